Context: an optimization exercise on an open-source flow, tuned for small area, a short achievable clock period and few clock cycles per item. The choices shown serve that exercise and are no tape-out recipe.
Where RTL was checked, it was by simulation tests only, not by an equivalence proof against the original.
Runs are listed by start time; runs that overlapped did not see each other's results, and the first one shown may already differ from the original design.
Not every run is shown, and edits may drop behaviour that the tests do not exercise.
For runs 5 to 10, only the layout was checked, not whether the RTL still works.
Power is estimated from default activity; no workload was simulated.

<file path="flow/config.mk">
export PLATFORM = sky130hd
export DESIGN_NAME = http_header_field_locator
export DESIGN_NICKNAME = http_header_field_locator
export VERILOG_FILES = /design/flow/design.v
export SDC_FILE = /design/flow/constraint.sdc
export NUM_CORES = 4
export LEC_CHECK = 0
export CAP_MARGIN = 20
export CORE_MARGIN = 2
export CORE_UTILIZATION = 40
export SLEW_MARGIN = 20
</file>
<file path="flow/constraint.sdc">
create_clock -name core_clock -period 4.0 [get_ports {clk}]
set_input_delay 0.8000 -clock core_clock [delete_from_list [all_inputs] [get_ports {clk}]]
set_output_delay 0.8000 -clock core_clock [all_outputs]
set_load 0.01 [all_outputs]
</file>
<file path="flow/design.v">
`default_nettype none
package hhfl_pkg;
  localparam int unsigned MaxPayloadDefault = 65535;
  localparam int unsigned PosW = 16;
  typedef enum logic [1:0] {
    PH_START = 2'd0,
    PH_KEY   = 2'd1,
    PH_VALUE = 2'd2,
    PH_DONE  = 2'd3
  } phase_t;
  localparam logic [7:0] ChCr    = 8'h0d;
  localparam logic [7:0] ChLf    = 8'h0a;
  localparam logic [7:0] ChSpace = 8'h20;
  localparam logic [7:0] ChColon = 8'h3a;
  localparam logic [7:0] ChZero  = 8'h30;
  localparam logic [7:0] ChNine  = 8'h39;
  localparam logic [1:0] MethodGet     = 2'd0;
  localparam logic [1:0] MethodUnknown = 2'd3;
  function automatic logic [7:0] start_char(input logic [1:0] k, input logic [3:0] i);
    logic [63:0] s;
    case (k)
      2'd0: s = "HTTP/1.1";
      2'd1: s = {"GET", 40'd0};
      2'd2: s = {"HEAD", 32'd0};
      default: s = {"POST", 32'd0};
    endcase
    start_char = s[63 - 8 * i[2:0] -: 8];
  endfunction
  function automatic logic [3:0] start_len(input logic [1:0] k);
    case (k)
      2'd0: start_len = 4'd8;
      2'd1: start_len = 4'd3;
      default: start_len = 4'd4;
    endcase
  endfunction
  function automatic logic [7:0] key_char(input logic [1:0] k, input logic [3:0] i);
    logic [103:0] s;
    case (k)
      2'd0: s = {"Host:", 64'd0};
      2'd1: s = {"User-Agent:", 16'd0};
      default: s = "Content-Type:";
    endcase
    key_char = (i < 4'd13) ? s[103 - 8 * i -: 8] : 8'd0;
  endfunction
  function automatic logic [3:0] key_len(input logic [1:0] k);
    case (k)
      2'd0: key_len = 4'd5;
      2'd1: key_len = 4'd11;
      default: key_len = 4'd13;
    endcase
  endfunction
  typedef struct packed {
    logic       ok;
    logic       resp;
    logic [1:0] method;
    logic [15:0] status;
    logic [15:0] uri_off;
    logic [15:0] uri_len;
    logic [15:0] host_off;
    logic [15:0] host_len;
    logic [15:0] agent_off;
    logic [15:0] agent_len;
    logic [15:0] ctype_off;
    logic [15:0] ctype_len;
  } result_t;
endpackage
`default_nettype wire
`default_nettype none
import hhfl_pkg::*;
module hhfl_scan
#(
  parameter int unsigned MAX_PAYLOAD = hhfl_pkg::MaxPayloadDefault
) (
  input  wire logic       clk,
  input  wire logic       rst_n,
  input  wire logic       step,
  input  wire logic [7:0] data_byte,
  input  wire logic       last_byte,
  output hhfl_pkg::result_t result
);
  logic [PosW-1:0] pos_r, pos_nxt;
  hhfl_pkg::phase_t          phase_r, phase_nxt;
  logic            cr_r, cr_nxt, colon_r, colon_nxt;
  logic [1:0]      sp_r, sp_nxt;
  logic [3:0]      tok_r, tok_nxt;
  logic [3:0]      idx_r, idx_nxt;
  logic [15:0]     stat_r, stat_nxt;
  logic            dig_r, dig_nxt;
  logic [2:0]      key_r, key_nxt;
  logic [15:0]     vst_r, vst_nxt, vend_r, vend_nxt, sp1_r, sp1_nxt;
  logic            vseen_r, vseen_nxt;
  logic [15:0]     f_r [8];
  logic [15:0]     f_nxt [8];
  logic [3:0]      fl_r, fl_nxt;
  always_comb begin
    logic        lf, sp, in_range;
    logic [1:0]  kind;
    logic [2:0]  hit;
    logic [15:0] vend;
    pos_nxt = pos_r; phase_nxt = phase_r; cr_nxt = cr_r; colon_nxt = colon_r;
    sp_nxt = sp_r; tok_nxt = tok_r; idx_nxt = idx_r; stat_nxt = stat_r; dig_nxt = dig_r;
    key_nxt = key_r; vst_nxt = vst_r; vend_nxt = vend_r; sp1_nxt = sp1_r;
    vseen_nxt = vseen_r; fl_nxt = fl_r;
    for (int i = 0; i < 8; i++) f_nxt[i] = f_r[i];
    lf = cr_r && (data_byte == ChLf);
    sp = data_byte == ChSpace;
    kind = MethodUnknown;
    hit = 3'd0;
    vend = vseen_r ? vend_r : pos_r - 16'd1;
    in_range = 32'(pos_r) < MAX_PAYLOAD;
    if (in_range) begin
      case (phase_r)
        PH_START: begin
          if (lf) begin
            if (sp_r == 2'd2 && (!fl_r[1] || dig_r)) begin
              fl_nxt[0] = 1'b1;
              if (fl_r[1]) begin
                f_nxt[0] = '0; f_nxt[1] = '0;
              end
              phase_nxt = PH_KEY;
              key_nxt = 3'b111; idx_nxt = '0; vst_nxt = '0; vseen_nxt = 1'b0; vend_nxt = '0;
            end else begin
              fl_nxt = '0; f_nxt[0] = '0; f_nxt[1] = '0;
              phase_nxt = PH_DONE;
            end
          end else if (sp) begin
            if (sp_r == 2'd0) begin
              for (int k = 3; k >= 1; k--)
                if (tok_r[k] && idx_r == hhfl_pkg::start_len(2'(k))) kind = 2'(k - 1);
              if (tok_r[0] && idx_r == hhfl_pkg::start_len(2'd0)) fl_nxt = 4'b0010;
              else fl_nxt = {kind, 2'b00};
              sp1_nxt = pos_r;
              f_nxt[0] = pos_r + 16'd1;
              idx_nxt = '0;
              sp_nxt = 2'd1;
            end else if (sp_r == 2'd1) begin
              f_nxt[1] = pos_r - sp1_r - 16'd1;
              sp_nxt = 2'd2;
            end
          end else if (sp_r == 2'd0) begin
            for (int k = 0; k < 4; k++)
              if (idx_r >= hhfl_pkg::start_len(2'(k)) || hhfl_pkg::start_char(2'(k), idx_r) != data_byte)
                tok_nxt[k] = 1'b0;
            if (idx_r != 4'd15) idx_nxt = idx_r + 4'd1;
          end else if (sp_r == 2'd1 && fl_r[1] && idx_r == 4'd0) begin
            if (data_byte >= ChZero && data_byte <= ChNine) begin
              stat_nxt = {stat_r[12:0], 3'b000} + {stat_r[14:0], 1'b0}
                         + {12'd0, data_byte[3:0]};
              dig_nxt = 1'b1;
            end else begin
              idx_nxt = 4'd1;
            end
          end
        end
        PH_KEY, PH_VALUE: begin
          if (lf) begin
            if (phase_r == PH_KEY) begin
              if (idx_r == 4'd1) phase_nxt = PH_DONE;
            end else begin
              for (int k = 0; k < 3; k++)
                if (key_r[k]) begin
                  f_nxt[2 + 2 * k] = vst_r;
                  f_nxt[3 + 2 * k] = vend - vst_r;
                end
              phase_nxt = PH_KEY;
            end
            key_nxt = 3'b111; idx_nxt = '0; vst_nxt = '0; vseen_nxt = 1'b0; vend_nxt = '0;
          end else if (phase_r == PH_KEY) begin
            if (colon_r && sp) begin
              for (int k = 0; k < 3; k++)
                if (key_r[k] && idx_r == hhfl_pkg::key_len(2'(k))) hit = 3'(1 << k);
              key_nxt = hit;
              vst_nxt = pos_r + 16'd1;
              phase_nxt = PH_VALUE;
            end else begin
              for (int k = 0; k < 3; k++)
                if (idx_r >= hhfl_pkg::key_len(2'(k)) || hhfl_pkg::key_char(2'(k), idx_r) != data_byte)
                  key_nxt[k] = 1'b0;
              if (idx_r != 4'd15) idx_nxt = idx_r + 4'd1;
            end
          end else if (!vseen_r && colon_r && sp) begin
            vend_nxt = pos_r - 16'd1;
            vseen_nxt = 1'b1;
          end
        end
        default: ;
      endcase
      cr_nxt = data_byte == ChCr;
      if (phase_nxt != PH_START && phase_nxt != PH_DONE && !(lf))
        colon_nxt = data_byte == ChColon;
      else
        colon_nxt = 1'b0;
      if (phase_r != PH_START && phase_r != PH_DONE && lf) colon_nxt = 1'b0;
      pos_nxt = pos_r + 16'd1;
    end
    result = '0;
    if (phase_nxt != PH_START && fl_nxt[0]) begin
      result.ok = 1'b1;
      result.resp = fl_nxt[1];
      result.method = fl_nxt[1] ? MethodGet : fl_nxt[3:2];
      result.status = fl_nxt[1] ? stat_nxt : '0;
      result.uri_off = f_nxt[0];   result.uri_len = f_nxt[1];
      result.host_off = f_nxt[2];  result.host_len = f_nxt[3];
      result.agent_off = f_nxt[4]; result.agent_len = f_nxt[5];
      result.ctype_off = f_nxt[6]; result.ctype_len = f_nxt[7];
    end
  end
  always_ff @(posedge clk) begin
    if (!rst_n || (step && last_byte)) begin
      pos_r <= '0; phase_r <= PH_START; cr_r <= 1'b0; colon_r <= 1'b0; sp_r <= '0;
      tok_r <= 4'hf; idx_r <= '0; stat_r <= '0; dig_r <= 1'b0; key_r <= 3'b111;
      vst_r <= '0; vend_r <= '0; sp1_r <= '0; vseen_r <= 1'b0; fl_r <= '0;
      for (int i = 0; i < 8; i++) f_r[i] <= '0;
    end else if (step) begin
      pos_r <= pos_nxt; phase_r <= phase_nxt; cr_r <= cr_nxt; colon_r <= colon_nxt;
      sp_r <= sp_nxt; tok_r <= tok_nxt; idx_r <= idx_nxt; stat_r <= stat_nxt;
      dig_r <= dig_nxt; key_r <= key_nxt; vst_r <= vst_nxt; vend_r <= vend_nxt;
      sp1_r <= sp1_nxt; vseen_r <= vseen_nxt; fl_r <= fl_nxt;
      for (int i = 0; i < 8; i++) f_r[i] <= f_nxt[i];
    end
  end
endmodule
`default_nettype wire
`default_nettype none
import hhfl_pkg::*;
module http_header_field_locator
#(
  parameter int unsigned MAX_PAYLOAD = hhfl_pkg::MaxPayloadDefault
) (
  input  wire logic        clk,
  input  wire logic        rst_n,
  input  wire logic        in_valid,
  output logic             in_stall,
  input  wire logic [7:0]  in_data_byte,
  input  wire logic        in_last_byte,
  output logic             out_valid,
  input  wire logic        out_stall,
  output logic             out_parse_ok,
  output logic             out_resp_flag,
  output logic [1:0]       out_method_kind,
  output logic [15:0]      out_status_code,
  output logic [15:0]      out_uri_offset,
  output logic [15:0]      out_uri_length,
  output logic [15:0]      out_host_offset,
  output logic [15:0]      out_host_length,
  output logic [15:0]      out_agent_offset,
  output logic [15:0]      out_agent_length,
  output logic [15:0]      out_ctype_offset,
  output logic [15:0]      out_ctype_length
);
  logic       iv_r;
  logic [7:0] ib_r;
  logic       il_r;
  logic       ov_r;
  hhfl_pkg::result_t res_r, res;
  logic       step, out_free, in_take;
  assign out_free = !ov_r || !out_stall;
  assign step     = iv_r && (!il_r || out_free);
  assign in_stall = iv_r && !step;
  assign in_take  = in_valid && !in_stall;
  hhfl_scan #(.MAX_PAYLOAD(MAX_PAYLOAD)) u_scan (
    .clk(clk), .rst_n(rst_n), .step(step),
    .data_byte(ib_r), .last_byte(il_r), .result(res)
  );
  always_ff @(posedge clk) begin
    if (!rst_n) begin
      iv_r <= 1'b0;
    end else if (in_take) begin
      iv_r <= 1'b1;
    end else if (step) begin
      iv_r <= 1'b0;
    end
    if (in_take) begin
      ib_r <= in_data_byte;
      il_r <= in_last_byte;
    end
  end
  always_ff @(posedge clk) begin
    if (!rst_n) begin
      ov_r <= 1'b0;
    end else if (step && il_r) begin
      ov_r <= 1'b1;
    end else if (!out_stall) begin
      ov_r <= 1'b0;
    end
    if (step && il_r) begin
      res_r <= res;
    end
  end
  assign out_valid        = ov_r;
  assign out_parse_ok     = res_r.ok;
  assign out_resp_flag    = res_r.resp;
  assign out_method_kind  = res_r.method;
  assign out_status_code  = res_r.status;
  assign out_uri_offset   = res_r.uri_off;
  assign out_uri_length   = res_r.uri_len;
  assign out_host_offset  = res_r.host_off;
  assign out_host_length  = res_r.host_len;
  assign out_agent_offset = res_r.agent_off;
  assign out_agent_length = res_r.agent_len;
  assign out_ctype_offset = res_r.ctype_off;
  assign out_ctype_length = res_r.ctype_len;
endmodule
`default_nettype wire
</file>
<file path="flow/run.sh">
#!/bin/bash
# synth_recipe.tcl (not shown) runs the flow's synth.tcl, then flattens the netlist and writes it again
# the make line also repeats each setting of config.mk as NAME=value (left out here)
make -C /OpenROAD-flow-scripts/flow DESIGN_CONFIG=/design/flow/config.mk WORK_HOME=/design/flow/orfs CLKGATE_MAP_FILE= SYNTH_SCRIPT=/design/flow/synth_recipe.tcl finish
</file>
==> flow_summary_export.csv, run 1 <==
group,metric,value,unit
die,chipWidth,228,µm
yosys,netlist_area,0.0202,mm²
route,detailed_routing_iterations_pass_1,8,
sta,tightestPinTransition,0.882,ns
sta,finalSetupTns,0,ns
yosys,synth.ff_latch_count,390,
yosys,synth_top_area_frac,0.234,
sta,timing.max_slew.rel_slack,0.408,
sta,max_slew_violations,0,
die,floorplan.die_area,0.0522,mm²
global_route,grt_max_degree,98,
global_route,grt_antenna_before_repair,0,
yosys,synth_top_area_cell,"edfxtp_1",
route,vias,17000,
setup_path,critPathKind,"reg2reg",
placed_design,numPlacedInstances,3060,
clock_tree,cts_root_buf,"clkbuf_16",
setup_path,critical_path.max_stage_delay,0.42,ns
yosys,synth-edff-count,157,
route,totalWireLength,55700,µm
die,boundaryPins,163,
sta,post-route-min-period,3.76,ns
finish,layout-drive-gt1-share,0.0824,
sta,finalCritPeriodShare,0.940,
die,start_util,0.403,
route,starting_drc_count_in_detailed_routing,1684,
sta,max_freq,0.266,GHz
global_route,vias_in_the_first_global_route,16200,
global_route,grt_overflow,0,
route,wire_per_inst,17.8,µm
route,postRouteAntennaNets,0,
setup_path,crit_end_element,"flip-flop",
power_and_ir_drop,seq_power_share,0.480,
flow_run,timing.max_cap.violations,0,
yosys,post_synth_inst_count,2328,
sta,whs,0.450,ns
outcome,run_status,"finished clean",
placed_design,portBuffers,162,
placed_design,detailedPlacementHpwl,38400,µm
global_route,wire_length_of_the_first_global_routing_pass,87900,µm
yosys,synth_top_flop_cell,"dfxtp_1",
power_and_ir_drop,power.clock.fraction,0.431,
sta,skew_final,0.0229,ns
clock_tree,cts_hold_repair.buffers,0,
power_and_ir_drop,netSwitchingPower,0.00210,W
power_and_ir_drop,cell_internal_pwr,0.00672,W
placed_design,gp_congestion,0.895,
yosys,ys.warnings.count,4,
yosys,synth.yosys.seq_area_share,0.465,
setup_path,startpoint_type,"flip-flop",
finish,number_of_antenna_repair_diodes,0,
finish,area_taken_by_multi_input_logic_gates,0.00970,mm²
finish,final_net_count,2520,
die,rows,82,
die,die_y,228,µm
setup_path,crit_required,4.29,ns
yosys,synth.lib_cells_used.distinct,83,
power_and_ir_drop,swShare,0.238,
finish,fillerInstances,4719,
setup_path,family_of_cells_with_the_greatest_summed_delay_on_the_critical_path,"compound AO/OA/AOI/OAI gates",
setup_path,cpMaxStageDelayCell,"or3_2",
yosys,post_synth_main_area_contributors,"edfxtp_1, dfxtp_1, nand2_1",
setup_path,critical_path.n_buffers_inverters,1,
power_and_ir_drop,vdd_ir_drop_max,0.000256,V
clock_tree,h-tree-depth,2,
yosys,postSynthAreaPerCell,8.66,µm²
finish,top_library_cells_by_usage_in_the_layout_fill_and_taps_aside,"nand2_1, a21oi_1, dfxtp_1",
power_and_ir_drop,p_per_area,371,mW/mm²
finish,area_growth_syn_to_layout,17.8,%
route,wl_met1,25000,µm
power_and_ir_drop,total_power,0.00882,W
sta,timing_hold_violations_final,0,
clock_tree,cts-buffers-inserted,42,
yosys,syn_nets,2416,
sta,rsz0062_at_grt,"false",
clock_tree,cts_tree,"done",
power_and_ir_drop,power_leakage,7.62,nW
clock_tree,cts_buffer_depth,3,
finish,combined_flip_flop_and_latch_cell_area,0.00938,mm²
setup_path,crit_fanout,6,
route,met2_length,26100,µm
setup_path,cp_data_arrival_time,4.04,ns
clock_tree,cts.sinks,390,
route,remaining_drc_errors,0,
clock_tree,clk_latency,0.57,ns
sta,setup-violations-final,0,
clock_tree,cts.reportedPaths.clkPinSlew,0.06,ns
power_and_ir_drop,power.combinational.fraction,0.089,
setup_path,timing.critical_path.cells,"nor4_2 -> buf_4 -> nand2_1 -> or3_2 -> xnor2_1 -> mux2_2 -> ha_1 -> a21o_1 -> a21oi_1 -> o211ai_1 -> a211oi_2 -> o31ai_2 -> a21oi_2 -> xnor2_2 -> o22ai_1",
route,dr.max_layer_used,"met4",
finish,layout_commonest_cell,"nand2_1",
route,via_per_inst,5.42,
die,coreArea,0.0500,mm²
yosys,asyncSetResetFlopFracSynth,0,
finish,finalNonFillerCells,3136,
route,routed-wl-met3,2970,µm
min_path,hold_path.class,"reg2reg",
global_route,global_route.usage.total,0.207,
worst register-to-register path: cells and delay by family, from the launching register on:
family,cells,cell delay [ns]
AOI/OAI and AO/OA,7,1.29
and+or+nand+nor,3,0.74
xor gates and xnor gates,2,0.36
DFF,1,0.32
adders and majority gates,1,0.32
muxes,1,0.28
buffers and inverters,1,0.16
per-layer routing:
metal | GRT usage | vias to the layer above
met5 | 0 | -
met4 | 0.0662 | 0
met3 | 0.0311 | 98
met2 | 0.343 | 543
met1 | 0.277 | 8062
li1 | - | 8290
power groups by stage:
stage | Sequential, W | Combinational, W | Clock, W
floorplan | 0.00433 | 0.000447 | 0
CTS | 0.00423 | 0.000769 | 0.00389
detailed placement | 0.00432 | 0.000766 | 0
global placement | 0.00432 | 0.000757 | 0
finish | 0.00423 | 0.000784 | 0.00380
global route | 0.00424 | 0.000846 | 0.00403
Yosys cell counts, drive strengths merged (11+ instances only):
cell type / n
mux2: 15
nand4: 14
ha: 71
nand3: 39
nor3b: 13
xnor2: 67
a21oi: 311
o21ai: 54
nor3: 35
clkbuf: 98
edfxtp: 157
a22oi: 65
nor2: 194
xor2: 31
inv: 65
nand2: 529
o22ai: 15
dfxtp: 233
o21a: 12
or3: 17
a21o: 15
nand2b: 11
buf: 76
a211oi: 38
nor4: 12
final cells by class:
cell class | instances | share of cell area
Tap cell | 672 | 0.0354
Sequential cell | 390 | 0.395
Inverter | 66 | 0.0104
Multi-Input combinational cell | 1697 | 0.408
Clock buffer | 67 | 0.0543
Clock inverter | 9 | 0.00232
Timing Repair Buffer | 235 | 0.0940
stage by stage:
stage	setup WS (ns)	utilization	cell area, µm²
4_1_cts	0.0466	0.474	23700
5_1_grt	0.0474	0.475	23700
3_3_place_gp	0.0767	0.447	22300
3_5_place_dp	0.0831	0.447	22300
2_1_floorplan	0.0811	-	20200
6_report	0.241	0.475	23700
cells by family after synthesis:
logic type               synth area share
XOR/XNOR                           0.0426
AO/OA/AOI/OAI                       0.174
adder cells (fa/ha/maj)            0.0481
flip-flops                          0.465
multiplexers                       0.0129
AND/OR/NAND/NOR                     0.200
buffers and inverters              0.0577
path summary, 6_finish.rpt:
path / from / to / slack (ns) / cells past startpoint
setup / recovery: u_scan.pos_r[2] / res_r[79] / 0.24 / 15
setup reg to reg: u_scan.pos_r[2] / res_r[79] / 0.24 / 15
hold reg to reg: u_scan.f_r[7][8] / u_scan.f_r[7][8] / 0.45 / 2
hold / removal: u_scan.f_r[7][8] / u_scan.f_r[7][8] / 0.45 / 2
timing repair:
action | CTS | global route
setup endpoints to repair | 0 | 16
gates resized for setup | 0 | 9
setup buffers | 0 | 0
registers in the layout (all words and copies together) (netlist names), 8 cells and up:
| signal | cells |
|---|---|
| u_scan.f_r | 128 |
| u_scan.vend_r | 16 |
| u_scan.stat_r | 16 |
| ib_r | 8 |
| u_scan.vst_r | 16 |
| res_r | 148 |
| u_scan.sp1_r | 16 |
| u_scan.pos_r | 16 |
Testbench counts, summed over its fixed seeds: cycles 57,812, bytes 57,796.
==> run 2, diff against run 1 <==
==> flow/design.v (replaced) <==
`default_nettype none
package hhfl_pkg;
  localparam int unsigned PosW = 16;
  localparam logic [1:0] PH_START = 2'd0;
  localparam logic [1:0] PH_KEY   = 2'd1;
  localparam logic [1:0] PH_VALUE = 2'd2;
  localparam logic [1:0] PH_DONE  = 2'd3;
  localparam logic [7:0] ChCr    = 8'h0d;
  localparam logic [7:0] ChLf    = 8'h0a;
  localparam logic [7:0] ChSpace = 8'h20;
  localparam logic [7:0] ChColon = 8'h3a;
  localparam logic [7:0] ChZero  = 8'h30;
  localparam logic [7:0] ChNine  = 8'h39;
  function automatic logic [7:0] start_char(input logic [1:0] k, input logic [3:0] i);
    logic [63:0] s;
    case (k)
      2'd0: s = "HTTP/1.1";
      2'd1: s = {"GET", 40'd0};
      2'd2: s = {"HEAD", 32'd0};
      default: s = {"POST", 32'd0};
    endcase
    start_char = s[63 - 8 * i[2:0] -: 8];
  endfunction
  function automatic logic [3:0] start_len(input logic [1:0] k);
    case (k)
      2'd0: start_len = 4'd8;
      2'd1: start_len = 4'd3;
      default: start_len = 4'd4;
    endcase
  endfunction
  function automatic logic [7:0] key_char(input logic [1:0] k, input logic [3:0] i);
    logic [103:0] s;
    case (k)
      2'd0: s = {"Host:", 64'd0};
      2'd1: s = {"User-Agent:", 16'd0};
      default: s = "Content-Type:";
    endcase
    key_char = (i < 4'd13) ? s[103 - 8 * i -: 8] : 8'd0;
  endfunction
  function automatic logic [3:0] key_len(input logic [1:0] k);
    case (k)
      2'd0: key_len = 4'd5;
      2'd1: key_len = 4'd11;
      default: key_len = 4'd13;
    endcase
  endfunction
endpackage
`default_nettype wire
`default_nettype none
module hhfl_scan (
  input  wire logic        clk,
  input  wire logic        rst_n,
  input  wire logic        step,       
  input  wire logic        fresh,      
  input  wire logic        last_byte,
  input  wire logic [7:0]  data_byte,
  input  wire logic        is_cr,
  input  wire logic        is_lf,
  input  wire logic        is_sp,
  input  wire logic        is_colon,
  input  wire logic        is_digit,
  output logic             ok,
  output logic             resp,
  output logic [1:0]       method,
  output logic [15:0]      word0,      
  output logic [15:0]      uri_len,
  output logic [15:0]      f_host_off,
  output logic [15:0]      f_host_len,
  output logic [15:0]      f_agent_off,
  output logic [15:0]      f_agent_len,
  output logic [15:0]      f_ctype_off,
  output logic [15:0]      f_ctype_len
);
  logic [15:0] pos_r;
  logic        full_r;               
  logic [1:0]  phase_r;
  logic        cr_r, colon_r;
  logic [1:0]  sp_r;
  logic [3:0]  m_r;                  
  logic [3:0]  idx_r;
  logic        dig_r;
  logic        vseen_r;
  logic [15:0] vst_r;                
  logic [15:0] cnt_r;                
  logic [15:0] pos_inc;
  logic        lf, adv, clr;
  assign pos_inc = pos_r + 16'd1;
  assign lf  = cr_r && is_lf;
  assign adv = step && !full_r;
  assign clr = !rst_n || (step && last_byte);
  logic [1:0]  phase_nxt;
  logic [1:0]  sp_nxt;
  logic [3:0]  m_nxt, idx_nxt;
  logic        dig_nxt, vseen_nxt;
  logic        st_end_ok, first_sp, resp_now, dig_acc, set_val, cnt_inc, commit;
  logic [1:0]  kind;
  always_comb begin
    phase_nxt = phase_r; sp_nxt = sp_r; m_nxt = m_r; idx_nxt = idx_r;
    dig_nxt = dig_r; vseen_nxt = vseen_r;
    st_end_ok = 1'b0; first_sp = 1'b0; dig_acc = 1'b0; set_val = 1'b0;
    cnt_inc = 1'b0; commit = 1'b0;
    resp_now = m_r[0] && idx_r == 4'd8;
    kind = 2'd3;
    for (int k = 3; k >= 1; k--)
      if (m_r[k] && idx_r == hhfl_pkg::start_len(2'(k))) kind = 2'(k - 1);
    case (phase_r)
      hhfl_pkg::PH_START: begin
        if (lf) begin
          if (sp_r == 2'd2 && (!resp || dig_r)) begin
            st_end_ok = 1'b1;
            phase_nxt = hhfl_pkg::PH_KEY;
            m_nxt = 4'b0111; idx_nxt = '0;
          end else begin
            phase_nxt = hhfl_pkg::PH_DONE;
          end
        end else if (is_sp) begin
          if (sp_r == 2'd0) begin
            first_sp = 1'b1;
            idx_nxt = '0;
            sp_nxt = 2'd1;
          end else if (sp_r == 2'd1) begin
            sp_nxt = 2'd2;
          end
        end else if (sp_r == 2'd0) begin
          for (int k = 0; k < 4; k++)
            if (idx_r >= hhfl_pkg::start_len(2'(k)) || hhfl_pkg::start_char(2'(k), idx_r) != data_byte)
              m_nxt[k] = 1'b0;
          if (idx_r != 4'd15) idx_nxt = idx_r + 4'd1;
        end else if (sp_r == 2'd1 && resp && idx_r == 4'd0) begin
          if (is_digit) begin
            dig_acc = 1'b1;
            dig_nxt = 1'b1;
          end else begin
            idx_nxt = 4'd1;
          end
        end
      end
      hhfl_pkg::PH_KEY, hhfl_pkg::PH_VALUE: begin
        if (lf) begin
          if (phase_r == hhfl_pkg::PH_KEY) begin
            if (idx_r == 4'd1) phase_nxt = hhfl_pkg::PH_DONE;
          end else begin
            commit = 1'b1;
            phase_nxt = hhfl_pkg::PH_KEY;
          end
          m_nxt = 4'b0111; idx_nxt = '0; vseen_nxt = 1'b0;
        end else if (phase_r == hhfl_pkg::PH_KEY) begin
          if (colon_r && is_sp) begin
            for (int k = 0; k < 3; k++)
              m_nxt[k] = m_r[k] && idx_r == hhfl_pkg::key_len(2'(k));
            set_val = 1'b1;
            phase_nxt = hhfl_pkg::PH_VALUE;
          end else begin
            for (int k = 0; k < 3; k++)
              if (idx_r >= hhfl_pkg::key_len(2'(k)) || hhfl_pkg::key_char(2'(k), idx_r) != data_byte)
                m_nxt[k] = 1'b0;
            if (idx_r != 4'd15) idx_nxt = idx_r + 4'd1;
          end
        end else if (!vseen_r) begin
          if (colon_r && is_sp) vseen_nxt = 1'b1;
          else cnt_inc = 1'b1;
        end
      end
      default: ;
    endcase
  end
  always_ff @(posedge clk) begin
    if (clr) begin
      pos_r <= '0; full_r <= 1'b0; phase_r <= hhfl_pkg::PH_START; cr_r <= 1'b0;
      colon_r <= 1'b0; sp_r <= '0; m_r <= 4'hf; idx_r <= '0; dig_r <= 1'b0;
      vseen_r <= 1'b0;
    end else if (adv) begin
      pos_r <= pos_inc; full_r <= &pos_r[15:1];
      phase_r <= phase_nxt; cr_r <= is_cr;
      colon_r <= (phase_r == hhfl_pkg::PH_KEY || phase_r == hhfl_pkg::PH_VALUE) && is_colon;
      sp_r <= sp_nxt; m_r <= m_nxt; idx_r <= idx_nxt; dig_r <= dig_nxt;
      vseen_r <= vseen_nxt;
    end
  end
  always_ff @(posedge clk) begin
    if (adv && set_val) begin
      vst_r <= pos_inc;
      cnt_r <= '1;
    end else if (adv && cnt_inc) begin
      cnt_r <= cnt_r + 16'd1;
    end
  end
  always_ff @(posedge clk) begin
    if (adv && first_sp) begin
      resp <= resp_now;
      method <= resp_now ? 2'd0 : kind;
      word0 <= resp_now ? 16'd0 : pos_inc;
      uri_len <= '1;
    end else begin
      if (adv && dig_acc)
        word0 <= {word0[12:0], 3'b000} + {word0[14:0], 1'b0} + {12'd0, data_byte[3:0]};
      if (adv && phase_r == hhfl_pkg::PH_START && sp_r == 2'd1)
        uri_len <= uri_len + 16'd1;
    end
    if (step && fresh) ok <= 1'b0;
    else if (adv && st_end_ok) ok <= 1'b1;
  end
  logic [15:0] vst_g, cnt_g;
  assign vst_g = fresh ? 16'd0 : vst_r;
  assign cnt_g = fresh ? 16'd0 : cnt_r;
  always_ff @(posedge clk) begin
    if (adv && (fresh || (commit && m_r[0]))) begin
      f_host_off <= vst_g; f_host_len <= cnt_g;
    end
    if (adv && (fresh || (commit && m_r[1]))) begin
      f_agent_off <= vst_g; f_agent_len <= cnt_g;
    end
    if (adv && (fresh || (commit && m_r[2]))) begin
      f_ctype_off <= vst_g; f_ctype_len <= cnt_g;
    end
  end
endmodule
`default_nettype wire
`default_nettype none
module http_header_field_locator (
  input  wire logic        clk,
  input  wire logic        rst_n,
  input  wire logic        in_valid,
  output logic             in_stall,
  input  wire logic [7:0]  in_data_byte,
  input  wire logic        in_last_byte,
  output logic             out_valid,
  input  wire logic        out_stall,
  output logic             out_parse_ok,
  output logic             out_resp_flag,
  output logic [1:0]       out_method_kind,
  output logic [15:0]      out_status_code,
  output logic [15:0]      out_uri_offset,
  output logic [15:0]      out_uri_length,
  output logic [15:0]      out_host_offset,
  output logic [15:0]      out_host_length,
  output logic [15:0]      out_agent_offset,
  output logic [15:0]      out_agent_length,
  output logic [15:0]      out_ctype_offset,
  output logic [15:0]      out_ctype_length
);
  logic       iv_r, il_r, ov_r, fresh_r;
  logic [7:0] ib_r;
  logic       cr_r, lf_r, sp_r, colon_r, digit_r;
  logic       step;
  assign step     = iv_r && !ov_r;
  assign in_stall = iv_r && ov_r;
  always_ff @(posedge clk) begin
    if (!rst_n) iv_r <= 1'b0;
    else if (in_valid && !in_stall) iv_r <= 1'b1;
    else if (step) iv_r <= 1'b0;
    if (!in_stall) begin
      ib_r    <= in_data_byte;
      il_r    <= in_last_byte;
      cr_r    <= in_data_byte == hhfl_pkg::ChCr;
      lf_r    <= in_data_byte == hhfl_pkg::ChLf;
      sp_r    <= in_data_byte == hhfl_pkg::ChSpace;
      colon_r <= in_data_byte == hhfl_pkg::ChColon;
      digit_r <= in_data_byte >= hhfl_pkg::ChZero && in_data_byte <= hhfl_pkg::ChNine;
    end
  end
  always_ff @(posedge clk) begin
    if (!rst_n) begin
      ov_r <= 1'b0;
      fresh_r <= 1'b1;
    end else begin
      if (step && il_r) ov_r <= 1'b1;
      else if (!out_stall) ov_r <= 1'b0;
      if (step) fresh_r <= il_r;
    end
  end
  logic        ok, resp;
  logic [1:0]  method;
  logic [15:0] word0, uri_len;
  hhfl_scan u_scan (
    .clk(clk), .rst_n(rst_n), .step(step), .fresh(fresh_r), .last_byte(il_r),
    .data_byte(ib_r), .is_cr(cr_r), .is_lf(lf_r), .is_sp(sp_r), .is_colon(colon_r),
    .is_digit(digit_r),
    .ok(ok), .resp(resp), .method(method), .word0(word0), .uri_len(uri_len),
    .f_host_off(out_host_offset), .f_host_len(out_host_length),
    .f_agent_off(out_agent_offset), .f_agent_len(out_agent_length),
    .f_ctype_off(out_ctype_offset), .f_ctype_len(out_ctype_length)
  );
  assign out_valid       = ov_r;
  assign out_parse_ok    = ok;
  assign out_resp_flag   = ok && resp;
  assign out_method_kind = ok ? method : 2'd0;
  assign out_status_code = (ok && resp) ? word0 : 16'd0;
  assign out_uri_offset  = (ok && !resp) ? word0 : 16'd0;
  assign out_uri_length  = (ok && !resp) ? uri_len : 16'd0;
endmodule
`default_nettype wire
==> run 2 against run 1 <==
Net effect: still clean on timing, DRC and antenna; fmax is 8.9% higher; sequential share of layout area is 2.4 points higher; critical path depth is 5 lower; clock power is 44% lower; flip-flop and latch count is 176 lower; worst hold slack worse by 0.0048 ns; synthesized area is 46% lower; global-route usage is 1.9 points lower; register-to-register slack better by 0.31 ns; via count is 52% lower; critical endpoint is now u_scan.word0[15].
==> flow_summary_export.csv, run 2 <==
group,metric,value,unit
yosys,synth_comb_area_leader,"simple AND/OR/NAND/NOR gates",
sta,timing_hold_violations_final,0,
die,floorplan.die_area,0.0288,mm²
finish,number_of_antenna_repair_diodes,0,
yosys,synth_simple_gate_area_frac,0.208,
sta,tightestPinTransition,0.788,ns
yosys,postSynthAreaPerCell,10.6,µm²
route,remaining_drc_errors,0,
yosys,synth_xor_area_frac,0.0685,
sta,timing.max_slew.rel_slack,0.474,
yosys,synth_compound_gate_area_share,0.106,
yosys,synthMostInstantiatedCell,"edfxtp_1",
finish,layout_commonest_cell,"clkdlybuf4s50_1",
setup_path,crit_path_frequent_cell,"a21o_1",
die,chipWidth,170,µm
clock_tree,cts-buffers-inserted,24,
yosys,synth-adder-area-share,0.0493,
sta,finalSetupTns,0,ns
setup_path,crit_start,"ib_r[3]",
finish,area_growth_syn_to_layout,24.8,%
die,boundaryPins,163,
power_and_ir_drop,p_per_area,372,mW/mm²
min_path,hold_path.class,"reg2reg",
sta,rsz0062_at_grt,"false",
sta,max_slew_violations,0,
clock_tree,cts.reportedPaths.clkPinSlew,0.06,ns
die,coreArea,0.0270,mm²
yosys,synth.lib_cells_used.distinct,83,
power_and_ir_drop,total_power,0.00508,W
yosys,synth-edff-count,145,
setup_path,critical_path.max_stage_delay,0.60,ns
yosys,synth_top_area_cell,"edfxtp_1",
power_and_ir_drop,cell_internal_pwr,0.00384,W
yosys,synth_top_flop_cell,"edfxtp_1",
finish,layout-drive-gt1-share,0.0771,
yosys,post_synth_inst_count,1036,
route,via_per_inst,5.32,
global_route,grt_max_degree,35,
yosys,asyncSetResetFlopFracSynth,0,
setup_path,r2r_slack,0.55,ns
outcome,run_status,"finished clean",
global_route,grt_antenna_before_repair,0,
sta,whs,0.445,ns
yosys,post_synth_main_area_contributors,"edfxtp_1, dfxtp_1, ha_1",
setup_path,critPathKind,"reg2reg",
sta,setup-violations-final,0,
finish,fillerInstances,2449,
route,postRouteAntennaNets,0,
setup_path,startpoint_type,"flip-flop",
global_route,vias_in_the_first_global_route,7960,
sta,finalCritPeriodShare,0.863,
clock_tree,cts_tree,"done",
route,totalWireLength,27200,µm
route,vias,8228,
route,starting_drc_count_in_detailed_routing,643,
yosys,synthMuxAreaShare,0.0121,
die,die_y,170,µm
power_and_ir_drop,power.clock.fraction,0.415,
placed_design,portBuffers,162,
route,detailed_routing_iterations_pass_1,5,
setup_path,cp_data_arrival_time,3.71,ns
yosys,netlist_area,0.0110,mm²
setup_path,family_of_cells_with_the_greatest_summed_delay_on_the_critical_path,"compound AO/OA/AOI/OAI gates",
die,start_util,0.407,
setup_path,r2r.worst_path.cells,10,
yosys,synth.ff_latch_count,214,
power_and_ir_drop,swShare,0.244,
clock_tree,cts_buffer_depth,3,
setup_path,critical_path.n_buffers_inverters,0,
clock_tree,cts.sinks,214,
finish,top_library_cells_by_usage_in_the_layout_fill_and_taps_aside,"clkdlybuf4s50_1, edfxtp_1, nand2_1",
flow_run,timing.max_cap.violations,0,
global_route,wire_length_of_the_first_global_routing_pass,43300,µm
setup_path,crit_required,4.26,ns
power_and_ir_drop,seq_power_share,0.496,
clock_tree,h-tree-depth,1,
setup_path,crit_end_element,"flip-flop",
min_path,worstHoldPathCells,2,
global_route,global_route.usage.total,0.188,
setup_path,cpMaxStageDelayCell,"fa_1",
yosys,ys.warnings.count,2,
power_and_ir_drop,netSwitchingPower,0.00124,W
sta,skew_final,0.00754,ns
yosys,synth_top_area_frac,0.397,
setup_path,critical_path.reg2reg.startpoint,"ib_r[3]",
placed_design,gp_congestion,0.892,
min_path,worstHoldEndpoint,"u_scan.dig_r",
placed_design,detailedPlacementHpwl,19200,µm
finish,layout.core_utilization,0.508,
route,wire_per_inst,17.6,µm
power_and_ir_drop,power_leakage,5.10,nW
clock_tree,clk_latency,0.53,ns
clock_tree,cts_hold_repair.buffers,0,
yosys,synth.yosys.seq_area_share,0.523,
power_and_ir_drop,vdd_ir_drop_max,0.000317,V
setup_path,crit_fanout,12,
sta,max_freq,0.290,GHz
sta,post-route-min-period,3.45,ns
global_route,grt_overflow,0,
setup_path,timing.critical_path.cells,"fa_1 -> ha_1 -> a21o_1 -> a21o_1 -> a21o_1 -> o31a_1 -> a2111oi_4 -> a21oi_1 -> xnor2_1 -> o21ai_0",
sta,final.setup.worst_slack,0.549,ns
yosys,post_synth_most_frequent_cells,"edfxtp_1, nand2_1, nor2_1",
placed_design,place_worst_setup_slack,0.599,ns
setup_path,r2r_end,"u_scan.word0[15]",
clock_tree,cts_root_buf,"clkbuf_16",
yosys,syn_nets,1091,
clock_tree,post-cts-setup-buffers,0,
min_path,worstHoldStart,"u_scan.dig_r",
finish,final_net_count,1244,
die,rows,60,
clock_tree,post_cts.resized_instances,0,
power_and_ir_drop,power.combinational.fraction,0.089,
-- run 2: cell types whose count changed after synthesis, sizes merged, moves of 25 or more --
cell	previous run	this run
a211oi	38	7
a21oi	311	46
a22oi	65	2
and2	4	43
buf	76	27
clkbuf	98	29
dfxtp	233	69
ha	71	40
inv	65	23
nand2	529	92
nor2	194	76
nor2b	10	38
xnor2	67	42
-- run 2: area by class of cell --
cell class              count  area [µm²]  share of cell area
repair buffers            183        1780               0.130
clock buffers              33         676              0.0494
clock inverters            11        81.3             0.00594
well taps                 341         427              0.0312
multi-input cells         743        4900               0.358
flip-flops and latches    214        5740               0.419
inverters                  23        86.3             0.00631
-- run 2: cells by family (layout without fill, tap and decap cells) --
| kind of cell | after synthesis | count (layout) |
|---|---|---|
| AO/OA/AOI/OAI | 172 | 172 |
| AND/OR/NAND/NOR | 432 | 432 |
| buffers and inverters | 79 | 250 |
| adder cells (fa/ha/maj) | 42 | 42 |
| multiplexers | 13 | 13 |
| XOR/XNOR | 84 | 84 |
| flip-flops | 214 | 214 |
-- run 2: power groups by stage --
stage,Sequential [W],Clock [W],Combinational [W]
floorplan,0.00256,0,0.000269
global placement,0.00257,0,0.000453
detailed placement,0.00257,0,0.000456
CTS,0.00252,0.00216,0.000457
global route,0.00253,0.00224,0.000500
finish,0.00252,0.00211,0.000455
-- run 2: layer usage --
layer	GRT usage	share of wire
met1	0.254	0.45
met2	0.309	0.47
met3	0.0319	0.053
met4	0.0569	0.026
met5	0	0
-- run 2: tightest hold or removal path: cells and delay by family, from the launching register on --
family / cells / cell delay (ns)
flops: 1 / 0.31
compound gates: 1 / 0.05
buf+inv: 1 / 0.05
-- run 2: worst max-delay path by stage --
stage / to / slack, ns / cells after the start
final: u_scan.word0[15] / 0.55 / 10
after global routing: u_scan.word0[14] / 0.31 / 10
after CTS: u_scan.word0[15] / 0.58 / 10
after detailed placement: u_scan.word0[15] / 0.60 / 10
after global placement: u_scan.word0[15] / 0.64 / 10
after floorplan: u_scan.f_agent_len[0] / 0.87 / 6
-- run 2: through the flow --
| step | area, µm² | std cells |
|---|---|---|
| 2_1_floorplan | 11000 | 1036 |
| 3_3_place_gp | 12900 | 1504 |
| 3_5_place_dp | 12900 | 1504 |
| 4_1_cts | 13700 | 1548 |
| 5_1_grt | 13700 | 1548 |
| 6_report | 13700 | 1548 |
Testbench counts for the RTL of run 2, summed over its fixed seeds: cycles 58,188, bytes 57,796.
==> run 3, diff against run 2 <==
--- a/flow/config.mk
+++ b/flow/config.mk
@@ -5,7 +5,9 @@
 export SDC_FILE = /design/flow/constraint.sdc
 export NUM_CORES = 4
 export LEC_CHECK = 0
+export ABC_AREA = 1
 export CAP_MARGIN = 20
 export CORE_MARGIN = 2
 export CORE_UTILIZATION = 40
+export SETUP_SLACK_MARGIN = 2.0
 export SLEW_MARGIN = 20
==> run 3 against run 2 <==
Net effect: still clean on timing, DRC and antenna; clock power is essentially flat; first-iteration DRC count is 32% higher; power increased by 7.5%; setup slack better by 0.92 ns; fmax is 36% higher; synthesized cell count is 16% higher; largest cell class unchanged.
==> flow_summary_export.csv, run 3 <==
group,metric,value,unit
setup_path,r2r_end,"u_scan.word0[12]",
sta,timing.max_slew.rel_slack,0.629,
setup_path,critPathKind,"reg2reg",
clock_tree,cts_buffer_depth,3,
placed_design,numPlacedInstances,1687,
die,rows,60,
yosys,synthMostInstantiatedCell,"nand2_1",
min_path,worstHoldStart,"u_scan.m_r[3]",
clock_tree,cts.sinks,214,
sta,setup-violations-final,0,
power_and_ir_drop,vdd_ir_drop_max,0.000356,V
yosys,synth.yosys.seq_area_share,0.533,
route,detailed_routing_iterations_pass_1,5,
setup_path,cp_data_arrival_time,2.81,ns
clock_tree,h-tree-depth,1,
clock_tree,cts_tree,"done",
die,coreArea,0.0267,mm²
sta,finalSetupTns,0,ns
route,wire_per_inst,16.7,µm
yosys,ys.warnings.count,2,
route,totalWireLength,30800,µm
outcome,run_status,"finished clean",
finish,layout_commonest_cell,"nand2_1",
placed_design,gp_congestion,0.912,
placed_design,portBuffers,162,
min_path,worstHoldEndpoint,"u_scan.m_r[3]",
placed_design,place_worst_setup_slack,1.16,ns
route,via_per_inst,5.17,
clock_tree,cts.reportedPaths.clkPinSlew,0.06,ns
min_path,hold_path.class,"reg2reg",
yosys,post_synth_inst_count,1206,
setup_path,crit_end_element,"flip-flop",
clock_tree,cts-buffers-inserted,24,
sta,skew_final,0.0127,ns
finish,area_growth_syn_to_layout,46.6,%
finish,layout-drive-gt1-share,0.296,
yosys,post_synth_main_area_contributors,"edfxtp_1, dfxtp_1, nand2_1",
global_route,grt_antenna_before_repair,0,
sta,max_freq,0.395,GHz
finish,top_library_cells_by_usage_in_the_layout_fill_and_taps_aside,"nand2_1, inv_1, edfxtp_1",
yosys,synth_top_area_cell,"edfxtp_1",
setup_path,critical_path.reg2reg.startpoint,"u_scan.word0[0]",
global_route,grt_overflow,0,
finish,finalNonFillerCells,1850,
die,chipWidth,168,µm
min_path,worstHoldPathCells,2,
clock_tree,clk_latency,0.52,ns
clock_tree,cts_hold_repair.buffers,0,
flow_run,timing.max_cap.violations,0,
die,start_util,0.404,
yosys,synth_top_area_frac,0.405,
sta,final.setup.worst_slack,1.47,ns
sta,whs,0.455,ns
power_and_ir_drop,p_per_area,347,mW/mm²
finish,combined_flip_flop_and_latch_cell_area,0.00577,mm²
setup_path,crit_fanout,3,
finish,area_taken_by_multi_input_logic_gates,0.00536,mm²
route,starting_drc_count_in_detailed_routing,848,
yosys,netlist_area,0.0108,mm²
power_and_ir_drop,power_leakage,6.68,nW
yosys,synth.ff_latch_count,214,
sta,post-route-min-period,2.53,ns
global_route,grt_max_degree,35,
route,vias,9565,
setup_path,r2r_slack,1.47,ns
sta,tightestPinTransition,0.551,ns
setup_path,startpoint_type,"flip-flop",
global_route,global_route.usage.total,0.198,
yosys,postSynthAreaPerCell,8.92,µm²
route,postRouteAntennaNets,0,
global_route,wire_length_of_the_first_global_routing_pass,45400,µm
finish,number_of_antenna_repair_diodes,0,
sta,max_slew_violations,0,
yosys,post_synth_most_frequent_cells,"nand2_1, inv_1, nor2_1",
yosys,syn_nets,1261,
clock_tree,cts_root_buf,"clkbuf_16",
setup_path,r2r.worst_path.cells,12,
route,remaining_drc_errors,0,
setup_path,crit_required,4.28,ns
yosys,asyncSetResetFlopFracSynth,0,
finish,fillerInstances,2209,
yosys,synth_top_flop_cell,"edfxtp_1",
finish,layout.core_utilization,0.592,
finish,final_net_count,1546,
sta,finalCritPeriodShare,0.632,
die,floorplan.die_area,0.0282,mm²
sta,rsz0062_at_grt,"true",
die,boundaryPins,163,
sta,timing_hold_violations_final,0,
die,die_y,168,µm
yosys,synth.lib_cells_used.distinct,53,
global_route,vias_in_the_first_global_route,8802,
yosys,synth-edff-count,145,
placed_design,detailedPlacementHpwl,18800,µm
==> run 3: cell types whose count changed after synthesis, moves of 17 or more <==
cell and delta:
inv_1 +157, nand2_1 +111, nor2_1 +88, and2_1 -43, nor2b_1 -38, xnor2_1 -37, and3_1 -29, nand3_1 +27
a21oi_1 +18, or3_1 -17
==> run 3: how the worst max path moves through the flow <==
stage / end / from / cells past startpoint
after floorplan: u_scan.word0[12] / u_scan.word0[2] / 12
after global placement: out_uri_length[5] / u_scan.ok / 3
after detailed placement: u_scan.m_r[0] / u_scan.idx_r[2] / 12
after CTS: out_uri_length[13] / u_scan.resp / 5
after global routing: u_scan.word0[12] / u_scan.word0[0] / 12
final: u_scan.word0[12] / u_scan.word0[0] / 12
==> run 3: cells by family (layout without fill, tap and decap cells) <==
logic type / count (synthesis) / after routing / share of synthesized area
buf+inv: 215 / 511 / 0.0801
simple gates: 528 / 535 / 0.220
compound gates: 177 / 177 / 0.0923
fa+ha+maj: 42 / 42 / 0.0502
xor+xnor: 30 / 30 / 0.0244
flops: 214 / 214 / 0.533
==> run 3: layer usage <==
| layer | GRT usage | routed length (µm) | up-vias |
|---|---|---|---|
| met2 | 0.319 | 14300 | 395 |
| met1 | 0.273 | 13500 | 4461 |
| met5 | 0 | 0 | - |
| li1 | - | - | 4631 |
| met4 | 0.0688 | 869 | 0 |
| met3 | 0.0317 | 2180 | 78 |
==> run 3: repair_timing <==
item,CTS,global route
endpoints found under the setup margin,305,163
pin swaps,66,80
cloned,9,2
gates resized for setup,500,248
setup buffers,71,37
==> run 3: cell type report <==
| type | instances | area share |
|---|---|---|
| timing repair buffer | 281 | 0.169 |
| timing repair inverter | 2 | 0.00103 |
| multi-input combinational | 784 | 0.340 |
| clock inverter | 12 | 0.00817 |
| sequential | 214 | 0.366 |
| inverter | 184 | 0.0486 |
| clock buffer | 32 | 0.0406 |
| tap | 341 | 0.0271 |
==> run 3: report_power, final <==
group	internal [W]	switching [W]	total (W)	leakage, nW
combinational	0.000306	0.000481	0.000787	4.34
sequential	0.00247	0.0000738	0.00254	1.97
clock	0.00126	0.000877	0.00214	0.364
total	0.00403	0.00143	0.00547	6.68
==> run 3: worst max-delay path: stages (launching register included) <==
cell      delay (ns)
edfxtp_1        0.46
fa_2            0.51
fa_2            0.41
nand2_2         0.09
nand2_2         0.08
nand2_4         0.08
nand2_4         0.06
a21oi_2         0.14
inv_2           0.07
a31oi_4         0.20
nand2_2         0.08
nand3_2         0.06
nand2_1         0.05
==> run 3: stage by stage <==
stage / power [W] / instance area (µm²)
2_1_floorplan: 0.00298 / 10900
3_3_place_gp: 0.00320 / 12800
3_5_place_dp: 0.00320 / 12800
4_1_cts: 0.00541 / 14500
5_1_grt: 0.00568 / 15800
6_report: 0.00547 / 15800
==> run 4, diff against run 3 <==
--- a/flow/config.mk
+++ b/flow/config.mk
@@ -5,7 +5,6 @@
 export SDC_FILE = /design/flow/constraint.sdc
 export NUM_CORES = 4
 export LEC_CHECK = 0
-export ABC_AREA = 1
 export CAP_MARGIN = 20
 export CORE_MARGIN = 2
 export CORE_UTILIZATION = 40
==> run 4 against run 3 <==
Net effect: power shrank 1.8%; clock skew shrank 0.0023 ns; sequential share of layout area shrank 0.17 points.
==> flow_summary_export.csv, run 4 <==
group,metric,value,unit
yosys,post_synth_most_frequent_cells,"edfxtp_1, nand2_1, nor2_1",
finish,final_net_count,1369,
power_and_ir_drop,p_per_area,340,mW/mm²
setup_path,critical_path.max_stage_delay,0.59,ns
sta,post-route-min-period,3.12,ns
clock_tree,cts-buffers-inserted,24,
sta,tightestPinTransition,0.595,ns
sta,finalCritPeriodShare,0.779,
clock_tree,cts_root_buf,"clkbuf_16",
setup_path,crit_path_frequent_cell,"a21o_1",
die,die_y,170,µm
setup_path,critPathKind,"reg2reg",
setup_path,crit_end_element,"flip-flop",
finish,layout_commonest_cell,"edfxtp_1",
power_and_ir_drop,vdd_ir_drop_max,0.000280,V
clock_tree,cts_hold_repair.buffers,0,
route,remaining_drc_errors,0,
sta,max_freq,0.321,GHz
yosys,synth_simple_gate_area_frac,0.208,
clock_tree,cts_buffer_depth,3,
route,starting_drc_count_in_detailed_routing,654,
yosys,synth_xor_area_frac,0.0685,
yosys,synth_compound_gate_area_share,0.106,
finish,top_library_cells_by_usage_in_the_layout_fill_and_taps_aside,"edfxtp_1, nand2_1, buf_4",
yosys,syn_nets,1091,
yosys,synth_top_area_cell,"edfxtp_1",
sta,timing_hold_violations_final,0,
placed_design,portBuffers,162,
placed_design,detailedPlacementHpwl,19700,µm
clock_tree,h-tree-depth,1,
placed_design,gp_congestion,0.905,
setup_path,crit_start,"u_scan.word0[0]",
route,totalWireLength,31800,µm
die,coreArea,0.0270,mm²
clock_tree,clk_latency,0.52,ns
yosys,synth.lib_cells_used.distinct,83,
yosys,synth-edff-count,145,
setup_path,critical_path.reg2reg.startpoint,"u_scan.word0[0]",
yosys,asyncSetResetFlopFracSynth,0,
clock_tree,cts.reportedPaths.clkPinSlew,0.06,ns
yosys,synth-adder-area-share,0.0493,
sta,max_slew_violations,0,
setup_path,r2r.worst_path.cells,10,
yosys,post_synth_main_area_contributors,"edfxtp_1, dfxtp_1, ha_1",
yosys,netlist_area,0.0110,mm²
setup_path,timing.critical_path.cells,"fa_1 -> ha_1 -> a21o_1 -> a21o_1 -> a21o_1 -> o31a_1 -> a2111oi_4 -> buf_4 -> xor2_2 -> o21ai_1",
yosys,synthMuxAreaShare,0.0121,
route,postRouteAntennaNets,0,
global_route,grt_antenna_before_repair,0,
sta,setup-violations-final,0,
min_path,worstHoldStart,"u_scan.m_r[3]",
yosys,post_synth_inst_count,1036,
finish,layout-drive-gt1-share,0.301,
route,vias,9102,
yosys,synthMostInstantiatedCell,"edfxtp_1",
min_path,hold_path.class,"reg2reg",
global_route,grt_overflow,0,
yosys,synth.ff_latch_count,214,
die,rows,60,
finish,number_of_antenna_repair_diodes,0,
global_route,wire_length_of_the_first_global_routing_pass,47700,µm
die,boundaryPins,163,
yosys,synth_comb_area_leader,"simple AND/OR/NAND/NOR gates",
route,wire_per_inst,19.0,µm
setup_path,cpMaxStageDelayCell,"fa_1",
yosys,synth_top_area_frac,0.397,
finish,area_growth_syn_to_layout,44.2,%
route,detailed_routing_iterations_pass_1,5,
global_route,grt_max_degree,38,
global_route,vias_in_the_first_global_route,8501,
die,start_util,0.407,
setup_path,worst-path-stages,10,
setup_path,r2r_slack,0.88,ns
yosys,ys.warnings.count,2,
sta,whs,0.467,ns
setup_path,critical_path.n_buffers_inverters,1,
setup_path,family_of_cells_with_the_greatest_summed_delay_on_the_critical_path,"compound AO/OA/AOI/OAI gates",
clock_tree,cts_tree,"done",
setup_path,crit_fanout,3,
setup_path,worst_setup_path_endpoint,"u_scan.word0[11]",
yosys,postSynthAreaPerCell,10.6,µm²
yosys,synth_top_flop_cell,"edfxtp_1",
clock_tree,cts.sinks,214,
sta,timing.max_slew.rel_slack,0.601,
setup_path,crit_required,4.26,ns
setup_path,startpoint_type,"flip-flop",
sta,finalSetupTns,0,ns
route,via_per_inst,5.44,
power_and_ir_drop,power_leakage,6.22,nW
die,chipWidth,170,µm
setup_path,cp_data_arrival_time,3.38,ns
flow_run,timing.max_cap.violations,0,
die,floorplan.die_area,0.0288,mm²
yosys,synth.yosys.seq_area_share,0.523,
sta,rsz0062_at_grt,"true",
outcome,run_status,"finished clean",
sta,skew_final,0.0104,ns
setup_path,r2r_end,"u_scan.word0[11]",
global_route,global_route.usage.total,0.209,
-- run 4: cell count changes after synthesis, sizes merged, moves of 15 or more --
cell and change:
inv -160, nand2 -116, nor2 -92, and2 +43, xnor2 +39, nor2b +38, and3 +29, nand3 -29
a21oi -17, o21ai -17, or3 +17, buf +16, xor2 +15
-- run 4: logic make-up (layout without fill, tap and decap cells) --
group / after synthesis / after routing
muxes: 13 / 13
DFF: 214 / 214
buffers and inverters: 79 / 370
and+or+nand+nor: 432 / 437
xor gates and xnor gates: 84 / 84
AOI/OAI and AO/OA: 172 / 172
adders and majority gates: 42 / 42
-- run 4: area by class of cell --
| cell class | count | area [µm²] |
|---|---|---|
| clock buffers | 32 | 661 |
| clock inverters | 12 | 153 |
| fillers | 2223 | 11100 |
| inverters | 23 | 136 |
| multi-input cells | 748 | 5630 |
| flip-flops and latches | 214 | 5760 |
| well taps | 341 | 427 |
| repair buffers | 303 | 3050 |
-- run 4: worst min path at each step --
stage	cells after the start	to	slack [ns]
3_5_place_dp	2	u_scan.dig_r	0.44
3_3_place_gp	2	u_scan.dig_r	0.44
4_1_cts	2	u_scan.dig_r	0.45
6_report	1	u_scan.m_r[3]	0.47
2_1_floorplan	2	u_scan.dig_r	0.42
5_1_grt	1	u_scan.m_r[3]	0.48
-- run 4: layer usage --
layer  wire [µm]  up-vias  track usage  share of wire
li1            -     4318            -              -
met1       14100     4388        0.293           0.44
met2       15100      342        0.344           0.47
met3        1960       54       0.0313          0.062
met4         694        0       0.0461          0.022
met5           0        -            0              0
-- run 4: what timing repair did --
action	CTS	global route
setup endpoints to repair	335	235
gates cloned	8	5
pin swaps	45	62
gates resized for setup	491	136
setup buffers	75	40
-- run 4: per-stage QoR --
step | instances | total power [W] | area [µm²] | worst slack [ns] | utilization
6_report | 1673 | 0.00537 | 15800 | 0.884 | 0.587
5_1_grt | 1673 | 0.00555 | 15800 | 0.780 | 0.587
4_1_cts | 1628 | 0.00534 | 15000 | 0.928 | 0.555
3_5_place_dp | 1501 | 0.00303 | 13000 | 0.812 | 0.484
3_3_place_gp | 1501 | 0.00303 | 13000 | 0.864 | 0.484
2_1_floorplan | 1036 | 0.00285 | 11200 | 1.03 | -
-- run 4: worst reg2reg max path, cell delays in order (launching register included) --
cell and delay [ns]:
edfxtp_1 0.41, fa_1 0.59, ha_1 0.23, a21o_1 0.16, a21o_1 0.17, a21o_1 0.18
o31a_1 0.33, a2111oi_4 0.42, buf_4 0.19, xor2_2 0.11, o21ai_1 0.08
-- run 4: power breakdown --
part           switching, W  internal, W  total (W)
Sequential        0.0000872      0.00244    0.00253
Clock              0.000888      0.00136    0.00225
Combinational      0.000319     0.000274   0.000593
Total               0.00129      0.00407    0.00537
==> run 5, diff against run 4 <==
--- a/flow/design.v
+++ b/flow/design.v
@@ -59,17 +59,18 @@
   input  wire logic        is_sp,
   input  wire logic        is_colon,
   input  wire logic        is_digit,
-  output logic             ok,
-  output logic             resp,
-  output logic [1:0]       method,
-  output logic [15:0]      word0,      
-  output logic [15:0]      uri_len,
-  output logic [15:0]      f_host_off,
-  output logic [15:0]      f_host_len,
-  output logic [15:0]      f_agent_off,
-  output logic [15:0]      f_agent_len,
-  output logic [15:0]      f_ctype_off,
-  output logic [15:0]      f_ctype_len
+  output logic             r_ok,
+  output logic             r_resp,
+  output logic [1:0]       r_method,
+  output logic [15:0]      r_status,
+  output logic [15:0]      r_uri_off,
+  output logic [15:0]      r_uri_len,
+  output logic [15:0]      r_host_off,
+  output logic [15:0]      r_host_len,
+  output logic [15:0]      r_agent_off,
+  output logic [15:0]      r_agent_len,
+  output logic [15:0]      r_ctype_off,
+  output logic [15:0]      r_ctype_len
 );
   logic [15:0] pos_r;
   logic        full_r;               
@@ -83,11 +84,12 @@
   logic [15:0] vst_r;                
   logic [15:0] cnt_r;                
   logic [15:0] pos_inc;
-  logic        lf, adv, clr;
+  logic        lf, adv, clr, resp;
   assign pos_inc = pos_r + 16'd1;
-  assign lf  = cr_r && is_lf;
-  assign adv = step && !full_r;
-  assign clr = !rst_n || (step && last_byte);
+  assign lf   = cr_r && is_lf;
+  assign adv  = step && !full_r;
+  assign clr  = !rst_n || (step && last_byte);
+  assign resp = m_r[2];
   logic [1:0]  phase_nxt;
   logic [1:0]  sp_nxt;
   logic [3:0]  m_nxt, idx_nxt;
@@ -105,6 +107,7 @@
       if (m_r[k] && idx_r == hhfl_pkg::start_len(2'(k))) kind = 2'(k - 1);
     case (phase_r)
       hhfl_pkg::PH_START: begin
+        if (sp_r == 2'd1) cnt_inc = 1'b1;
         if (lf) begin
           if (sp_r == 2'd2 && (!resp || dig_r)) begin
             st_end_ok = 1'b1;
@@ -116,6 +119,7 @@
         end else if (is_sp) begin
           if (sp_r == 2'd0) begin
             first_sp = 1'b1;
+            m_nxt = {1'b0, resp_now, resp_now ? 2'd0 : kind};
             idx_nxt = '0;
             sp_nxt = 2'd1;
           end else if (sp_r == 2'd1) begin
@@ -178,40 +182,38 @@
     end
   end
   always_ff @(posedge clk) begin
-    if (adv && set_val) begin
-      vst_r <= pos_inc;
+    if (adv && (set_val || first_sp)) begin
+      vst_r <= (first_sp && resp_now) ? 16'd0 : pos_inc;
       cnt_r <= '1;
-    end else if (adv && cnt_inc) begin
-      cnt_r <= cnt_r + 16'd1;
-    end
-  end
-  always_ff @(posedge clk) begin
-    if (adv && first_sp) begin
-      resp <= resp_now;
-      method <= resp_now ? 2'd0 : kind;
-      word0 <= resp_now ? 16'd0 : pos_inc;
-      uri_len <= '1;
     end else begin
       if (adv && dig_acc)
-        word0 <= {word0[12:0], 3'b000} + {word0[14:0], 1'b0} + {12'd0, data_byte[3:0]};
-      if (adv && phase_r == hhfl_pkg::PH_START && sp_r == 2'd1)
-        uri_len <= uri_len + 16'd1;
-    end
-    if (step && fresh) ok <= 1'b0;
-    else if (adv && st_end_ok) ok <= 1'b1;
+        vst_r <= {vst_r[12:0], 3'b000} + {vst_r[14:0], 1'b0} + {12'd0, data_byte[3:0]};
+      if (adv && cnt_inc)
+        cnt_r <= cnt_r + 16'd1;
+    end
   end
   logic [15:0] vst_g, cnt_g;
   assign vst_g = fresh ? 16'd0 : vst_r;
   assign cnt_g = fresh ? 16'd0 : cnt_r;
   always_ff @(posedge clk) begin
+    if (adv && (fresh || st_end_ok)) begin
+      r_ok <= !fresh;
+      r_resp <= !fresh && resp;
+      r_method <= fresh ? 2'd0 : m_r[1:0];
+    end
+    if (adv && (fresh || (st_end_ok && resp)))
+      r_status <= vst_g;
+    if (adv && (fresh || (st_end_ok && !resp))) begin
+      r_uri_off <= vst_g; r_uri_len <= cnt_g;
+    end
     if (adv && (fresh || (commit && m_r[0]))) begin
-      f_host_off <= vst_g; f_host_len <= cnt_g;
+      r_host_off <= vst_g; r_host_len <= cnt_g;
     end
     if (adv && (fresh || (commit && m_r[1]))) begin
-      f_agent_off <= vst_g; f_agent_len <= cnt_g;
+      r_agent_off <= vst_g; r_agent_len <= cnt_g;
     end
     if (adv && (fresh || (commit && m_r[2]))) begin
-      f_ctype_off <= vst_g; f_ctype_len <= cnt_g;
+      r_ctype_off <= vst_g; r_ctype_len <= cnt_g;
     end
   end
 endmodule
@@ -239,17 +241,33 @@
   output logic [15:0]      out_ctype_offset,
   output logic [15:0]      out_ctype_length
 );
-  logic       iv_r, il_r, ov_r, fresh_r;
+  logic       iv_r, il_r, ov_r, stall_r, fresh_r;
   logic [7:0] ib_r;
   logic       cr_r, lf_r, sp_r, colon_r, digit_r;
-  logic       step;
+  logic       step, iv_nxt, ov_nxt;
   assign step     = iv_r && !ov_r;
-  assign in_stall = iv_r && ov_r;
-  always_ff @(posedge clk) begin
-    if (!rst_n) iv_r <= 1'b0;
-    else if (in_valid && !in_stall) iv_r <= 1'b1;
-    else if (step) iv_r <= 1'b0;
-    if (!in_stall) begin
+  assign in_stall = stall_r;         
+  always_comb begin
+    iv_nxt = iv_r;
+    if (in_valid && !stall_r) iv_nxt = 1'b1;
+    else if (step) iv_nxt = 1'b0;
+    ov_nxt = ov_r;
+    if (step && il_r) ov_nxt = 1'b1;
+    else if (!out_stall) ov_nxt = 1'b0;
+  end
+  always_ff @(posedge clk) begin
+    if (!rst_n) begin
+      iv_r <= 1'b0;
+      ov_r <= 1'b0;
+      stall_r <= 1'b0;
+      fresh_r <= 1'b1;
+    end else begin
+      iv_r <= iv_nxt;
+      ov_r <= ov_nxt;
+      stall_r <= iv_nxt && ov_nxt;
+      if (step) fresh_r <= il_r;
+    end
+    if (!stall_r) begin
       ib_r    <= in_data_byte;
       il_r    <= in_last_byte;
       cr_r    <= in_data_byte == hhfl_pkg::ChCr;
@@ -259,34 +277,16 @@
       digit_r <= in_data_byte >= hhfl_pkg::ChZero && in_data_byte <= hhfl_pkg::ChNine;
     end
   end
-  always_ff @(posedge clk) begin
-    if (!rst_n) begin
-      ov_r <= 1'b0;
-      fresh_r <= 1'b1;
-    end else begin
-      if (step && il_r) ov_r <= 1'b1;
-      else if (!out_stall) ov_r <= 1'b0;
-      if (step) fresh_r <= il_r;
-    end
-  end
-  logic        ok, resp;
-  logic [1:0]  method;
-  logic [15:0] word0, uri_len;
   hhfl_scan u_scan (
     .clk(clk), .rst_n(rst_n), .step(step), .fresh(fresh_r), .last_byte(il_r),
     .data_byte(ib_r), .is_cr(cr_r), .is_lf(lf_r), .is_sp(sp_r), .is_colon(colon_r),
     .is_digit(digit_r),
-    .ok(ok), .resp(resp), .method(method), .word0(word0), .uri_len(uri_len),
-    .f_host_off(out_host_offset), .f_host_len(out_host_length),
-    .f_agent_off(out_agent_offset), .f_agent_len(out_agent_length),
-    .f_ctype_off(out_ctype_offset), .f_ctype_len(out_ctype_length)
+    .r_ok(out_parse_ok), .r_resp(out_resp_flag), .r_method(out_method_kind),
+    .r_status(out_status_code), .r_uri_off(out_uri_offset), .r_uri_len(out_uri_length),
+    .r_host_off(out_host_offset), .r_host_len(out_host_length),
+    .r_agent_off(out_agent_offset), .r_agent_len(out_agent_length),
+    .r_ctype_off(out_ctype_offset), .r_ctype_len(out_ctype_length)
   );
-  assign out_valid       = ov_r;
-  assign out_parse_ok    = ok;
-  assign out_resp_flag   = ok && resp;
-  assign out_method_kind = ok ? method : 2'd0;
-  assign out_status_code = (ok && resp) ? word0 : 16'd0;
-  assign out_uri_offset  = (ok && !resp) ? word0 : 16'd0;
-  assign out_uri_length  = (ok && !resp) ? uri_len : 16'd0;
+  assign out_valid = ov_r;
 endmodule
 `default_nettype wire
--- a/flow/config.mk
+++ b/flow/config.mk
@@ -5,8 +5,9 @@
 export SDC_FILE = /design/flow/constraint.sdc
 export NUM_CORES = 4
 export LEC_CHECK = 0
+export ABC_AREA = 1
 export CAP_MARGIN = 20
 export CORE_MARGIN = 2
 export CORE_UTILIZATION = 40
-export SETUP_SLACK_MARGIN = 2.0
+export SETUP_SLACK_MARGIN = 2.5
 export SLEW_MARGIN = 20
==> run 5 against run 4 <==
Net effect: power increased by 12%; flip-flop and latch count increased by 17; sequential power increased by 13%; clock power decreased by 4%; sequential share of layout area increased by 4.3 points; critical path depth increased by 1; critical path type unchanged; worst hold slack got worse by 0.011 ns; design area increased by 0.23%.
==> flow_summary_export.csv, run 5 <==
group,metric,value,unit
clock_tree,cts.sinks,231,
route,detailed_routing_iterations_pass_1,6,
yosys,synth_top_flop_cell,"edfxtp_1",
finish,layout_commonest_cell,"edfxtp_1",
clock_tree,cts_tree,"done",
setup_path,family_of_cells_with_the_greatest_summed_delay_on_the_critical_path,"adder cells",
setup_path,crit_required,4.28,ns
sta,post-route-min-period,2.43,ns
clock_tree,cts_root_buf,"clkbuf_16",
finish,top_library_cells_by_usage_in_the_layout_fill_and_taps_aside,"edfxtp_1, nand2_1, buf_2",
yosys,post_synth_most_frequent_cells,"nand2_1, edfxtp_1, inv_1",
finish,layout.core_utilization,0.593,
route,totalWireLength,33300,µm
die,rows,60,
clock_tree,clk_latency,0.53,ns
placed_design,detailedPlacementHpwl,19500,µm
route,via_per_inst,5.30,
yosys,asyncSetResetFlopFracSynth,0,
clock_tree,cts_buffer_depth,3,
clock_tree,cts.reportedPaths.clkPinSlew,0.06,ns
yosys,post_synth_main_area_contributors,"edfxtp_1, dfxtp_1, nand2_1",
sta,timing.max_slew.rel_slack,0.575,
global_route,grt_max_degree,21,
outcome,run_status,"finished clean",
placed_design,portBuffers,162,
setup_path,startpoint_type,"flip-flop",
sta,max_freq,0.411,GHz
global_route,global_route.usage.total,0.218,
setup_path,critical_path.max_stage_delay,0.64,ns
finish,layout-drive-gt1-share,0.435,
power_and_ir_drop,power_leakage,6.58,nW
clock_tree,h-tree-depth,1,
yosys,syn_nets,1113,
flow_run,timing.max_cap.violations,0,
setup_path,crit_path_frequent_cell,"nand2_2",
finish,final_net_count,1446,
sta,final.setup.worst_slack,1.57,ns
route,routed-wl-met3,2400,µm
finish,number_of_antenna_repair_diodes,0,
sta,timing_hold_violations_final,0,
die,start_util,0.404,
setup_path,cpMaxStageDelayCell,"fa_2",
route,starting_drc_count_in_detailed_routing,1094,
sta,rsz0062_at_grt,"true",
placed_design,place_worst_setup_slack,1.45,ns
route,postRouteAntennaNets,0,
yosys,synth-edff-count,178,
sta,finalCritPeriodShare,0.608,
global_route,wire_length_of_the_first_global_routing_pass,48800,µm
setup_path,crit_fanout,2,
yosys,post_synth_inst_count,1059,
clock_tree,cts-buffers-inserted,25,
sta,tightestPinTransition,0.636,ns
setup_path,crit_end_element,"flip-flop",
global_route,vias_in_the_first_global_route,8802,
yosys,synth_top_area_cell,"edfxtp_1",
yosys,synth.ff_latch_count,231,
route,remaining_drc_errors,0,
yosys,synth.yosys.seq_area_share,0.593,
die,chipWidth,168,µm
setup_path,timing.critical_path.cells,"fa_2 -> ha_4 -> nand2_2 -> nor2_4 -> nand2_1 -> nand2_2 -> nand2_2 -> a21oi_2 -> or2_4 -> o21ai_1 -> o21ai_1",
yosys,postSynthAreaPerCell,10.2,µm²
route,met2_length,16000,µm
yosys,synthMostInstantiatedCell,"nand2_1",
sta,max_slew_violations,0,
die,die_y,168,µm
die,floorplan.die_area,0.0284,mm²
sta,whs,0.457,ns
setup_path,cp_data_arrival_time,2.71,ns
sta,setup-violations-final,0,
finish,area_growth_syn_to_layout,46.6,%
sta,skew_final,0.0108,ns
route,dr.max_layer_used,"met4",
route,wl_met1,13700,µm
sta,finalSetupTns,0,ns
min_path,hold_path.class,"reg2reg",
die,coreArea,0.0267,mm²
yosys,ys.warnings.count,2,
yosys,synth.lib_cells_used.distinct,54,
power_and_ir_drop,vdd_ir_drop_max,0.000279,V
yosys,netlist_area,0.0108,mm²
setup_path,critical_path.n_buffers_inverters,0,
global_route,grt_antenna_before_repair,0,
global_route,grt_overflow,0,
route,wire_per_inst,19.0,µm
yosys,synth_top_area_frac,0.494,
power_and_ir_drop,p_per_area,380,mW/mm²
route,vias,9289,
die,boundaryPins,163,
placed_design,gp_congestion,0.923,
setup_path,critPathKind,"reg2reg",
[run 5: cell count changes after synthesis, moves of 32 or more]
| cell | change |
|---|---|
| xnor2_1 | -34 |
| and2_1 | -43 |
| nor2b_1 | -38 |
| inv_1 | +100 |
| edfxtp_1 | +33 |
| nand2_1 | +91 |
| nor2_1 | +32 |
[run 5: per-layer routing]
layer,global-route usage,vias to the layer above
met5,0,-
met4,0.0611,0
met3,0.0331,87
met2,0.371,471
met1,0.292,4401
li1,-,4330
[run 5: worst min-delay path, stage by stage, from the launching register on]
cell     delay, ns
dfxtp_1       0.32
nand2_1       0.05
nand3_1       0.05
[run 5: report_power, final]
group          switching [W]  internal, W  total (W)  leakage [nW]
sequential          0.000100      0.00275    0.00285          2.12
combinational       0.000606     0.000411    0.00102          4.09
clock               0.000932      0.00123    0.00216         0.372
total                0.00164      0.00439    0.00603          6.58
[run 5: logic make-up (layout without fill, tap and decap cells)]
group	after synthesis	after routing	share of synthesized area
simple gates	459	461	0.197
xor+xnor	27	27	0.0219
fa+ha+maj	41	41	0.0488
flops	231	231	0.593
buf+inv	154	504	0.0596
compound gates	147	147	0.0796
[run 5: final timing paths]
kind	startpoint	endpoint	slack, ns	cells past startpoint
max	ib_r[3]	u_scan.vst_r[9]	1.57	11
min	u_scan.cnt_r[15]	u_scan.cnt_r[15]	0.46	2
max reg2reg	ib_r[3]	u_scan.vst_r[9]	1.57	11
min reg2reg	u_scan.cnt_r[15]	u_scan.cnt_r[15]	0.46	2
[run 5: area by class of cell]
cell class	instances	area, µm²
fillers	2126	10900
flip-flops and latches	231	6450
multi-input cells	676	4920
repair buffers	326	2710
clock buffers	33	656
inverters	130	562
well taps	341	427
clock inverters	13	106
repair inverters	2	12.5
[run 5: timing repair]
item / 4_1_cts / 5_1_grt
setup buffers: 107 / 42
endpoints found under the setup margin: 463 / 368
pin swaps: 65 / 76
endpoints found under the hold margin: 0 / 0
hold buffers: 0 / 0
gates cloned: 13 / 1
gates resized for setup: 786 / 129
[run 5: per-stage QoR]
stage               cell area (µm²)  total power, W  cells
floorplan                     11200         0.00338   1059
global placement              13100         0.00370   1543
detailed placement            13100         0.00370   1543
CTS                           15000         0.00596   1709
global route                  15800         0.00626   1752
finish                        15800         0.00603   1752
==> run 6, diff against run 5 <==
--- a/flow/config.mk
+++ b/flow/config.mk
@@ -9,5 +9,5 @@
 export CAP_MARGIN = 20
 export CORE_MARGIN = 2
 export CORE_UTILIZATION = 40
-export SETUP_SLACK_MARGIN = 2.5
+export SETUP_SLACK_MARGIN = 2.0
 export SLEW_MARGIN = 20
==> run 6 against run 5 <==
Net effect: global-route usage fell by 3.0 points; non-clock buffer count fell by 101; sequential power barely moved; largest cell class unchanged; synthesized area did not move; cell count fell by 5.8%; critical path type unchanged; register-to-register slack improved by 0.02 ns.
==> flow_summary_export.csv, run 6 <==
group,metric,value,unit
finish,fillerInstances,2320,
sta,setup-violations-final,0,
power_and_ir_drop,netSwitchingPower,0.00153,W
yosys,postSynthAreaPerCell,10.2,µm²
setup_path,crit_path_frequent_cell,"nand2_1",
global_route,global_route.usage.total,0.188,
global_route,grt_overflow,0,
yosys,asyncSetResetFlopFracSynth,0,
placed_design,portBuffers,162,
min_path,hold_path.class,"reg2reg",
outcome,run_status,"finished clean",
global_route,grt_max_degree,33,
setup_path,crit_fanout,2,
clock_tree,cts.sinks,231,
finish,finalNonFillerCells,1650,
yosys,post_synth_most_frequent_cells,"nand2_1, edfxtp_1, inv_1",
setup_path,timing.critical_path.cells,"fa_2 -> ha_4 -> nand2_4 -> nor2_4 -> nand2_1 -> nand2_1 -> nand2_1 -> a21oi_1 -> or2_4 -> o21ai_2 -> o21ai_1",
placed_design,numPlacedInstances,1546,
placed_design,gp_congestion,0.920,
yosys,synth.ff_latch_count,231,
finish,layout.core_utilization,0.551,
setup_path,family_of_cells_with_the_greatest_summed_delay_on_the_critical_path,"adder cells",
clock_tree,cts_hold_repair.buffers,0,
power_and_ir_drop,seq_power_share,0.459,
power_and_ir_drop,power.combinational.fraction,0.135,
power_and_ir_drop,total_power,0.00619,W
clock_tree,clk_latency,0.53,ns
sta,finalSetupTns,0,ns
finish,top_library_cells_by_usage_in_the_layout_fill_and_taps_aside,"edfxtp_1, nand2_1, inv_1",
yosys,synth-edff-count,178,
yosys,ys.warnings.count,2,
yosys,synth_top_area_frac,0.494,
flow_run,timing.max_cap.violations,0,
yosys,post_synth_main_area_contributors,"edfxtp_1, dfxtp_1, nand2_1",
sta,tightestPinTransition,0.582,ns
setup_path,critical_path.n_buffers_inverters,0,
route,via_per_inst,5.16,
sta,finalCritPeriodShare,0.604,
placed_design,detailedPlacementHpwl,18800,µm
setup_path,startpoint_type,"flip-flop",
route,wire_per_inst,16.8,µm
sta,max_freq,0.414,GHz
sta,timing_hold_violations_final,0,
setup_path,cpMaxStageDelayCell,"fa_2",
finish,layout-drive-gt1-share,0.234,
sta,max_slew_violations,0,
die,coreArea,0.0267,mm²
clock_tree,cts_buffer_depth,3,
global_route,vias_in_the_first_global_route,7902,
die,boundaryPins,163,
global_route,grt_antenna_before_repair,0,
clock_tree,cts_tree,"done",
finish,final_net_count,1344,
power_and_ir_drop,swShare,0.247,
yosys,synth_top_area_cell,"edfxtp_1",
power_and_ir_drop,p_per_area,421,mW/mm²
route,detailed_routing_iterations_pass_1,6,
finish,number_of_antenna_repair_diodes,0,
route,vias,8510,
sta,post-route-min-period,2.41,ns
die,rows,60,
setup_path,critical_path.max_stage_delay,0.62,ns
setup_path,critPathKind,"reg2reg",
setup_path,crit_required,4.28,ns
global_route,wire_length_of_the_first_global_routing_pass,42400,µm
die,floorplan.die_area,0.0284,mm²
finish,layout_commonest_cell,"edfxtp_1",
power_and_ir_drop,power_leakage,5.96,nW
setup_path,cp_data_arrival_time,2.69,ns
yosys,synth.yosys.seq_area_share,0.593,
power_and_ir_drop,vdd_ir_drop_max,0.000347,V
yosys,netlist_area,0.0108,mm²
finish,area_growth_syn_to_layout,36.2,%
route,remaining_drc_errors,0,
clock_tree,cts_root_buf,"clkbuf_16",
sta,timing.max_slew.rel_slack,0.609,
yosys,synthMostInstantiatedCell,"nand2_1",
sta,whs,0.459,ns
route,totalWireLength,27800,µm
clock_tree,h-tree-depth,1,
route,starting_drc_count_in_detailed_routing,747,
clock_tree,cts.reportedPaths.clkPinSlew,0.06,ns
yosys,syn_nets,1113,
power_and_ir_drop,cell_internal_pwr,0.00466,W
yosys,synth.lib_cells_used.distinct,54,
clock_tree,cts-buffers-inserted,25,
setup_path,crit_end_element,"flip-flop",
yosys,synth_top_flop_cell,"edfxtp_1",
die,start_util,0.404,
yosys,post_synth_inst_count,1059,
route,postRouteAntennaNets,0,
sta,skew_final,0.00864,ns
die,die_y,168,µm
sta,rsz0062_at_grt,"true",
die,chipWidth,168,µm
power_and_ir_drop,power.clock.fraction,0.405,
## run 6: power by group through the flow
| stage | sequential [W] | clock [W] | combinational, W |
|---|---|---|---|
| 6_report | 0.00284 | 0.00251 | 0.000838 |
| 5_1_grt | 0.00286 | 0.00267 | 0.000920 |
| 4_1_cts | 0.00284 | 0.00257 | 0.000812 |
| 3_5_place_dp | 0.00290 | 0 | 0.000770 |
| 3_3_place_gp | 0.00290 | 0 | 0.000763 |
| 2_1_floorplan | 0.00291 | 0 | 0.000438 |
## run 6: cells by family after synthesis
kind of cell	Yosys count	synth area share
simple gates	459	0.197
flops	231	0.593
buf+inv	154	0.0596
compound gates	147	0.0796
fa+ha+maj	41	0.0488
xor+xnor	27	0.0219
## run 6: final timing paths
path                              startpoint              end  slack (ns)  depth (start not counted)
worst min register to register  u_scan.dig_r     u_scan.dig_r        0.46                          2
worst max register to register       ib_r[3]  u_scan.vst_r[9]        1.59                         11
worst max-delay path                 ib_r[3]  u_scan.vst_r[9]        1.59                         11
worst min-delay path            u_scan.dig_r     u_scan.dig_r        0.46                          2
## run 6: cell type report
| cell class | instances | area, µm² | share of cell area |
|---|---|---|---|
| clock inverter | 13 | 209 | 0.0142 |
| inverter | 130 | 542 | 0.0368 |
| multi-input combinational | 676 | 4360 | 0.296 |
| sequential | 231 | 6420 | 0.436 |
| timing repair inverter | 1 | 6.26 | 0.000425 |
| timing repair buffer | 225 | 2040 | 0.138 |
| tap | 341 | 427 | 0.0290 |
| clock buffer | 33 | 717 | 0.0487 |
## run 6: what timing repair did
action	CTS	global route
pin swaps	33	34
gates cloned	3	2
resized for setup	353	138
setup buffers	38	15
endpoints found under the setup margin	337	260
## run 6: through the flow
stage	worst slack (ns)	area, µm²
floorplan	1.69	11000
global placement	1.42	12900
detailed placement	1.40	12900
CTS	1.54	14400
global route	1.51	14700
finish	1.59	14700
## run 6: metal layers
| layer | track usage | part of all wire | vias up |
|---|---|---|---|
| met5 | 0 | 0 | - |
| met4 | 0.0705 | 0.028 | 0 |
| met3 | 0.0339 | 0.069 | 55 |
| met2 | 0.307 | 0.47 | 340 |
| met1 | 0.250 | 0.43 | 3993 |
| li1 | - | - | 4122 |
## run 6: worst min-delay path, stage by stage, from the launching register on
cell	delay, ns
dfxtp_1	0.31
inv_1	0.05
a21oi_1	0.05
==> run 7, diff against run 6 <==
--- a/flow/design.v
+++ b/flow/design.v
@@ -181,16 +181,35 @@
       vseen_r <= vseen_nxt;
     end
   end
+  logic [15:0] csc_r;
+  logic [15:0] acc_a, acc_b, acc_c, acc_e, s1, c1, s2, c2;
+  logic [8:0]  lo_sum;
+  logic [7:0]  hi_sum;
+  always_comb begin
+    acc_a = {vst_r[12:0], data_byte[2:0]};
+    acc_b = {vst_r[14:0], 1'b0};
+    acc_c = {csc_r[12:1], data_byte[3], 3'b000};
+    acc_e = {csc_r[14:0], 1'b0};
+    s1 = acc_a ^ acc_b ^ acc_c;
+    c1 = {(acc_a[14:0] & acc_b[14:0]) | (acc_a[14:0] & acc_c[14:0]) | (acc_b[14:0] & acc_c[14:0]), 1'b0};
+    s2 = s1 ^ c1 ^ acc_e;
+    c2 = {(s1[14:0] & c1[14:0]) | (s1[14:0] & acc_e[14:0]) | (c1[14:0] & acc_e[14:0]), 1'b0};
+    lo_sum = {1'b0, vst_r[7:0]} + {1'b0, csc_r[7:0]};
+    hi_sum = vst_r[15:8] + csc_r[15:8];
+  end
   always_ff @(posedge clk) begin
     if (adv && (set_val || first_sp)) begin
       vst_r <= (first_sp && resp_now) ? 16'd0 : pos_inc;
-      cnt_r <= '1;
+      csc_r <= '0;
+    end else if (adv && dig_acc) begin
+      vst_r <= s2;
+      csc_r <= c2;
     end else begin
-      if (adv && dig_acc)
-        vst_r <= {vst_r[12:0], 3'b000} + {vst_r[14:0], 1'b0} + {12'd0, data_byte[3:0]};
-      if (adv && cnt_inc)
-        cnt_r <= cnt_r + 16'd1;
+      vst_r <= {hi_sum, lo_sum[7:0]};
+      csc_r <= {7'd0, lo_sum[8], 8'd0};
     end
+    if (adv && (set_val || first_sp)) cnt_r <= '1;
+    else if (adv && cnt_inc) cnt_r <= cnt_r + 16'd1;
   end
   logic [15:0] vst_g, cnt_g;
   assign vst_g = fresh ? 16'd0 : vst_r;
==> run 7 against run 6 <==
Net effect: combinational power rose by about 30%; core utilization down 1.5 points; design area grew 1.1%; synthesized area increased by 4.5%; cell count is 5.1% higher; via count is 2.9% higher; first-iteration DRC count is 1.5% lower; die area grew 4.4%; power grew 5.1%; largest power group unchanged.
==> flow_summary_export.csv, run 7 <==
group,metric,value,unit
yosys,synth.yosys.seq_area_share,0.579,
finish,area_growth_syn_to_layout,31.8,%
power_and_ir_drop,netSwitchingPower,0.00179,W
yosys,synth_top_flop_cell,"edfxtp_1",
finish,layout-drive-gt1-share,0.174,
sta,setup-violations-final,0,
placed_design,detailedPlacementHpwl,21800,µm
setup_path,cpMaxStageDelayCell,"dfxtp_4",
setup_path,timing.critical_path.cells,"inv_8 -> ha_4 -> ha_4 -> inv_6 -> nand2_1 -> nand2_1 -> o21ai_0 -> nand2_1 -> nand3_1 -> nand2_1 -> nor2_2 -> nand3_1 -> o21bai_1 -> nand2_1 -> nand3_1",
die,chipWidth,172,µm
global_route,vias_in_the_first_global_route,8356,
outcome,run_status,"finished clean",
finish,number_of_antenna_repair_diodes,0,
sta,finalSetupTns,0,ns
route,via_per_inst,5.05,
setup_path,critical_path.reg2reg.startpoint,"u_scan.idx_r[0]",
setup_path,family_of_cells_with_the_greatest_summed_delay_on_the_critical_path,"simple AND/OR/NAND/NOR gates",
yosys,synth-edff-count,165,
setup_path,crit_end_element,"flip-flop",
setup_path,worst_setup_path_endpoint,"u_scan.m_r[2]",
power_and_ir_drop,power_leakage,6.14,nW
sta,whs,0.457,ns
clock_tree,cts.reportedPaths.clkPinSlew,0.07,ns
setup_path,critPathKind,"reg2reg",
yosys,netlist_area,0.0113,mm²
clock_tree,cts_tree,"done",
sta,max_freq,0.486,GHz
min_path,hold_path.class,"reg2reg",
yosys,ys.warnings.count,2,
placed_design,placed_cell_area,0.0134,mm²
yosys,asyncSetResetFlopFracSynth,0,
yosys,postSynthAreaPerCell,10.2,µm²
clock_tree,cts_hold_repair.buffers,0,
sta,finalCritPeriodShare,0.514,
route,postRouteAntennaNets,0,
finish,top_library_cells_by_usage_in_the_layout_fill_and_taps_aside,"nand2_1, edfxtp_1, inv_1",
sta,post-route-min-period,2.06,ns
placed_design,portBuffers,162,
yosys,post_synth_inst_count,1112,
sta,skew_final,0.0107,ns
clock_tree,cts.sinks,244,
setup_path,critical_path.max_stage_delay,0.38,ns
yosys,post_synth_most_frequent_cells,"nand2_1, edfxtp_1, inv_1",
clock_tree,cts-buffers-inserted,26,
power_and_ir_drop,swShare,0.275,
flow_run,timing.max_cap.violations,0,
die,coreArea,0.0278,mm²
die,die_y,172,µm
power_and_ir_drop,power.combinational.fraction,0.167,
sta,rsz0062_at_grt,"true",
die,boundaryPins,163,
finish,final_net_count,1404,
power_and_ir_drop,p_per_area,437,mW/mm²
setup_path,critical_path.n_buffers_inverters,2,
global_route,grt_antenna_before_repair,0,
die,floorplan.die_area,0.0296,mm²
setup_path,crit_required,4.47,ns
power_and_ir_drop,cell_internal_pwr,0.00472,W
setup_path,r2r_slack,1.94,ns
sta,tightestPinTransition,0.540,ns
route,starting_drc_count_in_detailed_routing,736,
route,vias,8757,
die,rows,61,
global_route,grt_max_degree,33,
route,totalWireLength,30600,µm
setup_path,worst-path-stages,15,
power_and_ir_drop,power.clock.fraction,0.365,
yosys,post_synth_main_area_contributors,"edfxtp_1, dfxtp_1, nand2_1",
power_and_ir_drop,vdd_ir_drop_max,0.000232,V
global_route,wire_length_of_the_first_global_routing_pass,47000,µm
setup_path,r2r.worst_path.cells,15,
yosys,synth_top_area_frac,0.439,
setup_path,cp_data_arrival_time,2.52,ns
clock_tree,cts_buffer_depth,3,
placed_design,numPlacedInstances,1632,
setup_path,r2r_end,"u_scan.m_r[2]",
sta,timing.max_slew.rel_slack,0.640,
clock_tree,h-tree-depth,1,
power_and_ir_drop,seq_power_share,0.468,
route,remaining_drc_errors,0,
setup_path,crit_path_frequent_cell,"nand2_1",
yosys,synthMostInstantiatedCell,"nand2_1",
sta,timing_hold_violations_final,0,
clock_tree,cts_root_buf,"clkbuf_16",
route,detailed_routing_iterations_pass_1,5,
placed_design,gp_congestion,0.939,
global_route,grt_overflow,0,
setup_path,crit_fanout,8,
route,wire_per_inst,17.6,µm
die,start_util,0.407,
setup_path,startpoint_type,"flip-flop",
finish,final_area,0.0149,mm²
yosys,synth.ff_latch_count,244,
setup_path,crit_start,"u_scan.idx_r[0]",
clock_tree,clk_latency,0.53,ns
sta,max_slew_violations,0,
yosys,syn_nets,1179,
finish,finalNonFillerCells,1734,
yosys,synth_top_area_cell,"edfxtp_1",
global_route,global_route.usage.total,0.204,
yosys,synth.lib_cells_used.distinct,55,
finish,layout_commonest_cell,"nand2_1",
[run 7: cell count changes in the layout (fill, tap and decap cells not counted), sizes merged, moves of 7 or more]
cell         delta
dfxtp          +26
nand3          -24
fa             +21
inv            +19
nor2           +19
edfxtp         -13
clkbuf         -10
dlygate4sd2     +8
ha              -8
nand2           -8
xor2            +7
[run 7: cell type report]
cell class                 count  area (µm²)
clock buffer                  31         669
clock inverter                16         171
fill                        2473       12900
inverter                     146         593
multi-input combinational    696        4420
sequential                   244        6570
tap                          378         473
timing repair buffer         222        1980
timing repair inverter         1        6.26
[run 7: worst min path at each step]
stage                  endpoint  slack, ns              from  depth (start not counted)
3_3_place_gp   u_scan.cnt_r[15]       0.44  u_scan.cnt_r[15]                          2
6_report       u_scan.cnt_r[15]       0.46  u_scan.cnt_r[15]                          2
4_1_cts        u_scan.cnt_r[15]       0.46  u_scan.cnt_r[15]                          2
3_5_place_dp   u_scan.cnt_r[15]       0.44  u_scan.cnt_r[15]                          2
5_1_grt        u_scan.cnt_r[15]       0.48  u_scan.cnt_r[15]                          2
2_1_floorplan  u_scan.cnt_r[15]       0.43  u_scan.cnt_r[15]                          2
[run 7: through the flow]
step	util	setup slack [ns]	total power, W
2_1_floorplan	-	2.01	0.00370
5_1_grt	0.536	1.82	0.00680
3_5_place_dp	0.483	1.10	0.00412
4_1_cts	0.524	1.95	0.00651
6_report	0.536	1.94	0.00651
3_3_place_gp	0.483	1.13	0.00412
[run 7: power groups by stage]
stage / combinational, W / clock (W) / sequential, W
after floorplan: 0.000614 / 0 / 0.00309
after global placement: 0.00102 / 0 / 0.00310
after detailed placement: 0.00101 / 0 / 0.00311
after CTS: 0.00105 / 0.00242 / 0.00304
after global routing: 0.00121 / 0.00252 / 0.00307
final: 0.00109 / 0.00237 / 0.00305
[run 7: tightest hold or removal path, delay by kind of cell, from the launching register on]
kind | cells | cell delay (ns)
and+or+nand+nor | 2 | 0.10
DFF | 1 | 0.33
[run 7: routing by layer]
layer	track usage	vias up	part of all wire	routed length, µm
met5	0	-	0	0
met4	0.0566	0	0.021	639
met3	0.0263	44	0.056	1720
met2	0.315	292	0.45	13600
met1	0.302	4200	0.48	14600
li1	-	4221	-	-
[run 7: cell families (layout without fill, tap and decap cells)]
kind of cell	count (synthesis)	count (layout)	synth area share
AOI/OAI and AO/OA	161	161	0.0848
xor gates and xnor gates	35	35	0.0271
adders and majority gates	54	54	0.0751
buffers and inverters	173	416	0.0608
DFF	244	244	0.579
and+or+nand+nor	445	446	0.173
[run 7: repair_timing]
action / in CTS / in global routing
setup endpoints to repair: 354 / 210
gates cloned: 2 / 1
pin swaps: 12 / 23
setup buffers: 30 / 22
gates resized for setup: 322 / 125
==> run 8, diff against run 7 <==
--- a/flow/config.mk
+++ b/flow/config.mk
@@ -9,5 +9,5 @@
 export CAP_MARGIN = 20
 export CORE_MARGIN = 2
 export CORE_UTILIZATION = 40
-export SETUP_SLACK_MARGIN = 2.0
+export SETUP_SLACK_MARGIN = 2.4
 export SLEW_MARGIN = 20
==> run 8 against run 7 <==
Net effect: still clean; clock skew is 0.0060 ns higher; synthesized area did not move; core utilization is 4.3 points higher; synthesized cell count did not move; fmax fell by 1.1%; critical path type unchanged; critical endpoint is now u_scan.idx_r[0].
==> flow_summary_export.csv, run 8 <==
group,metric,value,unit
yosys,syn_nets,1179,
clock_tree,clk_latency,0.54,ns
setup_path,startpoint_type,"flip-flop",
yosys,post_synth_main_area_contributors,"edfxtp_1, dfxtp_1, nand2_1",
power_and_ir_drop,swShare,0.280,
power_and_ir_drop,vdd_ir_drop_max,0.000248,V
min_path,worstHoldEndpoint,"u_scan.cnt_r[15]",
global_route,wire_length_of_the_first_global_routing_pass,50900,µm
yosys,synth_top_flop_cell,"edfxtp_1",
sta,rsz0062_at_grt,"true",
finish,layout-drive-gt1-share,0.366,
finish,number_of_antenna_repair_diodes,0,
route,wire_per_inst,18.6,µm
finish,final_area,0.0161,mm²
global_route,grt_max_degree,25,
sta,max_freq,0.481,GHz
power_and_ir_drop,p_per_area,421,mW/mm²
yosys,asyncSetResetFlopFracSynth,0,
yosys,post_synth_inst_count,1112,
die,chipWidth,172,µm
placed_design,numPlacedInstances,1631,
flow_run,timing.max_cap.violations,0,
power_and_ir_drop,seq_power_share,0.451,
route,remaining_drc_errors,0,
global_route,grt_antenna_before_repair,0,
placed_design,detailedPlacementHpwl,20900,µm
min_path,worstHoldStart,"u_scan.cnt_r[15]",
power_and_ir_drop,power.combinational.fraction,0.189,
clock_tree,cts-buffers-inserted,26,
yosys,synth_top_area_cell,"edfxtp_1",
global_route,grt_overflow,0,
sta,timing_hold_violations_final,0,
clock_tree,cts_hold_repair.buffers,0,
yosys,postSynthAreaPerCell,10.2,µm²
finish,top_library_cells_by_usage_in_the_layout_fill_and_taps_aside,"edfxtp_1, nand2_1, buf_2",
clock_tree,h-tree-depth,1,
finish,fillerInstances,2308,
setup_path,r2r_end,"u_scan.idx_r[0]",
yosys,synth.yosys.seq_area_share,0.579,
route,starting_drc_count_in_detailed_routing,1262,
finish,area_growth_syn_to_layout,42.4,%
min_path,worstHoldPathCells,2,
global_route,global_route.usage.total,0.223,
clock_tree,cts.sinks,244,
yosys,synth.ff_latch_count,244,
setup_path,critPathKind,"reg2reg",
die,floorplan.die_area,0.0296,mm²
sta,post-route-min-period,2.08,ns
finish,finalNonFillerCells,1821,
sta,finalCritPeriodShare,0.520,
setup_path,timing.critical_path.cells,"buf_4 -> ha_1 -> inv_1 -> nor2_4 -> xor2_1 -> nand2_1 -> a211oi_4 -> a211oi_2",
setup_path,r2r.worst_path.cells,8,
route,vias,9403,
route,postRouteAntennaNets,0,
clock_tree,cts.reportedPaths.clkPinSlew,0.06,ns
sta,timing.max_slew.rel_slack,0.623,
sta,setup-violations-final,0,
die,die_y,172,µm
yosys,synth-edff-count,165,
route,detailed_routing_iterations_pass_1,6,
yosys,synthMostInstantiatedCell,"nand2_1",
setup_path,r2r_slack,1.92,ns
placed_design,portBuffers,162,
finish,layout_commonest_cell,"edfxtp_1",
yosys,netlist_area,0.0113,mm²
clock_tree,cts_buffer_depth,3,
power_and_ir_drop,netSwitchingPower,0.00190,W
setup_path,cpMaxStageDelayCell,"dfxtp_4",
sta,finalSetupTns,0,ns
yosys,synth.lib_cells_used.distinct,55,
placed_design,gp_congestion,0.906,
route,totalWireLength,33900,µm
setup_path,crit_required,4.40,ns
clock_tree,cts_root_buf,"clkbuf_16",
power_and_ir_drop,power.clock.fraction,0.360,
finish,area_taken_by_multi_input_logic_gates,0.00489,mm²
power_and_ir_drop,cell_internal_pwr,0.00488,W
global_route,vias_in_the_first_global_route,8981,
min_path,hold_path.class,"reg2reg",
sta,max_slew_violations,0,
finish,final_net_count,1490,
clock_tree,cts_tree,"done",
yosys,post_synth_most_frequent_cells,"nand2_1, edfxtp_1, inv_1",
setup_path,critical_path.reg2reg.startpoint,"u_scan.idx_r[0]",
die,boundaryPins,163,
outcome,run_status,"finished clean",
sta,tightestPinTransition,0.563,ns
die,rows,61,
setup_path,crit_fanout,15,
setup_path,cp_data_arrival_time,2.48,ns
sta,skew_final,0.0166,ns
setup_path,crit_end_element,"flip-flop",
yosys,synth_top_area_frac,0.439,
finish,combined_flip_flop_and_latch_cell_area,0.00659,mm²
die,coreArea,0.0278,mm²
power_and_ir_drop,power_leakage,6.77,nW
route,via_per_inst,5.16,
die,start_util,0.407,
yosys,ys.warnings.count,2,
setup_path,critical_path.max_stage_delay,0.39,ns
placed_design,placed_cell_area,0.0135,mm²
run 8: cell counts after synthesis:
No cell type changed its count.
run 8: cells by family (layout without fill, tap and decap cells):
group,Yosys count,in the layout,synth area share
AND/OR/NAND/NOR,445,447,0.173
adder cells (fa/ha/maj),54,54,0.0751
flip-flops,244,244,0.579
XOR/XNOR,35,35,0.0271
buffers and inverters,173,502,0.0608
AO/OA/AOI/OAI,161,161,0.0848
run 8: worst max-delay path by stage:
stage / from / depth (start not counted) / slack, ns / to
2_1_floorplan: u_scan.phase_r[0] / 6 / 2.04 / u_scan.r_ctype_len[0]
4_1_cts: u_scan.idx_r[0] / 14 / 1.92 / u_scan.m_r[1]
6_report: u_scan.idx_r[0] / 8 / 1.92 / u_scan.idx_r[0]
3_3_place_gp: rst_n / 6 / 1.31 / u_scan.idx_r[1]
3_5_place_dp: rst_n / 6 / 1.23 / u_scan.idx_r[1]
5_1_grt: u_scan.idx_r[0] / 13 / 1.79 / u_scan.m_r[2]
run 8: final cells by class:
type                    instances  share of cell area
clock buffers                  32              0.0432
repair inverters                2            0.000856
repair buffers                306               0.162
well taps                     378              0.0294
inverters                     146              0.0394
clock inverters                16              0.0115
flip-flops and latches        244               0.409
multi-input cells             697               0.304
run 8: worst max-delay path, delay by kind of cell (launching register included):
kind	cells	cell delay, ns
compound gates	2	0.38
xor+xnor	1	0.23
fa+ha+maj	1	0.22
buf+inv	2	0.36
flops	1	0.39
simple gates	2	0.37
run 8: power groups by stage:
stage	logic, W	clock network (W)	registers (W)
2_1_floorplan	0.000629	0	0.00309
3_3_place_gp	0.00101	0	0.00310
3_5_place_dp	0.00102	0	0.00310
4_1_cts	0.00121	0.00249	0.00304
5_1_grt	0.00140	0.00259	0.00308
6_report	0.00128	0.00244	0.00305
run 8: repair_timing:
action / 4_1_cts / 5_1_grt
pin swaps: 51 / 44
gates cloned: 16 / 0
endpoints found under the setup margin: 482 / 354
gates resized for setup: 806 / 76
setup buffers: 104 / 22
run 8: stage by stage:
stage	util	hold WS, ns	setup slack (ns)	total power (W)
after floorplan	-	0.428	2.04	0.00372
after global placement	0.486	0.437	1.31	0.00411
after detailed placement	0.486	0.451	1.23	0.00412
after CTS	0.562	0.467	1.92	0.00674
after global routing	0.579	0.499	1.79	0.00707
final	0.579	0.466	1.92	0.00677
run 8: per-layer routing:
layer  global-route usage  vias to the layer above  share of wire
met5                    0                        -              0
met4               0.0515                        0          0.027
met3               0.0387                       82          0.083
met2                0.356                      486           0.45
met1                0.318                     4427           0.44
li1                     -                     4408              -
==> run 9, diff against run 8 <==
--- a/flow/design.v
+++ b/flow/design.v
@@ -44,6 +44,24 @@
       default: key_len = 4'd13;
     endcase
   endfunction
+  function automatic logic start_match(input logic [1:0] k, input logic [3:0] i,
+                                       input logic [7:0] b);
+    start_match = 1'b0;
+    for (int j = 0; j < 8; j++)
+      if (i == 4'(j) && 4'(j) < start_len(k) && b == start_char(k, 4'(j)))
+        start_match = 1'b1;
+  endfunction
+  function automatic logic key_match(input logic [1:0] k, input logic [3:0] i,
+                                     input logic [7:0] b);
+    key_match = 1'b0;
+    for (int j = 0; j < 13; j++)
+      if (i == 4'(j) && 4'(j) < key_len(k) && b == key_char(k, 4'(j)))
+        key_match = 1'b1;
+  endfunction
+  function automatic logic [15:0] inc16(input logic [15:0] x);
+    for (int j = 0; j < 16; j++)
+      inc16[j] = x[j] ^ ((x & ((16'd1 << j) - 16'd1)) == ((16'd1 << j) - 16'd1));
+  endfunction
 endpackage
 `default_nettype wire
 `default_nettype none
@@ -74,9 +92,9 @@
 );
   logic [15:0] pos_r;
   logic        full_r;               
-  logic [1:0]  phase_r;
+  logic        st_r, kp_r, vp_r;
   logic        cr_r, colon_r;
-  logic [1:0]  sp_r;
+  logic        sp1_r, sp2_r;         
   logic [3:0]  m_r;                  
   logic [3:0]  idx_r;
   logic        dig_r;
@@ -85,100 +103,94 @@
   logic [15:0] cnt_r;                
   logic [15:0] pos_inc;
   logic        lf, adv, clr, resp;
-  assign pos_inc = pos_r + 16'd1;
+  assign pos_inc = hhfl_pkg::inc16(pos_r);
   assign lf   = cr_r && is_lf;
   assign adv  = step && !full_r;
   assign clr  = !rst_n || (step && last_byte);
   assign resp = m_r[2];
-  logic [1:0]  phase_nxt;
-  logic [1:0]  sp_nxt;
+  logic        st_nxt, kp_nxt, vp_nxt, sp1_nxt, sp2_nxt;
   logic [3:0]  m_nxt, idx_nxt;
   logic        dig_nxt, vseen_nxt;
   logic        st_end_ok, first_sp, resp_now, dig_acc, set_val, cnt_inc, commit;
   logic [1:0]  kind;
   always_comb begin
-    phase_nxt = phase_r; sp_nxt = sp_r; m_nxt = m_r; idx_nxt = idx_r;
-    dig_nxt = dig_r; vseen_nxt = vseen_r;
+    st_nxt = st_r; kp_nxt = kp_r; vp_nxt = vp_r; sp1_nxt = sp1_r; sp2_nxt = sp2_r;
+    m_nxt = m_r; idx_nxt = idx_r; dig_nxt = dig_r; vseen_nxt = vseen_r;
     st_end_ok = 1'b0; first_sp = 1'b0; dig_acc = 1'b0; set_val = 1'b0;
     cnt_inc = 1'b0; commit = 1'b0;
     resp_now = m_r[0] && idx_r == 4'd8;
     kind = 2'd3;
     for (int k = 3; k >= 1; k--)
       if (m_r[k] && idx_r == hhfl_pkg::start_len(2'(k))) kind = 2'(k - 1);
-    case (phase_r)
-      hhfl_pkg::PH_START: begin
-        if (sp_r == 2'd1) cnt_inc = 1'b1;
-        if (lf) begin
-          if (sp_r == 2'd2 && (!resp || dig_r)) begin
-            st_end_ok = 1'b1;
-            phase_nxt = hhfl_pkg::PH_KEY;
-            m_nxt = 4'b0111; idx_nxt = '0;
-          end else begin
-            phase_nxt = hhfl_pkg::PH_DONE;
-          end
-        end else if (is_sp) begin
-          if (sp_r == 2'd0) begin
-            first_sp = 1'b1;
-            m_nxt = {1'b0, resp_now, resp_now ? 2'd0 : kind};
-            idx_nxt = '0;
-            sp_nxt = 2'd1;
-          end else if (sp_r == 2'd1) begin
-            sp_nxt = 2'd2;
-          end
-        end else if (sp_r == 2'd0) begin
-          for (int k = 0; k < 4; k++)
-            if (idx_r >= hhfl_pkg::start_len(2'(k)) || hhfl_pkg::start_char(2'(k), idx_r) != data_byte)
-              m_nxt[k] = 1'b0;
-          if (idx_r != 4'd15) idx_nxt = idx_r + 4'd1;
-        end else if (sp_r == 2'd1 && resp && idx_r == 4'd0) begin
-          if (is_digit) begin
-            dig_acc = 1'b1;
-            dig_nxt = 1'b1;
-          end else begin
-            idx_nxt = 4'd1;
-          end
+    if (st_r) begin
+      if (sp1_r && !sp2_r) cnt_inc = 1'b1;
+      if (lf) begin
+        st_nxt = 1'b0;
+        if (sp2_r && (!resp || dig_r)) begin
+          st_end_ok = 1'b1;
+          kp_nxt = 1'b1;
+          m_nxt = 4'b0111; idx_nxt = '0;
+        end
+      end else if (is_sp) begin
+        if (!sp1_r) begin
+          first_sp = 1'b1;
+          m_nxt = {1'b0, resp_now, resp_now ? 2'd0 : kind};
+          idx_nxt = '0;
+          sp1_nxt = 1'b1;
+        end else begin
+          sp2_nxt = 1'b1;
+        end
+      end else if (!sp1_r) begin
+        for (int k = 0; k < 4; k++)
+          if (!hhfl_pkg::start_match(2'(k), idx_r, data_byte)) m_nxt[k] = 1'b0;
+        if (idx_r != 4'd15) idx_nxt = idx_r + 4'd1;
+      end else if (!sp2_r && resp && idx_r == 4'd0) begin
+        if (is_digit) begin
+          dig_acc = 1'b1;
+          dig_nxt = 1'b1;
+        end else begin
+          idx_nxt = 4'd1;
         end
       end
-      hhfl_pkg::PH_KEY, hhfl_pkg::PH_VALUE: begin
-        if (lf) begin
-          if (phase_r == hhfl_pkg::PH_KEY) begin
-            if (idx_r == 4'd1) phase_nxt = hhfl_pkg::PH_DONE;
-          end else begin
-            commit = 1'b1;
-            phase_nxt = hhfl_pkg::PH_KEY;
-          end
-          m_nxt = 4'b0111; idx_nxt = '0; vseen_nxt = 1'b0;
-        end else if (phase_r == hhfl_pkg::PH_KEY) begin
-          if (colon_r && is_sp) begin
-            for (int k = 0; k < 3; k++)
-              m_nxt[k] = m_r[k] && idx_r == hhfl_pkg::key_len(2'(k));
-            set_val = 1'b1;
-            phase_nxt = hhfl_pkg::PH_VALUE;
-          end else begin
-            for (int k = 0; k < 3; k++)
-              if (idx_r >= hhfl_pkg::key_len(2'(k)) || hhfl_pkg::key_char(2'(k), idx_r) != data_byte)
-                m_nxt[k] = 1'b0;
-            if (idx_r != 4'd15) idx_nxt = idx_r + 4'd1;
-          end
-        end else if (!vseen_r) begin
-          if (colon_r && is_sp) vseen_nxt = 1'b1;
-          else cnt_inc = 1'b1;
+    end
+    if (kp_r || vp_r) begin
+      if (lf) begin
+        if (kp_r) begin
+          if (idx_r == 4'd1) kp_nxt = 1'b0;
+        end else begin
+          commit = 1'b1;
+          vp_nxt = 1'b0; kp_nxt = 1'b1;
+        end
+        m_nxt = 4'b0111; idx_nxt = '0; vseen_nxt = 1'b0;
+      end else if (kp_r) begin
+        if (colon_r && is_sp) begin
+          for (int k = 0; k < 3; k++)
+            m_nxt[k] = m_r[k] && idx_r == hhfl_pkg::key_len(2'(k));
+          set_val = 1'b1;
+          kp_nxt = 1'b0; vp_nxt = 1'b1;
+        end else begin
+          for (int k = 0; k < 3; k++)
+            if (!hhfl_pkg::key_match(2'(k), idx_r, data_byte)) m_nxt[k] = 1'b0;
+          if (idx_r != 4'd15) idx_nxt = idx_r + 4'd1;
         end
+      end else if (!vseen_r) begin
+        if (colon_r && is_sp) vseen_nxt = 1'b1;
+        else cnt_inc = 1'b1;
       end
-      default: ;
-    endcase
+    end
   end
   always_ff @(posedge clk) begin
     if (clr) begin
-      pos_r <= '0; full_r <= 1'b0; phase_r <= hhfl_pkg::PH_START; cr_r <= 1'b0;
-      colon_r <= 1'b0; sp_r <= '0; m_r <= 4'hf; idx_r <= '0; dig_r <= 1'b0;
-      vseen_r <= 1'b0;
+      pos_r <= '0; full_r <= 1'b0; st_r <= 1'b1; kp_r <= 1'b0; vp_r <= 1'b0;
+      cr_r <= 1'b0; colon_r <= 1'b0; sp1_r <= 1'b0; sp2_r <= 1'b0; m_r <= 4'hf;
+      idx_r <= '0; dig_r <= 1'b0; vseen_r <= 1'b0;
     end else if (adv) begin
       pos_r <= pos_inc; full_r <= &pos_r[15:1];
-      phase_r <= phase_nxt; cr_r <= is_cr;
-      colon_r <= (phase_r == hhfl_pkg::PH_KEY || phase_r == hhfl_pkg::PH_VALUE) && is_colon;
-      sp_r <= sp_nxt; m_r <= m_nxt; idx_r <= idx_nxt; dig_r <= dig_nxt;
-      vseen_r <= vseen_nxt;
+      st_r <= st_nxt; kp_r <= kp_nxt; vp_r <= vp_nxt;
+      cr_r <= is_cr;
+      colon_r <= (kp_r || vp_r) && is_colon;
+      sp1_r <= sp1_nxt; sp2_r <= sp2_nxt; m_r <= m_nxt; idx_r <= idx_nxt;
+      dig_r <= dig_nxt; vseen_r <= vseen_nxt;
     end
   end
   logic [15:0] csc_r;
@@ -209,7 +221,7 @@
       csc_r <= {7'd0, lo_sum[8], 8'd0};
     end
     if (adv && (set_val || first_sp)) cnt_r <= '1;
-    else if (adv && cnt_inc) cnt_r <= cnt_r + 16'd1;
+    else if (adv && cnt_inc) cnt_r <= hhfl_pkg::inc16(cnt_r);
   end
   logic [15:0] vst_g, cnt_g;
   assign vst_g = fresh ? 16'd0 : vst_r;
==> run 9 against run 8 <==
Net effect: first-iteration DRC count decreased by 30%; clock-buffer cell count unchanged; global-route usage decreased by 0.64 points; clock skew about the same; critical endpoint is now out_ctype_offset[2]; largest power group unchanged.
==> flow_summary_export.csv, run 9 <==
group,metric,value,unit
setup_path,cp_data_arrival_time,1.11,ns
clock_tree,clk_latency,0.54,ns
die,start_util,0.408,
global_route,grt_antenna_before_repair,0,
yosys,postSynthAreaPerCell,10.4,µm²
setup_path,startpoint_type,"flip-flop",
min_path,hold_path.class,"reg2reg",
route,vias,8846,
finish,area_growth_syn_to_layout,45.3,%
placed_design,portBuffers,162,
global_route,global_route.usage.total,0.216,
die,chipWidth,170,µm
sta,final.setup.worst_slack,2.09,ns
placed_design,place_worst_setup_slack,1.44,ns
sta,setup-violations-final,0,
sta,timing.max_slew.rel_slack,0.621,
global_route,wire_length_of_the_first_global_routing_pass,48600,µm
setup_path,critical_path.n_buffers_inverters,1,
power_and_ir_drop,total_power,0.00633,W
yosys,synth.lib_cells_used.distinct,50,
sta,whs,0.486,ns
placed_design,detailedPlacementHpwl,19600,µm
setup_path,worst-path-stages,1,
sta,tightestPinTransition,0.568,ns
yosys,synth_top_area_frac,0.449,
finish,top_library_cells_by_usage_in_the_layout_fill_and_taps_aside,"edfxtp_1, nand2_1, buf_2",
sta,max_slew_violations,0,
yosys,synth_compound_gate_area_share,0.0722,
clock_tree,cts_tree,"done",
power_and_ir_drop,p_per_area,395,mW/mm²
clock_tree,h-tree-depth,1,
yosys,netlist_area,0.0110,mm²
die,coreArea,0.0270,mm²
power_and_ir_drop,power_leakage,6.89,nW
setup_path,cpMaxStageDelayCell,"edfxtp_1",
clock_tree,cts_root_buf,"clkbuf_16",
sta,post-route-min-period,1.91,ns
global_route,grt_max_degree,25,
setup_path,r2r.worst_path.cells,12,
setup_path,crit_end_element,"primary output",
route,via_per_inst,5.13,
die,rows,60,
sta,max_freq,0.523,GHz
clock_tree,cts-buffers-inserted,26,
yosys,post_synth_main_area_contributors,"edfxtp_1, dfxtp_1, nand2_1",
yosys,synth_simple_gate_area_frac,0.175,
yosys,synth_xor_area_frac,0.0212,
setup_path,critical_path.max_stage_delay,0.41,ns
clock_tree,cts.reportedPaths.clkPinSlew,0.06,ns
yosys,synthMostInstantiatedCell,"nand2_1",
yosys,synth.ff_latch_count,245,
die,boundaryPins,163,
flow_run,timing.max_cap.violations,0,
route,detailed_routing_iterations_pass_1,6,
route,wire_per_inst,19.0,µm
clock_tree,cts_buffer_depth,3,
setup_path,critical_path.reg2reg.startpoint,"lf_r",
route,remaining_drc_errors,0,
yosys,synth-edff-count,165,
yosys,synth_top_flop_cell,"edfxtp_1",
global_route,grt_overflow,0,
global_route,vias_in_the_first_global_route,8662,
setup_path,crit_start,"u_scan.r_ctype_off[2]",
yosys,synth_top_area_cell,"edfxtp_1",
finish,number_of_antenna_repair_diodes,0,
setup_path,critPathKind,"reg2out",
setup_path,r2r_slack,2.17,ns
yosys,synthMuxAreaShare,0,
setup_path,worst_setup_path_endpoint,"out_ctype_offset[2]",
sta,timing_hold_violations_final,0,
setup_path,crit_required,3.20,ns
sta,skew_final,0.0167,ns
placed_design,gp_congestion,0.955,
finish,layout-drive-gt1-share,0.419,
sta,finalSetupTns,0,ns
power_and_ir_drop,vdd_ir_drop_max,0.000333,V
sta,finalCritPeriodShare,0.478,
setup_path,timing.critical_path.cells,"buf_2",
route,postRouteAntennaNets,0,
clock_tree,cts.sinks,245,
clock_tree,cts_hold_repair.buffers,0,
yosys,asyncSetResetFlopFracSynth,0,
setup_path,crit_fanout,1,
route,totalWireLength,32800,µm
yosys,synth_comb_area_leader,"simple AND/OR/NAND/NOR gates",
setup_path,family_of_cells_with_the_greatest_summed_delay_on_the_critical_path,"flip-flops",
sta,rsz0062_at_grt,"true",
yosys,synth.yosys.seq_area_share,0.594,
route,starting_drc_count_in_detailed_routing,888,
yosys,post_synth_most_frequent_cells,"nand2_1, edfxtp_1, inv_1",
die,floorplan.die_area,0.0289,mm²
setup_path,r2r_end,"u_scan.vst_r[0]",
die,die_y,170,µm
outcome,run_status,"finished clean",
yosys,synth-adder-area-share,0.0769,
finish,layout_commonest_cell,"edfxtp_1",
yosys,ys.warnings.count,2,
yosys,post_synth_inst_count,1059,
finish,final_net_count,1431,
yosys,syn_nets,1126,
==> run 9: changes by cell type after synthesis, moves of 4 or more <==
cell | previous run | this run
xor2_1 | 28 | 19
nand3_1 | 70 | 60
o211ai_1 | 7 | 13
o21ai_0 | 56 | 34
or2_2 | 0 | 4
nor2_2 | 3 | 8
nor2_1 | 125 | 118
nor3_1 | 17 | 10
a21oi_1 | 49 | 54
nor4_1 | 7 | 2
nand2_1 | 184 | 189
clkbuf_1 | 15 | 10
a211oi_1 | 8 | 2
==> run 9: cell type report <==
class                   count  area [µm²]
clock buffers              32         673
fillers                  2185       11000
clock inverters            16         179
well taps                 341         427
multi-input cells         649        4920
flip-flops and latches    245        6620
repair buffers            293        2600
inverters                 147         608
repair inverters            2        17.5
==> run 9: kinds of logic (layout without fill, tap and decap cells) <==
| group | count (synthesis) | after routing |
|---|---|---|
| buffers and inverters | 169 | 490 |
| adders and majority gates | 54 | 54 |
| AOI/OAI and AO/OA | 136 | 136 |
| and+or+nand+nor | 430 | 434 |
| DFF | 245 | 245 |
| xor gates and xnor gates | 25 | 25 |
==> run 9: power by group <==
part	total, W	switching [W]	internal (W)	leakage, nW
clock	0.00242	0.00102	0.00140	0.396
sequential	0.00298	0.000105	0.00288	2.25
combinational	0.000933	0.000526	0.000407	4.24
total	0.00633	0.00165	0.00468	6.89
==> run 9: layer usage <==
| layer | vias to the layer above | GRT usage | share of wire |
|---|---|---|---|
| met5 | - | 0 | 0 |
| met4 | 0 | 0.0572 | 0.030 |
| met3 | 70 | 0.0258 | 0.049 |
| met2 | 301 | 0.385 | 0.50 |
| met1 | 4292 | 0.279 | 0.42 |
| li1 | 4183 | - | - |
==> run 9: metrics by stage <==
step,cell area [µm²],utilization,instances
final,16000,0.593,1725
after global routing,16000,0.593,1725
after CTS,15100,0.560,1688
after detailed placement,13100,0.485,1547
after global placement,13100,0.485,1547
after floorplan,11200,-,1059
==> run 9: worst register-to-register path: stages (launching register included) <==
cell	delay, ns
edfxtp_1	0.41
nand2_4	0.12
inv_6	0.05
buf_12	0.13
buf_12	0.12
nor2_4	0.12
nand2_4	0.09
o21ai_4	0.07
nand2_4	0.13
nor2_4	0.16
buf_12	0.16
inv_4	0.04
o22ai_1	0.09
==> run 9: worst min path at each step <==
stage,startpoint,endpoint,depth (start not counted)
global route,u_scan.cr_r,u_scan.cr_r,2
global placement,u_scan.m_r[3],u_scan.m_r[3],2
finish,u_scan.cr_r,u_scan.cr_r,2
floorplan,u_scan.m_r[3],u_scan.m_r[3],2
CTS,u_scan.m_r[3],u_scan.m_r[3],2
detailed placement,u_scan.m_r[3],u_scan.m_r[3],2
==> run 9: repair_timing <==
action,CTS,global route
endpoints found under the setup margin,372,359
resized for setup,839,162
pin swaps,60,64
setup buffers,78,34
cloned,15,3
==> run 10, diff against run 9 <==
==> flow/flow/run.sh (new file) <==
#!/bin/bash
# The standard layout (standard.sh), with the input and output port buffers
# made of sky130_fd_sc_hd__buf_2 cells rather than the cell buffer_ports picks.
set -euo pipefail
bash standard.sh 'BUFFER_PORTS_ARGS=-buffer_cell sky130_fd_sc_hd__buf_2' finish > standard_finish.log 2>&1
==> flow/standard.sh (new file) <==
#!/bin/bash
# synth_recipe.tcl (not shown) runs the flow's synth.tcl, then flattens the netlist and writes it again
# the make line also repeats each setting of config.mk as NAME=value (left out here)
make -C /OpenROAD-flow-scripts/flow DESIGN_CONFIG=/design/flow/config.mk WORK_HOME=/design/flow/orfs CLKGATE_MAP_FILE= SYNTH_SCRIPT=/design/flow/synth_recipe.tcl "${@:-finish}"
removed: flow/run.sh
==> run 10 against run 9 <==
Net effect: still clean on timing, DRC and antenna; worst hold slack got worse by 0.028 ns; cell count rose by 0.64%; synthesized area stayed put; critical path type unchanged; largest power group unchanged.
==> flow_summary_export.csv, run 10 <==
group,metric,value,unit
outcome,run_status,"finished clean",
yosys,synth_top_flop_cell,"edfxtp_1",
setup_path,cp_data_arrival_time,1.15,ns
sta,timing_hold_violations_final,0,
power_and_ir_drop,power_leakage,6.93,nW
power_and_ir_drop,p_per_area,394,mW/mm²
clock_tree,h-tree-depth,1,
global_route,grt_antenna_before_repair,0,
finish,final_net_count,1442,
clock_tree,cts_buffer_depth,3,
yosys,netlist_area,0.0110,mm²
finish,top_library_cells_by_usage_in_the_layout_fill_and_taps_aside,"edfxtp_1, buf_2, nand2_1",
yosys,asyncSetResetFlopFracSynth,0,
route,wire_per_inst,19.0,µm
finish,number_of_antenna_repair_diodes,0,
yosys,post_synth_most_frequent_cells,"nand2_1, edfxtp_1, inv_1",
route,via_per_inst,5.23,
global_route,global_route.usage.total,0.219,
route,postRouteAntennaNets,0,
setup_path,startpoint_type,"flip-flop",
setup_path,critical_path.max_stage_delay,0.45,ns
yosys,synthMostInstantiatedCell,"nand2_1",
setup_path,critPathKind,"reg2out",
die,floorplan.die_area,0.0289,mm²
yosys,ys.warnings.count,2,
setup_path,crit_fanout,1,
yosys,synth.yosys.seq_area_share,0.594,
route,detailed_routing_iterations_pass_1,6,
yosys,synth_top_area_frac,0.449,
clock_tree,clk_latency,0.53,ns
die,boundaryPins,163,
setup_path,cpMaxStageDelayCell,"edfxtp_1",
yosys,post_synth_main_area_contributors,"edfxtp_1, dfxtp_1, nand2_1",
yosys,synth.ff_latch_count,245,
clock_tree,cts.sinks,245,
die,rows,60,
route,starting_drc_count_in_detailed_routing,888,
yosys,syn_nets,1126,
setup_path,critical_path.n_buffers_inverters,1,
placed_design,gp_congestion,0.943,
power_and_ir_drop,vdd_ir_drop_max,0.000299,V
clock_tree,cts.reportedPaths.clkPinSlew,0.07,ns
clock_tree,cts-buffers-inserted,26,
yosys,synth.lib_cells_used.distinct,50,
placed_design,detailedPlacementHpwl,19600,µm
die,start_util,0.408,
sta,max_slew_violations,0,
sta,rsz0062_at_grt,"true",
yosys,post_synth_inst_count,1059,
finish,layout_commonest_cell,"edfxtp_1",
setup_path,crit_required,3.20,ns
sta,tightestPinTransition,0.691,ns
setup_path,timing.critical_path.cells,"buf_2",
placed_design,portBuffers,162,
sta,final.setup.worst_slack,2.05,ns
die,coreArea,0.0270,mm²
finish,area_growth_syn_to_layout,45.5,%
route,vias,9087,
yosys,synth-edff-count,165,
power_and_ir_drop,total_power,0.00633,W
route,remaining_drc_errors,0,
global_route,grt_max_degree,38,
setup_path,family_of_cells_with_the_greatest_summed_delay_on_the_critical_path,"flip-flops",
clock_tree,cts_hold_repair.buffers,0,
sta,setup-violations-final,0,
die,chipWidth,170,µm
global_route,vias_in_the_first_global_route,8801,
global_route,wire_length_of_the_first_global_routing_pass,49100,µm
setup_path,crit_end_element,"primary output",
placed_design,place_worst_setup_slack,1.40,ns
flow_run,timing.max_cap.violations,0,
sta,skew_final,0.0195,ns
finish,layout-drive-gt1-share,0.419,
yosys,synth_top_area_cell,"edfxtp_1",
sta,max_freq,0.513,GHz
die,die_y,170,µm
sta,post-route-min-period,1.95,ns
sta,timing.max_slew.rel_slack,0.538,
sta,finalCritPeriodShare,0.488,
min_path,hold_path.class,"in2reg",
yosys,postSynthAreaPerCell,10.4,µm²
global_route,grt_overflow,0,
sta,finalSetupTns,0,ns
route,totalWireLength,32900,µm
clock_tree,cts_root_buf,"clkbuf_16",
clock_tree,cts_tree,"done",
-- run 10: cell counts after synthesis --
No cell type changed its count.
-- run 10: worst paths after layout --
check / from / end / slack (ns) / cells past startpoint
setup / recovery: u_scan.r_ok / out_parse_ok / 2.05 / 1
hold / removal: in_last_byte / il_r / 0.46 / 1
setup reg to reg: lf_r / u_scan.r_ctype_off[4] / 2.09 / 9
hold reg to reg: u_scan.m_r[3] / u_scan.m_r[3] / 0.48 / 2
-- run 10: metrics by stage --
stage / utilization / hold WS (ns) / cells / instance area, µm²
final: 0.594 / 0.458 / 1736 / 16100
after global routing: 0.594 / 0.443 / 1736 / 16100
after CTS: 0.570 / 0.437 / 1704 / 15400
after detailed placement: 0.455 / 0.467 / 1545 / 12300
after global placement: 0.455 / 0.461 / 1545 / 12300
after floorplan: - / 0.419 / 1059 / 11200
-- run 10: per-layer routing --
metal | up-vias | part of all wire | global-route usage
li1 | 4211 | - | -
met1 | 4389 | 0.42 | 0.296
met2 | 401 | 0.49 | 0.381
met3 | 86 | 0.059 | 0.0251
met4 | 0 | 0.029 | 0.0491
met5 | - | 0 | 0
-- run 10: final cells by class --
cell class              instances  area, µm²
repair inverters                1       7.51
flip-flops and latches        245       6620
inverters                     147        606
clock inverters                13        133
well taps                     341        427
fillers                      2137      11000
clock buffers                  35        734
repair buffers                303       2690
multi-input cells             651       4840
-- run 10: timing repair --
item | 4_1_cts | 5_1_grt
pin swaps | 55 | 44
setup buffers | 91 | 31
setup endpoints to repair | 369 | 365
cloned | 20 | 1
gates resized for setup | 253 | 108
-- run 10: where the power goes --
group	leakage (nW)	total, W	internal (W)	switching (W)
Combinational	4.26	0.000942	0.000406	0.000535
Clock	0.423	0.00241	0.00142	0.000988
Sequential	2.25	0.00298	0.00288	0.000104
Total	6.93	0.00633	0.00470	0.00163
-- run 10: kinds of logic (layout without fill, tap and decap cells) --
| logic type | count (synthesis) | in the layout | synth area share |
|---|---|---|---|
| xor+xnor | 25 | 25 | 0.0212 |
| simple gates | 430 | 435 | 0.175 |
| buf+inv | 169 | 499 | 0.0609 |
| fa+ha+maj | 54 | 54 | 0.0769 |
| compound gates | 136 | 137 | 0.0722 |
| flops | 245 | 245 | 0.594 |
-- run 10: worst reg2reg max path, cell delays in order, from the launching register on --
cell,delay [ns]
edfxtp_1,0.37
nand2_4,0.10
inv_6,0.08
ha_4,0.12
a21oi_2,0.04
or2_4,0.29
a21oi_4,0.21
buf_12,0.17
buf_12,0.13
buf_12,0.12
==> run 11, diff against run 10 <==
==> flow/design.v (replaced) <==
`default_nettype none
package hhfl_pkg;
  localparam int unsigned PosW = 16;
  localparam logic [1:0] PH_START = 2'd0;
  localparam logic [1:0] PH_KEY   = 2'd1;
  localparam logic [1:0] PH_VALUE = 2'd2;
  localparam logic [1:0] PH_DONE  = 2'd3;
  localparam logic [7:0] ChCr    = 8'h0d;
  localparam logic [7:0] ChLf    = 8'h0a;
  localparam logic [7:0] ChSpace = 8'h20;
  localparam logic [7:0] ChColon = 8'h3a;
  localparam logic [7:0] ChZero  = 8'h30;
  localparam logic [7:0] ChNine  = 8'h39;
  function automatic logic [7:0] start_char(input logic [1:0] k, input logic [3:0] i);
    logic [63:0] s;
    case (k)
      2'd0: s = "HTTP/1.1";
      2'd1: s = {"GET", 40'd0};
      2'd2: s = {"HEAD", 32'd0};
      default: s = {"POST", 32'd0};
    endcase
    start_char = s[63 - 8 * i[2:0] -: 8];
  endfunction
  function automatic logic [3:0] start_len(input logic [1:0] k);
    case (k)
      2'd0: start_len = 4'd8;
      2'd1: start_len = 4'd3;
      default: start_len = 4'd4;
    endcase
  endfunction
  function automatic logic [7:0] key_char(input logic [1:0] k, input logic [3:0] i);
    logic [103:0] s;
    case (k)
      2'd0: s = {"Host:", 64'd0};
      2'd1: s = {"User-Agent:", 16'd0};
      default: s = "Content-Type:";
    endcase
    key_char = (i < 4'd13) ? s[103 - 8 * i -: 8] : 8'd0;
  endfunction
  function automatic logic [3:0] key_len(input logic [1:0] k);
    case (k)
      2'd0: key_len = 4'd5;
      2'd1: key_len = 4'd11;
      default: key_len = 4'd13;
    endcase
  endfunction
  function automatic logic start_match(input logic [1:0] k, input logic [3:0] i,
                                       input logic [7:0] b);
    start_match = 1'b0;
    for (int j = 0; j < 8; j++)
      if (i == 4'(j) && 4'(j) < start_len(k) && b == start_char(k, 4'(j)))
        start_match = 1'b1;
  endfunction
  function automatic logic key_match(input logic [1:0] k, input logic [3:0] i,
                                     input logic [7:0] b);
    key_match = 1'b0;
    for (int j = 0; j < 13; j++)
      if (i == 4'(j) && 4'(j) < key_len(k) && b == key_char(k, 4'(j)))
        key_match = 1'b1;
  endfunction
  function automatic logic [15:0] inc16(input logic [15:0] x);
    for (int j = 0; j < 16; j++)
      inc16[j] = x[j] ^ ((x & ((16'd1 << j) - 16'd1)) == ((16'd1 << j) - 16'd1));
  endfunction
endpackage
`default_nettype wire
`default_nettype none
module hhfl_scan (
  input  wire logic        clk,
  input  wire logic        rst_n,
  input  wire logic        step,       
  input  wire logic        clear,      
  input  wire logic        last_byte,
  input  wire logic [7:0]  data_byte,
  input  wire logic        is_cr,
  input  wire logic        line_end,   
  input  wire logic        is_sp,
  input  wire logic        is_colon,
  input  wire logic        is_digit,
  output logic             cr_r,       
  output logic             early_nxt,  
  output logic             r_ok,
  output logic             r_resp,
  output logic [1:0]       r_method,
  output logic [15:0]      r_status,
  output logic [15:0]      r_uri_off,
  output logic [15:0]      r_uri_len,
  output logic [15:0]      r_host_off,
  output logic [15:0]      r_host_len,
  output logic [15:0]      r_agent_off,
  output logic [15:0]      r_agent_len,
  output logic [15:0]      r_ctype_off,
  output logic [15:0]      r_ctype_len
);
  logic [15:0] pos_r;
  logic        full_r;               
  logic        st_r, kp_r, vp_r;
  logic        colon_r;              
  logic        sp1_r, sp2_r;         
  logic [3:0]  m_r;                  
  logic [3:0]  idx_r;
  logic        drun_r;               
  logic        dig_r;                
  logic        vseen_r;              
  logic [15:0] vst_r;                
  logic [15:0] csc_r;                
  logic [15:0] cnt_r;                
  logic [15:0] pos_inc;
  logic        adv, clr, resp, hdr, colsp;
  assign pos_inc = hhfl_pkg::inc16(pos_r);
  assign adv   = step && !full_r;
  assign clr   = !rst_n || (step && last_byte);
  assign resp  = m_r[2];
  assign hdr   = kp_r || vp_r;
  assign colsp = colon_r && is_sp;
  logic       st_end, st_end_ok, first_sp, load_v, dig_acc, cnt_inc, commit, key_end;
  logic       resp_now;
  logic [1:0] kind;
  assign st_end    = st_r && line_end;
  assign st_end_ok = st_end && sp2_r && (!resp || dig_r);
  assign first_sp  = st_r && !sp1_r && is_sp;
  assign key_end   = kp_r && colsp;
  assign load_v    = first_sp || key_end;
  assign dig_acc   = drun_r && is_digit;
  assign cnt_inc   = (st_r && sp1_r && !sp2_r) || (vp_r && !vseen_r && !colsp);
  assign commit    = vp_r && line_end;
  always_comb begin
    resp_now = m_r[0] && idx_r == 4'd8;
    kind = 2'd3;
    for (int k = 3; k >= 1; k--)
      if (m_r[k] && idx_r == hhfl_pkg::start_len(2'(k))) kind = 2'(k - 1);
  end
  logic [3:0] m_nxt, idx_nxt;
  logic [3:0] idx_sat;
  assign idx_sat = (idx_r == 4'd15) ? idx_r : idx_r + 4'd1;
  always_comb begin
    m_nxt = m_r; idx_nxt = idx_r;
    if ((st_r || hdr) && line_end) begin
      m_nxt = 4'b0111; idx_nxt = '0;
    end else if (st_r && !sp1_r) begin
      if (is_sp) begin
        m_nxt = {1'b0, resp_now, resp_now ? 2'd0 : kind};
        idx_nxt = '0;
      end else begin
        for (int k = 0; k < 4; k++)
          m_nxt[k] = m_r[k] && hhfl_pkg::start_match(2'(k), idx_r, data_byte);
        idx_nxt = idx_sat;
      end
    end else if (kp_r) begin
      if (colsp) begin
        for (int k = 0; k < 3; k++)
          m_nxt[k] = m_r[k] && idx_r == hhfl_pkg::key_len(2'(k));
      end else begin
        for (int k = 0; k < 3; k++)
          m_nxt[k] = m_r[k] && hhfl_pkg::key_match(2'(k), idx_r, data_byte);
        idx_nxt = idx_sat;
      end
    end
  end
  logic early_r;
  assign early_nxt = clr ? 1'b1 : adv ? pos_r[15:1] == 15'd0 : early_r;
  always_ff @(posedge clk) early_r <= early_nxt;
  always_ff @(posedge clk) begin
    if (clr) begin
      pos_r <= '0; full_r <= 1'b0; st_r <= 1'b1; kp_r <= 1'b0; vp_r <= 1'b0;
      cr_r <= 1'b0; colon_r <= 1'b0; sp1_r <= 1'b0; sp2_r <= 1'b0; m_r <= 4'hf;
      idx_r <= '0; drun_r <= 1'b0; dig_r <= 1'b0; vseen_r <= 1'b0;
    end else if (adv) begin
      pos_r <= pos_inc; full_r <= &pos_r[15:1];
      if (st_end) st_r <= 1'b0;
      if (st_end_ok || commit || (kp_r && line_end && idx_r != 4'd1)) kp_r <= 1'b1;
      else if (key_end || (kp_r && line_end)) kp_r <= 1'b0;
      if (key_end) vp_r <= 1'b1;
      else if (commit) vp_r <= 1'b0;
      cr_r <= is_cr;
      colon_r <= hdr && is_colon;
      if (first_sp) sp1_r <= 1'b1;
      if (st_r && sp1_r && is_sp) sp2_r <= 1'b1;
      m_r <= m_nxt; idx_r <= idx_nxt;
      if (first_sp) drun_r <= resp_now;
      else if (!is_digit) drun_r <= 1'b0;
      if (dig_acc) dig_r <= 1'b1;
      if (line_end) vseen_r <= 1'b0;
      else if (vp_r && colsp) vseen_r <= 1'b1;
    end
  end
  logic [15:0] acc_a, acc_b, acc_c, acc_e, s1, c1, s2, c2;
  logic [8:0]  lo_sum;
  logic [7:0]  hi_sum;
  always_comb begin
    acc_a = {vst_r[12:0], data_byte[2:0]};
    acc_b = {vst_r[14:0], 1'b0};
    acc_c = {csc_r[12:1], data_byte[3], 3'b000};
    acc_e = {csc_r[14:0], 1'b0};
    s1 = acc_a ^ acc_b ^ acc_c;
    c1 = {(acc_a[14:0] & acc_b[14:0]) | (acc_a[14:0] & acc_c[14:0]) | (acc_b[14:0] & acc_c[14:0]), 1'b0};
    s2 = s1 ^ c1 ^ acc_e;
    c2 = {(s1[14:0] & c1[14:0]) | (s1[14:0] & acc_e[14:0]) | (c1[14:0] & acc_e[14:0]), 1'b0};
    lo_sum = {1'b0, vst_r[7:0]} + {1'b0, csc_r[7:0]};
    hi_sum = vst_r[15:8] + csc_r[15:8];
  end
  always_ff @(posedge clk) begin
    if (adv && load_v) begin
      vst_r <= (first_sp && resp_now) ? 16'd0 : pos_inc;
      csc_r <= '0;
    end else if (adv && dig_acc) begin
      vst_r <= s2;
      csc_r <= c2;
    end else begin
      vst_r <= {hi_sum, lo_sum[7:0]};
      csc_r <= {7'd0, lo_sum[8], 8'd0};
    end
    if (adv && load_v) cnt_r <= '1;
    else if (adv && cnt_inc) cnt_r <= hhfl_pkg::inc16(cnt_r);
  end
  logic [15:0] vst_g, cnt_g;
  assign vst_g = clear ? 16'd0 : vst_r;
  assign cnt_g = clear ? 16'd0 : cnt_r;
  always_ff @(posedge clk) begin
    if (clear || (adv && st_end_ok)) begin
      r_ok <= !clear;
      r_resp <= !clear && resp;
      r_method <= clear ? 2'd0 : m_r[1:0];
    end
    if (clear || (adv && st_end_ok && resp))
      r_status <= vst_g;
    if (clear || (adv && st_end_ok && !resp)) begin
      r_uri_off <= vst_g; r_uri_len <= cnt_g;
    end
    if (clear || (adv && commit && m_r[0])) begin
      r_host_off <= vst_g; r_host_len <= cnt_g;
    end
    if (clear || (adv && commit && m_r[1])) begin
      r_agent_off <= vst_g; r_agent_len <= cnt_g;
    end
    if (clear || (adv && commit && m_r[2])) begin
      r_ctype_off <= vst_g; r_ctype_len <= cnt_g;
    end
  end
endmodule
`default_nettype wire
`default_nettype none
module http_header_field_locator (
  input  wire logic        clk,
  input  wire logic        rst_n,
  input  wire logic        in_valid,
  output logic             in_stall,
  input  wire logic [7:0]  in_data_byte,
  input  wire logic        in_last_byte,
  output logic             out_valid,
  input  wire logic        out_stall,
  output logic             out_parse_ok,
  output logic             out_resp_flag,
  output logic [1:0]       out_method_kind,
  output logic [15:0]      out_status_code,
  output logic [15:0]      out_uri_offset,
  output logic [15:0]      out_uri_length,
  output logic [15:0]      out_host_offset,
  output logic [15:0]      out_host_length,
  output logic [15:0]      out_agent_offset,
  output logic [15:0]      out_agent_length,
  output logic [15:0]      out_ctype_offset,
  output logic [15:0]      out_ctype_length
);
  logic       iv_r, il_r, ov_r, stall_r, step_r, fresh_r;
  logic [7:0] ib_r;
  logic       cr_r, le_r, sp_r, colon_r, digit_r;
  logic       pcr;                   
  logic       early_nxt;             
  logic       iv_nxt, il_nxt, ov_nxt, step_nxt, clear;
  assign in_stall = stall_r;
  always_comb begin
    iv_nxt = iv_r;
    il_nxt = il_r;
    if (in_valid && !stall_r) begin
      iv_nxt = 1'b1;
      il_nxt = in_last_byte;
    end else if (step_r) begin
      iv_nxt = 1'b0;
    end
    ov_nxt = ov_r;
    if (step_r && il_r) ov_nxt = 1'b1;
    else if (!out_stall) ov_nxt = 1'b0;
    step_nxt = iv_nxt && (!ov_nxt || (early_nxt && !il_nxt));
  end
  assign clear = (ov_r && !out_stall) || (fresh_r && step_r && !ov_r);
  always_ff @(posedge clk) begin
    if (!rst_n) begin
      iv_r <= 1'b0;
      ov_r <= 1'b0;
      stall_r <= 1'b0;
      step_r <= 1'b0;
      fresh_r <= 1'b1;
    end else begin
      iv_r <= iv_nxt;
      ov_r <= ov_nxt;
      stall_r <= iv_nxt && !step_nxt;
      step_r <= step_nxt;
      if (step_r) fresh_r <= il_r;
    end
    if (!stall_r) begin
      ib_r    <= in_data_byte;
      il_r    <= in_last_byte;
      cr_r    <= in_data_byte == hhfl_pkg::ChCr;
      le_r    <= in_data_byte == hhfl_pkg::ChLf && (iv_r ? (cr_r && !il_r) : pcr);
      sp_r    <= in_data_byte == hhfl_pkg::ChSpace;
      colon_r <= in_data_byte == hhfl_pkg::ChColon;
      digit_r <= in_data_byte >= hhfl_pkg::ChZero && in_data_byte <= hhfl_pkg::ChNine;
    end
  end
  hhfl_scan u_scan (
    .clk(clk), .rst_n(rst_n), .step(step_r), .clear(clear), .last_byte(il_r),
    .data_byte(ib_r), .is_cr(cr_r), .line_end(le_r), .cr_r(pcr), .early_nxt(early_nxt), .is_sp(sp_r), .is_colon(colon_r),
    .is_digit(digit_r),
    .r_ok(out_parse_ok), .r_resp(out_resp_flag), .r_method(out_method_kind),
    .r_status(out_status_code), .r_uri_off(out_uri_offset), .r_uri_len(out_uri_length),
    .r_host_off(out_host_offset), .r_host_len(out_host_length),
    .r_agent_off(out_agent_offset), .r_agent_len(out_agent_length),
    .r_ctype_off(out_ctype_offset), .r_ctype_len(out_ctype_length)
  );
  assign out_valid = ov_r;
endmodule
`default_nettype wire
==> flow/run.sh (new file) <==
#!/bin/bash
# synth_recipe.tcl (not shown) runs the flow's synth.tcl, then flattens the netlist and writes it again
# the make line also repeats each setting of config.mk as NAME=value (left out here)
make -C /OpenROAD-flow-scripts/flow DESIGN_CONFIG=/design/flow/config.mk WORK_HOME=/design/flow/orfs CLKGATE_MAP_FILE= SYNTH_SCRIPT=/design/flow/synth_recipe.tcl finish
--- a/flow/config.mk
+++ b/flow/config.mk
@@ -7,7 +7,7 @@
 export LEC_CHECK = 0
 export ABC_AREA = 1
 export CAP_MARGIN = 20
-export CORE_MARGIN = 2
-export CORE_UTILIZATION = 40
+export CORE_AREA = 2 2 168.09 168.09
+export DIE_AREA = 0 0 170.09 170.09
 export SETUP_SLACK_MARGIN = 2.4
 export SLEW_MARGIN = 20
removed: flow/flow/run.sh
removed: flow/standard.sh
==> run 11 against run 10 <==
Net effect: cell count fell by 5.6%; routed wire length decreased by 14%; still clean; critical path depth unchanged; core utilization decreased by 4.2 points; setup slack gained 0.037 ns; highest routed layer unchanged; power rose by 11%; flip-flop and latch count rose by 3; design area is 7.1% lower; register-to-register slack improved by 0.13 ns; die area unchanged.
==> flow_summary_export.csv, run 11 <==
group,metric,value,unit
setup_path,cpMaxStageDelayCell,"edfxtp_1",
sta,whs,0.446,ns
setup_path,timing.critical_path.cells,"buf_2",
yosys,postSynthAreaPerCell,10.8,µm²
finish,layout.core_utilization,0.552,
die,start_util,0.395,
global_route,grt_antenna_before_repair,0,
finish,combined_flip_flop_and_latch_cell_area,0.00670,mm²
power_and_ir_drop,power_leakage,6.17,nW
yosys,netlist_area,0.0107,mm²
setup_path,crit_fanout,1,
setup_path,family_of_cells_with_the_greatest_summed_delay_on_the_critical_path,"flip-flops",
yosys,synthMostInstantiatedCell,"nand2_1",
global_route,grt_overflow,0,
die,chipWidth,170,µm
clock_tree,clk_latency,0.53,ns
power_and_ir_drop,p_per_area,472,mW/mm²
yosys,synth_top_flop_cell,"edfxtp_1",
yosys,post_synth_main_area_contributors,"edfxtp_1, dfxtp_1, nand2_1",
sta,rsz0062_at_grt,"true",
sta,post-route-min-period,1.91,ns
die,boundaryPins,163,
placed_design,detailedPlacementHpwl,18200,µm
min_path,hold_path.class,"reg2reg",
finish,number_of_antenna_repair_diodes,0,
placed_design,gp_congestion,0.928,
setup_path,cp_data_arrival_time,1.11,ns
yosys,post_synth_inst_count,990,
yosys,ys.warnings.count,2,
route,remaining_drc_errors,0,
route,vias,8140,
setup_path,crit_end_element,"primary output",
clock_tree,cts.sinks,248,
finish,layout-drive-gt1-share,0.416,
yosys,asyncSetResetFlopFracSynth,0,
setup_path,critical_path.n_buffers_inverters,1,
finish,area_growth_syn_to_layout,39.6,%
global_route,vias_in_the_first_global_route,7649,
sta,setup-violations-final,0,
setup_path,startpoint_type,"flip-flop",
route,totalWireLength,28300,µm
clock_tree,cts_buffer_depth,3,
yosys,synth_top_area_frac,0.464,
sta,tightestPinTransition,0.333,ns
route,starting_drc_count_in_detailed_routing,734,
route,postRouteAntennaNets,0,
finish,final_net_count,1344,
global_route,wire_length_of_the_first_global_routing_pass,41700,µm
setup_path,critPathKind,"reg2out",
clock_tree,cts_hold_repair.buffers,0,
sta,skew_final,0.0146,ns
sta,finalCritPeriodShare,0.479,
sta,timing.max_slew.rel_slack,0.777,
clock_tree,cts_tree,"done",
finish,area_taken_by_multi_input_logic_gates,0.00439,mm²
finish,fillerInstances,2316,
finish,top_library_cells_by_usage_in_the_layout_fill_and_taps_aside,"edfxtp_1, buf_2, nand2_1",
clock_tree,cts_root_buf,"clkbuf_16",
clock_tree,cts.reportedPaths.clkPinSlew,0.06,ns
setup_path,critical_path.max_stage_delay,0.42,ns
yosys,synth-edff-count,165,
yosys,synth.lib_cells_used.distinct,51,
sta,finalSetupTns,0,ns
die,floorplan.die_area,0.0289,mm²
global_route,grt_max_degree,36,
route,via_per_inst,4.97,
power_and_ir_drop,vdd_ir_drop_max,0.000281,V
outcome,run_status,"finished clean",
route,wire_per_inst,17.3,µm
placed_design,portBuffers,162,
yosys,post_synth_most_frequent_cells,"nand2_1, edfxtp_1, inv_1, nor2_1, dfxtp_1",
flow_run,timing.max_cap.violations,0,
yosys,synth.yosys.seq_area_share,0.619,
sta,timing_hold_violations_final,0,
sta,max_slew_violations,0,
sta,max_freq,0.522,GHz
die,rows,60,
yosys,syn_nets,1056,
die,die_y,170,µm
route,detailed_routing_iterations_pass_1,6,
setup_path,crit_required,3.20,ns
clock_tree,cts-buffers-inserted,26,
die,coreArea,0.0270,mm²
global_route,global_route.usage.total,0.184,
finish,layout_commonest_cell,"edfxtp_1",
clock_tree,h-tree-depth,1,
yosys,synth_top_area_cell,"edfxtp_1",
yosys,synth.ff_latch_count,248,
## run 11: cell count changes in the layout (fill, tap and decap cells not counted), sizes merged, moves of 6 or more
cell,before,now
a21oi,55,45
buf,300,258
clkbuf,37,31
clkdlybuf4s50,0,10
inv,145,123
nand2,205,181
nand4,13,5
nor2,133,123
o21ai,41,53
xor2,20,12
## run 11: per-stage QoR
step	instances	power [W]	cell area (µm²)	setup WS (ns)
after floorplan	990	0.00398	10900	2.12
after global placement	1483	0.00453	12900	1.38
after detailed placement	1483	0.00455	12900	1.35
after CTS	1593	0.00694	14000	2.05
after global routing	1638	0.00735	14900	2.03
final	1638	0.00703	14900	2.09
## run 11: final cells by class
type,count,area share
clock buffer,30,0.0446
sequential,248,0.449
timing repair buffer,271,0.134
tap,341,0.0286
multi-input combinational,605,0.295
inverter,124,0.0357
clock inverter,17,0.0121
timing repair inverter,2,0.00117
## run 11: path summary, 6_finish.rpt
check | cells past startpoint | slack [ns] | to | startpoint
worst max register to register | 5 | 2.22 | u_scan.vst_r[9] | u_scan.vst_r[8]
worst min register to register | 2 | 0.45 | u_scan.m_r[1] | u_scan.m_r[1]
worst min-delay path | 2 | 0.45 | u_scan.m_r[1] | u_scan.m_r[1]
worst max-delay path | 1 | 2.09 | out_parse_ok | u_scan.r_ok
## run 11: cell families (layout without fill, tap and decap cells)
kind of cell	count (synthesis)	in the layout	share of synthesized area
compound gates	135	136	0.0749
xor+xnor	18	18	0.0148
fa+ha+maj	53	53	0.0783
buf+inv	139	444	0.0512
flops	248	248	0.619
mux	1	1	0.000937
simple gates	396	397	0.160
## run 11: repair_timing
item	CTS	global route
resized for setup	719	164
pin swaps	47	55
setup buffers	57	44
setup endpoints to repair	523	309
endpoints found under the hold margin	0	0
cloned	6	1
## run 11: power breakdown
| part | switching (W) | internal, W |
|---|---|---|
| Clock | 0.000975 | 0.00139 |
| Combinational | 0.000774 | 0.000560 |
| Sequential | 0.000187 | 0.00314 |
| Total | 0.00194 | 0.00510 |
## run 11: layer usage
metal	wire [µm]	track usage	vias up
met5	0	0	-
met4	599	0.0435	0
met3	1640	0.0284	50
met2	13600	0.306	279
met1	12400	0.255	3872
li1	-	-	3939
Testbench counts for the RTL of run 11, summed over its fixed seeds: cycles 57,812, bytes 57,796.
==> run 12, diff against run 11 <==
--- a/flow/config.mk
+++ b/flow/config.mk
@@ -9,5 +9,5 @@
 export CAP_MARGIN = 20
 export CORE_AREA = 2 2 168.09 168.09
 export DIE_AREA = 0 0 170.09 170.09
-export SETUP_SLACK_MARGIN = 2.4
+export SETUP_SLACK_MARGIN = 2.1
 export SLEW_MARGIN = 20
==> run 12 against run 11 <==
Net effect: register-to-register slack lost 0.03 ns; critical path type unchanged; non-clock buffer count fell by 86; sequential share of layout area up 4.9 points; synthesized area did not move; via count down 7.6%; clock skew increased by 0.0069 ns; synthesized cell count did not move; sequential power hardly changed; core utilization fell by 5.9 points; clock power hardly changed; design area shrank 11%; still clean on timing, DRC and antenna.
==> flow_summary_export.csv, run 12 <==
group,metric,value,unit
outcome,run_status,"finished clean",
sta,skew_final,0.0215,ns
die,start_util,0.395,
route,met2_length,11300,µm
setup_path,crit_fanout,1,
finish,layout_commonest_cell,"nand2_1",
global_route,vias_in_the_first_global_route,7193,
global_route,wire_length_of_the_first_global_routing_pass,39200,µm
die,boundaryPins,163,
clock_tree,cts.sinks,248,
clock_tree,h-tree-depth,1,
placed_design,detailedPlacementHpwl,17700,µm
yosys,ys.warnings.count,2,
finish,area_growth_syn_to_layout,24.6,%
yosys,syn_nets,1056,
route,postRouteAntennaNets,0,
route,vias,7520,
yosys,synth.ff_latch_count,248,
route,starting_drc_count_in_detailed_routing,494,
finish,layout.core_utilization,0.492,
setup_path,crit_end_element,"primary output",
setup_path,cpMaxStageDelayCell,"edfxtp_1",
finish,area_taken_by_multi_input_logic_gates,0.00374,mm²
sta,max_slew_violations,0,
sta,final.setup.worst_slack,2.08,ns
placed_design,place_worst_setup_slack,1.08,ns
yosys,synth.lib_cells_used.distinct,51,
power_and_ir_drop,swShare,0.263,
sta,timing_hold_violations_final,0,
global_route,grt_antenna_before_repair,0,
sta,finalSetupTns,0,ns
setup_path,critical_path.n_buffers_inverters,1,
clock_tree,cts_buffer_depth,3,
finish,number_of_antenna_repair_diodes,0,
finish,fillerInstances,2491,
finish,combined_flip_flop_and_latch_cell_area,0.00664,mm²
flow_run,timing.max_cap.violations,0,
die,chipWidth,170,µm
yosys,synth_top_area_cell,"edfxtp_1",
sta,max_freq,0.522,GHz
die,die_y,170,µm
route,routed-wl-met3,1380,µm
setup_path,family_of_cells_with_the_greatest_summed_delay_on_the_critical_path,"flip-flops",
clock_tree,cts_root_buf,"clkbuf_16",
sta,rsz0062_at_grt,"true",
power_and_ir_drop,vdd_ir_drop_max,0.000250,V
min_path,hold_path.class,"reg2reg",
yosys,synth-edff-count,165,
power_and_ir_drop,p_per_area,507,mW/mm²
sta,timing.max_slew.rel_slack,0.625,
yosys,post_synth_main_area_contributors,"edfxtp_1, dfxtp_1, nand2_1",
die,rows,60,
sta,post-route-min-period,1.92,ns
yosys,postSynthAreaPerCell,10.8,µm²
clock_tree,cts_tree,"done",
power_and_ir_drop,seq_power_share,0.489,
yosys,synthMostInstantiatedCell,"nand2_1",
power_and_ir_drop,netSwitchingPower,0.00178,W
route,dr.max_layer_used,"met4",
route,via_per_inst,4.85,
die,coreArea,0.0270,mm²
route,wire_per_inst,16.1,µm
placed_design,portBuffers,162,
setup_path,startpoint_type,"flip-flop",
setup_path,timing.critical_path.cells,"buf_2",
power_and_ir_drop,power.combinational.fraction,0.157,
die,floorplan.die_area,0.0289,mm²
clock_tree,clk_latency,0.53,ns
setup_path,crit_required,3.20,ns
clock_tree,cts.reportedPaths.clkPinSlew,0.06,ns
global_route,grt_overflow,0,
clock_tree,cts_hold_repair.buffers,0,
yosys,synth_top_area_frac,0.464,
sta,finalCritPeriodShare,0.479,
setup_path,cp_data_arrival_time,1.12,ns
yosys,post_synth_most_frequent_cells,"nand2_1, edfxtp_1, inv_1, nor2_1, dfxtp_1",
finish,top_library_cells_by_usage_in_the_layout_fill_and_taps_aside,"nand2_1, edfxtp_1, buf_2",
yosys,post_synth_inst_count,990,
route,totalWireLength,25000,µm
route,remaining_drc_errors,0,
global_route,grt_max_degree,35,
finish,final_net_count,1255,
finish,final_area,0.0133,mm²
clock_tree,cts-buffers-inserted,26,
global_route,global_route.usage.total,0.171,
placed_design,gp_congestion,0.898,
sta,setup-violations-final,0,
power_and_ir_drop,power_leakage,5.56,nW
yosys,synth_top_flop_cell,"edfxtp_1",
power_and_ir_drop,power.clock.fraction,0.354,
yosys,netlist_area,0.0107,mm²
setup_path,critPathKind,"reg2out",
power_and_ir_drop,cell_internal_pwr,0.00498,W
setup_path,critical_path.max_stage_delay,0.42,ns
placed_design,placed_cell_area,0.0128,mm²
route,detailed_routing_iterations_pass_1,5,
yosys,asyncSetResetFlopFracSynth,0,
yosys,synth.yosys.seq_area_share,0.619,
route,wl_met1,11800,µm
power_and_ir_drop,total_power,0.00675,W
finish,layout-drive-gt1-share,0.246,
sta,tightestPinTransition,0.562,ns
## run 12: routing by layer
metal  GRT usage  up-vias
met5           0        -
met4      0.0390        0
met3      0.0277       29
met2       0.277      209
met1       0.242     3523
li1            -     3759
## run 12: kinds of logic (layout without fill, tap and decap cells)
kind of cell | count (synthesis) | after routing | share of synthesized area
fa+ha+maj | 53 | 53 | 0.0783
compound gates | 135 | 135 | 0.0749
simple gates | 396 | 396 | 0.160
buf+inv | 139 | 358 | 0.0512
flops | 248 | 248 | 0.619
xor+xnor | 18 | 18 | 0.0148
mux | 1 | 1 | 0.000937
## run 12: power groups by stage
stage / clock network, W / registers [W] / logic, W
after CTS: 0.00244 / 0.00331 / 0.00102
after floorplan: 0 / 0.00341 / 0.000513
after global routing: 0.00255 / 0.00334 / 0.00119
after global placement: 0 / 0.00337 / 0.00111
after detailed placement: 0 / 0.00337 / 0.00113
final: 0.00239 / 0.00330 / 0.00106
## run 12: area by class of cell
class / instances / share of cell area
Sequential cell: 248 / 0.499
Multi-Input combinational cell: 603 / 0.281
Timing Repair Buffer: 185 / 0.0858
Clock buffer: 31 / 0.0503
Inverter: 124 / 0.0373
Tap cell: 341 / 0.0321
Clock inverter: 17 / 0.0145
Timing Repair inverter: 1 / 0.000376
## run 12: through the flow
stage	cells	hold slack (ns)
after global routing	1550	0.485
after floorplan	990	0.418
after detailed placement	1484	0.441
after global placement	1484	0.432
final	1550	0.446
after CTS	1535	0.452
## run 12: repair_timing
item / 4_1_cts / 5_1_grt
resized for setup: 640 / 42
setup buffers: 3 / 14
gates cloned: 0 / 1
setup endpoints to repair: 474 / 257
pin swaps: 4 / 4
## run 12: final timing paths
check                                          from                 to  slack, ns  cells past startpoint
worst max-delay path            u_scan.r_uri_off[4]  out_uri_offset[4]       2.08                      1
worst min-delay path                  u_scan.m_r[1]      u_scan.m_r[1]       0.45                      2
worst max register to register                 sp_r    u_scan.vst_r[6]       2.19                      8
worst min register to register        u_scan.m_r[1]      u_scan.m_r[1]       0.45                      2
==> run 13, diff against run 12 <==
--- a/flow/config.mk
+++ b/flow/config.mk
@@ -8,6 +8,7 @@
 export ABC_AREA = 1
 export CAP_MARGIN = 20
 export CORE_AREA = 2 2 168.09 168.09
+export CTS_BUF_LIST = sky130_fd_sc_hd__clkbuf_8
 export DIE_AREA = 0 0 170.09 170.09
 export SETUP_SLACK_MARGIN = 2.1
 export SLEW_MARGIN = 20
==> run 13 against run 12 <==
Net effect: worst hold slack about the same; core utilization is 0.35 points lower; clock-buffer cell count is 13 higher; critical path type unchanged; via count rose by 1.6%; sequential power is essentially flat; non-clock buffer count unchanged; global-route usage increased by 0.21 points; critical endpoint is now out_host_offset[0]; sequential share of layout area up 0.35 points; largest cell class unchanged.
==> flow_summary_export.csv, run 13 <==
group,metric,value,unit
sta,max_slew_violations,0,
setup_path,crit_fanout,1,
clock_tree,clk_latency,0.54,ns
yosys,synth_top_area_cell,"edfxtp_1",
yosys,synth_top_area_frac,0.464,
finish,top_library_cells_by_usage_in_the_layout_fill_and_taps_aside,"nand2_1, edfxtp_1, buf_2",
clock_tree,cts.sinks,248,
sta,final.setup.worst_slack,2.07,ns
clock_tree,cts_buffer_depth,3,
yosys,syn_nets,1056,
flow_run,timing.max_cap.violations,0,
power_and_ir_drop,cell_internal_pwr,0.00461,W
yosys,asyncSetResetFlopFracSynth,0,
sta,timing_hold_violations_final,0,
route,totalWireLength,25200,µm
sta,timing.max_slew.rel_slack,0.641,
setup_path,family_of_cells_with_the_greatest_summed_delay_on_the_critical_path,"flip-flops",
yosys,synthMostInstantiatedCell,"nand2_1",
die,floorplan.die_area,0.0289,mm²
setup_path,r2r.worst_path.cells,6,
finish,layout_commonest_cell,"nand2_1",
power_and_ir_drop,power_leakage,5.61,nW
die,rows,60,
setup_path,crit_required,3.20,ns
sta,max_freq,0.519,GHz
setup_path,critPathKind,"reg2out",
placed_design,portBuffers,162,
power_and_ir_drop,vdd_ir_drop_max,0.000213,V
yosys,post_synth_main_area_contributors,"edfxtp_1, dfxtp_1, nand2_1",
clock_tree,cts.reportedPaths.clkPinSlew,0.05,ns
route,vias,7640,
global_route,grt_overflow,0,
power_and_ir_drop,swShare,0.280,
sta,post-route-min-period,1.93,ns
min_path,hold_path.class,"reg2reg",
sta,tightestPinTransition,0.538,ns
power_and_ir_drop,power.clock.fraction,0.319,
finish,final_net_count,1270,
die,die_y,170,µm
sta,finalCritPeriodShare,0.482,
clock_tree,cts_tree,"done",
finish,area_growth_syn_to_layout,23.7,%
outcome,run_status,"finished clean",
clock_tree,cts_hold_repair.buffers,0,
finish,fillerInstances,2501,
power_and_ir_drop,netSwitchingPower,0.00180,W
sta,skew_final,0.0119,ns
power_and_ir_drop,p_per_area,485,mW/mm²
setup_path,r2r_slack,2.17,ns
die,chipWidth,170,µm
yosys,post_synth_inst_count,990,
placed_design,detailedPlacementHpwl,17700,µm
die,boundaryPins,163,
setup_path,timing.critical_path.cells,"buf_2",
yosys,synth_top_flop_cell,"edfxtp_1",
sta,setup-violations-final,0,
placed_design,place_worst_setup_slack,1.08,ns
finish,layout-drive-gt1-share,0.253,
global_route,grt_antenna_before_repair,0,
finish,number_of_antenna_repair_diodes,0,
yosys,synth.lib_cells_used.distinct,51,
sta,finalSetupTns,0,ns
die,start_util,0.395,
power_and_ir_drop,power.combinational.fraction,0.166,
route,via_per_inst,4.84,
yosys,synth.yosys.seq_area_share,0.619,
yosys,postSynthAreaPerCell,10.8,µm²
die,coreArea,0.0270,mm²
setup_path,worst-path-stages,1,
clock_tree,h-tree-depth,2,
placed_design,gp_congestion,0.898,
yosys,netlist_area,0.0107,mm²
global_route,vias_in_the_first_global_route,7382,
setup_path,critical_path.max_stage_delay,0.42,ns
route,starting_drc_count_in_detailed_routing,518,
setup_path,cpMaxStageDelayCell,"edfxtp_1",
sta,rsz0062_at_grt,"true",
route,postRouteAntennaNets,0,
setup_path,cp_data_arrival_time,1.13,ns
setup_path,startpoint_type,"flip-flop",
setup_path,crit_end_element,"primary output",
power_and_ir_drop,seq_power_share,0.515,
yosys,synth.ff_latch_count,248,
route,detailed_routing_iterations_pass_1,5,
global_route,global_route.usage.total,0.173,
clock_tree,cts_root_buf,"clkbuf_8",
yosys,synth-edff-count,165,
route,remaining_drc_errors,0,
global_route,grt_max_degree,35,
route,wire_per_inst,16.0,µm
yosys,ys.warnings.count,2,
min_path,worstHoldPathCells,2,
clock_tree,cts-buffers-inserted,41,
yosys,post_synth_most_frequent_cells,"nand2_1, edfxtp_1, inv_1, nor2_1, dfxtp_1",
setup_path,critical_path.n_buffers_inverters,1,
global_route,wire_length_of_the_first_global_routing_pass,39400,µm
## run 13: cell families (layout without fill, tap and decap cells)
group / Yosys count / after routing / synth area share
muxes: 1 / 1 / 0.000937
DFF: 248 / 248 / 0.619
xor gates and xnor gates: 18 / 18 / 0.0148
AOI/OAI and AO/OA: 135 / 135 / 0.0749
buffers and inverters: 139 / 386 / 0.0512
adders and majority gates: 53 / 53 / 0.0783
and+or+nand+nor: 396 / 396 / 0.160
## run 13: layer usage
layer  global-route usage  vias to the layer above  share of wire
met4               0.0531                        0          0.021
met5                    0                        -              0
met3               0.0370                       45          0.066
met2                0.275                      273           0.45
li1                     -                     3800              -
met1                0.239                     3522           0.46
## run 13: power by group through the flow
| stage | Clock [W] | Combinational [W] | Sequential [W] |
|---|---|---|---|
| after global routing | 0.00223 | 0.00120 | 0.00334 |
| after floorplan | 0 | 0.000513 | 0.00341 |
| after CTS | 0.00211 | 0.00102 | 0.00331 |
| final | 0.00204 | 0.00106 | 0.00330 |
| after global placement | 0 | 0.00111 | 0.00337 |
| after detailed placement | 0 | 0.00113 | 0.00337 |
## run 13: final timing paths
kind                        start                 end
max          u_scan.r_host_off[0]  out_host_offset[0]
min                 u_scan.m_r[1]       u_scan.m_r[1]
max reg2reg                step_r  u_scan.r_status[7]
min reg2reg         u_scan.m_r[1]       u_scan.m_r[1]
## run 13: what timing repair did
item,4_1_cts,5_1_grt
setup endpoints to repair,474,304
pin swaps,3,5
gates cloned,0,1
endpoints found under the hold margin,0,0
gates resized for setup,641,48
setup buffers,3,14
## run 13: metrics by stage
| stage | cells | util | power (W) | area, µm² | hold WS (ns) |
|---|---|---|---|---|---|
| 3_5_place_dp | 1484 | 0.472 | 0.00450 | 12800 | 0.441 |
| 5_1_grt | 1578 | 0.489 | 0.00677 | 13200 | 0.485 |
| 6_report | 1578 | 0.489 | 0.00641 | 13200 | 0.446 |
| 3_3_place_gp | 1484 | 0.472 | 0.00448 | 12800 | 0.432 |
| 4_1_cts | 1563 | 0.479 | 0.00644 | 12900 | 0.451 |
| 2_1_floorplan | 990 | - | 0.00393 | 10700 | 0.418 |
## run 13: cell type report
type,count,area [µm²],area share
clock buffer,44,606,0.0458
clock inverter,32,163,0.0123
inverter,124,497,0.0376
multi-input combinational,603,3750,0.284
sequential,248,6640,0.502
tap,341,427,0.0323
timing repair buffer,185,1130,0.0854
timing repair inverter,1,8.76,0.000663
==> run 14, diff against run 13 <==
--- a/flow/config.mk
+++ b/flow/config.mk
@@ -8,7 +8,6 @@
 export ABC_AREA = 1
 export CAP_MARGIN = 20
 export CORE_AREA = 2 2 168.09 168.09
-export CTS_BUF_LIST = sky130_fd_sc_hd__clkbuf_8
 export DIE_AREA = 0 0 170.09 170.09
-export SETUP_SLACK_MARGIN = 2.1
+export SETUP_SLACK_MARGIN = 1.95
 export SLEW_MARGIN = 20
==> run 14 against run 13 <==
Net effect: core utilization rose by 1.3 points; worst hold slack worse by 0.00095 ns; cell count shrank 2.7%; critical path type unchanged; largest power group unchanged.
==> flow_summary_export.csv, run 14 <==
group,metric,value,unit
die,coreArea,0.0270,mm²
clock_tree,cts_tree,"done",
finish,number_of_antenna_repair_diodes,0,
route,wire_per_inst,16.0,µm
power_and_ir_drop,power_leakage,5.61,nW
yosys,synth.lib_cells_used.distinct,51,
yosys,postSynthAreaPerCell,10.8,µm²
clock_tree,cts_root_buf,"clkbuf_16",
global_route,grt_antenna_before_repair,0,
sta,final.setup.worst_slack,1.98,ns
setup_path,startpoint_type,"flip-flop",
min_path,worstHoldPathCells,2,
yosys,synth-edff-count,165,
sta,max_slew_violations,0,
clock_tree,cts.reportedPaths.clkPinSlew,0.06,ns
sta,post-route-min-period,2.02,ns
setup_path,r2r.worst_path.cells,4,
setup_path,cp_data_arrival_time,1.22,ns
setup_path,crit_fanout,1,
yosys,synth_top_flop_cell,"edfxtp_1",
route,starting_drc_count_in_detailed_routing,502,
clock_tree,cts_buffer_depth,3,
setup_path,r2r_slack,2.09,ns
setup_path,timing.critical_path.cells,"dlygate4sd2_1",
placed_design,detailedPlacementHpwl,17700,µm
min_path,worstHoldStart,"u_scan.m_r[1]",
finish,layout-drive-gt1-share,0.0803,
placed_design,placed_cell_area,0.0128,mm²
setup_path,family_of_cells_with_the_greatest_summed_delay_on_the_critical_path,"flip-flops",
placed_design,portBuffers,162,
die,boundaryPins,163,
yosys,syn_nets,1056,
setup_path,worst-path-stages,1,
yosys,synth.ff_latch_count,248,
sta,finalCritPeriodShare,0.504,
setup_path,crit_end_element,"primary output",
yosys,synthMostInstantiatedCell,"nand2_1",
route,via_per_inst,4.91,
sta,max_freq,0.496,GHz
die,chipWidth,170,µm
sta,rsz0062_at_grt,"true",
sta,timing.max_slew.rel_slack,0.633,
sta,setup-violations-final,0,
route,remaining_drc_errors,0,
setup_path,critPathKind,"reg2out",
finish,top_library_cells_by_usage_in_the_layout_fill_and_taps_aside,"nand2_1, edfxtp_1, inv_1",
setup_path,critical_path.reg2reg.startpoint,"u_scan.vst_r[6]",
power_and_ir_drop,p_per_area,486,mW/mm²
power_and_ir_drop,vdd_ir_drop_max,0.000290,V
route,postRouteAntennaNets,0,
clock_tree,cts-buffers-inserted,25,
sta,skew_final,0.0210,ns
die,die_y,170,µm
yosys,post_synth_main_area_contributors,"edfxtp_1, dfxtp_1, nand2_1",
global_route,global_route.usage.total,0.168,
die,start_util,0.395,
outcome,run_status,"finished clean",
global_route,wire_length_of_the_first_global_routing_pass,38300,µm
global_route,grt_overflow,0,
route,detailed_routing_iterations_pass_1,5,
min_path,worstHoldEndpoint,"u_scan.m_r[1]",
setup_path,cpMaxStageDelayCell,"edfxtp_1",
global_route,vias_in_the_first_global_route,7046,
yosys,synth_top_area_frac,0.464,
yosys,post_synth_most_frequent_cells,"nand2_1, edfxtp_1, inv_1, nor2_1, dfxtp_1",
sta,timing_hold_violations_final,0,
setup_path,critical_path.max_stage_delay,0.38,ns
min_path,hold_path.class,"reg2reg",
finish,area_growth_syn_to_layout,27.1,%
setup_path,crit_required,3.20,ns
setup_path,critical_path.n_buffers_inverters,1,
flow_run,timing.max_cap.violations,0,
route,vias,7541,
placed_design,gp_congestion,0.887,
yosys,post_synth_inst_count,990,
finish,final_area,0.0136,mm²
sta,finalSetupTns,0,ns
yosys,ys.warnings.count,2,
yosys,synth_top_area_cell,"edfxtp_1",
sta,tightestPinTransition,0.549,ns
yosys,synth.yosys.seq_area_share,0.619,
clock_tree,clk_latency,0.54,ns
global_route,grt_max_degree,34,
yosys,asyncSetResetFlopFracSynth,0,
route,totalWireLength,24500,µm
die,floorplan.die_area,0.0289,mm²
placed_design,place_worst_setup_slack,0.774,ns
finish,final_net_count,1242,
clock_tree,cts.sinks,248,
die,rows,60,
finish,layout_commonest_cell,"nand2_1",
clock_tree,h-tree-depth,1,
sta,whs,0.445,ns
yosys,netlist_area,0.0107,mm²
setup_path,r2r_end,"u_scan.vst_r[7]",
==> run 14: changes by cell type in the layout (fill, tap and decap cells not counted), moves of 8 or more <==
cell | before | now
clkbuf_8 | 44 | 5
clkdlybuf4s15_1 | 0 | 58
buf_2 | 146 | 0
dfxtp_1 | 73 | 81
inv_1 | 136 | 115
dlygate4sd2_1 | 0 | 91
nor2_2 | 26 | 6
buf_4 | 16 | 7
clkbuf_16 | 0 | 25
nor2_1 | 86 | 112
==> run 14: kinds of logic (layout without fill, tap and decap cells) <==
family                   after synthesis  after routing  synth area share
AO/OA/AOI/OAI                        135            135            0.0749
flip-flops                           248            248             0.619
adder cells (fa/ha/maj)               53             53            0.0783
XOR/XNOR                              18             18            0.0148
AND/OR/NAND/NOR                      396            396             0.160
multiplexers                           1              1          0.000937
buffers and inverters                139            344            0.0512
==> run 14: worst max path at each step <==
stage,endpoint,start
2_1_floorplan,u_scan.r_ctype_len[0],step_r
3_3_place_gp,u_scan.r_ctype_off[13],out_stall
3_5_place_dp,u_scan.r_ctype_off[15],out_stall
4_1_cts,out_status_code[0],u_scan.r_status[0]
5_1_grt,u_scan.cnt_r[9],step_r
6_report,out_agent_offset[13],u_scan.r_agent_off[13]
==> run 14: layer usage <==
metal / vias to the layer above / part of all wire / global-route usage
met3: 30 / 0.060 / 0.0267
met5: - / 0 / 0
li1: 3733 / - / -
met4: 0 / 0.018 / 0.0357
met2: 239 / 0.45 / 0.270
met1: 3539 / 0.47 / 0.242
==> run 14: repair_timing <==
item / CTS / global route
gates resized for setup: 195 / 41
setup buffers: 3 / 1
pin swaps: 2 / 0
hold buffers: 0 / 0
endpoints found under the setup margin: 432 / 134
==> run 14: final cells by class <==
cell class / instances / area [µm²]
clock inverters: 11 / 91.3
repair buffers: 174 / 1650
multi-input cells: 603 / 3590
well taps: 341 / 427
flip-flops and latches: 248 / 6620
fillers: 2469 / 13500
inverters: 124 / 480
clock buffers: 35 / 713
==> run 14: per-stage QoR <==
step	util	total power (W)	instances
5_1_grt	0.502	0.00693	1536
4_1_cts	0.500	0.00667	1535
2_1_floorplan	-	0.00392	990
6_report	0.502	0.00660	1536
3_5_place_dp	0.473	0.00451	1486
3_3_place_gp	0.473	0.00449	1486
==> run 14: power by group <==
group | leakage [nW] | switching (W) | total, W | internal, W
Sequential | 2.25 | 0.000163 | 0.00330 | 0.00313
Clock | 0.394 | 0.000939 | 0.00225 | 0.00131
Combinational | 2.96 | 0.000641 | 0.00106 | 0.000415
==> run 15, diff against run 14 <==
--- a/flow/config.mk
+++ b/flow/config.mk
@@ -5,9 +5,9 @@
 export SDC_FILE = /design/flow/constraint.sdc
 export NUM_CORES = 4
 export LEC_CHECK = 0
-export ABC_AREA = 1
+export ABC_AREA = 0
 export CAP_MARGIN = 20
 export CORE_AREA = 2 2 168.09 168.09
 export DIE_AREA = 0 0 170.09 170.09
-export SETUP_SLACK_MARGIN = 1.95
+export SETUP_SLACK_MARGIN = 2.1
 export SLEW_MARGIN = 20
==> run 15 against run 14 <==
Net effect: clock skew is 0.0012 ns higher; synthesized area grew 0.32%; synthesized cell count shrank 14%; sequential power grew 3%; largest power group unchanged; die area unchanged; routed wire length is 5.5% higher; flip-flop and latch count unchanged.
==> flow_summary_export.csv, run 15 <==
group,metric,value,unit
route,vias,7381,
finish,final_net_count,1130,
sta,timing_hold_violations_final,0,
global_route,vias_in_the_first_global_route,7101,
global_route,grt_max_degree,33,
placed_design,numPlacedInstances,1332,
sta,post-route-min-period,1.93,ns
finish,number_of_antenna_repair_diodes,0,
die,rows,60,
yosys,syn_nets,920,
finish,fillerInstances,2429,
clock_tree,cts_buffer_depth,3,
sta,setup-violations-final,0,
setup_path,crit_end_element,"flip-flop",
setup_path,cp_data_arrival_time,2.41,ns
yosys,synth.yosys.seq_area_share,0.618,
finish,finalNonFillerCells,1423,
yosys,synth-edff-count,165,
die,floorplan.die_area,0.0289,mm²
finish,combined_flip_flop_and_latch_cell_area,0.00666,mm²
finish,layout-drive-gt1-share,0.319,
sta,final.setup.worst_slack,2.07,ns
sta,rsz0062_at_grt,"true",
placed_design,place_worst_setup_slack,1.20,ns
yosys,postSynthAreaPerCell,12.5,µm²
finish,area_taken_by_multi_input_logic_gates,0.00429,mm²
setup_path,critPathKind,"reg2reg",
placed_design,gp_congestion,0.896,
yosys,synth_top_area_frac,0.462,
die,die_y,170,µm
sta,skew_final,0.0222,ns
die,chipWidth,170,µm
global_route,wire_length_of_the_first_global_routing_pass,39200,µm
route,remaining_drc_errors,0,
clock_tree,cts_root_buf,"clkbuf_16",
route,totalWireLength,25900,µm
clock_tree,h-tree-depth,1,
clock_tree,cts.sinks,248,
finish,layout.core_utilization,0.504,
finish,area_growth_syn_to_layout,27.1,%
yosys,synth.ff_latch_count,248,
setup_path,startpoint_type,"flip-flop",
power_and_ir_drop,power_leakage,5.27,nW
placed_design,portBuffers,162,
outcome,run_status,"finished clean",
die,boundaryPins,163,
sta,timing.max_slew.rel_slack,0.663,
clock_tree,cts-buffers-inserted,25,
yosys,synth.lib_cells_used.distinct,73,
placed_design,detailedPlacementHpwl,17200,µm
setup_path,r2r_slack,2.07,ns
yosys,synth_top_area_cell,"edfxtp_1",
die,start_util,0.396,
yosys,post_synth_most_frequent_cells,"edfxtp_1, nand2_1, dfxtp_1",
setup_path,crit_required,4.48,ns
min_path,hold_path.class,"reg2reg",
finish,layout_commonest_cell,"edfxtp_1",
setup_path,critical_path.reg2reg.startpoint,"ib_r[7]",
clock_tree,clk_latency,0.54,ns
yosys,synthMostInstantiatedCell,"edfxtp_1",
global_route,grt_antenna_before_repair,0,
sta,tightestPinTransition,0.501,ns
sta,max_slew_violations,0,
yosys,ys.warnings.count,2,
route,starting_drc_count_in_detailed_routing,693,
route,via_per_inst,5.19,
min_path,worstHoldEndpoint,"u_scan.cr_r",
finish,top_library_cells_by_usage_in_the_layout_fill_and_taps_aside,"edfxtp_1, buf_2, nand2_1",
clock_tree,cts_hold_repair.buffers,0,
yosys,post_synth_inst_count,854,
setup_path,r2r_end,"u_scan.m_r[0]",
yosys,post_synth_main_area_contributors,"edfxtp_1, dfxtp_1, fa_1",
sta,max_freq,0.518,GHz
global_route,global_route.usage.total,0.171,
route,detailed_routing_iterations_pass_1,7,
yosys,asyncSetResetFlopFracSynth,0,
setup_path,r2r.worst_path.cells,5,
clock_tree,cts.reportedPaths.clkPinSlew,0.06,ns
yosys,synth_top_flop_cell,"edfxtp_1",
power_and_ir_drop,p_per_area,498,mW/mm²
global_route,grt_overflow,0,
sta,finalSetupTns,0,ns
setup_path,crit_fanout,6,
clock_tree,cts_tree,"done",
die,coreArea,0.0270,mm²
min_path,worstHoldStart,"u_scan.cr_r",
min_path,worstHoldPathCells,2,
power_and_ir_drop,vdd_ir_drop_max,0.000309,V
sta,finalCritPeriodShare,0.483,
yosys,netlist_area,0.0107,mm²
flow_run,timing.max_cap.violations,0,
route,postRouteAntennaNets,0,
route,wire_per_inst,18.2,µm
==> run 15: kinds of logic (layout without fill, tap and decap cells) <==
group,count (synthesis),count (layout),synth area share
AND/OR/NAND/NOR,302,303,0.152
flip-flops,248,248,0.618
AO/OA/AOI/OAI,131,131,0.0827
buffers and inverters,67,292,0.0256
adder cells (fa/ha/maj),53,53,0.0780
XOR/XNOR,43,43,0.0352
multiplexers,10,12,0.00946
==> run 15: routing by layer <==
| metal | up-vias | share of wire | GRT usage |
|---|---|---|---|
| met2 | 286 | 0.46 | 0.273 |
| met5 | - | 0 | 0 |
| met1 | 3513 | 0.45 | 0.243 |
| met3 | 47 | 0.071 | 0.0300 |
| li1 | 3535 | - | - |
| met4 | 0 | 0.019 | 0.0416 |
==> run 15: metrics by stage <==
| stage | instance area (µm²) | power [W] | hold WS [ns] |
|---|---|---|---|
| floorplan | 10800 | 0.00407 | 0.418 |
| global placement | 12800 | 0.00467 | 0.453 |
| detailed placement | 12800 | 0.00467 | 0.452 |
| CTS | 13100 | 0.00677 | 0.466 |
| global route | 13600 | 0.00713 | 0.471 |
| finish | 13600 | 0.00678 | 0.458 |
==> run 15: how the worst max path moves through the flow <==
| stage | from | slack [ns] | cells after the start | endpoint |
|---|---|---|---|---|
| global placement | step_r | 1.22 | 4 | u_scan.vst_r[1] |
| detailed placement | step_r | 1.20 | 4 | u_scan.vst_r[1] |
| CTS | u_scan.idx_r[1] | 2.05 | 6 | u_scan.vst_r[8] |
| floorplan | step_r | 2.04 | 5 | u_scan.r_host_len[0] |
| finish | ib_r[7] | 2.07 | 5 | u_scan.m_r[0] |
| global route | ib_r[3] | 2.02 | 7 | u_scan.m_r[1] |
==> run 15: power by group <==
| part | switching [W] | internal, W | total [W] |
|---|---|---|---|
| sequential | 0.000207 | 0.00318 | 0.00339 |
| clock | 0.000962 | 0.00125 | 0.00221 |
| combinational | 0.000677 | 0.000502 | 0.00118 |
| total | 0.00185 | 0.00493 | 0.00678 |
==> run 15: worst max-delay path: stages, from the launching register on <==
cell,delay (ns)
edfxtp_1,0.53
nand4b_1,0.48
nor4_1,0.39
nand2_1,0.14
a31o_2,0.26
nand4_1,0.08
==> run 15: final cells by class <==
type | count | share of cell area
well taps | 341 | 0.0313
clock buffers | 30 | 0.0480
inverters | 32 | 0.00900
repair buffers | 215 | 0.0986
flip-flops and latches | 248 | 0.489
clock inverters | 15 | 0.00928
multi-input cells | 542 | 0.315
==> run 15: repair_timing <==
action | in CTS | in global routing
endpoints found under the setup margin | 427 | 185
resized for setup | 646 | 76
gates cloned | 1 | 2
pin swaps | 4 | 24
setup buffers | 21 | 22
==> run 16, diff against run 15 <==
--- a/flow/config.mk
+++ b/flow/config.mk
@@ -5,9 +5,9 @@
 export SDC_FILE = /design/flow/constraint.sdc
 export NUM_CORES = 4
 export LEC_CHECK = 0
-export ABC_AREA = 0
+export ABC_AREA = 1
 export CAP_MARGIN = 20
-export CORE_AREA = 2 2 168.09 168.09
-export DIE_AREA = 0 0 170.09 170.09
+export CORE_AREA = 2 2 148 148
+export DIE_AREA = 0 0 150 150
 export SETUP_SLACK_MARGIN = 2.1
 export SLEW_MARGIN = 20
==> run 16 against run 15 <==
Net effect: critical path type is now reg2out; highest routed layer unchanged; via count grew 3.9%; die area shrank 22%; routed wire length shrank 2.3%; clock power grew 6%; core utilization grew 13 points; power shrank 0.57%; register-to-register slack gained 0.08 ns; cell count grew 5.2%; combinational power shrank 8%.
==> flow_summary_export.csv, run 16 <==
group,metric,value,unit
yosys,postSynthAreaPerCell,10.8,µm²
global_route,met1_usage,0.336,
yosys,synth_top_area_frac,0.464,
placed_design,detailedPlacementHpwl,17700,µm
die,die_y,150,µm
sta,whs,0.452,ns
power_and_ir_drop,netSwitchingPower,0.00181,W
sta,tightestPinTransition,0.560,ns
route,detailed_routing_iterations_pass_1,5,
setup_path,timing.critical_path.cells,"buf_2",
min_path,worstHoldStart,"u_scan.m_r[3]",
yosys,synth.ff_latch_count,248,
finish,area_growth_syn_to_layout,24.9,%
global_route,top_usage_layer,"met2",
setup_path,cpMaxStageDelayCell,"edfxtp_1",
yosys,synth.yosys.seq_area_share,0.619,
global_route,grt_antenna_before_repair,0,
flow_run,timing.max_cap.violations,0,
min_path,worstHoldPathCells,2,
setup_path,cp_data_arrival_time,1.12,ns
global_route,global_route.usage.total,0.224,
setup_path,crit_end_element,"primary output",
setup_path,critical_path.reg2reg.startpoint,"sp_r",
power_and_ir_drop,swShare,0.269,
power_and_ir_drop,vdd_ir_drop_max,0.000472,V
placed_design,portBuffers,162,
route,postRouteAntennaNets,0,
yosys,syn_nets,1056,
finish,final_net_count,1268,
clock_tree,cts_tree,"done",
min_path,hold_path.class,"reg2reg",
route,totalWireLength,25300,µm
finish,finalNonFillerCells,1497,
setup_path,r2r_slack,2.15,ns
power_and_ir_drop,seq_power_share,0.489,
power_and_ir_drop,total_power,0.00674,W
global_route,globalRouteMet3Util,0.0296,
setup_path,r2r.worst_path.cells,8,
power_and_ir_drop,cell_internal_pwr,0.00493,W
yosys,ys.warnings.count,2,
die,start_util,0.510,
sta,max_slew_violations,0,
yosys,netlist_area,0.0107,mm²
setup_path,critPathKind,"reg2out",
yosys,post_synth_main_area_contributors,"edfxtp_1, dfxtp_1, nand2_1",
die,boundaryPins,163,
global_route,grt_overflow,0,
clock_tree,cts-buffers-inserted,26,
sta,rsz0062_at_grt,"true",
global_route,globalRouteMet2Util,0.350,
yosys,synth_top_flop_cell,"edfxtp_1",
die,floorplan.die_area,0.0225,mm²
die,rows,53,
sta,finalCritPeriodShare,0.479,
sta,max_freq,0.522,GHz
finish,top_library_cells_by_usage_in_the_layout_fill_and_taps_aside,"nand2_1, edfxtp_1, buf_2",
yosys,synthMostInstantiatedCell,"nand2_1",
sta,timing_hold_violations_final,0,
yosys,asyncSetResetFlopFracSynth,0,
route,vias,7672,
yosys,post_synth_most_frequent_cells,"nand2_1, edfxtp_1, inv_1, nor2_1, dfxtp_1",
clock_tree,cts.sinks,248,
setup_path,crit_required,3.20,ns
sta,skew_final,0.0150,ns
route,starting_drc_count_in_detailed_routing,449,
min_path,worstHoldEndpoint,"u_scan.m_r[3]",
global_route,wire_length_of_the_first_global_routing_pass,39200,µm
clock_tree,cts_hold_repair.buffers,0,
power_and_ir_drop,p_per_area,505,mW/mm²
finish,layout_commonest_cell,"nand2_1",
sta,finalSetupTns,0,ns
sta,post-route-min-period,1.92,ns
setup_path,crit_start,"u_scan.r_uri_off[4]",
placed_design,numPlacedInstances,1419,
setup_path,r2r_end,"u_scan.vst_r[2]",
setup_path,critical_path.n_buffers_inverters,1,
power_and_ir_drop,power.clock.fraction,0.349,
yosys,post_synth_inst_count,990,
finish,layout-drive-gt1-share,0.250,
power_and_ir_drop,power.combinational.fraction,0.162,
die,coreArea,0.0210,mm²
global_route,vias_in_the_first_global_route,7113,
clock_tree,cts_buffer_depth,3,
yosys,synth.lib_cells_used.distinct,51,
finish,layout.core_utilization,0.636,
global_route,grt_max_degree,35,
die,chipWidth,150,µm
route,remaining_drc_errors,0,
sta,timing.max_slew.rel_slack,0.625,
clock_tree,cts.reportedPaths.clkPinSlew,0.06,ns
sta,setup-violations-final,0,
setup_path,family_of_cells_with_the_greatest_summed_delay_on_the_critical_path,"flip-flops",
route,wire_per_inst,16.9,µm
setup_path,startpoint_type,"flip-flop",
placed_design,gp_congestion,0.887,
yosys,synth_top_area_cell,"edfxtp_1",
clock_tree,cts_root_buf,"clkbuf_16",
route,via_per_inst,5.12,
clock_tree,clk_latency,0.53,ns
yosys,synth-edff-count,165,
outcome,run_status,"finished clean",
power_and_ir_drop,power_leakage,5.63,nW
finish,number_of_antenna_repair_diodes,0,
setup_path,crit_fanout,1,
clock_tree,h-tree-depth,1,
setup_path,critical_path.max_stage_delay,0.43,ns
-- run 16: cell types whose count changed in the layout (fill, tap and decap cells not counted), moves of 9 or more --
cell / delta
dfxtp_2: -14
o21ai_0: +21
nor2_1: +51
dfxtp_1: +17
xnor2_1: -17
nand3_1: +37
and2_1: -51
a21oi_1: +16
nor2b_1: -9
inv_1: +86
nor2_2: +18
nand2_1: +89
buf_4: -17
-- run 16: cells by family after synthesis --
kind of cell / share of synthesized area
simple gates: 0.160
flops: 0.619
buf+inv: 0.0512
compound gates: 0.0749
fa+ha+maj: 0.0783
xor+xnor: 0.0148
mux: 0.000937
-- run 16: layer usage --
metal	share of wire	up-vias
li1	-	3771
met1	0.47	3625
met2	0.45	242
met3	0.058	34
met4	0.019	0
met5	0	-
-- run 16: worst max-delay path by stage --
stage	endpoint	slack, ns	cells after the start
floorplan	u_scan.r_agent_off[0]	2.11	5
global placement	u_scan.r_ctype_off[10]	1.16	6
detailed placement	u_scan.r_host_off[9]	1.10	6
CTS	out_ctype_offset[0]	2.08	1
global route	u_scan.cnt_r[9]	2.02	7
finish	out_uri_offset[4]	2.08	1
-- run 16: layout make-up --
cell class                 count  area (µm²)
inverter                     124         497
fill                        1783        7620
multi-input combinational    605        3780
sequential                   248        6630
clock buffer                  31         669
tap                          275         344
timing repair buffer         197        1240
clock inverter                17         175
-- run 16: power groups by stage --
stage | sequential (W) | clock, W | combinational (W)
finish | 0.00330 | 0.00235 | 0.00109
global route | 0.00332 | 0.00251 | 0.00122
CTS | 0.00329 | 0.00240 | 0.00106
detailed placement | 0.00336 | 0 | 0.00115
global placement | 0.00336 | 0 | 0.00114
floorplan | 0.00341 | 0 | 0.000513
-- run 16: stage by stage --
step	area [µm²]	setup WS [ns]
5_1_grt	13300	2.02
3_5_place_dp	12700	1.10
6_report	13300	2.08
4_1_cts	13000	2.08
2_1_floorplan	10700	2.11
3_3_place_gp	12700	1.16
-- run 16: repair_timing --
action	CTS	global route
pin swaps	5	6
gates resized for setup	635	43
setup buffers	13	15
hold endpoints to repair	0	0
setup endpoints to repair	487	283
gates cloned	2	0
==> run 17, diff against run 16 <==
--- a/flow/config.mk
+++ b/flow/config.mk
@@ -7,7 +7,9 @@
 export LEC_CHECK = 0
 export ABC_AREA = 1
 export CAP_MARGIN = 20
-export CORE_AREA = 2 2 148 148
-export DIE_AREA = 0 0 150 150
+export CORE_AREA = 2 2 168.09 168.09
+export CTS_BUF_LIST = sky130_fd_sc_hd__clkbuf_8
+export DIE_AREA = 0 0 170.09 170.09
+export PLACE_DENSITY = 0.7
 export SETUP_SLACK_MARGIN = 2.1
 export SLEW_MARGIN = 20
==> run 17 against run 16 <==
Net effect: still clean on timing, DRC and antenna; flip-flop and latch count is the same; sequential power is essentially flat; synthesized area is the same; synthesized cell count is the same; clock-buffer cell count grew 16; cell count grew 5.9%; worst hold slack gained 0.0023 ns; sequential share of layout area grew 0.37 points; critical path type unchanged; largest cell class unchanged.
==> flow_summary_export.csv, run 17 <==
group,metric,value,unit
yosys,postSynthAreaPerCell,10.8,µm²
placed_design,portBuffers,162,
global_route,grt_overflow,0,
yosys,syn_nets,1056,
sta,tightestPinTransition,0.558,ns
setup_path,crit_fanout,1,
route,remaining_drc_errors,0,
power_and_ir_drop,cell_internal_pwr,0.00462,W
die,die_y,170,µm
die,boundaryPins,163,
yosys,synth.ff_latch_count,248,
die,floorplan.die_area,0.0289,mm²
route,postRouteAntennaNets,0,
yosys,post_synth_most_frequent_cells,"nand2_1, edfxtp_1, inv_1, nor2_1, dfxtp_1",
die,rows,60,
yosys,post_synth_main_area_contributors,"edfxtp_1, dfxtp_1, nand2_1",
power_and_ir_drop,p_per_area,488,mW/mm²
route,detailed_routing_iterations_pass_1,5,
yosys,synth.yosys.seq_area_share,0.619,
power_and_ir_drop,power_leakage,5.61,nW
yosys,asyncSetResetFlopFracSynth,0,
yosys,post_synth_inst_count,990,
clock_tree,clk_latency,0.55,ns
setup_path,critical_path.max_stage_delay,0.46,ns
route,via_per_inst,4.97,
route,totalWireLength,26100,µm
clock_tree,cts_tree,"done",
finish,layout-drive-gt1-share,0.251,
clock_tree,cts_root_buf,"clkbuf_8",
clock_tree,cts_hold_repair.buffers,0,
sta,timing.max_slew.rel_slack,0.628,
clock_tree,cts.reportedPaths.clkPinSlew,0.06,ns
yosys,synth_top_area_frac,0.464,
finish,number_of_antenna_repair_diodes,0,
route,starting_drc_count_in_detailed_routing,622,
global_route,wire_length_of_the_first_global_routing_pass,40500,µm
setup_path,crit_required,3.20,ns
finish,final_net_count,1278,
power_and_ir_drop,power.clock.fraction,0.320,
yosys,synth_top_area_cell,"edfxtp_1",
global_route,vias_in_the_first_global_route,7678,
die,chipWidth,170,µm
yosys,synth.lib_cells_used.distinct,51,
finish,area_growth_syn_to_layout,23.9,%
sta,timing_hold_violations_final,0,
outcome,run_status,"finished clean",
setup_path,family_of_cells_with_the_greatest_summed_delay_on_the_critical_path,"flip-flops",
yosys,ys.warnings.count,2,
setup_path,worst-path-stages,1,
global_route,grt_max_degree,36,
yosys,synth_top_flop_cell,"edfxtp_1",
yosys,synthMostInstantiatedCell,"nand2_1",
route,vias,7881,
global_route,global_route.usage.total,0.178,
setup_path,timing.critical_path.cells,"buf_2",
power_and_ir_drop,power.combinational.fraction,0.168,
sta,rsz0062_at_grt,"true",
finish,top_library_cells_by_usage_in_the_layout_fill_and_taps_aside,"nand2_1, edfxtp_1, buf_2",
setup_path,worst_setup_path_endpoint,"out_ctype_offset[0]",
setup_path,startpoint_type,"flip-flop",
power_and_ir_drop,vdd_ir_drop_max,0.000178,V
sta,finalSetupTns,0,ns
route,wire_per_inst,16.5,µm
setup_path,r2r_slack,2.19,ns
sta,max_freq,0.505,GHz
min_path,hold_path.class,"reg2reg",
setup_path,critPathKind,"reg2out",
sta,finalCritPeriodShare,0.495,
placed_design,gp_congestion,0.870,
sta,max_slew_violations,0,
yosys,synth-edff-count,165,
setup_path,r2r.worst_path.cells,4,
clock_tree,cts.sinks,248,
setup_path,cpMaxStageDelayCell,"edfxtp_1",
power_and_ir_drop,netSwitchingPower,0.00184,W
yosys,netlist_area,0.0107,mm²
sta,setup-violations-final,0,
clock_tree,cts_buffer_depth,3,
setup_path,critical_path.reg2reg.startpoint,"u_scan.csc_r[3]",
setup_path,crit_start,"u_scan.r_ctype_off[0]",
finish,layout_commonest_cell,"nand2_1",
power_and_ir_drop,seq_power_share,0.512,
power_and_ir_drop,swShare,0.285,
setup_path,critical_path.n_buffers_inverters,1,
flow_run,timing.max_cap.violations,0,
die,coreArea,0.0270,mm²
clock_tree,h-tree-depth,2,
finish,fillerInstances,2498,
global_route,grt_antenna_before_repair,0,
sta,post-route-min-period,1.98,ns
sta,whs,0.454,ns
setup_path,cp_data_arrival_time,1.18,ns
placed_design,detailedPlacementHpwl,18000,µm
setup_path,r2r_end,"u_scan.vst_r[6]",
min_path,worstHoldStart,"u_scan.m_r[1]",
clock_tree,cts-buffers-inserted,40,
setup_path,crit_end_element,"primary output",
die,start_util,0.395,
sta,skew_final,0.0291,ns
[run 17: routing by layer]
metal  routed length, µm  GRT usage  vias to the layer above
met5                   0          0                        -
met4                 476     0.0561                        0
met3                1690     0.0295                       35
met2               12300      0.294                      279
met1               11700      0.241                     3744
li1                    -          -                     3823
[run 17: power by group through the flow]
stage	Clock, W	Sequential (W)	Combinational [W]
floorplan	0	0.00341	0.000513
global placement	0	0.00337	0.00110
detailed placement	0	0.00337	0.00113
CTS	0.00212	0.00332	0.00104
global route	0.00224	0.00334	0.00121
finish	0.00206	0.00331	0.00108
[run 17: cell type report]
cell class	instances	area, µm²	share of cell area
Sequential cell	248	6630	0.501
Multi-Input combinational cell	606	3730	0.282
Timing Repair Buffer	191	1170	0.0883
Clock buffer	47	647	0.0489
Inverter	124	495	0.0374
Tap cell	341	427	0.0322
Clock inverter	27	130	0.00983
Timing Repair inverter	1	8.76	0.000662
[run 17: through the flow]
stage          total power (W)  utilization  setup WS [ns]  area (µm²)  std cells
2_1_floorplan          0.00393            -           2.11       10700        990
3_3_place_gp           0.00447        0.472           1.35       12800       1484
3_5_place_dp           0.00451        0.472           1.34       12800       1484
4_1_cts                0.00647        0.483           1.96       13000       1576
5_1_grt                0.00678        0.490           1.98       13200       1585
6_report               0.00646        0.490           2.02       13200       1585
[run 17: cell families (layout without fill, tap and decap cells)]
kind of cell / after synthesis / after routing / share of synthesized area
AO/OA/AOI/OAI: 135 / 138 / 0.0749
XOR/XNOR: 18 / 18 / 0.0148
adder cells (fa/ha/maj): 53 / 53 / 0.0783
buffers and inverters: 139 / 390 / 0.0512
flip-flops: 248 / 248 / 0.619
multiplexers: 1 / 1 / 0.000937
AND/OR/NAND/NOR: 396 / 396 / 0.160
[run 17: tightest hold or removal path, cell delays in order, from the launching register on]
cell     delay (ns)
dfxtp_1        0.31
nand2_1        0.06
nand2_1        0.04
[run 17: worst min path at each step]
stage,slack (ns),endpoint,cells after the start
global route,0.50,u_scan.m_r[3],2
floorplan,0.42,u_scan.m_r[1],2
detailed placement,0.46,u_scan.m_r[1],2
CTS,0.46,u_scan.m_r[1],2
finish,0.45,u_scan.m_r[1],2
global placement,0.43,u_scan.m_r[1],2
[run 17: timing repair]
item	in CTS	in global routing
pin swaps	7	2
cloned	3	1
resized for setup	623	37
endpoints found under the setup margin	438	395
setup buffers	15	8
==> run 18, diff against run 17 <==
--- a/flow/config.mk
+++ b/flow/config.mk
@@ -10,6 +10,5 @@
 export CORE_AREA = 2 2 168.09 168.09
 export CTS_BUF_LIST = sky130_fd_sc_hd__clkbuf_8
 export DIE_AREA = 0 0 170.09 170.09
-export PLACE_DENSITY = 0.7
-export SETUP_SLACK_MARGIN = 2.1
+export SETUP_SLACK_MARGIN = 2.07
 export SLEW_MARGIN = 20
==> run 18 against run 17 <==
Net effect: non-clock buffer count is 1 higher; die area unchanged; synthesized area stayed put; largest power group unchanged.
==> flow_summary_export.csv, run 18 <==
group,metric,value,unit
outcome,run_status,"finished clean",
yosys,ys.warnings.count,2,
sta,finalCritPeriodShare,0.479,
route,remaining_drc_errors,0,
sta,whs,0.452,ns
global_route,grt_max_degree,36,
route,starting_drc_count_in_detailed_routing,586,
placed_design,portBuffers,162,
yosys,synthMostInstantiatedCell,"nand2_1",
finish,top_library_cells_by_usage_in_the_layout_fill_and_taps_aside,"nand2_1, edfxtp_1, buf_2",
sta,skew_final,0.0158,ns
placed_design,detailedPlacementHpwl,17900,µm
finish,layout-drive-gt1-share,0.246,
sta,rsz0062_at_grt,"true",
setup_path,critical_path.n_buffers_inverters,1,
yosys,netlist_area,0.0107,mm²
placed_design,gp_congestion,0.892,
yosys,post_synth_main_area_contributors,"edfxtp_1, dfxtp_1, nand2_1",
route,wl_met1,11700,µm
clock_tree,cts.sinks,248,
yosys,synth-edff-count,165,
sta,max_slew_violations,0,
global_route,grt_overflow,0,
route,via_per_inst,4.90,
sta,tightestPinTransition,0.541,ns
finish,fillerInstances,2536,
yosys,post_synth_inst_count,990,
setup_path,crit_required,3.20,ns
global_route,vias_in_the_first_global_route,7469,
setup_path,critical_path.max_stage_delay,0.42,ns
yosys,synth_top_flop_cell,"edfxtp_1",
die,coreArea,0.0270,mm²
clock_tree,cts-buffers-inserted,40,
finish,area_taken_by_multi_input_logic_gates,0.00372,mm²
finish,number_of_antenna_repair_diodes,0,
global_route,wire_length_of_the_first_global_routing_pass,39400,µm
power_and_ir_drop,vdd_ir_drop_max,0.000268,V
setup_path,cpMaxStageDelayCell,"edfxtp_1",
yosys,postSynthAreaPerCell,10.8,µm²
setup_path,family_of_cells_with_the_greatest_summed_delay_on_the_critical_path,"flip-flops",
die,boundaryPins,163,
clock_tree,cts_tree,"done",
die,floorplan.die_area,0.0289,mm²
setup_path,crit_fanout,1,
clock_tree,cts.reportedPaths.clkPinSlew,0.06,ns
sta,finalSetupTns,0,ns
clock_tree,cts_buffer_depth,3,
power_and_ir_drop,p_per_area,490,mW/mm²
clock_tree,clk_latency,0.54,ns
setup_path,r2r_slack,2.13,ns
setup_path,crit_end_element,"primary output",
route,detailed_routing_iterations_pass_1,5,
finish,layout_commonest_cell,"nand2_1",
route,wire_per_inst,16.0,µm
setup_path,cp_data_arrival_time,1.12,ns
die,start_util,0.395,
power_and_ir_drop,power_leakage,5.63,nW
flow_run,timing.max_cap.violations,0,
die,die_y,170,µm
global_route,global_route.usage.total,0.173,
route,met2_length,11400,µm
yosys,post_synth_most_frequent_cells,"nand2_1, edfxtp_1, inv_1, nor2_1, dfxtp_1",
finish,combined_flip_flop_and_latch_cell_area,0.00663,mm²
yosys,synth.ff_latch_count,248,
sta,post-route-min-period,1.92,ns
yosys,synth.lib_cells_used.distinct,51,
route,vias,7735,
route,postRouteAntennaNets,0,
yosys,synth_top_area_frac,0.464,
sta,timing.max_slew.rel_slack,0.636,
route,routed-wl-met3,1730,µm
route,dr.max_layer_used,"met4",
finish,final_net_count,1276,
global_route,grt_antenna_before_repair,0,
finish,area_growth_syn_to_layout,23.9,%
setup_path,timing.critical_path.cells,"buf_2",
yosys,asyncSetResetFlopFracSynth,0,
clock_tree,cts_hold_repair.buffers,0,
route,totalWireLength,25200,µm
min_path,hold_path.class,"reg2reg",
setup_path,startpoint_type,"flip-flop",
clock_tree,h-tree-depth,2,
sta,setup-violations-final,0,
sta,max_freq,0.521,GHz
yosys,synth.yosys.seq_area_share,0.619,
sta,timing_hold_violations_final,0,
yosys,synth_top_area_cell,"edfxtp_1",
yosys,syn_nets,1056,
die,rows,60,
die,chipWidth,170,µm
clock_tree,cts_root_buf,"clkbuf_8",
setup_path,critPathKind,"reg2out",
[run 18: cell types whose count changed in the layout (fill, tap and decap cells not counted), sizes merged]
cell	previous run	this run
o21ai	55	53
clkdlybuf4s15	0	1
clkinvlp	3	1
clkbuf	47	41
inv	134	137
bufinv	0	3
clkinv	15	13
[run 18: cells by family after synthesis]
group	after synthesis	synth area share
adders and majority gates	53	0.0783
and+or+nand+nor	396	0.160
buffers and inverters	139	0.0512
AOI/OAI and AO/OA	135	0.0749
muxes	1	0.000937
DFF	248	0.619
xor gates and xnor gates	18	0.0148
[run 18: worst register-to-register path, cell delays in order, from the launching register on]
cell and delay (ns):
dfxtp_1 0.53, inv_1 0.25, o211ai_1 0.24, buf_4 0.22
o21ai_4 0.07, buf_12 0.15, buf_4 0.17
[run 18: through the flow]
stage,std cells,worst slack [ns],utilization,area (µm²),total power [W]
6_report,1580,2.08,0.490,13200,0.00648
5_1_grt,1580,1.96,0.490,13200,0.00682
4_1_cts,1568,2.03,0.480,13000,0.00651
3_5_place_dp,1486,1.13,0.473,12800,0.00450
3_3_place_gp,1486,1.16,0.473,12800,0.00449
2_1_floorplan,990,1.94,-,10700,0.00393
[run 18: report_power, final]
part	internal [W]	switching [W]	leakage [nW]
registers	0.00314	0.000169	2.26
logic	0.000388	0.000662	2.92
clock network	0.00116	0.000965	0.457
[run 18: repair_timing]
item                       in CTS  in global routing
setup buffers                  10                 12
setup endpoints to repair     468                255
gates resized for setup       612                 41
pin swaps                       6                  4
gates cloned                    1                  0
[run 18: path summary, 6_finish.rpt]
| check | startpoint | end | cells after the start |
|---|---|---|---|
| worst max-delay path | u_scan.r_ctype_len[2] | out_ctype_length[2] | 1 |
| worst max register to register | u_scan.m_r[2] | u_scan.r_uri_len[7] | 6 |
| worst min register to register | u_scan.m_r[1] | u_scan.m_r[1] | 2 |
| worst min-delay path | u_scan.m_r[1] | u_scan.m_r[1] | 2 |
[run 18: routing by layer]
metal  vias to the layer above  global-route usage
met4                         0              0.0502
met5                         -                   0
met2                       245               0.274
li1                       3811                   -
met1                      3644               0.241
met3                        35              0.0337
[run 18: area by class of cell]
cell class              count  share of cell area
clock inverters            30              0.0170
repair buffers            192              0.0895
flip-flops and latches    248               0.501
inverters                 124              0.0371
multi-input cells         604               0.281
well taps                 341              0.0322
clock buffers              41              0.0426
==> run 19, diff against run 18 <==
==> flow/flow/run.sh (new file) <==
#!/bin/bash
# The standard layout (standard.sh) with clock tree synthesis using larger
# sink clusters and no dummy loads.
set -euo pipefail
bash standard.sh 'CTS_ARGS=-sink_clustering_enable -repair_clock_nets -sink_clustering_size 24 -sink_clustering_max_diameter 70 -dont_use_dummy_load' finish > standard_finish.log 2>&1
==> flow/standard.sh (new file) <==
#!/bin/bash
# synth_recipe.tcl (not shown) runs the flow's synth.tcl, then flattens the netlist and writes it again
# the make line also repeats each setting of config.mk as NAME=value (left out here)
make -C /OpenROAD-flow-scripts/flow DESIGN_CONFIG=/design/flow/config.mk WORK_HOME=/design/flow/orfs CLKGATE_MAP_FILE= SYNTH_SCRIPT=/design/flow/synth_recipe.tcl "${@:-finish}"
--- a/flow/config.mk
+++ b/flow/config.mk
@@ -8,7 +8,6 @@
 export ABC_AREA = 1
 export CAP_MARGIN = 20
 export CORE_AREA = 2 2 168.09 168.09
-export CTS_BUF_LIST = sky130_fd_sc_hd__clkbuf_8
 export DIE_AREA = 0 0 170.09 170.09
-export SETUP_SLACK_MARGIN = 2.07
+export SETUP_SLACK_MARGIN = 2.1
 export SLEW_MARGIN = 20
removed: flow/run.sh
==> run 19 against run 18 <==
Net effect: still clean; first-iteration DRC count down 11%; flip-flop and latch count unchanged; design area decreased by 3.2%; cell count is 4.1% lower; sequential power about the same; worst hold slack worse by 0.0087 ns; clock skew rose by 0.050 ns; largest cell class unchanged.
==> flow_summary_export.csv, run 19 <==
group,metric,value,unit
placed_design,gp_congestion,0.898,
global_route,grt_overflow,0,
setup_path,crit_end_element,"primary output",
finish,final_net_count,1242,
clock_tree,cts-buffers-inserted,17,
yosys,postSynthAreaPerCell,10.8,µm²
route,detailed_routing_iterations_pass_1,5,
placed_design,portBuffers,162,
yosys,post_synth_most_frequent_cells,"nand2_1, edfxtp_1, inv_1, nor2_1, dfxtp_1",
setup_path,cpMaxStageDelayCell,"edfxtp_1",
flow_run,timing.max_cap.violations,0,
sta,timing_hold_violations_final,0,
route,wire_per_inst,16.2,µm
setup_path,critical_path.max_stage_delay,0.43,ns
global_route,top_usage_layer,"met2",
yosys,post_synth_inst_count,990,
placed_design,place_worst_setup_slack,1.08,ns
die,coreArea,0.0270,mm²
sta,rsz0062_at_grt,"true",
clock_tree,cts.sinks,248,
global_route,met1_usage,0.241,
setup_path,critical_path.reg2reg.startpoint,"step_r",
route,postRouteAntennaNets,0,
yosys,synth_top_flop_cell,"edfxtp_1",
finish,number_of_antenna_repair_diodes,0,
die,rows,60,
min_path,hold_path.class,"reg2reg",
setup_path,crit_required,3.20,ns
setup_path,cp_data_arrival_time,1.11,ns
finish,layout-drive-gt1-share,0.230,
finish,layout_commonest_cell,"nand2_1",
sta,skew_final,0.0659,ns
global_route,wire_length_of_the_first_global_routing_pass,38600,µm
setup_path,timing.critical_path.cells,"buf_2",
clock_tree,cts_root_buf,"clkbuf_16",
setup_path,critical_path.n_buffers_inverters,1,
sta,timing.max_slew.rel_slack,0.640,
setup_path,startpoint_type,"flip-flop",
route,via_per_inst,4.89,
finish,layout.core_utilization,0.474,
setup_path,r2r.worst_path.cells,6,
die,boundaryPins,163,
yosys,synth.ff_latch_count,248,
setup_path,r2r_slack,2.14,ns
sta,finalSetupTns,0,ns
yosys,netlist_area,0.0107,mm²
clock_tree,cts_buffer_depth,3,
min_path,worstHoldStart,"u_scan.m_r[1]",
sta,post-route-min-period,1.91,ns
finish,area_growth_syn_to_layout,19.9,%
die,die_y,170,µm
power_and_ir_drop,power_leakage,5.32,nW
clock_tree,h-tree-depth,1,
yosys,syn_nets,1056,
outcome,run_status,"finished clean",
clock_tree,cts.reportedPaths.clkPinSlew,0.09,ns
die,floorplan.die_area,0.0289,mm²
die,chipWidth,170,µm
min_path,worstHoldPathCells,2,
route,remaining_drc_errors,0,
yosys,synth.lib_cells_used.distinct,51,
route,totalWireLength,24600,µm
placed_design,detailedPlacementHpwl,17700,µm
power_and_ir_drop,total_power,0.00587,W
die,start_util,0.395,
power_and_ir_drop,vdd_ir_drop_max,0.000219,V
yosys,synth.yosys.seq_area_share,0.619,
sta,finalCritPeriodShare,0.477,
global_route,grt_max_degree,35,
setup_path,crit_fanout,1,
finish,top_library_cells_by_usage_in_the_layout_fill_and_taps_aside,"nand2_1, edfxtp_1, buf_2",
clock_tree,cts_tree,"done",
sta,max_freq,0.524,GHz
yosys,synth_top_area_cell,"edfxtp_1",
setup_path,critPathKind,"reg2out",
sta,max_slew_violations,0,
sta,final.setup.worst_slack,2.09,ns
yosys,synth_top_area_frac,0.464,
min_path,worstHoldEndpoint,"u_scan.m_r[1]",
setup_path,family_of_cells_with_the_greatest_summed_delay_on_the_critical_path,"flip-flops",
sta,setup-violations-final,0,
global_route,grt_antenna_before_repair,0,
global_route,global_route.usage.total,0.168,
yosys,synthMostInstantiatedCell,"nand2_1",
route,vias,7413,
sta,tightestPinTransition,0.539,ns
yosys,asyncSetResetFlopFracSynth,0,
route,starting_drc_count_in_detailed_routing,520,
finish,fillerInstances,2522,
yosys,post_synth_main_area_contributors,"edfxtp_1, dfxtp_1, nand2_1",
power_and_ir_drop,p_per_area,458,mW/mm²
yosys,ys.warnings.count,2,
global_route,vias_in_the_first_global_route,7050,
setup_path,r2r_end,"u_scan.r_status[15]",
global_route,globalRouteMet2Util,0.271,
yosys,synth-edff-count,165,
global_route,globalRouteMet3Util,0.0284,
clock_tree,clk_latency,0.51,ns
## run 19: cell count changes in the layout (fill, tap and decap cells not counted), moves of 7 or more
cell,delta
buf_4,-8
inv_1,-16
clkinv_1,-7
clkbuf_8,-41
clkbuf_16,+17
## run 19: kinds of logic after synthesis
logic type | count (synthesis) | synth area share
compound gates | 135 | 0.0749
xor+xnor | 18 | 0.0148
fa+ha+maj | 53 | 0.0783
buf+inv | 139 | 0.0512
flops | 248 | 0.619
mux | 1 | 0.000937
simple gates | 396 | 0.160
## run 19: tightest hold or removal path, delay by kind of cell (launching register included)
| kind | cells | cell delay, ns |
|---|---|---|
| AND/OR/NAND/NOR | 2 | 0.10 |
| flip-flops | 1 | 0.30 |
## run 19: how the worst max path moves through the flow
stage | start | end | slack [ns] | depth (start not counted)
after floorplan | out_stall | u_scan.r_agent_off[0] | 2.11 | 5
after global placement | out_stall | u_scan.r_status[8] | 1.14 | 6
after detailed placement | out_stall | u_scan.r_uri_off[3] | 1.08 | 6
after CTS | u_scan.r_status[0] | out_status_code[0] | 2.06 | 1
after global routing | u_scan.pos_r[0] | u_scan.vst_r[14] | 2.05 | 12
final | u_scan.r_status[0] | out_status_code[0] | 2.09 | 1
## run 19: area by class of cell
class | instances | area, µm² | area share
clock buffers | 17 | 425 | 0.0332
inverters | 124 | 489 | 0.0382
multi-input cells | 603 | 3710 | 0.290
flip-flops and latches | 248 | 6640 | 0.518
well taps | 341 | 427 | 0.0333
repair buffers | 182 | 1120 | 0.0871
## run 19: power breakdown
part | switching, W | internal, W | leakage [nW] | total, W
sequential | 0.000168 | 0.00313 | 2.26 | 0.00330
combinational | 0.000661 | 0.000382 | 2.85 | 0.00104
clock | 0.000770 | 0.000754 | 0.209 | 0.00152
total | 0.00160 | 0.00427 | 5.32 | 0.00587
## run 19: timing repair
| action | CTS | global route |
|---|---|---|
| setup buffers | 4 | 10 |
| gates cloned | 0 | 0 |
| pin swaps | 3 | 7 |
| hold buffers | 0 | 0 |
| setup endpoints to repair | 465 | 325 |
| resized for setup | 636 | 39 |
## run 19: per-layer routing
metal / wire (µm) / share of wire
met2: 11100 / 0.45
met3: 1460 / 0.059
met1: 11600 / 0.47
met4: 455 / 0.018
met5: 0 / 0
## run 19: metrics by stage
step                      hold slack (ns)  std cells  area (µm²)
after detailed placement            0.441       1484       12800
after global routing                0.482       1515       12800
after floorplan                     0.418        990       10700
after CTS                           0.450       1505       12600
final                               0.444       1515       12800
after global placement              0.432       1484       12800
==> run 20, diff against run 19 <==
==> flow/flow/run.sh (replaced) <==
#!/bin/bash
# The standard layout (standard.sh) with clock tree synthesis run without
# sink clustering.
set -euo pipefail
bash standard.sh 'CTS_ARGS=-repair_clock_nets' finish > standard_finish.log 2>&1
==> run 20 against run 19 <==
Net effect: still clean; die area stayed put; register-to-register slack better by 0.02 ns; routed wire length is 4.5% higher; core utilization increased by 3.7 points; critical path type unchanged; critical endpoint is now out_host_offset[0]; largest cell class unchanged.
==> flow_summary_export.csv, run 20 <==
group,metric,value,unit
yosys,synth.ff_latch_count,248,
route,wire_per_inst,16.4,µm
placed_design,place_worst_setup_slack,1.08,ns
clock_tree,cts.sinks,248,
global_route,global_route.usage.total,0.178,
setup_path,r2r_slack,2.16,ns
setup_path,cpMaxStageDelayCell,"edfxtp_1",
route,wl_met1,12100,µm
setup_path,crit_end_element,"primary output",
route,routed-wl-met3,1450,µm
finish,top_library_cells_by_usage_in_the_layout_fill_and_taps_aside,"nand2_1, edfxtp_1, buf_2",
route,starting_drc_count_in_detailed_routing,555,
sta,max_slew_violations,0,
die,chipWidth,170,µm
route,vias,7724,
setup_path,r2r.worst_path.cells,6,
die,die_y,170,µm
route,met2_length,11800,µm
die,floorplan.die_area,0.0289,mm²
finish,area_growth_syn_to_layout,29.4,%
min_path,hold_path.class,"reg2reg",
setup_path,critical_path.n_buffers_inverters,1,
clock_tree,cts_root_buf,"clkbuf_16",
sta,final.setup.worst_slack,2.07,ns
yosys,asyncSetResetFlopFracSynth,0,
sta,tightestPinTransition,0.535,ns
yosys,netlist_area,0.0107,mm²
yosys,synth.lib_cells_used.distinct,51,
yosys,synth-edff-count,165,
clock_tree,cts-buffers-inserted,49,
setup_path,startpoint_type,"flip-flop",
clock_tree,cts_tree,"done",
sta,whs,0.444,ns
placed_design,placed_cell_area,0.0128,mm²
power_and_ir_drop,total_power,0.00768,W
finish,final_area,0.0138,mm²
sta,setup-violations-final,0,
die,rows,60,
setup_path,timing.critical_path.cells,"buf_2",
clock_tree,cts_buffer_depth,3,
clock_tree,clk_latency,0.54,ns
route,dr.max_layer_used,"met4",
global_route,wire_length_of_the_first_global_routing_pass,40100,µm
yosys,synthMostInstantiatedCell,"nand2_1",
sta,timing.max_slew.rel_slack,0.643,
setup_path,r2r_end,"u_scan.r_status[6]",
finish,number_of_antenna_repair_diodes,0,
setup_path,worst-path-stages,1,
route,remaining_drc_errors,0,
clock_tree,h-tree-depth,5,
setup_path,crit_start,"u_scan.r_host_off[0]",
setup_path,critical_path.reg2reg.startpoint,"step_r",
finish,final_net_count,1279,
route,postRouteAntennaNets,0,
route,detailed_routing_iterations_pass_1,8,
setup_path,cp_data_arrival_time,1.13,ns
finish,layout-drive-gt1-share,0.262,
yosys,synth_top_flop_cell,"edfxtp_1",
global_route,grt_max_degree,35,
yosys,synth_top_area_cell,"edfxtp_1",
global_route,grt_antenna_before_repair,0,
placed_design,gp_congestion,0.898,
die,boundaryPins,163,
die,start_util,0.395,
outcome,run_status,"finished clean",
setup_path,crit_fanout,1,
sta,post-route-min-period,1.93,ns
yosys,ys.warnings.count,2,
yosys,postSynthAreaPerCell,10.8,µm²
placed_design,portBuffers,162,
die,coreArea,0.0270,mm²
setup_path,family_of_cells_with_the_greatest_summed_delay_on_the_critical_path,"flip-flops",
yosys,post_synth_inst_count,990,
power_and_ir_drop,p_per_area,555,mW/mm²
sta,timing_hold_violations_final,0,
power_and_ir_drop,vdd_ir_drop_max,0.000237,V
power_and_ir_drop,power_leakage,5.79,nW
sta,rsz0062_at_grt,"true",
setup_path,critical_path.max_stage_delay,0.43,ns
placed_design,detailedPlacementHpwl,17700,µm
sta,max_freq,0.517,GHz
yosys,synth_top_area_frac,0.464,
clock_tree,cts.reportedPaths.clkPinSlew,0.05,ns
yosys,synth.yosys.seq_area_share,0.619,
yosys,post_synth_main_area_contributors,"edfxtp_1, dfxtp_1, nand2_1",
setup_path,critPathKind,"reg2out",
sta,finalSetupTns,0,ns
yosys,syn_nets,1056,
setup_path,worst_setup_path_endpoint,"out_host_offset[0]",
global_route,grt_overflow,0,
route,totalWireLength,25700,µm
yosys,post_synth_most_frequent_cells,"nand2_1, edfxtp_1, inv_1, nor2_1, dfxtp_1",
route,via_per_inst,4.93,
flow_run,timing.max_cap.violations,0,
finish,layout_commonest_cell,"nand2_1",
setup_path,crit_required,3.20,ns
global_route,vias_in_the_first_global_route,7474,
sta,skew_final,0.0219,ns
sta,finalCritPeriodShare,0.483,
run 20: cell count changes in the layout (fill, tap and decap cells not counted), sizes merged:
cell,previous run,this run
clkinv,1,10
clkinvlp,1,4
buf,168,174
clkbuf,18,55
clkdlybuf4s15,1,0
inv,122,121
run 20: area by class of cell:
type / count / area, µm²
repair buffers: 186 / 1180
clock buffers: 55 / 1260
clock inverters: 10 / 52.6
well taps: 341 / 427
flip-flops and latches: 248 / 6640
inverters: 124 / 497
repair inverters: 1 / 5.00
multi-input cells: 603 / 3760
fillers: 2427 / 13200
run 20: logic make-up (layout without fill, tap and decap cells):
kind of cell / after synthesis / count (layout) / share of synthesized area
compound gates: 135 / 135 / 0.0749
xor+xnor: 18 / 18 / 0.0148
fa+ha+maj: 53 / 53 / 0.0783
buf+inv: 139 / 376 / 0.0512
flops: 248 / 248 / 0.619
mux: 1 / 1 / 0.000937
simple gates: 396 / 396 / 0.160
run 20: worst register-to-register path, cell delays in order (launching register included):
cell	delay, ns
dfxtp_2	0.41
nand2_8	0.15
inv_8	0.19
o211ai_1	0.23
buf_4	0.21
o21ai_4	0.15
buf_12	0.18
run 20: where the power goes:
part	switching (W)	leakage [nW]	internal (W)
sequential	0.000167	2.26	0.00314
clock	0.00111	0.635	0.00218
combinational	0.000679	2.90	0.000396
total	0.00195	5.79	0.00572
run 20: worst min path at each step:
stage,startpoint,to,depth (start not counted)
after floorplan,u_scan.m_r[1],u_scan.m_r[1],2
after global placement,u_scan.m_r[1],u_scan.m_r[1],2
after detailed placement,u_scan.m_r[1],u_scan.m_r[1],2
after CTS,u_scan.m_r[1],u_scan.m_r[1],2
after global routing,u_scan.m_r[3],u_scan.m_r[3],2
final,u_scan.m_r[1],u_scan.m_r[1],2
run 20: metal layers:
metal  global-route usage  vias up
li1                     -     3810
met1                0.251     3644
met2                0.278      231
met3               0.0367       39
met4               0.0539        0
met5                    0        -
run 20: per-stage QoR:
stage,util,std cells
finish,0.511,1568
global route,0.511,1568
CTS,0.499,1552
detailed placement,0.472,1484
global placement,0.472,1484
floorplan,-,990
run 20: timing repair:
item,4_1_cts,5_1_grt
hold buffers,0,0
endpoints found under the setup margin,474,345
gates cloned,0,1
pin swaps,3,7
setup buffers,3,15
resized for setup,642,52
==> run 21, diff against run 20 <==
==> flow/run.sh (new file) <==
#!/bin/bash
# synth_recipe.tcl (not shown) runs the flow's synth.tcl, then flattens the netlist and writes it again
# the make line also repeats each setting of config.mk as NAME=value (left out here)
make -C /OpenROAD-flow-scripts/flow DESIGN_CONFIG=/design/flow/config.mk WORK_HOME=/design/flow/orfs CLKGATE_MAP_FILE= SYNTH_SCRIPT=/design/flow/synth_recipe.tcl finish
--- a/flow/config.mk
+++ b/flow/config.mk
@@ -8,6 +8,8 @@
 export ABC_AREA = 1
 export CAP_MARGIN = 20
 export CORE_AREA = 2 2 168.09 168.09
+export CTS_CLUSTER_DIAMETER = 70
+export CTS_CLUSTER_SIZE = 24
 export DIE_AREA = 0 0 170.09 170.09
 export SETUP_SLACK_MARGIN = 2.1
 export SLEW_MARGIN = 20
removed: flow/flow/run.sh
removed: flow/standard.sh
==> run 21 against run 20 <==
Net effect: fmax is 0.83% higher; clock-buffer cell count decreased by 31; setup slack improved by 0.016 ns; via count down 3.7%; die area unchanged; worst hold slack better by 0.0026 ns; cell count is 2.2% lower; sequential power barely moved; core utilization decreased by 3.0 points; design area fell by 6.0%; critical path type unchanged.
==> flow_summary_export.csv, run 21 <==
group,metric,value,unit
min_path,worstHoldPathCells,2,
yosys,synth-edff-count,165,
sta,setup-violations-final,0,
clock_tree,cts.reportedPaths.clkPinSlew,0.09,ns
setup_path,critical_path.n_buffers_inverters,1,
global_route,grt_max_degree,35,
clock_tree,cts_hold_repair.buffers,0,
global_route,global_route.usage.total,0.170,
finish,area_growth_syn_to_layout,21.7,%
power_and_ir_drop,netSwitchingPower,0.00169,W
setup_path,crit_required,3.20,ns
flow_run,timing.max_cap.violations,0,
yosys,synth_top_area_cell,"edfxtp_1",
yosys,synth.lib_cells_used.distinct,51,
sta,skew_final,0.0346,ns
power_and_ir_drop,power_leakage,5.43,nW
yosys,netlist_area,0.0107,mm²
global_route,wire_length_of_the_first_global_routing_pass,38900,µm
sta,finalCritPeriodShare,0.479,
setup_path,crit_fanout,1,
yosys,ys.warnings.count,2,
route,vias,7435,
clock_tree,cts_root_buf,"clkbuf_16",
finish,fillerInstances,2509,
die,start_util,0.395,
die,rows,60,
placed_design,portBuffers,162,
yosys,post_synth_inst_count,990,
finish,combined_flip_flop_and_latch_cell_area,0.00664,mm²
sta,timing.max_slew.rel_slack,0.622,
finish,layout-drive-gt1-share,0.236,
power_and_ir_drop,power.combinational.fraction,0.170,
setup_path,startpoint_type,"flip-flop",
power_and_ir_drop,p_per_area,477,mW/mm²
finish,area_taken_by_multi_input_logic_gates,0.00371,mm²
finish,number_of_antenna_repair_diodes,0,
setup_path,cp_data_arrival_time,1.12,ns
placed_design,detailedPlacementHpwl,17700,µm
clock_tree,cts_buffer_depth,3,
setup_path,cpMaxStageDelayCell,"edfxtp_1",
yosys,postSynthAreaPerCell,10.8,µm²
yosys,synthMostInstantiatedCell,"nand2_1",
min_path,hold_path.class,"reg2reg",
setup_path,crit_end_element,"primary output",
clock_tree,cts_tree,"done",
yosys,synth_top_flop_cell,"edfxtp_1",
die,die_y,170,µm
route,detailed_routing_iterations_pass_1,5,
sta,tightestPinTransition,0.567,ns
setup_path,r2r.worst_path.cells,6,
clock_tree,cts.sinks,248,
finish,layout_commonest_cell,"nand2_1",
finish,top_library_cells_by_usage_in_the_layout_fill_and_taps_aside,"nand2_1, edfxtp_1, buf_2",
placed_design,place_worst_setup_slack,1.08,ns
die,boundaryPins,163,
route,totalWireLength,24800,µm
die,chipWidth,170,µm
setup_path,critical_path.max_stage_delay,0.44,ns
setup_path,critPathKind,"reg2out",
yosys,post_synth_main_area_contributors,"edfxtp_1, dfxtp_1, nand2_1",
die,floorplan.die_area,0.0289,mm²
route,remaining_drc_errors,0,
route,via_per_inst,4.85,
power_and_ir_drop,power.clock.fraction,0.297,
yosys,post_synth_most_frequent_cells,"nand2_1, edfxtp_1, inv_1, nor2_1, dfxtp_1",
power_and_ir_drop,swShare,0.273,
global_route,vias_in_the_first_global_route,7124,
power_and_ir_drop,seq_power_share,0.532,
finish,final_net_count,1248,
power_and_ir_drop,vdd_ir_drop_max,0.000269,V
route,postRouteAntennaNets,0,
clock_tree,cts-buffers-inserted,17,
outcome,run_status,"finished clean",
sta,final.setup.worst_slack,2.08,ns
sta,rsz0062_at_grt,"true",
setup_path,family_of_cells_with_the_greatest_summed_delay_on_the_critical_path,"flip-flops",
clock_tree,h-tree-depth,1,
yosys,synth.ff_latch_count,248,
global_route,grt_overflow,0,
route,starting_drc_count_in_detailed_routing,508,
placed_design,gp_congestion,0.898,
sta,max_freq,0.522,GHz
power_and_ir_drop,cell_internal_pwr,0.00450,W
sta,finalSetupTns,0,ns
yosys,syn_nets,1056,
clock_tree,clk_latency,0.51,ns
yosys,synth.yosys.seq_area_share,0.619,
sta,max_slew_violations,0,
yosys,synth_top_area_frac,0.464,
yosys,asyncSetResetFlopFracSynth,0,
sta,post-route-min-period,1.92,ns
route,wire_per_inst,16.1,µm
global_route,grt_antenna_before_repair,0,
setup_path,timing.critical_path.cells,"buf_2",
sta,timing_hold_violations_final,0,
setup_path,worst-path-stages,1,
die,coreArea,0.0270,mm²
[run 21: per-layer routing]
layer,vias to the layer above,track usage,wire (µm)
li1,3725,-,-
met1,3459,0.242,11800
met2,226,0.275,11200
met3,25,0.0279,1370
met4,0,0.0349,435
met5,-,0,0
[run 21: timing repair]
item                       4_1_cts  5_1_grt
pin swaps                        3        6
gates cloned                     0        0
setup buffers                    5       15
setup endpoints to repair      471      329
gates resized for setup        637       39
[run 21: layout make-up]
class	count	share of cell area
inverters	124	0.0378
multi-input cells	603	0.285
well taps	341	0.0328
repair buffers	188	0.0893
clock buffers	24	0.0364
flip-flops and latches	248	0.510
clock inverters	6	0.00789
[run 21: through the flow]
| step | power, W | hold slack [ns] | instance area (µm²) | utilization | std cells |
|---|---|---|---|---|---|
| after floorplan | 0.00393 | 0.418 | 10700 | - | 990 |
| after global placement | 0.00448 | 0.432 | 12800 | 0.472 | 1484 |
| after detailed placement | 0.00450 | 0.441 | 12800 | 0.472 | 1484 |
| after CTS | 0.00621 | 0.452 | 12800 | 0.472 | 1519 |
| after global routing | 0.00652 | 0.485 | 13000 | 0.481 | 1534 |
| final | 0.00619 | 0.446 | 13000 | 0.481 | 1534 |
[run 21: cells by family after synthesis]
| logic type | share of synthesized area |
|---|---|
| AO/OA/AOI/OAI | 0.0749 |
| XOR/XNOR | 0.0148 |
| adder cells (fa/ha/maj) | 0.0783 |
| buffers and inverters | 0.0512 |
| flip-flops | 0.619 |
| multiplexers | 0.000937 |
| AND/OR/NAND/NOR | 0.160 |
[run 21: final timing paths]
check | startpoint | end | slack (ns)
worst max-delay path | u_scan.r_status[0] | out_status_code[0] | 2.08
worst min-delay path | u_scan.m_r[1] | u_scan.m_r[1] | 0.45
worst max register to register | step_r | u_scan.r_status[15] | 2.14
worst min register to register | u_scan.m_r[1] | u_scan.m_r[1] | 0.45
[run 21: power groups by stage]
stage          clock network, W  registers (W)  logic, W
2_1_floorplan                 0        0.00341  0.000513
3_3_place_gp                  0        0.00337   0.00111
3_5_place_dp                  0        0.00337   0.00113
4_1_cts                 0.00189        0.00330   0.00102
6_report                0.00184        0.00330   0.00106
5_1_grt                 0.00199        0.00333   0.00119
==> run 22, diff against run 21 <==
==> flow/flow/run.sh (new file) <==
#!/bin/bash
# The standard layout (standard.sh) with clock tree synthesis using larger
# sink clusters and no dummy loads.
set -euo pipefail
bash standard.sh 'CTS_ARGS=-sink_clustering_enable -repair_clock_nets -sink_clustering_size 30 -sink_clustering_max_diameter 60 -dont_use_dummy_load' finish > standard_finish.log 2>&1
==> flow/standard.sh (new file) <==
#!/bin/bash
# synth_recipe.tcl (not shown) runs the flow's synth.tcl, then flattens the netlist and writes it again
# the make line also repeats each setting of config.mk as NAME=value (left out here)
make -C /OpenROAD-flow-scripts/flow DESIGN_CONFIG=/design/flow/config.mk WORK_HOME=/design/flow/orfs CLKGATE_MAP_FILE= SYNTH_SCRIPT=/design/flow/synth_recipe.tcl "${@:-finish}"
--- a/flow/config.mk
+++ b/flow/config.mk
@@ -8,8 +8,6 @@
 export ABC_AREA = 1
 export CAP_MARGIN = 20
 export CORE_AREA = 2 2 168.09 168.09
-export CTS_CLUSTER_DIAMETER = 70
-export CTS_CLUSTER_SIZE = 24
 export DIE_AREA = 0 0 170.09 170.09
 export SETUP_SLACK_MARGIN = 2.1
 export SLEW_MARGIN = 20
removed: flow/run.sh
==> run 22 against run 21 <==
Net effect: still clean on timing, DRC and antenna; clock-buffer cell count is 5 lower; design area is 0.67% lower; worst hold slack worse by 0.0024 ns; via count is 0.38% higher; non-clock buffer count is 3 lower.
==> flow_summary_export.csv, run 22 <==
group,metric,value,unit
setup_path,r2r_slack,2.13,ns
setup_path,cp_data_arrival_time,1.12,ns
power_and_ir_drop,seq_power_share,0.553,
placed_design,place_worst_setup_slack,1.08,ns
yosys,postSynthAreaPerCell,10.8,µm²
yosys,syn_nets,1056,
power_and_ir_drop,vdd_ir_drop_max,0.000247,V
setup_path,crit_required,3.20,ns
yosys,synth_simple_gate_area_frac,0.160,
yosys,post_synth_main_area_contributors,"edfxtp_1, dfxtp_1, nand2_1",
finish,area_taken_by_multi_input_logic_gates,0.00373,mm²
yosys,synth.lib_cells_used.distinct,51,
global_route,grt_antenna_before_repair,0,
die,rows,60,
die,boundaryPins,163,
finish,fillerInstances,2516,
yosys,synthMostInstantiatedCell,"nand2_1",
power_and_ir_drop,cell_internal_pwr,0.00435,W
sta,timing_hold_violations_final,0,
sta,timing.max_slew.rel_slack,0.639,
yosys,ys.warnings.count,2,
power_and_ir_drop,power.combinational.fraction,0.175,
route,totalWireLength,24600,µm
yosys,post_synth_inst_count,990,
placed_design,numPlacedInstances,1484,
placed_design,gp_congestion,0.898,
clock_tree,clk_latency,0.53,ns
route,detailed_routing_iterations_pass_1,5,
finish,layout.core_utilization,0.478,
finish,final_net_count,1247,
yosys,synth.ff_latch_count,248,
sta,max_slew_violations,0,
route,remaining_drc_errors,0,
setup_path,family_of_cells_with_the_greatest_summed_delay_on_the_critical_path,"flip-flops",
setup_path,critPathKind,"reg2out",
clock_tree,cts.reportedPaths.clkPinSlew,0.09,ns
setup_path,critical_path.max_stage_delay,0.43,ns
power_and_ir_drop,power_leakage,5.37,nW
flow_run,timing.max_cap.violations,0,
yosys,asyncSetResetFlopFracSynth,0,
setup_path,startpoint_type,"flip-flop",
placed_design,portBuffers,162,
route,starting_drc_count_in_detailed_routing,537,
global_route,grt_overflow,0,
yosys,synth_comb_area_leader,"simple AND/OR/NAND/NOR gates",
route,postRouteAntennaNets,0,
finish,area_growth_syn_to_layout,20.9,%
clock_tree,cts_buffer_depth,3,
global_route,vias_in_the_first_global_route,7096,
sta,setup-violations-final,0,
clock_tree,cts-buffers-inserted,19,
global_route,grt_max_degree,35,
placed_design,detailedPlacementHpwl,17700,µm
yosys,synthMuxAreaShare,0.000937,
setup_path,critical_path.n_buffers_inverters,1,
power_and_ir_drop,power.clock.fraction,0.272,
finish,combined_flip_flop_and_latch_cell_area,0.00663,mm²
setup_path,crit_end_element,"primary output",
yosys,synth_xor_area_frac,0.0148,
die,start_util,0.395,
yosys,synth_top_area_frac,0.464,
sta,rsz0062_at_grt,"true",
yosys,synth-adder-area-share,0.0783,
global_route,wire_length_of_the_first_global_routing_pass,38700,µm
yosys,synth-edff-count,165,
die,die_y,170,µm
power_and_ir_drop,swShare,0.271,
route,vias,7463,
sta,post-route-min-period,1.92,ns
finish,layout_commonest_cell,"nand2_1",
clock_tree,cts_hold_repair.buffers,0,
yosys,synth.yosys.seq_area_share,0.619,
sta,final.setup.worst_slack,2.08,ns
die,floorplan.die_area,0.0289,mm²
yosys,post_synth_most_frequent_cells,"nand2_1, edfxtp_1, inv_1, nor2_1, dfxtp_1",
finish,layout-drive-gt1-share,0.231,
die,chipWidth,170,µm
global_route,global_route.usage.total,0.169,
setup_path,crit_fanout,1,
finish,top_library_cells_by_usage_in_the_layout_fill_and_taps_aside,"nand2_1, edfxtp_1, buf_2",
route,via_per_inst,4.91,
route,wire_per_inst,16.2,µm
finish,number_of_antenna_repair_diodes,0,
clock_tree,cts_tree,"done",
yosys,netlist_area,0.0107,mm²
power_and_ir_drop,p_per_area,462,mW/mm²
finish,finalNonFillerCells,1520,
clock_tree,h-tree-depth,1,
sta,max_freq,0.520,GHz
sta,skew_final,0.0753,ns
min_path,hold_path.class,"reg2reg",
setup_path,timing.critical_path.cells,"buf_2",
clock_tree,cts_root_buf,"clkbuf_16",
clock_tree,cts.sinks,248,
sta,tightestPinTransition,0.540,ns
yosys,synth_top_flop_cell,"edfxtp_1",
setup_path,cpMaxStageDelayCell,"edfxtp_1",
power_and_ir_drop,netSwitchingPower,0.00162,W
yosys,synth_top_area_cell,"edfxtp_1",
yosys,synth_compound_gate_area_share,0.0749,
die,coreArea,0.0270,mm²
sta,finalSetupTns,0,ns
sta,finalCritPeriodShare,0.481,
outcome,run_status,"finished clean",
[run 22: cell counts after synthesis]
Identical to the previous run, type by type.
[run 22: power by group through the flow]
stage / Clock [W] / Combinational (W) / Sequential (W)
floorplan: 0 / 0.000513 / 0.00341
global placement: 0 / 0.00111 / 0.00337
detailed placement: 0 / 0.00113 / 0.00337
CTS: 0.00168 / 0.00102 / 0.00330
global route: 0.00177 / 0.00117 / 0.00334
finish: 0.00163 / 0.00104 / 0.00330
[run 22: metal layers]
layer,vias to the layer above,wire length (µm),track usage
met5,-,0,0
met3,38,1400,0.0251
met2,219,11200,0.274
li1,3718,-,-
met1,3488,11500,0.240
met4,0,553,0.0416
[run 22: final cells by class]
| type | instances | share of cell area |
|---|---|---|
| multi-input combinational | 603 | 0.289 |
| tap | 341 | 0.0330 |
| inverter | 124 | 0.0385 |
| sequential | 248 | 0.514 |
| clock buffer | 19 | 0.0368 |
| timing repair buffer | 185 | 0.0894 |
[run 22: final timing paths]
path         cells past startpoint           startpoint                 to
min                              2        u_scan.m_r[1]      u_scan.m_r[1]
min reg2reg                      2        u_scan.m_r[1]      u_scan.m_r[1]
max reg2reg                     12      u_scan.csc_r[8]   u_scan.vst_r[14]
max                              1  u_scan.r_uri_off[4]  out_uri_offset[4]
[run 22: stage by stage]
step | power (W) | hold WS, ns | cell area, µm²
after floorplan | 0.00393 | 0.418 | 10700
after global placement | 0.00448 | 0.432 | 12800
after detailed placement | 0.00450 | 0.441 | 12800
after CTS | 0.00601 | 0.450 | 12700
after global routing | 0.00628 | 0.482 | 12900
final | 0.00597 | 0.444 | 12900
[run 22: kinds of logic after synthesis]
group / Yosys count
and+or+nand+nor: 396
DFF: 248
buffers and inverters: 139
AOI/OAI and AO/OA: 135
adders and majority gates: 53
xor gates and xnor gates: 18
muxes: 1
[run 22: timing repair]
action	in CTS	in global routing
setup buffers	6	11
gates resized for setup	638	37
setup endpoints to repair	470	250
pin swaps	4	5
==> run 23, diff against run 22 <==
==> flow/run.sh (new file) <==
#!/bin/bash
# synth_recipe.tcl (not shown) runs the flow's synth.tcl, then flattens the netlist and writes it again
# the make line also repeats each setting of config.mk as NAME=value (left out here)
make -C /OpenROAD-flow-scripts/flow DESIGN_CONFIG=/design/flow/config.mk WORK_HOME=/design/flow/orfs CLKGATE_MAP_FILE= SYNTH_SCRIPT=/design/flow/synth_recipe.tcl finish
--- a/flow/config.mk
+++ b/flow/config.mk
@@ -8,6 +8,8 @@
 export ABC_AREA = 1
 export CAP_MARGIN = 20
 export CORE_AREA = 2 2 168.09 168.09
+export CTS_CLUSTER_DIAMETER = 80
+export CTS_CLUSTER_SIZE = 32
 export DIE_AREA = 0 0 170.09 170.09
 export SETUP_SLACK_MARGIN = 2.1
 export SLEW_MARGIN = 20
removed: flow/flow/run.sh
removed: flow/standard.sh
==> run 23 against run 22 <==
Net effect: clock-buffer cell count shrank 2; design area rose by 0.18%; register-to-register slack better by 0.04 ns; critical path depth stayed put; combinational power about the same; critical endpoint is now out_status_code[0]; largest cell class unchanged; highest routed layer unchanged.
==> flow_summary_export.csv, run 23 <==
group,metric,value,unit
die,die_y,170,µm
yosys,synth.ff_latch_count,248,
sta,final.setup.worst_slack,2.09,ns
clock_tree,h-tree-depth,1,
sta,tightestPinTransition,0.530,ns
yosys,asyncSetResetFlopFracSynth,0,
finish,combined_flip_flop_and_latch_cell_area,0.00664,mm²
route,wire_per_inst,16.1,µm
clock_tree,clk_latency,0.50,ns
sta,finalCritPeriodShare,0.478,
yosys,synth.lib_cells_used.distinct,51,
die,rows,60,
finish,area_taken_by_multi_input_logic_gates,0.00373,mm²
min_path,worstHoldPathCells,2,
global_route,grt_overflow,0,
setup_path,crit_end_element,"primary output",
yosys,synthMostInstantiatedCell,"nand2_1",
setup_path,r2r.worst_path.cells,11,
finish,finalNonFillerCells,1527,
global_route,wire_length_of_the_first_global_routing_pass,38600,µm
setup_path,cpMaxStageDelayCell,"edfxtp_1",
route,postRouteAntennaNets,0,
placed_design,detailedPlacementHpwl,17700,µm
sta,whs,0.450,ns
yosys,synth.yosys.seq_area_share,0.619,
power_and_ir_drop,vdd_ir_drop_max,0.000314,V
global_route,vias_in_the_first_global_route,7090,
power_and_ir_drop,p_per_area,463,mW/mm²
global_route,grt_antenna_before_repair,0,
yosys,netlist_area,0.0107,mm²
route,remaining_drc_errors,0,
sta,finalSetupTns,0,ns
finish,area_growth_syn_to_layout,21.1,%
sta,skew_final,0.0295,ns
sta,rsz0062_at_grt,"true",
min_path,worstHoldStart,"u_scan.m_r[1]",
placed_design,gp_congestion,0.898,
yosys,post_synth_inst_count,990,
sta,max_freq,0.523,GHz
yosys,synth_top_area_cell,"edfxtp_1",
finish,top_library_cells_by_usage_in_the_layout_fill_and_taps_aside,"nand2_1, edfxtp_1, buf_2",
setup_path,timing.critical_path.cells,"buf_2",
finish,fillerInstances,2520,
finish,layout-drive-gt1-share,0.240,
setup_path,critical_path.max_stage_delay,0.45,ns
yosys,post_synth_main_area_contributors,"edfxtp_1, dfxtp_1, nand2_1",
die,coreArea,0.0270,mm²
finish,number_of_antenna_repair_diodes,0,
sta,timing.max_slew.rel_slack,0.646,
global_route,global_route.usage.total,0.169,
yosys,post_synth_most_frequent_cells,"nand2_1, edfxtp_1, inv_1, nor2_1, dfxtp_1",
finish,final_net_count,1245,
setup_path,crit_required,3.20,ns
sta,setup-violations-final,0,
placed_design,numPlacedInstances,1484,
setup_path,critical_path.n_buffers_inverters,1,
clock_tree,cts.sinks,248,
clock_tree,cts.reportedPaths.clkPinSlew,0.11,ns
yosys,synth_top_flop_cell,"edfxtp_1",
die,boundaryPins,163,
setup_path,cp_data_arrival_time,1.11,ns
global_route,grt_max_degree,35,
yosys,syn_nets,1056,
finish,layout_commonest_cell,"nand2_1",
clock_tree,cts_tree,"done",
placed_design,place_worst_setup_slack,1.08,ns
die,start_util,0.395,
route,detailed_routing_iterations_pass_1,6,
route,starting_drc_count_in_detailed_routing,469,
yosys,synth_top_area_frac,0.464,
power_and_ir_drop,power_leakage,5.39,nW
sta,post-route-min-period,1.91,ns
placed_design,portBuffers,162,
sta,max_slew_violations,0,
die,chipWidth,170,µm
min_path,worstHoldEndpoint,"u_scan.m_r[1]",
yosys,postSynthAreaPerCell,10.8,µm²
yosys,synth-edff-count,165,
flow_run,timing.max_cap.violations,0,
route,vias,7398,
clock_tree,cts-buffers-inserted,14,
route,via_per_inst,4.84,
min_path,hold_path.class,"reg2reg",
die,floorplan.die_area,0.0289,mm²
sta,timing_hold_violations_final,0,
route,totalWireLength,24700,µm
setup_path,critical_path.reg2reg.startpoint,"u_scan.vst_r[9]",
setup_path,family_of_cells_with_the_greatest_summed_delay_on_the_critical_path,"flip-flops",
setup_path,crit_fanout,1,
clock_tree,cts_root_buf,"clkbuf_16",
power_and_ir_drop,total_power,0.00599,W
setup_path,r2r_end,"u_scan.vst_r[14]",
clock_tree,cts_buffer_depth,3,
outcome,run_status,"finished clean",
setup_path,critPathKind,"reg2out",
setup_path,r2r_slack,2.17,ns
setup_path,startpoint_type,"flip-flop",
yosys,ys.warnings.count,2,
==> run 23: cell count changes in the layout (fill, tap and decap cells not counted), sizes merged <==
cell,change
buf,+5
clkbuf,-2
clkdlybuf4s15,-2
inv,+3
clkinv,+3
==> run 23: layer usage <==
layer	wire length (µm)	track usage
met1	11700	0.239
met2	11300	0.276
met3	1270	0.0274
met4	397	0.0323
met5	0	0
==> run 23: where the power goes <==
| group | switching, W | leakage, nW | total [W] | internal, W |
|---|---|---|---|---|
| sequential | 0.000166 | 2.26 | 0.00330 | 0.00313 |
| combinational | 0.000668 | 2.89 | 0.00106 | 0.000390 |
| clock | 0.000886 | 0.236 | 0.00163 | 0.000747 |
| total | 0.00172 | 5.39 | 0.00599 | 0.00427 |
==> run 23: what timing repair did <==
item | 4_1_cts | 5_1_grt
setup endpoints to repair | 474 | 335
pin swaps | 4 | 6
hold buffers | 0 | 0
setup buffers | 9 | 11
gates resized for setup | 644 | 41
==> run 23: worst max-delay path by stage <==
stage | depth (start not counted) | endpoint | slack (ns) | start
after detailed placement | 6 | u_scan.r_uri_off[3] | 1.08 | out_stall
after CTS | 1 | out_uri_offset[4] | 2.07 | u_scan.r_uri_off[4]
after global routing | 12 | u_scan.vst_r[14] | 2.01 | u_scan.csc_r[8]
final | 1 | out_status_code[0] | 2.09 | u_scan.r_status[0]
after global placement | 6 | u_scan.r_status[8] | 1.14 | out_stall
after floorplan | 5 | u_scan.r_agent_off[0] | 2.11 | out_stall
==> run 23: final cells by class <==
cell class                      instances  area share
Clock buffer                           17      0.0296
Clock inverter                          6     0.00861
Timing Repair Buffer                  188      0.0889
Sequential cell                       248       0.513
Multi-Input combinational cell        603       0.288
Tap cell                              341      0.0330
Inverter                              124      0.0384
==> run 23: stage by stage <==
stage | area [µm²] | utilization
2_1_floorplan | 10700 | -
3_3_place_gp | 12800 | 0.472
3_5_place_dp | 12800 | 0.472
4_1_cts | 12700 | 0.471
5_1_grt | 12900 | 0.479
6_report | 12900 | 0.479
==> run 23: kinds of logic after synthesis <==
group | after synthesis | synth area share
buffers and inverters | 139 | 0.0512
flip-flops | 248 | 0.619
AO/OA/AOI/OAI | 135 | 0.0749
XOR/XNOR | 18 | 0.0148
multiplexers | 1 | 0.000937
adder cells (fa/ha/maj) | 53 | 0.0783
AND/OR/NAND/NOR | 396 | 0.160
==> run 24, diff against run 23 <==
--- a/flow/config.mk
+++ b/flow/config.mk
@@ -7,9 +7,9 @@
 export LEC_CHECK = 0
 export ABC_AREA = 1
 export CAP_MARGIN = 20
-export CORE_AREA = 2 2 168.09 168.09
-export CTS_CLUSTER_DIAMETER = 80
-export CTS_CLUSTER_SIZE = 32
-export DIE_AREA = 0 0 170.09 170.09
+export CORE_AREA = 2 2 148 148
+export CTS_CLUSTER_DIAMETER = 70
+export CTS_CLUSTER_SIZE = 24
+export DIE_AREA = 0 0 150 150
 export SETUP_SLACK_MARGIN = 2.1
 export SLEW_MARGIN = 20
==> run 24 against run 23 <==
Net effect: still clean; die area fell by 22%; fmax rose by 1.7%; synthesized cell count unchanged; sequential power about the same; combinational power about the same; first-iteration DRC count is 9.6% higher; global-route usage increased by 5.2 points; power about the same; via count up 2.6%; critical endpoint is now out_ctype_offset[0]; largest power group unchanged; highest routed layer unchanged.
==> flow_summary_export.csv, run 24 <==
group,metric,value,unit
global_route,met1_usage,0.331,
sta,rsz0062_at_grt,"true",
route,totalWireLength,25000,µm
clock_tree,h-tree-depth,1,
setup_path,critical_path.n_buffers_inverters,1,
sta,post-route-min-period,1.88,ns
yosys,synth.ff_latch_count,248,
die,die_y,150,µm
yosys,synth_top_area_cell,"edfxtp_1",
clock_tree,cts_hold_repair.buffers,0,
setup_path,timing.critical_path.cells,"buf_2",
setup_path,critPathKind,"reg2out",
yosys,post_synth_main_area_contributors,"edfxtp_1, dfxtp_1, nand2_1",
sta,whs,0.455,ns
setup_path,startpoint_type,"flip-flop",
placed_design,detailedPlacementHpwl,17700,µm
sta,tightestPinTransition,0.575,ns
global_route,grt_max_degree,35,
clock_tree,cts.reportedPaths.clkPinSlew,0.09,ns
setup_path,crit_end_element,"primary output",
power_and_ir_drop,cell_internal_pwr,0.00431,W
die,coreArea,0.0210,mm²
route,vias,7588,
setup_path,critical_path.max_stage_delay,0.43,ns
placed_design,gp_congestion,0.887,
min_path,worstHoldPathCells,2,
finish,layout_commonest_cell,"nand2_1",
sta,timing_hold_violations_final,0,
yosys,syn_nets,1056,
power_and_ir_drop,power_leakage,5.43,nW
yosys,synthMostInstantiatedCell,"nand2_1",
finish,fillerInstances,1828,
global_route,grt_antenna_before_repair,0,
sta,setup-violations-final,0,
power_and_ir_drop,netSwitchingPower,0.00168,W
yosys,postSynthAreaPerCell,10.8,µm²
global_route,wire_length_of_the_first_global_routing_pass,38500,µm
setup_path,crit_required,3.20,ns
power_and_ir_drop,power.combinational.fraction,0.181,
power_and_ir_drop,seq_power_share,0.549,
setup_path,r2r.worst_path.cells,5,
route,starting_drc_count_in_detailed_routing,514,
finish,layout-drive-gt1-share,0.243,
clock_tree,cts_tree,"done",
global_route,vias_in_the_first_global_route,6993,
yosys,asyncSetResetFlopFracSynth,0,
route,postRouteAntennaNets,0,
route,detailed_routing_iterations_pass_1,5,
sta,timing.max_slew.rel_slack,0.614,
sta,skew_final,0.0203,ns
sta,max_slew_violations,0,
clock_tree,cts-buffers-inserted,15,
global_route,globalRouteMet3Util,0.0293,
power_and_ir_drop,p_per_area,464,mW/mm²
power_and_ir_drop,power.clock.fraction,0.270,
yosys,ys.warnings.count,2,
route,remaining_drc_errors,0,
yosys,netlist_area,0.0107,mm²
die,boundaryPins,163,
setup_path,r2r_end,"u_scan.vst_r[11]",
min_path,worstHoldEndpoint,"u_scan.m_r[3]",
die,floorplan.die_area,0.0225,mm²
clock_tree,clk_latency,0.48,ns
yosys,post_synth_most_frequent_cells,"nand2_1, edfxtp_1, inv_1, nor2_1, dfxtp_1",
finish,final_net_count,1254,
setup_path,cp_data_arrival_time,1.08,ns
die,start_util,0.510,
setup_path,crit_fanout,1,
yosys,synth.yosys.seq_area_share,0.619,
power_and_ir_drop,vdd_ir_drop_max,0.000385,V
clock_tree,cts_root_buf,"clkbuf_16",
finish,top_library_cells_by_usage_in_the_layout_fill_and_taps_aside,"nand2_1, edfxtp_1, buf_2",
clock_tree,cts_buffer_depth,3,
sta,finalCritPeriodShare,0.470,
yosys,post_synth_inst_count,990,
min_path,hold_path.class,"reg2reg",
flow_run,timing.max_cap.violations,0,
sta,max_freq,0.532,GHz
setup_path,family_of_cells_with_the_greatest_summed_delay_on_the_critical_path,"flip-flops",
sta,finalSetupTns,0,ns
yosys,synth_top_flop_cell,"edfxtp_1",
finish,area_growth_syn_to_layout,20.9,%
global_route,global_route.usage.total,0.221,
min_path,worstHoldStart,"u_scan.m_r[3]",
global_route,grt_overflow,0,
route,wire_per_inst,17.0,µm
finish,number_of_antenna_repair_diodes,0,
die,chipWidth,150,µm
yosys,synth_top_area_frac,0.464,
die,rows,53,
clock_tree,cts.sinks,248,
placed_design,portBuffers,162,
setup_path,r2r_slack,2.17,ns
global_route,top_usage_layer,"met2",
global_route,globalRouteMet2Util,0.348,
setup_path,cpMaxStageDelayCell,"edfxtp_1",
setup_path,critical_path.reg2reg.startpoint,"u_scan.csc_r[8]",
route,via_per_inst,5.16,
power_and_ir_drop,swShare,0.281,
outcome,run_status,"finished clean",
yosys,synth-edff-count,165,
yosys,synth.lib_cells_used.distinct,51,
==> run 24: cell counts after synthesis <==
No cell type changed its count.
==> run 24: cell families (layout without fill, tap and decap cells) <==
| kind of cell | after synthesis | count (layout) | share of synthesized area |
|---|---|---|---|
| mux | 1 | 1 | 0.000937 |
| buf+inv | 139 | 343 | 0.0512 |
| flops | 248 | 248 | 0.619 |
| simple gates | 396 | 396 | 0.160 |
| xor+xnor | 18 | 18 | 0.0148 |
| compound gates | 135 | 137 | 0.0749 |
| fa+ha+maj | 53 | 53 | 0.0783 |
==> run 24: how the worst max path moves through the flow <==
stage                             endpoint             startpoint  depth (start not counted)
global placement    u_scan.r_ctype_off[10]              out_stall                          6
detailed placement    u_scan.r_host_off[9]              out_stall                          6
floorplan            u_scan.r_agent_off[0]              out_stall                          5
global route               u_scan.cnt_r[9]        u_scan.cnt_r[0]                          7
CTS                     out_host_length[8]   u_scan.r_host_len[8]                          1
finish                 out_ctype_offset[0]  u_scan.r_ctype_off[0]                          1
==> run 24: timing repair <==
| action | 4_1_cts | 5_1_grt |
|---|---|---|
| resized for setup | 556 | 90 |
| gates cloned | 2 | 1 |
| pin swaps | 6 | 7 |
| setup buffers | 15 | 9 |
| setup endpoints to repair | 495 | 273 |
==> run 24: layout make-up <==
cell class | count | area [µm²] | area share
Tap cell | 275 | 344 | 0.0267
Inverter | 124 | 497 | 0.0385
Clock buffer | 20 | 394 | 0.0305
Clock inverter | 5 | 72.6 | 0.00562
Timing Repair Buffer | 194 | 1190 | 0.0921
Multi-Input combinational cell | 605 | 3780 | 0.293
Sequential cell | 248 | 6630 | 0.514
==> run 24: metrics by stage <==
stage | util | instances | setup WS (ns) | power [W] | instance area (µm²)
finish | 0.616 | 1471 | 2.12 | 0.00599 | 12900
global route | 0.616 | 1471 | 2.01 | 0.00629 | 12900
CTS | 0.621 | 1461 | 2.10 | 0.00603 | 13000
detailed placement | 0.605 | 1419 | 1.10 | 0.00450 | 12700
global placement | 0.605 | 1419 | 1.16 | 0.00450 | 12700
floorplan | - | 990 | 2.11 | 0.00393 | 10700
==> run 24: power groups by stage <==
| stage | logic (W) | registers [W] | clock network (W) |
|---|---|---|---|
| final | 0.00108 | 0.00329 | 0.00162 |
| after global routing | 0.00122 | 0.00332 | 0.00174 |
| after CTS | 0.00110 | 0.00329 | 0.00164 |
| after detailed placement | 0.00115 | 0.00336 | 0 |
| after global placement | 0.00114 | 0.00336 | 0 |
| after floorplan | 0.000513 | 0.00341 | 0 |
==> run 24: metal layers <==
| metal | part of all wire | wire length, µm |
|---|---|---|
| met1 | 0.47 | 11800 |
| met2 | 0.45 | 11200 |
| met3 | 0.065 | 1630 |
| met4 | 0.013 | 332 |
| met5 | 0 | 0 |
==> run 25, diff against run 24 <==
--- a/flow/config.mk
+++ b/flow/config.mk
@@ -7,9 +7,9 @@
 export LEC_CHECK = 0
 export ABC_AREA = 1
 export CAP_MARGIN = 20
-export CORE_AREA = 2 2 148 148
+export CORE_AREA = 2 2 238 93
 export CTS_CLUSTER_DIAMETER = 70
 export CTS_CLUSTER_SIZE = 24
-export DIE_AREA = 0 0 150 150
+export DIE_AREA = 0 0 240 95
 export SETUP_SLACK_MARGIN = 2.1
 export SLEW_MARGIN = 20
==> run 25 against run 24 <==
Net effect: still clean on timing, DRC and antenna; routed wire length rose by 4.8%; non-clock buffer count increased by 1; clock skew decreased by 0.0026 ns; via count grew 2.4%; die area rose by 1.3%; core utilization fell by 0.71 points; global-route usage grew 1.2 points; critical path type unchanged; highest routed layer is now met5.
==> flow_summary_export.csv, run 25 <==
group,metric,value,unit
outcome,run_status,"finished clean",
placed_design,placed_cell_area,0.0127,mm²
global_route,wire_length_of_the_first_global_routing_pass,40600,µm
clock_tree,cts.reportedPaths.clkPinSlew,0.09,ns
setup_path,family_of_cells_with_the_greatest_summed_delay_on_the_critical_path,"flip-flops",
power_and_ir_drop,total_power,0.00591,W
power_and_ir_drop,p_per_area,459,mW/mm²
global_route,global_route.usage.total,0.232,
die,start_util,0.505,
placed_design,portBuffers,162,
global_route,grt_antenna_before_repair,1,
setup_path,r2r_slack,2.18,ns
sta,finalCritPeriodShare,0.473,
setup_path,crit_end_element,"primary output",
sta,finalSetupTns,0,ns
setup_path,worst_setup_path_endpoint,"out_status_code[2]",
setup_path,r2r.worst_path.cells,9,
yosys,post_synth_most_frequent_cells,"nand2_1, edfxtp_1, inv_1, nor2_1, dfxtp_1",
route,totalWireLength,26200,µm
power_and_ir_drop,vdd_ir_drop_max,0.000283,V
setup_path,timing.critical_path.cells,"buf_2",
setup_path,critPathKind,"reg2out",
sta,post-route-min-period,1.89,ns
clock_tree,h-tree-depth,1,
sta,whs,0.454,ns
clock_tree,clk_latency,0.49,ns
yosys,synth_top_area_frac,0.464,
placed_design,numPlacedInstances,1440,
finish,finalNonFillerCells,1491,
clock_tree,cts_hold_repair.buffers,0,
yosys,post_synth_inst_count,990,
finish,fillerInstances,1826,
die,boundaryPins,163,
finish,area_growth_syn_to_layout,20.5,%
yosys,synth_top_area_cell,"edfxtp_1",
finish,final_area,0.0129,mm²
clock_tree,cts_buffer_depth,3,
yosys,synth_top_flop_cell,"edfxtp_1",
clock_tree,cts_root_buf,"clkbuf_16",
finish,top_library_cells_by_usage_in_the_layout_fill_and_taps_aside,"edfxtp_1, nand2_1, buf_2",
yosys,synthMostInstantiatedCell,"nand2_1",
setup_path,cp_data_arrival_time,1.09,ns
clock_tree,cts_tree,"done",
finish,layout-drive-gt1-share,0.242,
die,coreArea,0.0211,mm²
yosys,synth.yosys.seq_area_share,0.619,
route,vias,7769,
setup_path,worst-path-stages,1,
setup_path,crit_fanout,1,
setup_path,crit_required,3.20,ns
flow_run,timing.max_cap.violations,0,
route,remaining_drc_errors,0,
yosys,postSynthAreaPerCell,10.8,µm²
finish,layout_commonest_cell,"edfxtp_1",
die,die_y,95,µm
route,via_per_inst,5.21,
sta,skew_final,0.0177,ns
route,starting_drc_count_in_detailed_routing,583,
placed_design,gp_congestion,0.966,
yosys,ys.warnings.count,2,
yosys,synth.ff_latch_count,248,
sta,rsz0062_at_grt,"true",
setup_path,crit_start,"u_scan.r_status[2]",
sta,max_freq,0.529,GHz
global_route,grt_max_degree,35,
route,postRouteAntennaNets,0,
min_path,hold_path.class,"reg2reg",
finish,number_of_antenna_repair_diodes,0,
yosys,syn_nets,1056,
yosys,synth.lib_cells_used.distinct,51,
setup_path,r2r_end,"u_scan.idx_r[3]",
sta,setup-violations-final,0,
finish,final_net_count,1252,
global_route,vias_in_the_first_global_route,7440,
setup_path,critical_path.n_buffers_inverters,1,
clock_tree,cts-buffers-inserted,14,
global_route,grt_overflow,0,
route,detailed_routing_iterations_pass_1,5,
sta,tightestPinTransition,0.537,ns
route,wire_per_inst,17.5,µm
die,floorplan.die_area,0.0228,mm²
sta,max_slew_violations,0,
setup_path,cpMaxStageDelayCell,"edfxtp_1",
die,rows,33,
setup_path,critical_path.max_stage_delay,0.44,ns
setup_path,startpoint_type,"flip-flop",
clock_tree,cts.sinks,248,
sta,timing_hold_violations_final,0,
power_and_ir_drop,power_leakage,5.39,nW
yosys,netlist_area,0.0107,mm²
yosys,post_synth_main_area_contributors,"edfxtp_1, dfxtp_1, nand2_1",
yosys,synth-edff-count,165,
yosys,asyncSetResetFlopFracSynth,0,
sta,timing.max_slew.rel_slack,0.642,
die,chipWidth,240,µm
setup_path,critical_path.reg2reg.startpoint,"u_scan.vp_r",
placed_design,detailedPlacementHpwl,18500,µm
[run 25: layer usage]
metal | up-vias | GRT usage | wire [µm]
li1 | 3740 | - | -
met1 | 3711 | 0.348 | 12500
met2 | 277 | 0.366 | 11500
met3 | 39 | 0.0339 | 1710
met4 | 2 | 0.0373 | 403
met5 | - | 0 | 13
[run 25: kinds of logic (layout without fill, tap and decap cells)]
family	after synthesis	after routing	synth area share
and+or+nand+nor	396	396	0.160
buffers and inverters	139	343	0.0512
DFF	248	248	0.619
muxes	1	1	0.000937
xor gates and xnor gates	18	18	0.0148
adders and majority gates	53	53	0.0783
AOI/OAI and AO/OA	135	135	0.0749
[run 25: area by class of cell]
class | count | area, µm² | share of cell area
clock buffer | 22 | 402 | 0.0312
clock inverter | 2 | 21.3 | 0.00165
inverter | 124 | 504 | 0.0392
multi-input combinational | 603 | 3750 | 0.291
sequential | 248 | 6640 | 0.516
tap | 297 | 372 | 0.0289
timing repair buffer | 195 | 1190 | 0.0921
[run 25: report_power, final]
part,total [W],switching [W],internal (W)
clock network,0.00153,0.000823,0.000710
logic,0.00108,0.000690,0.000391
registers,0.00329,0.000162,0.00313
[run 25: worst min path at each step]
stage	cells past startpoint	end	from
floorplan	2	u_scan.m_r[1]	u_scan.m_r[1]
global placement	2	u_scan.m_r[1]	u_scan.m_r[1]
detailed placement	2	u_scan.m_r[1]	u_scan.m_r[1]
CTS	2	u_scan.m_r[1]	u_scan.m_r[1]
global route	2	u_scan.m_r[3]	u_scan.m_r[3]
finish	2	u_scan.m_r[1]	u_scan.m_r[1]
[run 25: through the flow]
stage | utilization | setup slack (ns)
3_5_place_dp | 0.601 | 0.722
6_report | 0.609 | 2.11
5_1_grt | 0.609 | 2.07
3_3_place_gp | 0.600 | 0.766
4_1_cts | 0.602 | 2.08
2_1_floorplan | - | 2.11
[run 25: repair_timing]
action	4_1_cts	5_1_grt
setup endpoints to repair	506	231
resized for setup	604	75
setup buffers	17	10
pin swaps	7	8
==> run 26, diff against run 25 <==
==> flow/flow/run.sh (new file) <==
#!/bin/bash
# The standard layout (standard.sh) with clock tree synthesis using larger
# sink clusters and no dummy loads.
set -euo pipefail
bash standard.sh 'CTS_ARGS=-sink_clustering_enable -repair_clock_nets -sink_clustering_size 24 -sink_clustering_max_diameter 70 -dont_use_dummy_load' finish > standard_finish.log 2>&1
==> flow/standard.sh (new file) <==
#!/bin/bash
# synth_recipe.tcl (not shown) runs the flow's synth.tcl, then flattens the netlist and writes it again
# the make line also repeats each setting of config.mk as NAME=value (left out here)
make -C /OpenROAD-flow-scripts/flow DESIGN_CONFIG=/design/flow/config.mk WORK_HOME=/design/flow/orfs CLKGATE_MAP_FILE= SYNTH_SCRIPT=/design/flow/synth_recipe.tcl "${@:-finish}"
--- a/flow/config.mk
+++ b/flow/config.mk
@@ -7,9 +7,7 @@
 export LEC_CHECK = 0
 export ABC_AREA = 1
 export CAP_MARGIN = 20
-export CORE_AREA = 2 2 238 93
-export CTS_CLUSTER_DIAMETER = 70
-export CTS_CLUSTER_SIZE = 24
-export DIE_AREA = 0 0 240 95
+export CORE_AREA = 2 2 148 148
+export DIE_AREA = 0 0 150 150
 export SETUP_SLACK_MARGIN = 2.1
 export SLEW_MARGIN = 20
removed: flow/run.sh
==> run 26 against run 25 <==
Net effect: still clean; setup slack gained 0.0026 ns; design area down 0.24%; non-clock buffer count shrank 1; combinational power hardly changed; clock-buffer cell count shrank 7; synthesized area stayed put; critical endpoint is now out_ctype_offset[0]; highest routed layer is now met4.
==> flow_summary_export.csv, run 26 <==
group,metric,value,unit
yosys,synth.yosys.seq_area_share,0.619,
clock_tree,cts_root_buf,"clkbuf_16",
power_and_ir_drop,seq_power_share,0.566,
yosys,syn_nets,1056,
sta,tightestPinTransition,0.574,ns
power_and_ir_drop,power.combinational.fraction,0.187,
die,floorplan.die_area,0.0225,mm²
min_path,worstHoldStart,"u_scan.m_r[1]",
yosys,synth.lib_cells_used.distinct,51,
flow_run,timing.max_cap.violations,0,
clock_tree,cts.sinks,248,
route,starting_drc_count_in_detailed_routing,436,
placed_design,gp_congestion,0.887,
route,routed-wl-met3,1490,µm
yosys,synth.ff_latch_count,248,
yosys,postSynthAreaPerCell,10.8,µm²
setup_path,critPathKind,"reg2out",
finish,combined_flip_flop_and_latch_cell_area,0.00663,mm²
power_and_ir_drop,power_leakage,5.39,nW
route,met2_length,11300,µm
setup_path,r2r_end,"u_scan.vst_r[11]",
sta,rsz0062_at_grt,"true",
finish,layout_commonest_cell,"nand2_1",
power_and_ir_drop,p_per_area,452,mW/mm²
yosys,post_synth_most_frequent_cells,"nand2_1, edfxtp_1, inv_1, nor2_1, dfxtp_1",
yosys,synth_top_area_frac,0.464,
finish,top_library_cells_by_usage_in_the_layout_fill_and_taps_aside,"nand2_1, edfxtp_1, buf_2",
placed_design,detailedPlacementHpwl,17700,µm
yosys,synth-edff-count,165,
finish,area_growth_syn_to_layout,20.2,%
power_and_ir_drop,swShare,0.278,
sta,post-route-min-period,1.89,ns
finish,fillerInstances,1826,
route,remaining_drc_errors,0,
min_path,worstHoldEndpoint,"u_scan.m_r[1]",
die,chipWidth,150,µm
yosys,synth_top_flop_cell,"edfxtp_1",
setup_path,cp_data_arrival_time,1.09,ns
power_and_ir_drop,power.clock.fraction,0.246,
route,via_per_inst,5.15,
setup_path,crit_fanout,1,
sta,timing_hold_violations_final,0,
setup_path,family_of_cells_with_the_greatest_summed_delay_on_the_critical_path,"flip-flops",
clock_tree,cts.reportedPaths.clkPinSlew,0.09,ns
min_path,hold_path.class,"reg2reg",
global_route,grt_max_degree,35,
global_route,vias_in_the_first_global_route,6962,
sta,max_slew_violations,0,
global_route,global_route.usage.total,0.220,
yosys,netlist_area,0.0107,mm²
setup_path,crit_end_element,"primary output",
route,vias,7530,
sta,whs,0.451,ns
global_route,grt_antenna_before_repair,0,
yosys,post_synth_main_area_contributors,"edfxtp_1, dfxtp_1, nand2_1",
clock_tree,cts-buffers-inserted,15,
die,boundaryPins,163,
power_and_ir_drop,cell_internal_pwr,0.00420,W
route,wl_met1,11900,µm
die,die_y,150,µm
setup_path,timing.critical_path.cells,"buf_2",
sta,setup-violations-final,0,
route,wire_per_inst,17.2,µm
setup_path,r2r_slack,2.15,ns
yosys,synthMostInstantiatedCell,"nand2_1",
global_route,grt_overflow,0,
sta,finalCritPeriodShare,0.472,
clock_tree,h-tree-depth,1,
setup_path,startpoint_type,"flip-flop",
yosys,ys.warnings.count,2,
finish,final_area,0.0128,mm²
setup_path,r2r.worst_path.cells,5,
finish,layout-drive-gt1-share,0.243,
finish,number_of_antenna_repair_diodes,0,
clock_tree,cts_hold_repair.buffers,0,
placed_design,placed_cell_area,0.0127,mm²
route,totalWireLength,25100,µm
outcome,run_status,"finished clean",
finish,area_taken_by_multi_input_logic_gates,0.00381,mm²
route,dr.max_layer_used,"met4",
setup_path,critical_path.max_stage_delay,0.44,ns
sta,max_freq,0.529,GHz
setup_path,cpMaxStageDelayCell,"edfxtp_1",
die,coreArea,0.0210,mm²
route,detailed_routing_iterations_pass_1,5,
yosys,post_synth_inst_count,990,
setup_path,crit_required,3.20,ns
placed_design,portBuffers,162,
setup_path,critical_path.n_buffers_inverters,1,
setup_path,critical_path.reg2reg.startpoint,"u_scan.csc_r[8]",
yosys,asyncSetResetFlopFracSynth,0,
sta,timing.max_slew.rel_slack,0.614,
yosys,synth_top_area_cell,"edfxtp_1",
clock_tree,cts_tree,"done",
global_route,wire_length_of_the_first_global_routing_pass,38400,µm
min_path,worstHoldPathCells,2,
power_and_ir_drop,netSwitchingPower,0.00161,W
finish,final_net_count,1255,
die,rows,53,
clock_tree,cts_buffer_depth,3,
die,start_util,0.510,
sta,skew_final,0.0425,ns
sta,finalSetupTns,0,ns
power_and_ir_drop,vdd_ir_drop_max,0.000340,V
clock_tree,clk_latency,0.48,ns
route,postRouteAntennaNets,0,
run 26: per-layer routing:
| layer | global-route usage | vias up |
|---|---|---|
| met4 | 0.0448 | 0 |
| met5 | 0 | - |
| met3 | 0.0305 | 31 |
| met2 | 0.344 | 226 |
| met1 | 0.331 | 3548 |
| li1 | - | 3725 |
run 26: final cells by class:
class                   count  share of cell area
flip-flops and latches    248               0.516
well taps                 275              0.0268
multi-input cells         606               0.296
inverters                 124              0.0387
repair buffers            194              0.0925
clock buffers              15              0.0292
run 26: cells by family after synthesis:
logic type,Yosys count,synth area share
mux,1,0.000937
simple gates,396,0.160
xor+xnor,18,0.0148
fa+ha+maj,53,0.0783
buf+inv,139,0.0512
flops,248,0.619
compound gates,135,0.0749
run 26: per-stage QoR:
step           utilization  power, W  cells  setup WS (ns)
3_3_place_gp         0.605   0.00450   1419           1.16
2_1_floorplan            -   0.00393    990           2.11
4_1_cts              0.613   0.00585   1447           2.10
3_5_place_dp         0.605   0.00450   1419           1.10
6_report             0.613   0.00581   1462           2.11
5_1_grt              0.613   0.00611   1462           2.01
run 26: how the worst max path moves through the flow:
stage,from,end,cells after the start
after CTS,u_scan.r_ctype_len[14],out_ctype_length[14],1
after global routing,u_scan.cnt_r[0],u_scan.cnt_r[9],7
final,u_scan.r_ctype_off[0],out_ctype_offset[0],1
after detailed placement,out_stall,u_scan.r_host_off[9],6
after floorplan,out_stall,u_scan.r_agent_off[0],5
after global placement,out_stall,u_scan.r_ctype_off[10],6
run 26: power groups by stage:
stage          clock network [W]  registers, W  logic [W]
6_report                 0.00143       0.00329    0.00109
5_1_grt                  0.00156       0.00332    0.00122
4_1_cts                  0.00147       0.00329    0.00109
3_5_place_dp                   0       0.00336    0.00115
3_3_place_gp                   0       0.00336    0.00114
2_1_floorplan                  0       0.00341   0.000513
run 26: what timing repair did:
item,CTS,global route
setup endpoints to repair,489,269
gates resized for setup,564,90
setup buffers,10,14
gates cloned,3,1
pin swaps,6,8

-- what the ideal ports hide --
No port has a modelled driver above. Below, the same layouts with a new extraction and two added sets of constraints.
Step 1: set_driving_cell puts a clkbuf_16 on clk and a buf_2 on each other input, an assumption about the parent block.
Step 2 also shifts input and output timing later by t, the mid clock arrival at the registers, as if the neighbouring blocks saw the same clock.
Slacks: ideal / step 1 / step 2; pairs: ideal / step 1.
run | shift t [ns] | setup slack, ns | hold slack, ns
run 1 | 0.615 | 0.241 / 0.241 / 0.241 | 0.450 / 0.450 / 0.450
run 2 | 0.575 | 0.549 / 0.549 / 0.549 | 0.445 / 0.445 / 0.445
run 3 | 0.564 | 1.471 / 1.471 / 1.471 | 0.455 / 0.455 / 0.455
run 4 | 0.564 | 0.884 / 0.884 / 0.884 | 0.467 / 0.467 / 0.467
run 5 | 0.575 | 1.568 / 1.568 / 1.568 | 0.457 / 0.457 / 0.457
run 6 | 0.574 | 1.585 / 1.585 / 1.554 | 0.459 / 0.459 / 0.459
run 7 | 0.577 | 1.944 / 1.944 / 1.717 | 0.457 / 0.457 / 0.457
run 8 | 0.577 | 1.921 / 1.921 / 1.881 | 0.466 / 0.466 / 0.466
run 9 | 0.581 | 2.087 / 2.041 / 1.928 | 0.486 / 0.486 / 0.486
run 10 | 0.565 | 2.049 / 2.007 / 2.091 | 0.458 / 0.436 / 0.478
run 11 | 0.571 | 2.086 / 2.041 / 1.890 | 0.446 / 0.446 / 0.446
run 12 | 0.569 | 2.084 / 2.036 / 1.660 | 0.446 / 0.446 / 0.446
run 13 | 0.573 | 2.072 / 2.034 / 1.637 | 0.446 / 0.446 / 0.446
run 14 | 0.570 | 1.985 / 1.942 / 1.513 | 0.445 / 0.445 / 0.445
run 15 | 0.577 | 2.070 / 2.035 / 1.692 | 0.458 / 0.458 / 0.458
run 16 | 0.567 | 2.084 / 2.039 / 1.638 | 0.452 / 0.452 / 0.452
run 17 | 0.576 | 2.020 / 1.980 / 1.589 | 0.454 / 0.454 / 0.454
run 18 | 0.572 | 2.082 / 2.043 / 1.599 | 0.452 / 0.452 / 0.452
run 19 | 0.516 | 2.092 / 2.049 / 1.689 | 0.444 / 0.444 / 0.444
run 20 | 0.575 | 2.067 / 2.024 / 1.646 | 0.444 / 0.444 / 0.444
run 21 | 0.531 | 2.083 / 2.040 / 1.700 | 0.446 / 0.446 / 0.446
run 22 | 0.535 | 2.075 / 2.034 / 1.647 | 0.444 / 0.444 / 0.444
run 23 | 0.527 | 2.086 / 2.042 / 1.667 | 0.450 / 0.450 / 0.450
run 24 | 0.520 | 2.119 / 2.073 / 1.703 | 0.455 / 0.455 / 0.455
run 25 | 0.532 | 2.108 / 2.055 / 1.624 | 0.454 / 0.454 / 0.454
run 26 | 0.510 | 2.111 / 2.064 / 1.653 | 0.451 / 0.451 / 0.451
After both steps every run listed still meets setup and hold. The setup slack of run 25, which loses most, moves by -0.053 ns with the drivers and by -0.484 ns with both steps.
